From an optimization exercise on the open Yosys and OpenROAD flow, aimed at a short achievable clock period and few clock cycles; shortcuts taken in it are not production practice. Where RTL was checked, it was by simulation tests only, not by an equivalence proof against the original. Order is by start time. A run may have started before the one above it ended, and the first run may already hold edits. Not every run is shown, and edits may drop behaviour that the tests do not exercise. Only the layout flow was run in runs 1 to 5; the RTL was not checked for function there. No activity file was given, so power comes from the tool's default toggle rates.

===== flow/config.mk =====
export PLATFORM = sky130hd
export DESIGN_NAME = cpu_core
export DESIGN_NICKNAME = cpu_core
export VERILOG_FILES = /design/flow/design.v
export SDC_FILE = /design/flow/constraint.sdc
export NUM_CORES = 4
export LEC_CHECK = 0
export CAP_MARGIN = 20
export CORE_MARGIN = 2
export CORE_UTILIZATION = 40
export SLEW_MARGIN = 20

===== flow/constraint.sdc =====
create_clock -name core_clock -period 10.0 [get_ports {clk}]
set_input_delay 2.0000 -clock core_clock [delete_from_list [all_inputs] [get_ports {clk}]]
set_output_delay 2.0000 -clock core_clock [all_outputs]
set_load 0.01 [all_outputs]

===== flow/design.v =====
`timescale 1ns/100ps
`default_nettype none
package cpu_isa_pkg;
	localparam int xlen     = 32;
	localparam int imm_w    = 16;  
	localparam int target_w = 26;  
	typedef logic [xlen-1:0] word_t;
	typedef logic [4:0]      reg_addr_t;
	typedef logic [5:0]      opcode_t;
	typedef logic [5:0]      funct_t;
	localparam opcode_t op_special = 6'h00;
	localparam opcode_t op_j       = 6'h02;
	localparam opcode_t op_jal     = 6'h03;
	localparam opcode_t op_beq     = 6'h04;
	localparam opcode_t op_bne     = 6'h05;
	localparam opcode_t op_addiu   = 6'h09;
	localparam opcode_t op_slti    = 6'h0a;
	localparam opcode_t op_sltiu   = 6'h0b;
	localparam opcode_t op_andi    = 6'h0c;
	localparam opcode_t op_ori     = 6'h0d;
	localparam opcode_t op_xori    = 6'h0e;
	localparam opcode_t op_lui     = 6'h0f;
	localparam opcode_t op_lw      = 6'h23;
	localparam opcode_t op_sw      = 6'h2b;
	localparam funct_t fn_jr   = 6'h08;
	localparam funct_t fn_jalr = 6'h09;
	localparam funct_t fn_addu = 6'h21;
	localparam funct_t fn_subu = 6'h23;
	localparam funct_t fn_and  = 6'h24;
	localparam funct_t fn_or   = 6'h25;
	localparam funct_t fn_xor  = 6'h26;
	localparam funct_t fn_nor  = 6'h27;
	localparam funct_t fn_slt  = 6'h2a;
	localparam funct_t fn_sltu = 6'h2b;
	typedef enum logic [2:0] {
		alu_add, alu_sub, alu_and, alu_or, alu_xor, alu_nor, alu_slt, alu_sltu
	} alu_op_t;
	localparam reg_addr_t link_reg = 5'd31;  
	localparam word_t     reset_pc = 32'h0000_0000;
	localparam word_t     pc_step  = 32'd4;
endpackage
`default_nettype wire
`timescale 1ns/100ps
`default_nettype none
package cpu_bus_pkg;
	typedef enum logic [8:0] {
		st_init  = 9'b0_0000_0001,
		st_if    = 9'b0_0000_0010,
		st_iw    = 9'b0_0000_0100,
		st_id    = 9'b0_0000_1000,
		st_ex    = 9'b0_0001_0000,
		st_store = 9'b0_0010_0000,
		st_load  = 9'b0_0100_0000,
		st_rdw   = 9'b0_1000_0000,
		st_wb    = 9'b1_0000_0000
	} cpu_state_t;
	typedef struct packed {
		logic [31:0] addr;
		logic [31:0] wdata;
		logic [3:0]         wstrb;
		logic               read;
		logic               write;
	} mem_req_t;
	typedef struct packed {
		logic                   wen;
		logic [4:0] waddr;
		logic [31:0]     wdata;
		logic [31:0]     pc;
	} retire_t;
	typedef struct packed {
		logic [2:0] alu_op;
		logic use_imm;    
		logic zero_ext;   
		logic is_lui;
		logic is_load;
		logic is_store;
		logic is_branch;
		logic branch_ne;  
		logic is_jump;
		logic jump_reg;   
		logic link;
		logic writes_rd;
		logic writes_rt;
	} ctrl_t;
endpackage
`default_nettype wire
`timescale 1ns/100ps
`default_nettype none
module cpu_core (
	input  logic                  clk,
	input  logic                  rst,
	output cpu_isa_pkg::word_t    pc,
	output logic                  inst_req_valid,
	input  logic                  inst_req_ready,
	input  cpu_isa_pkg::word_t    instruction,
	input  logic                  inst_valid,
	output logic                  inst_ready,
	output cpu_bus_pkg::mem_req_t mem_req,
	input  logic                  mem_req_ready,
	input  cpu_isa_pkg::word_t    read_data,
	input  logic                  read_data_valid,
	output logic                  read_data_ready,
	output cpu_bus_pkg::retire_t  retire
);
	logic [31:0] f_pc;
	logic        f_req;
	logic        rp;           
	logic [31:0] rp_tgt;
	logic [31:0] fq_pc   [2];
	logic [31:0] fq_ins  [2];
	logic [1:0]  fq_kill;
	logic [1:0]  fq_has;
	logic        fq_head, fq_tail, fq_rsp;
	logic [1:0]  fq_cnt;
	logic        ir_valid;
	logic [31:0] ir;
	logic [31:0] ir_pc;
	logic        d_done;
	logic        e_valid;
	logic [31:0] e_pc;
	logic        e_wen;
	logic [4:0]  e_waddr;
	logic [31:0] e_a, e_b, e_imm;
	logic [1:0]  e_fa, e_fb;    
	logic        e_use_imm, e_sub;
	logic        e_s_add, e_s_slt, e_s_sltu, e_s_and, e_s_or, e_s_xor, e_s_nor, e_s_imm;
	logic        e_load, e_store, e_br, e_bne, e_pred;
	logic [31:0] e_alt;
	logic        e_done;
	logic        m_valid, m_wen, m_load;
	logic [4:0]  m_waddr;
	logic [31:0] m_res, m_pc;
	logic        mq_read, mq_write;
	logic [31:0] mq_addr, mq_wdata;
	logic        l_valid, l_wen, l_load, l_have;
	logic [4:0]  l_waddr;
	logic [31:0] l_res, l_pc;
	logic        w_wen;
	logic [4:0]  w_waddr;
	logic [31:0] w_wdata, w_pc;
	logic [31:0] rf [32];
	logic hold;
	assign hold = ((mq_read | mq_write) & ~mem_req_ready) | (l_valid & l_load & ~l_have & ~read_data_valid);
	logic [5:0]  op, fn;
	logic [4:0]  rs, rt, rd;
	logic [15:0] imm;
	logic        is_r, is_jr, is_jalr, is_j, is_jal, is_beq, is_bne, is_alui, is_lui, is_lw, is_sw;
	logic        r_alu;
	logic        d_wen;
	logic [4:0]  d_waddr;
	logic        use_rs, use_rt, need_rs_d;
	assign op  = ir[31:26];
	assign fn  = ir[5:0];
	assign rs  = ir[25:21];
	assign rt  = ir[20:16];
	assign rd  = ir[15:11];
	assign imm = ir[15:0];
	assign is_r    = (op == 6'h00);
	assign is_jr   = is_r & (fn == 6'h08);
	assign is_jalr = is_r & (fn == 6'h09);
	assign r_alu   = is_r & ((fn == 6'h21) | (fn == 6'h23) | (fn == 6'h24) | (fn == 6'h25) |
	                         (fn == 6'h26) | (fn == 6'h27) | (fn == 6'h2a) | (fn == 6'h2b));
	assign is_j    = (op == 6'h02);
	assign is_jal  = (op == 6'h03);
	assign is_beq  = (op == 6'h04);
	assign is_bne  = (op == 6'h05);
	assign is_alui = (op == 6'h09) | (op == 6'h0a) | (op == 6'h0b) | (op == 6'h0c) | (op == 6'h0d) | (op == 6'h0e);
	assign is_lui  = (op == 6'h0f);
	assign is_lw   = (op == 6'h23);
	assign is_sw   = (op == 6'h2b);
	assign d_wen   = r_alu | is_jalr | is_jal | is_alui | is_lui | is_lw;
	assign d_waddr = is_jal ? 5'd31 : ((r_alu | is_jalr) ? rd : rt);
	assign use_rs  = r_alu | is_jr | is_jalr | is_beq | is_bne | is_alui | is_lw | is_sw;
	assign use_rt  = r_alu | is_beq | is_bne | is_sw;
	assign need_rs_d = is_jr | is_jalr;  
	logic hs_e, hs_m, hs_l, hs_w, ht_e, ht_m, ht_l, ht_w;
	assign hs_e = e_valid & e_wen & (e_waddr == rs) & (rs != 5'd0);
	assign hs_m = m_valid & m_wen & (m_waddr == rs) & (rs != 5'd0);
	assign hs_l = l_valid & l_wen & (l_waddr == rs) & (rs != 5'd0);
	assign hs_w = w_wen & (w_waddr == rs) & (rs != 5'd0);
	assign ht_e = e_valid & e_wen & (e_waddr == rt) & (rt != 5'd0);
	assign ht_m = m_valid & m_wen & (m_waddr == rt) & (rt != 5'd0);
	assign ht_l = l_valid & l_wen & (l_waddr == rt) & (rt != 5'd0);
	assign ht_w = w_wen & (w_waddr == rt) & (rt != 5'd0);
	logic [31:0] rs_val, rt_val;
	always_comb begin
		if (rs == 5'd0)   rs_val = '0;
		else if (hs_m)    rs_val = m_res;
		else if (hs_l)    rs_val = l_res;
		else if (hs_w)    rs_val = w_wdata;
		else              rs_val = rf[rs];
		if (rt == 5'd0)   rt_val = '0;
		else if (ht_m)    rt_val = m_res;
		else if (ht_l)    rt_val = l_res;
		else if (ht_w)    rt_val = w_wdata;
		else              rt_val = rf[rt];
	end
	logic [1:0] d_fa, d_fb;
	assign d_fa = {~hs_e & ~hs_m & hs_l & l_load, hs_e};
	assign d_fb = {~ht_e & ~ht_m & ht_l & l_load, ht_e};
	logic d_stall;
	always_comb begin
		d_stall = 1'b0;
		if (use_rs & ((hs_e & e_load) | (~hs_e & hs_m & m_load)))
			d_stall = 1'b1;
		if (use_rt & ((ht_e & e_load) | (~ht_e & ht_m & m_load)))
			d_stall = 1'b1;
		if (need_rs_d & (hs_e | (~hs_m & hs_l & l_load) | (hs_m & m_load)))
			d_stall = 1'b1;
	end
	logic [31:0] pc4, pc8, br_tgt, j_tgt, d_tgt;
	logic        d_pred, d_redir_cond, d_redir;
	logic        e_redir;
	assign pc4    = ir_pc + 32'd4;
	assign pc8    = ir_pc + 32'd8;
	assign br_tgt = pc4 + {{14{imm[15]}}, imm, 2'b00};
	assign j_tgt  = {pc4[31:28], ir[25:0], 2'b00};
	assign d_pred = (is_beq | is_bne) & imm[15];
	assign d_redir_cond = is_j | is_jal | is_jr | is_jalr | d_pred;
	assign d_tgt  = (is_jr | is_jalr) ? rs_val : (d_pred ? br_tgt : j_tgt);
	assign d_redir = ir_valid & d_redir_cond & ~d_stall & ~d_done & ~e_redir;
	logic d_adv;
	assign d_adv = ir_valid & ~d_stall & ~hold & ~e_redir;
	logic [31:0] ea, eb, ebop, sum, e_res;
	logic        lt_s, lt_u, eq, taken;
	logic [32:0] sum33;
	assign ea   = e_fa[0] ? m_res : (e_fa[1] ? w_wdata : e_a);
	assign eb   = e_fb[0] ? m_res : (e_fb[1] ? w_wdata : e_b);
	assign ebop = e_use_imm ? e_imm : eb;
	assign sum33 = {1'b0, ea} + {1'b0, ebop ^ {32{e_sub}}} + {32'd0, e_sub};
	assign sum  = sum33[31:0];
	assign lt_u = ~sum33[32];
	assign lt_s = (ea[31] ^ ebop[31]) ? ea[31] : sum[31];
	assign e_res = ({32{e_s_add}}  & sum) |
	               ({32{e_s_slt}}  & {31'd0, lt_s}) |
	               ({32{e_s_sltu}} & {31'd0, lt_u}) |
	               ({32{e_s_and}}  & (ea & ebop)) |
	               ({32{e_s_or}}   & (ea | ebop)) |
	               ({32{e_s_xor}}  & (ea ^ ebop)) |
	               ({32{e_s_nor}}  & ~(ea | ebop)) |
	               ({32{e_s_imm}}  & e_imm);
	assign eq    = (ea == eb);
	assign taken = e_bne ? ~eq : eq;
	assign e_redir = e_valid & e_br & (taken ^ e_pred) & ~e_done;
	logic        kill_now;
	logic [31:0] tgt;
	logic        acc, kill_new;
	logic        head_ready, ir_keep, ir_free, pop, load_ir;
	logic [1:0]  cnt_next;
	assign kill_now = e_redir | d_redir;
	assign tgt      = e_redir ? e_alt : d_tgt;
	assign acc      = f_req & inst_req_ready;
	assign kill_new = kill_now | rp;
	assign head_ready = (fq_cnt != 2'd0) & (fq_has[fq_head] | inst_valid);
	assign ir_keep    = ir_valid & ~d_adv & ~e_redir;
	assign ir_free    = ~ir_keep;
	assign pop        = head_ready & (ir_free | fq_kill[fq_head]);
	assign load_ir    = pop & ~fq_kill[fq_head] & ~kill_now;
	assign cnt_next   = fq_cnt + {1'b0, acc} - {1'b0, pop};
	always_ff @(posedge clk) begin
		if (rst) begin
			f_pc   <= '0;
			f_req  <= 1'b0;
			rp     <= 1'b0;
			fq_cnt <= '0;
			fq_head <= 1'b0;
			fq_tail <= 1'b0;
			fq_rsp  <= 1'b0;
		end else begin
			if (kill_now) begin
				if (acc | ~f_req) begin
					f_pc <= tgt;
					rp   <= 1'b0;
				end else begin
					rp     <= 1'b1;
					rp_tgt <= tgt;
				end
			end else if (rp) begin
				if (acc | ~f_req) begin
					f_pc <= rp_tgt;
					rp   <= 1'b0;
				end
			end else if (acc) begin
				f_pc <= f_pc + 32'd4;
			end
			f_req  <= (cnt_next != 2'd2);
			fq_cnt <= cnt_next;
			if (acc)
				fq_tail <= ~fq_tail;
			if (inst_valid)
				fq_rsp <= ~fq_rsp;
			if (pop)
				fq_head <= ~fq_head;
		end
	end
	always_ff @(posedge clk) begin
		if (kill_now)
			fq_kill <= 2'b11;
		if (acc) begin
			fq_pc[fq_tail]   <= f_pc;
			fq_kill[fq_tail] <= kill_new;
		end
		if (inst_valid)
			fq_ins[fq_rsp] <= instruction;
		if (rst)
			fq_has <= 2'b00;
		else begin
			if (pop)
				fq_has[fq_head] <= 1'b0;
			if (inst_valid & ~(pop & (fq_rsp == fq_head)))
				fq_has[fq_rsp] <= 1'b1;
		end
	end
	always_ff @(posedge clk) begin
		if (rst) begin
			ir_valid <= 1'b0;
			d_done   <= 1'b0;
		end else begin
			ir_valid <= ir_keep | load_ir;
			d_done   <= ir_keep & (d_done | d_redir);
		end
		if (load_ir) begin
			ir    <= fq_has[fq_head] ? fq_ins[fq_head] : instruction;
			ir_pc <= fq_pc[fq_head];
		end
	end
	always_ff @(posedge clk) begin
		if (rst) begin
			e_valid <= 1'b0;
			e_done  <= 1'b0;
		end else if (hold) begin
			e_done <= e_done | e_redir;
		end else begin
			e_valid <= d_adv;
			e_done  <= 1'b0;
		end
		if (hold) begin
			e_a  <= ea;
			e_b  <= eb;
			e_fa <= 2'b00;
			e_fb <= 2'b00;
		end else begin
			e_pc    <= ir_pc;
			e_wen   <= d_wen;
			e_waddr <= d_waddr;
			e_a     <= rs_val;
			e_b     <= rt_val;
			e_fa    <= d_fa;
			e_fb    <= d_fb;
			e_imm   <= is_lui ? {imm, 16'h0000} :
			           (is_jal | is_jalr) ? pc8 :
			           ((op == 6'h0c) | (op == 6'h0d) | (op == 6'h0e)) ? {16'h0000, imm} :
			           {{16{imm[15]}}, imm};
			e_use_imm <= is_alui | is_lw | is_sw;
			e_sub     <= (r_alu & ((fn == 6'h23) | (fn == 6'h2a) | (fn == 6'h2b))) | (op == 6'h0a) | (op == 6'h0b);
			e_s_add   <= (r_alu & ((fn == 6'h21) | (fn == 6'h23))) | (op == 6'h09) | is_lw | is_sw;
			e_s_slt   <= (r_alu & (fn == 6'h2a)) | (op == 6'h0a);
			e_s_sltu  <= (r_alu & (fn == 6'h2b)) | (op == 6'h0b);
			e_s_and   <= (r_alu & (fn == 6'h24)) | (op == 6'h0c);
			e_s_or    <= (r_alu & (fn == 6'h25)) | (op == 6'h0d);
			e_s_xor   <= (r_alu & (fn == 6'h26)) | (op == 6'h0e);
			e_s_nor   <= (r_alu & (fn == 6'h27));
			e_s_imm   <= is_lui | is_jal | is_jalr;
			e_load    <= is_lw;
			e_store   <= is_sw;
			e_br      <= is_beq | is_bne;
			e_bne     <= is_bne;
			e_pred    <= d_pred;
			e_alt     <= d_pred ? pc4 : br_tgt;
		end
	end
	always_ff @(posedge clk) begin
		if (rst) begin
			m_valid  <= 1'b0;
			mq_read  <= 1'b0;
			mq_write <= 1'b0;
		end else if (hold) begin
			if (mem_req_ready) begin
				mq_read  <= 1'b0;
				mq_write <= 1'b0;
			end
		end else begin
			m_valid  <= e_valid;
			mq_read  <= e_valid & e_load;
			mq_write <= e_valid & e_store;
		end
		if (!hold) begin
			m_wen    <= e_wen;
			m_waddr  <= e_waddr;
			m_load   <= e_load;
			m_res    <= e_res;
			m_pc     <= e_pc;
			mq_addr  <= {sum[31:2], 2'b00};
			mq_wdata <= eb;
		end
	end
	assign mem_req = {mq_addr, mq_wdata, {4{mq_write}}, mq_read, mq_write};
	always_ff @(posedge clk) begin
		if (rst) begin
			l_valid <= 1'b0;
			l_have  <= 1'b0;
			w_wen   <= 1'b0;
		end else if (hold) begin
			w_wen <= 1'b0;
			if (l_load & read_data_valid)
				l_have <= 1'b1;
		end else begin
			l_valid <= m_valid;
			l_have  <= 1'b0;
			w_wen   <= l_valid & l_wen;
		end
		if (!hold) begin
			l_wen   <= m_wen;
			l_waddr <= m_waddr;
			l_load  <= m_load;
			l_res   <= m_res;
			l_pc    <= m_pc;
			w_waddr <= l_waddr;
			w_wdata <= (l_load & ~l_have) ? read_data : l_res;
			w_pc    <= l_pc;
		end else if (l_load & ~l_have & read_data_valid) begin
			l_res <= read_data;
		end
	end
	always_ff @(posedge clk) begin
		if (w_wen && (w_waddr != 5'd0))
			rf[w_waddr] <= w_wdata;
	end
	assign retire          = {w_wen, w_waddr, w_wdata, w_pc};
	assign pc              = f_pc;
	assign inst_req_valid  = f_req;
	assign inst_ready      = 1'b1;
	assign read_data_ready = 1'b1;
endmodule
`default_nettype wire

===== flow/run.sh =====
#!/bin/bash
# synth_recipe.tcl (not shown) runs the flow's synth.tcl, then flattens the netlist and writes it again
# the make line also repeats each setting of config.mk as NAME=value (left out here)
make -C /OpenROAD-flow-scripts/flow DESIGN_CONFIG=/design/flow/config.mk WORK_HOME=/design/flow/orfs CLKGATE_MAP_FILE= SYNTH_SCRIPT=/design/flow/synth_recipe.tcl finish

==> metrics.md, run 1 <==
| Metric | Value |
|---|---|
| # hold bufs at CTS | 0 |
| Via density | between 6 and 7 |
| Arr. time, crit path | around 6400 ps |
| CTS Buffer Depth | 3 |
| Post-CTS Setup Bufs | 0 |
| WL/cell | 31.9 µm |
| Area grow syn2layout | 14.3% |
| Synth warnings | 1 |
| Placed Area | 92300 µm² |
| Post-synth EDFFs | 1636 |
| Worst hold slack | between 400 and 500 ps |
| Setup WS post-layout | 4090 ps |
| Total iterations of the first detailed-routing run | 6 |
| Worst reg2reg path depth | 11 |
| RSZ-0062 raised after global routing | no |
| Seq/Total Area, Yosys | 60.1% |
| Top Ports | 245 |
| CP max FO | 41 |
| Die Area | between 200000 and 250000 µm² |
| Net Sw Frac | about two fifths |
| Min-delay src | m_pc[25] |
| Pin slew with the least headroom to its limit | 1230 ps |
| Ys async rst share | 0% |
| Die width | roughly 470 µm |
| Multiplexer area fraction after synthesis | 19.3% |
| Post-Place Worst Slack | approximately 4300 ps |
| Seq pwr share | 34.2% |
| LEAKAGE | 34.0 nW |
| Vias | 56000 |
| VDD IR max | 0.000237 V |
| Post-route core utilization | 46.0% |
| Largest Register | rf |
| Synth Register Bits | 1768 |
| Initial Util | 40.2% |
| Met3 wire len | between 20000 and 30000 µm |
| Iter 0 DRT Violations | 7487 |
| Input/output buffers | 240 |
| Outcome | timing/DRC/antenna clean |
| First-pass GRT wire length | about 410000 µm |
| Setup crit end kind | flop |
| Max_slew headroom | 18.3% |
| Register-to-register setup slack | 4090 ps |
| Cts repair resizes | 0 |
| # nets final | 6212 |
| Critical Path RT | 10500 ps |
| Gate power share | roughly 44% |
| Tcrit/Tclk final | 59.1% |
| Grt total ovfl | 0 |
| Cell Pwr Density | 332 nW/µm² |
| XOR/XNOR Fraction of Synth Area | 2.50% |
| Final Cell Area | 98500 µm² |
| Cell variety after synth | 102 |
| Ys flop type | edfxtp_1 |
| CTS tree | done |
| CP startpoint kind | flop |
| Maxcap violations | 0 |
| Max Used Layer | met5 |
| Final hold vios | 0 |
| Final setup viols | 0 |
| Site Rows | 170 |
| Compound-Gate Fraction of Synth Area | under 10% |
| Placeable core area | ~210000 µm² |
| Max-slew violations | 0 |
| CTS Sinks | 1768 |
| End of the worst hold path | l_pc[25] |
| Worst hold path stage count | 0 |
| Critical path type | flop to flop |
| Clock latency on the worst-skew pair | 890 ps |
| Final min period | 5910 ps |
| Met2 WL post-DR | 131000 µm |
| Sw Pwr | 12.9 mW |
| Max reg flops | 1024 |
| Total wire length | ~290000 µm |
| Depth of the CTS H-tree | 4 |
| Initial antenna violation count | 11 |
| Fmax | roughly 170 MHz |
| Critical R2R Launch | e_fb[1] |
| Largest family of logic cells by synthesized area | multiplexers |
| Clk network pwr share | 21.5% |
| Final ANT Viol Nets | 0 |
| Syn_area_per_cell | 14.9 µm² |
| Post-synthesis simple-gate area fraction | between 5 and 6% |
| DRC Markers | 0 |
| Proportion of layout cells with a drive suffix above 1 | between 10% and 20% |
| HP Class | flop to flop |
| GRT Overall Usage | between 20% and 30% |
| Vias in the first global route | 54500 |
| Int Pwr | a little under 20 mW |
| Setup TNS | 0 ps |
| Worst-path clk slew | ~60 ps |
| Post-detail-place hpwl | 184000 µm |
| Fill cells | 18600 |
| Met1 Routed Length | approximately 120000 µm |
| Total CTS buffers | ~190 |
| Die span in y | 468 µm |
| Area share of fa/ha/maj cells after synthesis | 1.90% |
| RePlAce Congestion | 0.937 |
| Clock skew | between 90 and 100 ps |
| Post-Synthesis Cells | around 5800 |
| Post-Syn Area | 86200 µm² |
| RR Endpoint | rp_tgt[19] |
| Largest net degree at the start of global routing | 145 |
| Clock Tree Root | clkbuf_16 |
how the worst max path moves through the flow:
| stage | start | endpoint | slack [ps] | depth (start not counted) |
|---|---|---|---|---|
| after floorplan | read_data_valid | e_alt[10] | 2270 | 5 |
| after global placement | e_fb[1] | rp_tgt[3] | 4410 | 11 |
| after detailed placement | e_fb[1] | rp_tgt[5] | 4340 | 11 |
| after CTS | e_fb[1] | rp_tgt[25] | 4310 | 11 |
| after global routing | e_fb[1] | rp_tgt[25] | 3970 | 11 |
| final | e_fb[1] | rp_tgt[19] | 4090 | 11 |
Yosys cell counts (all sizes together) (18+ instances only):
| cell | count | share of area [%] |
|---|---|---|
| nand3 | 104 | 0.61 |
| clkbuf | 255 | 1.1 |
| a21oi | 214 | 1.2 |
| nor3 | 38 | 0.23 |
| a211oi | 47 | 0.41 |
| nand4 | 37 | 0.27 |
| dfxtp | 132 | 3.1 |
| o21a | 33 | 0.29 |
| xnor2 | 163 | 1.7 |
| a221oi | 88 | 0.89 |
| a22oi | 62 | 0.54 |
| a21o | 46 | 0.40 |
| o211ai | 39 | 0.35 |
| a222oi | 31 | 0.36 |
| mux4 | 518 | 14 |
| and2 | 24 | 0.18 |
| nand2 | 450 | 2.0 |
| inv | 144 | 0.63 |
| ha | 128 | 1.9 |
| mux2 | 139 | 1.9 |
| nor4 | 22 | 0.17 |
| nor2 | 312 | 1.4 |
| o21ai | 210 | 1.2 |
| buf | 149 | 0.96 |
| a31oi | 21 | 0.17 |
| o22ai | 75 | 0.54 |
| edfxtp | 1636 | 57 |
| and3 | 18 | 0.13 |
| mux2i | 332 | 3.9 |
| xor2 | 83 | 0.84 |
critical path: stages (launching register included):
cell	delay [ps]
dfxtp_2	970
mux2_2	420
mux2i_1	460
xor2_1	400
nor4_1	1000
and4_1	340
nand4_1	170
nand2_2	110
buf_4	450
nor2_2	250
nor3_2	410
buf_4	490
area by class of cell:
| type | count | area, µm² | area share, % |
|---|---|---|---|
| clock inverters | 117 | 1140 | 1.16 |
| clock buffers | 238 | 5070 | 5.15 |
| diodes | 5 | 12.5 | 0.0127 |
| well taps | 2838 | 3550 | 3.60 |
| multi-input cells | 3496 | 32600 | 33.1 |
| flip-flops and latches | 1768 | 51800 | 52.6 |
| inverters | 145 | 553 | 0.561 |
| repair buffers | 409 | 3810 | 3.86 |
cell families after synthesis:
kind of cell | count (synthesis)
flops | 1768
simple gates | 1090
compound gates | 1005
mux | 989
buf+inv | 549
xor+xnor | 246
fa+ha+maj | 130
other cells | 2
layer usage:
layer | GRT usage [%] | vias to the layer above
met5 | 0 | -
met3 | 5.28 | 435
met4 | 9.10 | 8
li1 | - | 23400
met1 | 36.7 | 29200
met2 | 39.3 | 2931
power by group through the flow:
stage	clock, mW	sequential, mW	combinational, mW
after floorplan	0	11.1	8.83
after global routing	7.43	11.3	15.3
after detailed placement	0	11.3	14.3
final	7.05	11.2	14.5
after global placement	0	11.3	14.3
after CTS	7.14	11.2	14.4
stage by stage:
step                total power, mW  cells
floorplan                      19.9   5813
global placement               25.6   8655
detailed placement             25.7   8656
CTS                            32.7   9011
global route                   34.0   9012
finish                         32.7   9016
layout by cell type (no fill, tap or decap), types with 128 or more instances in the layout:
master           synthesis  layout
edfxtp_1              1636    1636
mux4_2                 518     518
nand2_1                448     446
mux2i_1                327     326
nor2_1                 310     276
clkdlybuf4s50_1          0     240
a21oi_1                214     213
o21ai_0                204     199
clkbuf_16                0     195
xnor2_1                163     163
buf_4                   40     157
inv_1                  143     142
ha_1                   128     128
==> run 2, diff against run 1 <==
--- a/flow/design.v
+++ b/flow/design.v
@@ -109,6 +109,7 @@
 	logic [31:0] fq_pc   [2];
 	logic [31:0] fq_ins  [2];
 	logic [1:0]  fq_kill;
+	logic [1:0]  fq_pt;        
 	logic [1:0]  fq_has;
 	logic        fq_head, fq_tail, fq_rsp;
 	logic [1:0]  fq_cnt;
@@ -116,6 +117,10 @@
 	logic [31:0] ir;
 	logic [31:0] ir_pc;
 	logic        d_done;
+	logic        ir_pt;
+	logic [15:0] bt_v;
+	logic [25:0] bt_tag [16];
+	logic [29:0] bt_tgt [16];
 	logic        e_valid;
 	logic [31:0] e_pc;
 	logic        e_wen;
@@ -215,9 +220,10 @@
 	assign pc8    = ir_pc + 32'd8;
 	assign br_tgt = pc4 + {{14{imm[15]}}, imm, 2'b00};
 	assign j_tgt  = {pc4[31:28], ir[25:0], 2'b00};
-	assign d_pred = (is_beq | is_bne) & imm[15];
-	assign d_redir_cond = is_j | is_jal | is_jr | is_jalr | d_pred;
-	assign d_tgt  = (is_jr | is_jalr) ? rs_val : (d_pred ? br_tgt : j_tgt);
+	assign d_pred = (is_beq | is_bne) & (imm[15] | ir_pt);
+	assign d_redir_cond = ir_pt ? ~(is_j | is_jal | is_beq | is_bne)
+	                            : (is_j | is_jal | is_jr | is_jalr | d_pred);
+	assign d_tgt  = (is_jr | is_jalr) ? rs_val : ((is_beq | is_bne) ? br_tgt : ((is_j | is_jal) ? j_tgt : pc4));
 	assign d_redir = ir_valid & d_redir_cond & ~d_stall & ~d_done & ~e_redir;
 	logic d_adv;
 	assign d_adv = ir_valid & ~d_stall & ~hold & ~e_redir;
@@ -250,6 +256,10 @@
 	assign kill_now = e_redir | d_redir;
 	assign tgt      = e_redir ? e_alt : d_tgt;
 	assign acc      = f_req & inst_req_ready;
+	logic [3:0]  bt_i;
+	logic        bt_hit;
+	assign bt_i   = f_pc[5:2];
+	assign bt_hit = bt_v[bt_i] & (bt_tag[bt_i] == f_pc[31:6]);
 	assign kill_new = kill_now | rp;
 	assign head_ready = (fq_cnt != 2'd0) & (fq_has[fq_head] | inst_valid);
 	assign ir_keep    = ir_valid & ~d_adv & ~e_redir;
@@ -281,7 +291,7 @@
 					rp   <= 1'b0;
 				end
 			end else if (acc) begin
-				f_pc <= f_pc + 32'd4;
+				f_pc <= bt_hit ? {bt_tgt[bt_i], 2'b00} : f_pc + 32'd4;
 			end
 			f_req  <= (cnt_next != 2'd2);
 			fq_cnt <= cnt_next;
@@ -299,6 +309,7 @@
 		if (acc) begin
 			fq_pc[fq_tail]   <= f_pc;
 			fq_kill[fq_tail] <= kill_new;
+			fq_pt[fq_tail]   <= bt_hit;
 		end
 		if (inst_valid)
 			fq_ins[fq_rsp] <= instruction;
@@ -312,6 +323,16 @@
 		end
 	end
 	always_ff @(posedge clk) begin
+		if (rst)
+			bt_v <= '0;
+		else if (d_redir & ~ir_pt & (is_j | is_jal | is_beq | is_bne))
+			bt_v[ir_pc[5:2]] <= 1'b1;
+		if (d_redir & ~ir_pt & (is_j | is_jal | is_beq | is_bne)) begin
+			bt_tag[ir_pc[5:2]] <= ir_pc[31:6];
+			bt_tgt[ir_pc[5:2]] <= d_tgt[31:2];
+		end
+	end
+	always_ff @(posedge clk) begin
 		if (rst) begin
 			ir_valid <= 1'b0;
 			d_done   <= 1'b0;
@@ -322,6 +343,7 @@
 		if (load_ir) begin
 			ir    <= fq_has[fq_head] ? fq_ins[fq_head] : instruction;
 			ir_pc <= fq_pc[fq_head];
+			ir_pt <= fq_pt[fq_head];
 		end
 	end
 	always_ff @(posedge clk) begin
--- a/flow/config.mk
+++ b/flow/config.mk
@@ -8,4 +8,5 @@
 export CAP_MARGIN = 20
 export CORE_MARGIN = 2
 export CORE_UTILIZATION = 40
+export SETUP_SLACK_MARGIN = 5
 export SLEW_MARGIN = 20
==> run 2 against run 1 <==
  * Still clean
  * Clock power up 52%
  * Routed wire length up 47%
  * Hold slack worse by 9.0 ps
  * Sequential share of layout area up 3.3 points
  * Cell area up 44%
  * Total power up 37%
  * Critical endpoint is now rp_tgt[11]
  * Highest routed layer unchanged
==> metrics.md, run 2 <==
| Metric | Value |
|---|---|
| Outcome | timing/DRC/antenna clean |
| Area leader, netlist | edfxtp_1 |
| WL/cell | 34.7 µm (+8.8%) |
| GRT Overall Usage | 26.6% (+0.75 points) |
| Pin slew with the least headroom to its limit | 1140 ps (-89.9 ps) |
| Commonest non-fill, non-tap cell in the layout | edfxtp_1 |
| Placed Area | 130000 µm² (+41%) |
| Initial Util | 40.3% (+0.068 points) |
| Final ANT Viol Nets | 0 (unchanged) |
| Largest Register | rf |
| Critical Path End | rp_tgt[11] |
| Worst setup path startpoint | ir[23] |
| Ys async rst share | 0% (unchanged) |
| Critical R2R Launch | ir[23] |
| LEAKAGE | 47.7 nW (+40%) |
| Maxcap violations | 0 (unchanged) |
| Vias in the first global route | 73600 (+35%) |
| Proportion of layout cells with a drive suffix above 1 | 23.2% (+3.5 points) |
| Die Area | 310000 µm² (+41%) |
| Cell Chain, Critical Path | or4_1 -> o211ai_1 -> or2_1 -> buf_6 -> nand2_2 -> nor2_1 -> o211ai_1 -> nand2_1 -> o2bb2a_1 -> o31ai_4 -> buf_12 -> buf_12 -> mux2_1 |
| Placeable core area | 303000 µm² (+41%) |
| Post-detail-place hpwl | 268000 µm (+45%) |
| Max-slew violations | 0 (unchanged) |
| Setup TNS | 0 ps (unchanged) |
| Vias | 76300 (+36%) |
| RR Endpoint | rp_tgt[11] |
| Clock latency on the worst-skew pair | 910 ps (+20 ps) |
| Post-synth EDFFs | 2535 (+55%) |
| Most common cell in the netlist | edfxtp_1 |
| Critical path type | flop to flop |
| Final non-filler cell total | 12100 (+35%) |
| CP max-delay cell | or4_1 |
| Final min period | 5050 ps (-860 ps) |
| Fill cells | 25700 (+38%) |
| First-pass GRT wire length | 581000 µm (+43%) |
| Grt total ovfl | 0 (unchanged) |
| Levels on crit path | 13 (+2) |
| Final setup viols | 0 (unchanged) |
| Top cells by area, synth | edfxtp_1 62%, mux4_2 14%, mux2i_1 3.6% |
| RePlAce Congestion | 0.964 (+2.9%) |
| Fmax | 198 MHz (+17%) |
| Max Used Layer | met5 |
| Seq/Total Area, Yosys | 64.8% (+4.8 points) |
| Largest net degree at the start of global routing | 175 (+21%) |
| Total iterations of the first detailed-routing run | 7 (+1) |
| Synth Register Bits | 2687 (+52%) |
| Total CTS buffers | 290 (+51%) |
| CP max FO | 35 (-15%) |
| Initial antenna violation count | 32 (+21) |
| Max_slew headroom | 22.1% (+3.8 points) |
| Met2 WL post-DR | 188000 µm (+44%) |
| Clock skew | 49.9 ps (-41.3 ps) |
| CP max stage delay | 620 ps (-380 ps) |
| Total wire length | 422000 µm (+47%) |
| Post-route core utilization | 46.7% (+0.78 points) |
| Synth warnings | 1 (unchanged) |
| CTS Sinks | 2687 (+52%) |
| CTS tree | done |
| Worst Path Buf+Inv | 3 (+1) |
| Top Ports | 245 (unchanged) |
| VDD IR max | 0.000239 V (+0.94%) |
| Commonest cells after routing, fill and taps aside | 2535 x edfxtp_1, 735 x mux4_2, 496 x nand2_1, 407 x mux2i_1, 297 x clkbuf_16 |
| Dpl cells | 11500 (+33%) |
| Critical Path RT | 10630 ps (+130 ps) |
| Post-synth top cells | 2535 x edfxtp_1, 735 x mux4_2, 507 x nand2_1 |
| Depth of the CTS H-tree | 5 (+1) |
| RSZ-0062 raised after global routing | yes |
| CTS Buffer Depth | 4 (+1) |
| Syn_area_per_cell | 16.3 µm² (+9.4%) |
| CP startpoint kind | flop |
| Met3 wire len | 46600 µm (+73%) |
| Tcrit/Tclk final | 50.5% (-8.6 points) |
| Die span in y | 557 µm (+19%) |
| Input/output buffers | 240 (unchanged) |
| Final hold vios | 0 (unchanged) |
| Arr. time, crit path | 5680 ps (-730 ps) |
| Register-to-register setup slack | 4950 ps (+860 ps) |
| Clock Tree Root | clkbuf_16 |
| Iter 0 DRT Violations | 11100 (+49%) |
| Cell variety after synth | 89 (-13%) |
| DRC Markers | 0 (unchanged) |
| Top-area cell type share of the netlist area | 62.3% (+5.3 points) |
| Via density | 6.29 (+1.3%) |
| Setup crit end kind | flop |
| Post-Synthesis Cells | 7488 (+30%) |
| Ys flop type | edfxtp_1 |
| # nets final | 8115 (+31%) |
| Die width | 557 µm (+19%) |
| Post-Syn Area | 122000 µm² (+42%) |
| Cell Pwr Density | 316 nW/µm² (-4.8%) |
| Max reg flops | 1024 (unchanged) |
| # hold bufs at CTS | 0 (unchanged) |
| Worst-path clk slew | 60 ps (about the same) |
| Worst reg2reg path depth | 13 (+2) |
| HP Class | flop to flop |
| Met1 Routed Length | 167000 µm (+39%) |
| Final Cell Area | 142000 µm² (+44%) |
| Crit path max-delay family | simple AND/OR/NAND/NOR gates |
| Site Rows | 202 (+19%) |
| Area grow syn2layout | 16.1% |
run 2: changes by cell type in the layout (fill, tap and decap cells not counted), moves of 25 or more:
cell	delta
o21ai_0	+55
edfxtp_1	+899
mux2i_2	+25
mux2i_1	+81
clkbuf_16	+102
a211oi_1	+25
a21oi_1	-69
mux2_1	+43
buf_4	+135
mux4_2	+217
o211ai_1	+33
nand2_1	+50
run 2: worst register-to-register path, delay by kind of cell, from the launching register on:
family / cells / cell delay [ps]
AO/OA/AOI/OAI: 4 / 1390
buffers and inverters: 3 / 750
flip-flops: 1 / 570
multiplexers: 1 / 290
AND/OR/NAND/NOR: 5 / 1810
run 2: worst min-delay path by stage:
stage	startpoint	to	slack, ps	cells after the start
finish	e_pc[14]	m_pc[14]	410	0
global route	e_pc[11]	m_pc[11]	420	0
CTS	e_pc[30]	m_pc[30]	420	0
detailed placement	m_pc[6]	l_pc[6]	400	0
global placement	m_pc[16]	l_pc[16]	400	0
floorplan	m_pc[0]	l_pc[0]	400	0
run 2: through the flow:
stage          hold slack, ps  worst slack, ps  power (mW)
3_5_place_dp              405             3020        33.3
4_1_cts                   415             4990        44.3
3_3_place_gp              401             3080        33.2
6_report                  407             4950        44.9
2_1_floorplan             400             4030        26.0
5_1_grt                   421             4930        46.4
run 2: layer usage:
metal	vias to the layer above	track usage (%)
met5	-	0
met1	40000	36.7
met2	4573	39.9
li1	31000	-
met3	778	6.57
met4	8	11.3
run 2: cell type report:
type	count	area [µm²]	share of cell area (%)
Inverter	167	652	0.460
Sequential cell	2687	79200	55.9
Clock inverter	170	1700	1.20
Tap cell	3978	4980	3.51
Multi-Input combinational cell	4169	41800	29.5
Timing Repair Buffer	594	5710	4.03
Clock buffer	357	7690	5.43
Antenna cell	17	42.5	0.0300
run 2: report_power, final:
part	switching, mW	total (mW)	internal (mW)
logic	11.4	18.4	7.07
clock network	4.57	10.7	6.18
registers	1.20	15.7	14.5
total	17.1	44.9	27.7
run 2: cell families after synthesis:
group | share of synthesized area (%)
buffers and inverters | 2.25
adder cells (fa/ha/maj) | 1.41
flip-flops | 64.8
XOR/XNOR | 2.04
other | 0.00615
multiplexers | 18.7
AND/OR/NAND/NOR | 4.65
AO/OA/AOI/OAI | 6.12
run 2: what timing repair did:
item,CTS,global route
cloned,2,3
pin swaps,12,19
endpoints found under the setup margin,1418,913
setup buffers,46,37
gates resized for setup,138,137
==> run 3, diff against run 2 <==
--- a/flow/design.v
+++ b/flow/design.v
@@ -107,6 +107,7 @@
 	logic        rp;           
 	logic [31:0] rp_tgt;
 	logic [31:0] fq_pc   [2];
+	logic [31:0] fq_pc4  [2];
 	logic [31:0] fq_ins  [2];
 	logic [1:0]  fq_kill;
 	logic [1:0]  fq_pt;        
@@ -116,6 +117,7 @@
 	logic        ir_valid;
 	logic [31:0] ir;
 	logic [31:0] ir_pc;
+	logic [31:0] ir_pc4;
 	logic        d_done;
 	logic        ir_pt;
 	logic [15:0] bt_v;
@@ -135,17 +137,21 @@
 	logic        m_valid, m_wen, m_load;
 	logic [4:0]  m_waddr;
 	logic [31:0] m_res, m_pc;
-	logic        mq_read, mq_write;
-	logic [31:0] mq_addr, mq_wdata;
-	logic        l_valid, l_wen, l_load, l_have;
+	logic        q0_rd, q0_wr, q1_rd, q1_wr;
+	logic [31:0] q0_addr, q0_wdata, q1_addr, q1_wdata;
+	logic        l_valid, l_wen, l_load;
 	logic [4:0]  l_waddr;
 	logic [31:0] l_res, l_pc;
 	logic        w_wen;
+	logic        w_wait;       
+	logic [31:0] ld_buf [2];
+	logic        ld_head, ld_tail;
+	logic [1:0]  ld_cnt;
 	logic [4:0]  w_waddr;
 	logic [31:0] w_wdata, w_pc;
 	logic [31:0] rf [32];
-	logic hold;
-	assign hold = ((mq_read | mq_write) & ~mem_req_ready) | (l_valid & l_load & ~l_have & ~read_data_valid);
+	logic frz;
+	assign frz = w_wait | ((q0_rd | q0_wr) & (q1_rd | q1_wr));
 	logic [5:0]  op, fn;
 	logic [4:0]  rs, rt, rd;
 	logic [15:0] imm;
@@ -212,21 +218,23 @@
 			d_stall = 1'b1;
 		if (need_rs_d & (hs_e | (~hs_m & hs_l & l_load) | (hs_m & m_load)))
 			d_stall = 1'b1;
+		if ((is_beq | is_bne) & (d_fa[1] | d_fb[1]))
+			d_stall = 1'b1;
 	end
 	logic [31:0] pc4, pc8, br_tgt, j_tgt, d_tgt;
 	logic        d_pred, d_redir_cond, d_redir;
 	logic        e_redir;
-	assign pc4    = ir_pc + 32'd4;
-	assign pc8    = ir_pc + 32'd8;
+	assign pc4    = ir_pc4;
+	assign pc8    = ir_pc4 + 32'd4;
 	assign br_tgt = pc4 + {{14{imm[15]}}, imm, 2'b00};
 	assign j_tgt  = {pc4[31:28], ir[25:0], 2'b00};
 	assign d_pred = (is_beq | is_bne) & (imm[15] | ir_pt);
 	assign d_redir_cond = ir_pt ? ~(is_j | is_jal | is_beq | is_bne)
 	                            : (is_j | is_jal | is_jr | is_jalr | d_pred);
 	assign d_tgt  = (is_jr | is_jalr) ? rs_val : ((is_beq | is_bne) ? br_tgt : ((is_j | is_jal) ? j_tgt : pc4));
-	assign d_redir = ir_valid & d_redir_cond & ~d_stall & ~d_done & ~e_redir;
+	assign d_redir = ir_valid & d_redir_cond & ~d_stall & ~d_done;
 	logic d_adv;
-	assign d_adv = ir_valid & ~d_stall & ~hold & ~e_redir;
+	assign d_adv = ir_valid & ~d_stall & ~frz & ~e_redir;
 	logic [31:0] ea, eb, ebop, sum, e_res;
 	logic        lt_s, lt_u, eq, taken;
 	logic [32:0] sum33;
@@ -245,12 +253,14 @@
 	               ({32{e_s_xor}}  & (ea ^ ebop)) |
 	               ({32{e_s_nor}}  & ~(ea | ebop)) |
 	               ({32{e_s_imm}}  & e_imm);
-	assign eq    = (ea == eb);
+	assign eq    = e_fa[0] ? (e_fb[0] | (m_res == e_b)) : (e_fb[0] ? (e_a == m_res) : (e_a == e_b));
 	assign taken = e_bne ? ~eq : eq;
 	assign e_redir = e_valid & e_br & (taken ^ e_pred) & ~e_done;
 	logic        kill_now;
 	logic [31:0] tgt;
 	logic        acc, kill_new;
+	logic [31:0] f_pc4;
+	assign f_pc4 = f_pc + 32'd4;
 	logic        head_ready, ir_keep, ir_free, pop, load_ir;
 	logic [1:0]  cnt_next;
 	assign kill_now = e_redir | d_redir;
@@ -278,21 +288,19 @@
 			fq_rsp  <= 1'b0;
 		end else begin
 			if (kill_now) begin
-				if (acc | ~f_req) begin
+				rp <= ~(acc | ~f_req);
+				if (acc | ~f_req)
 					f_pc <= tgt;
-					rp   <= 1'b0;
-				end else begin
-					rp     <= 1'b1;
-					rp_tgt <= tgt;
-				end
 			end else if (rp) begin
 				if (acc | ~f_req) begin
 					f_pc <= rp_tgt;
 					rp   <= 1'b0;
 				end
 			end else if (acc) begin
-				f_pc <= bt_hit ? {bt_tgt[bt_i], 2'b00} : f_pc + 32'd4;
+				f_pc <= bt_hit ? {bt_tgt[bt_i], 2'b00} : f_pc4;
 			end
+			if (!rp | kill_now)
+				rp_tgt <= tgt;
 			f_req  <= (cnt_next != 2'd2);
 			fq_cnt <= cnt_next;
 			if (acc)
@@ -308,6 +316,7 @@
 			fq_kill <= 2'b11;
 		if (acc) begin
 			fq_pc[fq_tail]   <= f_pc;
+			fq_pc4[fq_tail]  <= f_pc4;
 			fq_kill[fq_tail] <= kill_new;
 			fq_pt[fq_tail]   <= bt_hit;
 		end
@@ -322,14 +331,25 @@
 				fq_has[fq_rsp] <= 1'b1;
 		end
 	end
+	logic        bw_en;
+	logic [29:0] bw_pc;
+	logic [29:0] bw_tgt;
+	always_ff @(posedge clk) begin
+		if (rst)
+			bw_en <= 1'b0;
+		else
+			bw_en <= d_redir & ~ir_pt & (is_j | is_jal | is_beq | is_bne);
+		bw_pc  <= ir_pc[31:2];
+		bw_tgt <= (is_beq | is_bne) ? br_tgt[31:2] : j_tgt[31:2];
+	end
 	always_ff @(posedge clk) begin
 		if (rst)
 			bt_v <= '0;
-		else if (d_redir & ~ir_pt & (is_j | is_jal | is_beq | is_bne))
-			bt_v[ir_pc[5:2]] <= 1'b1;
-		if (d_redir & ~ir_pt & (is_j | is_jal | is_beq | is_bne)) begin
-			bt_tag[ir_pc[5:2]] <= ir_pc[31:6];
-			bt_tgt[ir_pc[5:2]] <= d_tgt[31:2];
+		else if (bw_en)
+			bt_v[bw_pc[3:0]] <= 1'b1;
+		if (bw_en) begin
+			bt_tag[bw_pc[3:0]] <= bw_pc[29:4];
+			bt_tgt[bw_pc[3:0]] <= bw_tgt;
 		end
 	end
 	always_ff @(posedge clk) begin
@@ -343,6 +363,7 @@
 		if (load_ir) begin
 			ir    <= fq_has[fq_head] ? fq_ins[fq_head] : instruction;
 			ir_pc <= fq_pc[fq_head];
+			ir_pc4 <= fq_pc4[fq_head];
 			ir_pt <= fq_pt[fq_head];
 		end
 	end
@@ -350,18 +371,13 @@
 		if (rst) begin
 			e_valid <= 1'b0;
 			e_done  <= 1'b0;
-		end else if (hold) begin
+		end else if (frz) begin
 			e_done <= e_done | e_redir;
 		end else begin
 			e_valid <= d_adv;
 			e_done  <= 1'b0;
 		end
-		if (hold) begin
-			e_a  <= ea;
-			e_b  <= eb;
-			e_fa <= 2'b00;
-			e_fb <= 2'b00;
-		end else begin
+		if (!frz) begin
 			e_pc    <= ir_pc;
 			e_wen   <= d_wen;
 			e_waddr <= d_waddr;
@@ -392,56 +408,111 @@
 		end
 	end
 	always_ff @(posedge clk) begin
-		if (rst) begin
-			m_valid  <= 1'b0;
-			mq_read  <= 1'b0;
-			mq_write <= 1'b0;
-		end else if (hold) begin
-			if (mem_req_ready) begin
-				mq_read  <= 1'b0;
-				mq_write <= 1'b0;
-			end
-		end else begin
-			m_valid  <= e_valid;
-			mq_read  <= e_valid & e_load;
-			mq_write <= e_valid & e_store;
-		end
-		if (!hold) begin
+		if (rst)
+			m_valid <= 1'b0;
+		else if (!frz)
+			m_valid <= e_valid;
+		if (!frz) begin
 			m_wen    <= e_wen;
 			m_waddr  <= e_waddr;
 			m_load   <= e_load;
 			m_res    <= e_res;
 			m_pc     <= e_pc;
-			mq_addr  <= {sum[31:2], 2'b00};
-			mq_wdata <= eb;
 		end
 	end
-	assign mem_req = {mq_addr, mq_wdata, {4{mq_write}}, mq_read, mq_write};
+	logic        q_push, q_pop, q0_v, q1_v;
+	logic [31:0] n_addr;
+	assign q0_v   = q0_rd | q0_wr;
+	assign q1_v   = q1_rd | q1_wr;
+	assign q_push = ~frz & e_valid & (e_load | e_store);
+	assign q_pop  = q0_v & mem_req_ready;
+	assign n_addr = {sum[31:2], 2'b00};
+	always_ff @(posedge clk) begin
+		if (rst) begin
+			q0_rd <= 1'b0;
+			q0_wr <= 1'b0;
+			q1_rd <= 1'b0;
+			q1_wr <= 1'b0;
+		end else begin
+			if (q_pop) begin
+				if (q1_v) begin
+					q0_rd <= q1_rd;
+					q0_wr <= q1_wr;
+					q1_rd <= q_push & e_load;
+					q1_wr <= q_push & e_store;
+				end else begin
+					q0_rd <= q_push & e_load;
+					q0_wr <= q_push & e_store;
+				end
+			end else if (q_push) begin
+				if (q0_v) begin
+					q1_rd <= e_load;
+					q1_wr <= e_store;
+				end else begin
+					q0_rd <= e_load;
+					q0_wr <= e_store;
+				end
+			end
+		end
+		if (q_pop & q1_v) begin
+			q0_addr  <= q1_addr;
+			q0_wdata <= q1_wdata;
+		end else if (~q0_v | q_pop) begin
+			q0_addr  <= n_addr;
+			q0_wdata <= eb;
+		end
+		if (~q1_v | q_pop) begin
+			q1_addr  <= n_addr;
+			q1_wdata <= eb;
+		end
+	end
+	assign mem_req = {q0_addr, q0_wdata, {4{q0_wr}}, q0_rd, q0_wr};
+	logic        d_avail, d_take;
+	logic [31:0] d_val;
+	assign d_avail = (ld_cnt != 2'd0) | read_data_valid;
+	assign d_val   = (ld_cnt != 2'd0) ? ld_buf[ld_head] : read_data;
+	assign d_take  = frz ? (w_wait & d_avail) : (l_valid & l_load & d_avail);
+	always_ff @(posedge clk) begin
+		if (rst) begin
+			ld_cnt  <= '0;
+			ld_head <= 1'b0;
+			ld_tail <= 1'b0;
+		end else begin
+			if (read_data_valid & ~(d_take & (ld_cnt == 2'd0))) begin
+				ld_tail <= ~ld_tail;
+			end
+			if (d_take & (ld_cnt != 2'd0))
+				ld_head <= ~ld_head;
+			ld_cnt <= ld_cnt + {1'b0, read_data_valid & ~(d_take & (ld_cnt == 2'd0))}
+			                 - {1'b0, d_take & (ld_cnt != 2'd0)};
+		end
+		if (read_data_valid)
+			ld_buf[ld_tail] <= read_data;
+	end
 	always_ff @(posedge clk) begin
 		if (rst) begin
 			l_valid <= 1'b0;
-			l_have  <= 1'b0;
 			w_wen   <= 1'b0;
-		end else if (hold) begin
-			w_wen <= 1'b0;
-			if (l_load & read_data_valid)
-				l_have <= 1'b1;
+			w_wait  <= 1'b0;
+		end else if (frz) begin
+			w_wen  <= w_wait & d_avail;
+			w_wait <= w_wait & ~d_avail;
 		end else begin
 			l_valid <= m_valid;
-			l_have  <= 1'b0;
-			w_wen   <= l_valid & l_wen;
+			w_wen   <= l_valid & l_wen & (~l_load | d_avail);
+			w_wait  <= l_valid & l_load & ~d_avail;
 		end
-		if (!hold) begin
+		if (!frz) begin
 			l_wen   <= m_wen;
 			l_waddr <= m_waddr;
 			l_load  <= m_load;
 			l_res   <= m_res;
 			l_pc    <= m_pc;
 			w_waddr <= l_waddr;
-			w_wdata <= (l_load & ~l_have) ? read_data : l_res;
+			w_wdata <= l_load ? d_val : l_res;
 			w_pc    <= l_pc;
-		end else if (l_load & ~l_have & read_data_valid) begin
-			l_res <= read_data;
+		end else if (w_wait) begin
+			w_wdata <= d_val;
 		end
 	end
 	always_ff @(posedge clk) begin
==> flow/flow/run.sh (new file) <==
#!/bin/bash
# Standard layout (standard.sh), with timing repair aimed below the 10 ns
# constraint so that the achieved period shrinks. The SDC is not changed.
set -euo pipefail
MARGIN=$(cat flow/margin.txt)
TNS=$(cat flow/tns.txt)
bash standard.sh SETUP_SLACK_MARGIN=$MARGIN TNS_END_PERCENT=$TNS finish > standard_make.log 2>&1
==> flow/flow/margin.txt (new file) <==
7
==> flow/flow/tns.txt (new file) <==
10
==> flow/standard.sh (new file) <==
#!/bin/bash
# synth_recipe.tcl (not shown) runs the flow's synth.tcl, then flattens the netlist and writes it again
# the make line also repeats each setting of config.mk as NAME=value (left out here)
make -C /OpenROAD-flow-scripts/flow DESIGN_CONFIG=/design/flow/config.mk WORK_HOME=/design/flow/orfs CLKGATE_MAP_FILE= SYNTH_SCRIPT=/design/flow/synth_recipe.tcl "${@:-finish}"
--- a/flow/config.mk
+++ b/flow/config.mk
@@ -8,5 +8,4 @@
 export CAP_MARGIN = 20
 export CORE_MARGIN = 2
 export CORE_UTILIZATION = 40
-export SETUP_SLACK_MARGIN = 5
 export SLEW_MARGIN = 20
removed: flow/run.sh
==> run 3 against run 2 <==
  * Flip-flop and latch count up 284
  * Routed wire length rose by 7.2%
  * First-iteration DRC count fell by 4.2%
  * Maximum frequency is 12% higher
  * Combinational power increased by 24%
  * Sequential share of layout area down 1.4 points
  * Synthesized cell count up 7.2%
  * Hold slack got worse by 42 ps
  * Cell count increased by 11%
  * Clock skew grew 55 ps
  * Total power rose by 18%
  * Highest routed layer unchanged
==> metrics.md, run 3 <==
| Metric | Value |
|---|---|
| CTS Buffer Depth | 4 (unchanged) |
| RSZ-0062 raised after global routing | yes |
| Post-Syn Area | 132000 µm² (+8.1%) |
| Site Rows | 210 (+4.0%) |
| Die Area | 335000 µm² (+8.1%) |
| Final hold vios | 0 (unchanged) |
| Critical Path RT | 10670 ps (+40 ps) |
| Worst hold path stage count | 0 (unchanged) |
| Top-area cell type share of the netlist area | 64.1% (+1.8 points) |
| Die span in y | 579 µm (+4.0%) |
| Ys async rst share | 0% (unchanged) |
| Most common cell in the netlist | edfxtp_1 |
| CTS Sinks | 2971 (+11%) |
| Register-to-register setup slack | 5490 ps (+540 ps) |
| Worst-path clk slew | 70 ps (about the same) |
| Via density | 6.15 (-2.2%) |
| First-pass GRT wire length | 605000 µm (+4.2%) |
| Int Pwr | 33.7 mW (+21%) |
| Placeable core area | 328000 µm² (+8.1%) |
| Maxcap violations | 0 (unchanged) |
| FF+latch area | 87900 µm² (+11%) |
| Post-synth top cells | 2819 x edfxtp_1, 733 x mux4_2, 524 x mux2i_1 |
| Pin slew with the least headroom to its limit | 1100 ps (-32.3 ps) |
| Grt total ovfl | 0 (unchanged) |
| Post-Synthesis Cells | 8029 (+7.2%) |
| Critical R2R Launch | e_fb[1] |
| # hold bufs at CTS | 0 (unchanged) |
| Commonest non-fill, non-tap cell in the layout | edfxtp_1 |
| Clock skew | 105 ps (+54.7 ps) |
| Total CTS buffers | 323 (+11%) |
| Tcrit/Tclk final | 45.1% (-5.4 points) |
| Seq/Total Area, Yosys | 66.4% (+1.6 points) |
| Commonest cells after routing, fill and taps aside | 2819 x edfxtp_1, 733 x mux4_2, 495 x mux2i_1, 492 x buf_4, 441 x nand2_1 |
| Ys flop type | edfxtp_1 |
| Setup TNS | 0 ps (unchanged) |
| Post-synthesis simple-gate area fraction | 4.62% (-0.032 points) |
| Iter 0 DRT Violations | 10700 (-4.2%) |
| XOR/XNOR Fraction of Synth Area | 1.86% (-0.18 points) |
| LEAKAGE | 55.5 nW (+16%) |
| Cell variety after synth | 99 (+11%) |
| Compound-Gate Fraction of Synth Area | 6.05% (-0.070 points) |
| Depth of the CTS H-tree | 5 (unchanged) |
| CP max FO | 7 (-80%) |
| Gate power share | 43.1% (+2.0 points) |
| Multiplexer area fraction after synthesis | 17.5% (-1.2 points) |
| Area leader, netlist | edfxtp_1 |
| CP startpoint kind | flop |
| Outcome | timing/DRC/antenna clean |
| Die width | 579 µm (+4.0%) |
| Seq pwr share | 34.1% (-0.8 points) |
| Initial antenna violation count | 68 (+110%) |
| Synth Register Bits | 2971 (+11%) |
| Setup crit end kind | flop |
| Largest Register | rf |
| Arr. time, crit path | 5180 ps (-500 ps) |
| Net Sw Frac | 36.6% (-1.6 points) |
| Syn_area_per_cell | 16.4 µm² (+0.84%) |
| Final setup viols | 0 (unchanged) |
| DRC Markers | 0 (unchanged) |
| HP Class | flop to flop |
| Total wire length | 452000 µm (+7.2%) |
| VDD IR max | 0.000192 V (-20%) |
| End of the worst hold path | bw_pc[1] |
| Final ANT Viol Nets | 0 (unchanged) |
| Worst reg2reg path depth | 21 (+8) |
| Synth warnings | 1 (unchanged) |
| Total iterations of the first detailed-routing run | 9 (+2) |
| # nets final | 9087 (+12%) |
| Min-delay src | ir_pc[3] |
| WL/cell | 33.5 µm (-3.6%) |
| Critical path type | flop to flop |
| Post-synth EDFFs | 2819 (+11%) |
| Input/output buffers | 240 (unchanged) |
| Top cells by area, synth | edfxtp_1 64%, mux4_2 13%, mux2i_1 4.0% |
| RR Endpoint | m_res[0] |
| Initial Util | 40.3% (about the same) |
| Cell Pwr Density | 329 nW/µm² (+4.0%) |
| Post-detail-place hpwl | 262000 µm (-2.0%) |
| Sw Pwr | 19.4 mW (+13%) |
| Vias | 83100 (+8.8%) |
| Final min period | 4510 ps (-544 ps) |
| Fill cells | 27100 (+5.6%) |
| Largest net degree at the start of global routing | 124 (-29%) |
| Proportion of layout cells with a drive suffix above 1 | 29.1% (+5.9 points) |
| Max_slew headroom | 25.6% (+3.5 points) |
| Clock latency on the worst-skew pair | 940 ps (+30 ps) |
| Clk network pwr share | 22.8% (-1.2 points) |
| CTS tree | done |
| Max-slew violations | 0 (unchanged) |
| Largest family of logic cells by synthesized area | multiplexers |
| GRT Overall Usage | 25.4% (-1.1 points) |
| Clock Tree Root | clkbuf_16 |
| Area share of fa/ha/maj cells after synthesis | 1.30% (-0.11 points) |
| Area of the multi-input gates | 44500 µm² (+6.6%) |
| Area grow syn2layout | 22.1% |
| Vias in the first global route | 79900 (+8.5%) |
| RePlAce Congestion | 0.939 (-2.6%) |
| Top Ports | 245 (unchanged) |
| Fmax | 222 MHz (+12%) |
| Max reg flops | 1024 (unchanged) |
| Power, Total | 53.1 mW (+18%) |
==> run 3: worst max-delay path, cell delays in order, from the launching register on <==
cell and delay [ps]:
edfxtp_1 420, buf_12 180, mux2i_4 240, nor2_2 50, a21oi_2 130, nor2_1 70, a21oi_2 220, xnor2_2 150
inv_1 80, fa_2 360, nor2b_2 130, o21ai_2 80, a21boi_2 260, o32ai_4 120, or3_4 350, o31a_1 330
o221a_4 270, a21oi_4 190, a31oi_4 130, buf_4 160, a221oi_2 230, o21ai_1 100
==> run 3: final cells by class <==
type                            count  area share, %
Multi-Input combinational cell   4400           27.6
Clock inverter                    182           1.18
Timing Repair inverter              8         0.0916
Clock buffer                      409           5.40
Inverter                          164          0.410
Antenna cell                       18         0.0279
Tap cell                         4346           3.37
Sequential cell                  2971           54.5
Timing Repair Buffer             1013           7.43
==> run 3: metal layers <==
layer,up-vias,routed length [µm],track usage [%]
li1,33900,-,-
met1,43400,168000,33.3
met2,4699,213000,41.1
met3,1084,41100,4.25
met4,22,30200,12.7
met5,-,138,0
==> run 3: power groups by stage <==
stage	clock network, mW	registers [mW]	logic (mW)
2_1_floorplan	0	17.7	11.0
3_3_place_gp	0	18.6	17.0
3_5_place_dp	0	18.6	17.3
4_1_cts	12.2	18.2	19.7
5_1_grt	12.7	18.2	23.8
6_report	12.1	18.1	22.9
==> run 3: kinds of logic after synthesis <==
group,count (synthesis)
buffers and inverters,694
adder cells (fa/ha/maj),136
flip-flops,2971
multiplexers,1374
other,2
XOR/XNOR,280
AO/OA/AOI/OAI,1229
AND/OR/NAND/NOR,1343
==> run 3: repair_timing <==
action | 4_1_cts | 5_1_grt
setup endpoints to repair | 1973 | 2261
resized for setup | 484 | 738
gates cloned | 40 | 61
endpoints found under the hold margin | 0 | 0
pin swaps | 84 | 62
setup buffers | 165 | 284
==> run 3: per-stage QoR <==
step	setup WS [ps]	instances	util [%]	area, µm²	hold WS (ps)
2_1_floorplan	3420	8063	-	132000	343
3_3_place_gp	3620	12300	42.7	140000	365
3_5_place_dp	3670	12400	42.7	140000	359
4_1_cts	5580	13100	47.4	155000	370
5_1_grt	5360	13500	49.2	161000	382
6_report	5490	13500	49.2	161000	365
==> run 3: worst max path at each step <==
stage	from	end	slack, ps	cells after the start
finish	e_fb[1]	m_res[0]	5490	21
global route	e_fb[1]	m_res[0]	5360	21
CTS	w_wdata[23]	retire[55]	5580	2
detailed placement	e_fb[0]	ir_pc[28]	3670	12
global placement	e_fb[0]	ir_pc[20]	3620	12
floorplan	q0_wr	q0_wr	3420	10
==> run 4, diff against run 3 <==
==> flow/run.sh (new file) <==
#!/bin/bash
# synth_recipe.tcl (not shown) runs the flow's synth.tcl, then flattens the netlist and writes it again
# the make line also repeats each setting of config.mk as NAME=value (left out here)
make -C /OpenROAD-flow-scripts/flow DESIGN_CONFIG=/design/flow/config.mk WORK_HOME=/design/flow/orfs CLKGATE_MAP_FILE= SYNTH_SCRIPT=/design/flow/synth_recipe.tcl finish
--- a/flow/config.mk
+++ b/flow/config.mk
@@ -8,4 +8,6 @@
 export CAP_MARGIN = 20
 export CORE_MARGIN = 2
 export CORE_UTILIZATION = 40
+export SETUP_SLACK_MARGIN = 5
 export SLEW_MARGIN = 20
+export TNS_END_PERCENT = 10
removed: flow/flow/run.sh
removed: flow/flow/margin.txt
removed: flow/flow/tns.txt
removed: flow/standard.sh
==> run 4 against run 3 <==
  * Via count is 5.2% lower
  * Routed wire length shrank 7.9%
  * Cell count decreased by 4.0%
  * Core utilization shrank 3.1 points
  * Setup slack lost 700 ps
  * Total power down 9.7%
  * Synthesized cell count stayed put
  * Maximum frequency is 13% lower
  * Flip-flop and latch count did not move
  * Non-clock buffer count decreased by 524
  * Highest routed layer unchanged
==> metrics.md, run 4 <==
| Metric | Value |
|---|---|
| Outcome | timing/DRC/antenna clean |
| Seq/Total Area, Yosys | 66.4% (unchanged) |
| RSZ-0062 raised after global routing | yes |
| Max reg flops | 1024 (unchanged) |
| Crit path max-delay family | simple AND/OR/NAND/NOR gates |
| Top-area cell type share of the netlist area | 64.1% (unchanged) |
| Compound-Gate Fraction of Synth Area | 6.05% (unchanged) |
| Critical Path End | f_pc[14] |
| Post-Place Worst Slack | 3670 ps (unchanged) |
| GRT Overall Usage | 24.4% (-1.0 points) |
| Area leader, netlist | edfxtp_1 |
| Critical path type | flop to flop |
| CP max-delay cell | nor3_2 |
| DRC Markers | 0 (unchanged) |
| Net Sw Frac | 36.4% (-0.26 points) |
| Final setup viols | 0 (unchanged) |
| VDD IR max | 0.000248 V (+29%) |
| Total iterations of the first detailed-routing run | 7 (-2) |
| XOR/XNOR Fraction of Synth Area | 1.86% (unchanged) |
| Critical Path RT | 10850 ps (+180 ps) |
| Gate power share | 36.8% (-6.3 points) |
| Cell variety after synth | 99 (unchanged) |
| Clk network pwr share | 25.2% (+2.4 points) |
| Critical R2R Launch | ir[22] |
| Sw Pwr | 17.4 mW (-10%) |
| Ys flop type | edfxtp_1 |
| Post-synth EDFFs | 2819 (unchanged) |
| Commonest cells after routing, fill and taps aside | 2819 x edfxtp_1, 733 x mux4_2, 522 x mux2i_1, 447 x nand2_1, 397 x nor2_1 |
| Total wire length | 417000 µm (-7.9%) |
| Iter 0 DRT Violations | 9491 (-11%) |
| CTS tree | done |
| Vias in the first global route | 77700 (-2.7%) |
| Maxcap violations | 0 (unchanged) |
| Post-Synthesis Cells | 8029 (unchanged) |
| Largest family of logic cells by synthesized area | multiplexers |
| Die width | 579 µm (unchanged) |
| Multiplexer area fraction after synthesis | 17.5% (unchanged) |
| Fill cells | 28000 (+3.4%) |
| Die Area | 335000 µm² (unchanged) |
| Via density | 6.07 (-1.3%) |
| Most common cell in the netlist | edfxtp_1 |
| Grt total ovfl | 0 (unchanged) |
| CP max FO | 21 (+14) |
| Area share of fa/ha/maj cells after synthesis | 1.30% (unchanged) |
| WL/cell | 32.1 µm (-4.1%) |
| Register-to-register setup slack | 4790 ps (-700 ps) |
| Total CTS buffers | 323 (unchanged) |
| Final non-filler cell total | 13000 (-4.0%) |
| Initial antenna violation count | 59 (-13%) |
| Tcrit/Tclk final | 52.1% (+7.0 points) |
| Die span in y | 579 µm (unchanged) |
| Pin slew with the least headroom to its limit | 1230 ps (+129 ps) |
| Worst-path clk slew | 60 ps (about the same) |
| Synth Register Bits | 2971 (unchanged) |
| Worst reg2reg path depth | 12 (-43%) |
| Commonest non-fill, non-tap cell in the layout | edfxtp_1 |
| Arr. time, crit path | 6060 ps (+880 ps) |
| # nets final | 8556 (-5.8%) |
| Clock skew | 97.7 ps (-6.85 ps) |
| Site Rows | 210 (unchanged) |
| Setup crit end kind | flop |
| Worst setup path startpoint | ir[22] |
| Max_slew headroom | 17.8% (-7.8 points) |
| Final ANT Viol Nets | 0 (unchanged) |
| Post-Syn Area | 132000 µm² (unchanged) |
| Post-detail-place hpwl | 262000 µm (unchanged) |
| Post-synthesis simple-gate area fraction | 4.62% (unchanged) |
| Cell Chain, Critical Path | nor4_1 -> nor2b_1 -> buf_4 -> or3_1 -> nand4_1 -> buf_4 -> o22ai_1 -> nor3_2 -> a21oi_1 -> o21ai_0 -> a22oi_1 -> a21oi_1 |
| Cell Pwr Density | 317 nW/µm² (-3.7%) |
| Setup TNS | 0 ps (unchanged) |
| Top cells by area, synth | edfxtp_1 64%, mux4_2 13%, mux2i_1 4.0% |
| Final hold vios | 0 (unchanged) |
| Top Ports | 245 (unchanged) |
| Initial Util | 40.3% (unchanged) |
| Int Pwr | 30.5 mW (-9.3%) |
| Final min period | 5210 ps (+701 ps) |
| CTS Buffer Depth | 4 (unchanged) |
| HP Class | flop to flop |
| Input/output buffers | 240 (unchanged) |
| Post-synth top cells | 2819 x edfxtp_1, 733 x mux4_2, 524 x mux2i_1 |
| Area grow syn2layout | 14.6% |
| # hold bufs at CTS | 0 (unchanged) |
| CP startpoint kind | flop |
| Clock latency on the worst-skew pair | 940 ps (about the same) |
| RePlAce Congestion | 0.939 (unchanged) |
| Clock Tree Root | clkbuf_16 |
| RR Endpoint | f_pc[14] |
| Largest Register | rf |
| Setup WS post-layout | 4790 ps (-701 ps) |
| Syn_area_per_cell | 16.4 µm² (unchanged) |
| LEAKAGE | 50.8 nW (-8.5%) |
| Largest net degree at the start of global routing | 140 (+13%) |
| Dpl cells | 12400 (unchanged) |
| Fmax | 192 MHz (-13%) |
| Max-slew violations | 0 (unchanged) |
| Vias | 78800 (-5.2%) |
| CP max stage delay | 800 ps (+380 ps) |
| Placeable core area | 328000 µm² (unchanged) |
| Synth warnings | 1 (unchanged) |
| First-pass GRT wire length | 583000 µm (-3.6%) |
| Seq pwr share | 38.1% (+4.0 points) |
| Levels on crit path | 12 (-43%) |
| Proportion of layout cells with a drive suffix above 1 | 20.1% (-9.0 points) |
| Worst Path Buf+Inv | 2 (-1) |
| CTS Sinks | 2971 (unchanged) |
| Depth of the CTS H-tree | 5 (unchanged) |
| Ys async rst share | 0% (unchanged) |
run 4: cell count changes in the layout (fill, tap and decap cells not counted), moves of 26 or more:
cell	delta
buf_4	-276
clkbuf_16	-51
buf_12	-82
a21oi_2	-64
mux2i_1	+27
o21ai_2	-26
bufbuf_16	-26
dfxtp_1	+30
o21ai_0	+50
dfxtp_4	-28
a21oi_1	+76
buf_16	-31
clkdlybuf4s50_1	+64
buf_6	-74
run 4: how the worst min path moves through the flow:
stage | slack (ps) | from | cells after the start | end
final | 370 | ir_pc[3] | 0 | bw_pc[1]
after detailed placement | 360 | ir_pc[4] | 0 | bw_pc[2]
after CTS | 370 | ir_pc[10] | 0 | bw_pc[8]
after global placement | 360 | ir_pc[10] | 0 | bw_pc[8]
after floorplan | 340 | ir_pc[2] | 0 | bw_pc[0]
after global routing | 380 | ir_pc[3] | 0 | bw_pc[1]
run 4: layout make-up:
class | instances | area, µm² | share of cell area (%)
Inverter | 164 | 637 | 0.421
Antenna cell | 14 | 35.0 | 0.0232
Clock buffer | 409 | 8720 | 5.76
Clock inverter | 182 | 1910 | 1.26
Timing Repair inverter | 1 | 8.76 | 0.00579
Sequential cell | 2971 | 87800 | 58.0
Multi-Input combinational cell | 4400 | 42200 | 27.9
Timing Repair Buffer | 489 | 4580 | 3.03
Tap cell | 4346 | 5440 | 3.59
run 4: routing by layer:
metal / wire (µm) / track usage [%] / share of wire [%] / vias to the layer above
li1: - / - / - / 32800
met1: 163000 / 32.3 / 39 / 41300
met2: 199000 / 39.6 / 48 / 3912
met3: 33000 / 3.76 / 7.9 / 823
met4: 22200 / 11.4 / 5.3 / 8
met5: 56 / 0 / 0.013 / -
run 4: stage by stage:
stage                     hold WS (ps)  area (µm²)  util (%)  total power [mW]
after floorplan                    343      132000         -              28.7
after global placement             365      140000      42.7              35.6
after detailed placement           359      140000      42.7              35.8
after CTS                          370      151000      46.0              48.0
after global routing               382      151000      46.1              49.7
final                              368      151000      46.1              48.0
run 4: cells by family after synthesis:
| kind of cell | count (synthesis) |
|---|---|
| DFF | 2971 |
| muxes | 1374 |
| and+or+nand+nor | 1343 |
| AOI/OAI and AO/OA | 1229 |
| buffers and inverters | 694 |
| xor gates and xnor gates | 280 |
| adders and majority gates | 136 |
| other | 2 |
run 4: worst reg2reg max path, cell delays in order, from the launching register on:
cell	delay (ps)
edfxtp_1	690
nor4_1	160
nor2b_1	200
buf_4	230
or3_1	630
nand4_1	200
buf_4	450
o22ai_1	560
nor3_2	810
a21oi_1	150
o21ai_0	740
a22oi_1	210
a21oi_1	180
run 4: repair_timing:
action / in CTS / in global routing
gates resized for setup: 29 / 43
gates cloned: 3 / 1
pin swaps: 3 / 2
setup buffers: 5 / 11
endpoints found under the setup margin: 219 / 146
run 4: power by group through the flow:
stage / logic, mW / clock network (mW) / registers [mW]
floorplan: 11.0 / 0 / 17.7
global placement: 17.0 / 0 / 18.6
detailed placement: 17.3 / 0 / 18.6
CTS: 17.4 / 12.2 / 18.3
global route: 18.6 / 12.7 / 18.4
finish: 17.6 / 12.1 / 18.3
==> run 5, diff against run 4 <==
--- a/flow/design.v
+++ b/flow/design.v
@@ -106,33 +106,40 @@
 	logic        f_req;
 	logic        rp;           
 	logic [31:0] rp_tgt;
-	logic [31:0] fq_pc   [2];
 	logic [31:0] fq_pc4  [2];
 	logic [31:0] fq_ins  [2];
 	logic [1:0]  fq_kill;
 	logic [1:0]  fq_pt;        
+	logic [31:0] fq_ptgt [2];  
 	logic [1:0]  fq_has;
 	logic        fq_head, fq_tail, fq_rsp;
 	logic [1:0]  fq_cnt;
 	logic        ir_valid;
 	logic [31:0] ir;
-	logic [31:0] ir_pc;
 	logic [31:0] ir_pc4;
+	logic [31:0] ir_rs_oh, ir_rt_oh;  
 	logic        d_done;
 	logic        ir_pt;
-	logic [15:0] bt_v;
-	logic [25:0] bt_tag [16];
-	logic [29:0] bt_tgt [16];
+	logic [31:0] ir_ptgt;
+	logic [31:0] ras [4];
+	logic [1:0]  ras_sp;
+	logic [7:0] bt_v;
+	logic [26:0] bt_tag [8];
+	logic [29:0] bt_tgt [8];
+	logic [7:0] bt_ret;       
 	logic        e_valid;
 	logic [31:0] e_pc;
 	logic        e_wen;
 	logic [4:0]  e_waddr;
-	logic [31:0] e_a, e_b, e_imm;
-	logic [1:0]  e_fa, e_fb;    
-	logic        e_use_imm, e_sub;
+	logic [31:0] e_a, e_b;      
+	logic [31:0] e_bl;          
+	logic        e_sub;
 	logic        e_s_add, e_s_slt, e_s_sltu, e_s_and, e_s_or, e_s_xor, e_s_nor, e_s_imm;
 	logic        e_load, e_store, e_br, e_bne, e_pred;
 	logic [31:0] e_alt;
+	logic        e_jrchk;
+	logic [31:0] e_ptgt;
+	logic        e_z, e_zv;    
 	logic        e_done;
 	logic        m_valid, m_wen, m_load;
 	logic [4:0]  m_waddr;
@@ -183,7 +190,9 @@
 	assign d_waddr = is_jal ? 5'd31 : ((r_alu | is_jalr) ? rd : rt);
 	assign use_rs  = r_alu | is_jr | is_jalr | is_beq | is_bne | is_alui | is_lw | is_sw;
 	assign use_rt  = r_alu | is_beq | is_bne | is_sw;
-	assign need_rs_d = is_jr | is_jalr;  
+	logic jr_pred;
+	assign jr_pred   = is_jr & ir_pt;     
+	assign need_rs_d = (is_jr & ~ir_pt) | is_jalr;  
 	logic hs_e, hs_m, hs_l, hs_w, ht_e, ht_m, ht_l, ht_w;
 	assign hs_e = e_valid & e_wen & (e_waddr == rs) & (rs != 5'd0);
 	assign hs_m = m_valid & m_wen & (m_waddr == rs) & (rs != 5'd0);
@@ -193,32 +202,37 @@
 	assign ht_m = m_valid & m_wen & (m_waddr == rt) & (rt != 5'd0);
 	assign ht_l = l_valid & l_wen & (l_waddr == rt) & (rt != 5'd0);
 	assign ht_w = w_wen & (w_waddr == rt) & (rt != 5'd0);
+	logic [31:0] rs_rf, rt_rf;
+	always_comb begin
+		rs_rf = '0;
+		rt_rf = '0;
+		for (int i = 1; i < 32; i++) begin
+			rs_rf = rs_rf | ({32{ir_rs_oh[i]}} & rf[i]);
+			rt_rf = rt_rf | ({32{ir_rt_oh[i]}} & rf[i]);
+		end
+	end
 	logic [31:0] rs_val, rt_val;
 	always_comb begin
 		if (rs == 5'd0)   rs_val = '0;
 		else if (hs_m)    rs_val = m_res;
 		else if (hs_l)    rs_val = l_res;
 		else if (hs_w)    rs_val = w_wdata;
-		else              rs_val = rf[rs];
+		else              rs_val = rs_rf;
 		if (rt == 5'd0)   rt_val = '0;
 		else if (ht_m)    rt_val = m_res;
 		else if (ht_l)    rt_val = l_res;
 		else if (ht_w)    rt_val = w_wdata;
-		else              rt_val = rf[rt];
+		else              rt_val = rt_rf;
 	end
-	logic [1:0] d_fa, d_fb;
-	assign d_fa = {~hs_e & ~hs_m & hs_l & l_load, hs_e};
-	assign d_fb = {~ht_e & ~ht_m & ht_l & l_load, ht_e};
 	logic d_stall;
+	logic [4:0] e_ld, m_ld, l_ld;    
 	always_comb begin
 		d_stall = 1'b0;
-		if (use_rs & ((hs_e & e_load) | (~hs_e & hs_m & m_load)))
-			d_stall = 1'b1;
-		if (use_rt & ((ht_e & e_load) | (~ht_e & ht_m & m_load)))
+		if (use_rs & (rs != 5'd0) & ((rs == e_ld) | (rs == m_ld) | (rs == l_ld)))
 			d_stall = 1'b1;
-		if (need_rs_d & (hs_e | (~hs_m & hs_l & l_load) | (hs_m & m_load)))
+		if (use_rt & (rt != 5'd0) & ((rt == e_ld) | (rt == m_ld) | (rt == l_ld)))
 			d_stall = 1'b1;
-		if ((is_beq | is_bne) & (d_fa[1] | d_fb[1]))
+		if (need_rs_d & hs_e)
 			d_stall = 1'b1;
 	end
 	logic [31:0] pc4, pc8, br_tgt, j_tgt, d_tgt;
@@ -228,34 +242,58 @@
 	assign pc8    = ir_pc4 + 32'd4;
 	assign br_tgt = pc4 + {{14{imm[15]}}, imm, 2'b00};
 	assign j_tgt  = {pc4[31:28], ir[25:0], 2'b00};
-	assign d_pred = (is_beq | is_bne) & (imm[15] | ir_pt);
-	assign d_redir_cond = ir_pt ? ~(is_j | is_jal | is_beq | is_bne)
-	                            : (is_j | is_jal | is_jr | is_jalr | d_pred);
-	assign d_tgt  = (is_jr | is_jalr) ? rs_val : ((is_beq | is_bne) ? br_tgt : ((is_j | is_jal) ? j_tgt : pc4));
+	logic br_early, br_tk;
+	assign br_early = e_zv & ((rs == 5'd0 & ht_e) | (rt == 5'd0 & hs_e));
+	assign br_tk    = is_beq ? e_z : ~e_z;
+	assign d_pred = (is_beq | is_bne) & (br_early ? br_tk : (imm[15] | ir_pt));
+	assign d_redir_cond = (is_beq | is_bne) ? (d_pred ^ ir_pt)
+	                    : (ir_pt ? ~(is_j | is_jal | is_jr) : (is_j | is_jal | is_jr | is_jalr));
+	assign d_tgt  = (is_jr | is_jalr) ? rs_val : ((is_beq | is_bne) ? (d_pred ? br_tgt : pc4) : ((is_j | is_jal) ? j_tgt : pc4));
+	logic d_z, d_zv;
+	logic [31:0] sx_imm;
+	assign sx_imm = {{16{imm[15]}}, imm};
+	logic        za_rf, za_w, zn_rf, zn_w;
+	assign za_rf = ((rs_rf ^ sx_imm) == {rs_rf[30:0] | sx_imm[30:0], 1'b0});
+	assign za_w  = ((w_wdata ^ sx_imm) == {w_wdata[30:0] | sx_imm[30:0], 1'b0});
+	assign zn_rf = ((rs_rf[15:0] & imm) == 16'h0000);
+	assign zn_w  = ((w_wdata[15:0] & imm) == 16'h0000);
+	always_comb begin
+		d_z  = 1'b0;
+		d_zv = 1'b0;
+		if (op == 6'h09) begin         
+			d_z  = hs_w ? za_w : za_rf;
+			d_zv = ~hs_e & ~hs_m & ~hs_l;
+		end else if (op == 6'h0c) begin  
+			d_z  = hs_w ? zn_w : zn_rf;
+			d_zv = ~hs_e & ~hs_m & ~hs_l;
+		end else if (is_lui) begin
+			d_z  = (imm == 16'h0000);
+			d_zv = 1'b1;
+		end
+	end
 	assign d_redir = ir_valid & d_redir_cond & ~d_stall & ~d_done;
 	logic d_adv;
 	assign d_adv = ir_valid & ~d_stall & ~frz & ~e_redir;
-	logic [31:0] ea, eb, ebop, sum, e_res;
-	logic        lt_s, lt_u, eq, taken;
-	logic [32:0] sum33;
-	assign ea   = e_fa[0] ? m_res : (e_fa[1] ? w_wdata : e_a);
-	assign eb   = e_fb[0] ? m_res : (e_fb[1] ? w_wdata : e_b);
-	assign ebop = e_use_imm ? e_imm : eb;
-	assign sum33 = {1'b0, ea} + {1'b0, ebop ^ {32{e_sub}}} + {32'd0, e_sub};
-	assign sum  = sum33[31:0];
-	assign lt_u = ~sum33[32];
-	assign lt_s = (ea[31] ^ ebop[31]) ? ea[31] : sum[31];
+	logic [31:0] bop, sum, e_res;
+	logic        lt_s, lt_u, eq, taken, cout;
+	logic        cin_dummy;
+	assign bop = e_bl ^ {32{e_sub}};
+	assign {cout, sum, cin_dummy} = {1'b0, e_a, 1'b1} + {1'b0, bop, e_sub};
+	assign lt_u = ~cout;
+	assign lt_s = (e_a[31] ^ e_bl[31]) ? e_a[31] : sum[31];
 	assign e_res = ({32{e_s_add}}  & sum) |
 	               ({32{e_s_slt}}  & {31'd0, lt_s}) |
 	               ({32{e_s_sltu}} & {31'd0, lt_u}) |
-	               ({32{e_s_and}}  & (ea & ebop)) |
-	               ({32{e_s_or}}   & (ea | ebop)) |
-	               ({32{e_s_xor}}  & (ea ^ ebop)) |
-	               ({32{e_s_nor}}  & ~(ea | ebop)) |
-	               ({32{e_s_imm}}  & e_imm);
-	assign eq    = e_fa[0] ? (e_fb[0] | (m_res == e_b)) : (e_fb[0] ? (e_a == m_res) : (e_a == e_b));
+	               ({32{e_s_and}}  & (e_a & e_bl)) |
+	               ({32{e_s_or}}   & (e_a | e_bl)) |
+	               ({32{e_s_xor}}  & (e_a ^ e_bl)) |
+	               ({32{e_s_nor}}  & ~(e_a | e_bl)) |
+	               ({32{e_s_imm}}  & e_bl);
+	assign eq    = (e_a == e_b);
 	assign taken = e_bne ? ~eq : eq;
-	assign e_redir = e_valid & e_br & (taken ^ e_pred) & ~e_done;
+	logic eqj;
+	assign eqj     = (e_a == e_ptgt);
+	assign e_redir = e_valid & ~e_done & ((e_br & (taken ^ e_pred)) | (e_jrchk & ~eqj));
 	logic        kill_now;
 	logic [31:0] tgt;
 	logic        acc, kill_new;
@@ -264,12 +302,12 @@
 	logic        head_ready, ir_keep, ir_free, pop, load_ir;
 	logic [1:0]  cnt_next;
 	assign kill_now = e_redir | d_redir;
-	assign tgt      = e_redir ? e_alt : d_tgt;
+	assign tgt      = e_redir ? (e_jrchk ? e_a : e_alt) : d_tgt;
 	assign acc      = f_req & inst_req_ready;
-	logic [3:0]  bt_i;
+	logic [2:0]  bt_i;
 	logic        bt_hit;
-	assign bt_i   = f_pc[5:2];
-	assign bt_hit = bt_v[bt_i] & (bt_tag[bt_i] == f_pc[31:6]);
+	assign bt_i   = f_pc[4:2];
+	assign bt_hit = bt_v[bt_i] & (bt_tag[bt_i] == f_pc[31:5]);
 	assign kill_new = kill_now | rp;
 	assign head_ready = (fq_cnt != 2'd0) & (fq_has[fq_head] | inst_valid);
 	assign ir_keep    = ir_valid & ~d_adv & ~e_redir;
@@ -297,10 +335,8 @@
 					rp   <= 1'b0;
 				end
 			end else if (acc) begin
-				f_pc <= bt_hit ? {bt_tgt[bt_i], 2'b00} : f_pc4;
+				f_pc <= bt_hit ? (bt_ret[bt_i] ? ras[ras_sp] : {bt_tgt[bt_i], 2'b00}) : f_pc4;
 			end
-			if (!rp | kill_now)
-				rp_tgt <= tgt;
 			f_req  <= (cnt_next != 2'd2);
 			fq_cnt <= cnt_next;
 			if (acc)
@@ -312,16 +348,22 @@
 		end
 	end
 	always_ff @(posedge clk) begin
+		if (!rp | kill_now)
+			rp_tgt <= tgt;
+	end
+	always_ff @(posedge clk) begin
 		if (kill_now)
 			fq_kill <= 2'b11;
-		if (acc) begin
-			fq_pc[fq_tail]   <= f_pc;
+		if (fq_cnt != 2'd2) begin
 			fq_pc4[fq_tail]  <= f_pc4;
+			fq_ptgt[fq_tail] <= ras[ras_sp];
+		end
+		if (acc) begin
 			fq_kill[fq_tail] <= kill_new;
 			fq_pt[fq_tail]   <= bt_hit;
 		end
-		if (inst_valid)
-			fq_ins[fq_rsp] <= instruction;
+		if (!fq_has[fq_rsp])
+			fq_ins[fq_rsp] <= instruction;  
 		if (rst)
 			fq_has <= 2'b00;
 		else begin
@@ -331,27 +373,69 @@
 				fq_has[fq_rsp] <= 1'b1;
 		end
 	end
+	always_ff @(posedge clk) begin
+		if (rst) begin
+			e_ld <= '0;
+			m_ld <= '0;
+			l_ld <= '0;
+		end else if (!frz) begin
+			e_ld <= (d_adv & is_lw) ? rt : 5'd0;
+			m_ld <= e_ld;
+			l_ld <= m_ld;
+		end
+	end
 	logic        bw_en;
 	logic [29:0] bw_pc;
 	logic [29:0] bw_tgt;
+	logic        bw_ret;
 	always_ff @(posedge clk) begin
 		if (rst)
 			bw_en <= 1'b0;
 		else
-			bw_en <= d_redir & ~ir_pt & (is_j | is_jal | is_beq | is_bne);
-		bw_pc  <= ir_pc[31:2];
+			bw_en <= d_redir & ~ir_pt & (is_j | is_jal | ((is_beq | is_bne) & d_pred) | (is_jr & (rs == 5'd31)));
+		bw_ret <= is_jr;
+		bw_pc  <= ir_pc4[31:2] - 30'd1;
 		bw_tgt <= (is_beq | is_bne) ? br_tgt[31:2] : j_tgt[31:2];
 	end
 	always_ff @(posedge clk) begin
 		if (rst)
 			bt_v <= '0;
 		else if (bw_en)
-			bt_v[bw_pc[3:0]] <= 1'b1;
+			bt_v[bw_pc[2:0]] <= 1'b1;
 		if (bw_en) begin
-			bt_tag[bw_pc[3:0]] <= bw_pc[29:4];
-			bt_tgt[bw_pc[3:0]] <= bw_tgt;
+			bt_tag[bw_pc[2:0]] <= bw_pc[29:3];
+			bt_tgt[bw_pc[2:0]] <= bw_tgt;
+			bt_ret[bw_pc[2:0]] <= bw_ret;
+		end
+	end
+	logic        rs_push, rs_pop;
+	logic [31:0] rs_link;
+	always_ff @(posedge clk) begin
+		if (rst) begin
+			rs_push <= 1'b0;
+			rs_pop  <= 1'b0;
+		end else begin
+			rs_push <= d_adv & (is_jal | is_jalr);
+			rs_pop  <= d_adv & is_jr & (rs == 5'd31);
+		end
+		rs_link <= pc8;
+	end
+	always_ff @(posedge clk) begin
+		if (rst) begin
+			ras_sp <= '0;
+			ras[0] <= '0;
+			ras[1] <= '0;
+			ras[2] <= '0;
+			ras[3] <= '0;
+		end else if (rs_push) begin
+			ras_sp <= ras_sp + 2'd1;
+			ras[ras_sp + 2'd1] <= rs_link;
+		end else if (rs_pop) begin
+			ras_sp <= ras_sp - 2'd1;
 		end
 	end
+	logic [31:0] ir_next;
+	assign ir_next = fq_has[fq_head] ? fq_ins[fq_head] : instruction;
 	always_ff @(posedge clk) begin
 		if (rst) begin
 			ir_valid <= 1'b0;
@@ -360,11 +444,13 @@
 			ir_valid <= ir_keep | load_ir;
 			d_done   <= ir_keep & (d_done | d_redir);
 		end
-		if (load_ir) begin
-			ir    <= fq_has[fq_head] ? fq_ins[fq_head] : instruction;
-			ir_pc <= fq_pc[fq_head];
+		if (ir_free) begin
+			ir       <= ir_next;
+			ir_rs_oh <= 32'd1 << ir_next[25:21];
+			ir_rt_oh <= 32'd1 << ir_next[20:16];
 			ir_pc4 <= fq_pc4[fq_head];
 			ir_pt <= fq_pt[fq_head];
+			ir_ptgt <= fq_ptgt[fq_head];
 		end
 	end
 	always_ff @(posedge clk) begin
@@ -378,18 +464,16 @@
 			e_done  <= 1'b0;
 		end
 		if (!frz) begin
-			e_pc    <= ir_pc;
+			e_pc    <= ir_pc4 - 32'd4;
 			e_wen   <= d_wen;
 			e_waddr <= d_waddr;
-			e_a     <= rs_val;
-			e_b     <= rt_val;
-			e_fa    <= d_fa;
-			e_fb    <= d_fb;
-			e_imm   <= is_lui ? {imm, 16'h0000} :
+			e_a     <= hs_e ? e_res : rs_val;
+			e_b     <= ht_e ? e_res : rt_val;
+			e_bl    <= is_lui ? {imm, 16'h0000} :
 			           (is_jal | is_jalr) ? pc8 :
 			           ((op == 6'h0c) | (op == 6'h0d) | (op == 6'h0e)) ? {16'h0000, imm} :
-			           {{16{imm[15]}}, imm};
-			e_use_imm <= is_alui | is_lw | is_sw;
+			           (is_alui | is_lw | is_sw) ? {{16{imm[15]}}, imm} :
+			           (ht_e ? e_res : rt_val);
 			e_sub     <= (r_alu & ((fn == 6'h23) | (fn == 6'h2a) | (fn == 6'h2b))) | (op == 6'h0a) | (op == 6'h0b);
 			e_s_add   <= (r_alu & ((fn == 6'h21) | (fn == 6'h23))) | (op == 6'h09) | is_lw | is_sw;
 			e_s_slt   <= (r_alu & (fn == 6'h2a)) | (op == 6'h0a);
@@ -404,6 +488,10 @@
 			e_br      <= is_beq | is_bne;
 			e_bne     <= is_bne;
 			e_pred    <= d_pred;
+			e_jrchk   <= jr_pred;
+			e_ptgt    <= ir_ptgt;
+			e_z       <= d_z;
+			e_zv      <= d_zv & ir_valid;
 			e_alt     <= d_pred ? pc4 : br_tgt;
 		end
 	end
@@ -459,11 +547,11 @@
 			q0_wdata <= q1_wdata;
 		end else if (~q0_v | q_pop) begin
 			q0_addr  <= n_addr;
-			q0_wdata <= eb;
+			q0_wdata <= e_b;
 		end
 		if (~q1_v | q_pop) begin
 			q1_addr  <= n_addr;
-			q1_wdata <= eb;
+			q1_wdata <= e_b;
 		end
 	end
 	assign mem_req = {q0_addr, q0_wdata, {4{q0_wr}}, q0_rd, q0_wr};
==> flow/flow/run.sh (new file) <==
#!/bin/bash
# Standard layout (standard.sh), with timing repair aimed below the 10 ns
# constraint so that the achieved period shrinks. The SDC is not changed.
set -euo pipefail
MARGIN=$(cat flow/margin.txt)
TNS=$(cat flow/tns.txt)
bash standard.sh SETUP_SLACK_MARGIN=$MARGIN TNS_END_PERCENT=$TNS finish > standard_make.log 2>&1
==> flow/flow/margin.txt (new file) <==
7
==> flow/flow/tns.txt (new file) <==
10
==> flow/standard.sh (new file) <==
#!/bin/bash
# synth_recipe.tcl (not shown) runs the flow's synth.tcl, then flattens the netlist and writes it again
# the make line also repeats each setting of config.mk as NAME=value (left out here)
make -C /OpenROAD-flow-scripts/flow DESIGN_CONFIG=/design/flow/config.mk WORK_HOME=/design/flow/orfs CLKGATE_MAP_FILE= SYNTH_SCRIPT=/design/flow/synth_recipe.tcl "${@:-finish}"
--- a/flow/config.mk
+++ b/flow/config.mk
@@ -7,7 +7,5 @@
 export LEC_CHECK = 0
 export CAP_MARGIN = 20
 export CORE_MARGIN = 2
-export CORE_UTILIZATION = 40
-export SETUP_SLACK_MARGIN = 5
+export CORE_UTILIZATION = 55
 export SLEW_MARGIN = 20
-export TNS_END_PERCENT = 10
removed: flow/run.sh
==> run 5 against run 4 <==
  * Core utilization is 21 points higher
  * Sequential share of layout area down 3.0 points
  * Routed wire length is 27% higher
  * Sequential power down 7%
  * Synthesized cell count rose by 5.1%
  * Maximum frequency is 34% higher
  * First-iteration DRC count grew 110%
==> metrics.md, run 5 <==
| Metric | Value |
|---|---|
| Commonest non-fill, non-tap cell in the layout | edfxtp_1 |
| Syn_area_per_cell | 14.3 µm² (-13%) |
| Placeable core area | 219000 µm² (-33%) |
| GRT Overall Usage | 45.8% (+21 points) |
| Ys flop type | edfxtp_1 |
| CTS tree | done |
| Initial Util | 55.2% (+15 points) |
| Post-synth top cells | 2581 x edfxtp_1, 576 x nand2_1, 471 x nor2_1 |
| Post-Synthesis Cells | 8440 (+5.1%) |
| Initial antenna violation count | 71 (+20%) |
| Synth warnings | 1 (unchanged) |
| Critical Path RT | 10630 ps (-220 ps) |
| First-pass GRT wire length | 698000 µm (+20%) |
| Die span in y | 473 µm (-18%) |
| VDD IR max | 0.000315 V (+27%) |
| CTS Buffer Depth | 4 (unchanged) |
| Setup crit end kind | flop |
| Setup TNS | 0 ps (unchanged) |
| # hold bufs at CTS | 0 (unchanged) |
| # nets final | 9661 (+13%) |
| Max_slew headroom | 10.7% (-7.2 points) |
| Largest net degree at the start of global routing | 183 (+31%) |
| Via density | 7.45 (+23%) |
| GRT met3 Usage | 20.9% (+17 points) |
| Max-slew violations | 0 (unchanged) |
| Synth Register Bits | 2767 (-6.9%) |
| Top-area cell type share of the netlist area | 64.1% (about the same) |
| XOR/XNOR Fraction of Synth Area | 2.88% (+1.0 points) |
| WL/cell | 42.6 µm (+33%) |
| Total iterations of the first detailed-routing run | 15 (+8) |
| Pin slew with the least headroom to its limit | 1330 ps (+97.8 ps) |
| Area share of fa/ha/maj cells after synthesis | 2.40% (+1.1 points) |
| Final ANT Viol Nets | 0 (unchanged) |
| Area grow syn2layout | 22.4% |
| Final non-filler cell total | 12500 (-3.8%) |
| Maxcap violations | 0 (unchanged) |
| Worst hold slack | 405 ps (+36.7 ps) |
| Grt total ovfl | 0 (unchanged) |
| Total CTS buffers | 301 (-6.8%) |
| Post-synth EDFFs | 2581 (-8.4%) |
| Dpl cells | 11300 (-8.2%) |
| Vias | 92900 (+18%) |
| CP startpoint kind | flop |
| Die Area | 223000 µm² (-33%) |
| Die width | 473 µm (-18%) |
| Proportion of layout cells with a drive suffix above 1 | 23.4% (+3.2 points) |
| Tcrit/Tclk final | 38.8% (-13 points) |
| Site Rows | 172 (-18%) |
| Top cells by area, synth | edfxtp_1 64%, dfxtp_1 3.1%, mux4_2 2.8% |
| Depth of the CTS H-tree | 5 (unchanged) |
| LEAKAGE | 52.9 nW (+4.2%) |
| Final setup viols | 0 (unchanged) |
| Arr. time, crit path | 4510 ps (-1550 ps) |
| Outcome | timing/DRC/antenna clean |
| Critical path type | flop to flop |
| Most common cell in the netlist | edfxtp_1 |
| Post-Syn Area | 121000 µm² (-8.5%) |
| RePlAce Congestion | 1.00 (+6.5%) |
| Grt met1 use | 59.6% (+27 points) |
| Vias in the first global route | 84500 (+8.7%) |
| Multiplexer area fraction after synthesis | 5.96% (-12 points) |
| Ys async rst share | 0% (unchanged) |
| Busiest grt layer | met2 |
| DRC Markers | 0 (unchanged) |
| Final hold vios | 0 (unchanged) |
| Largest family of logic cells by synthesized area | compound AO/OA/AOI/OAI gates |
| Area leader, netlist | edfxtp_1 |
| Clock latency on the worst-skew pair | 980 ps (+40 ps) |
| Cell variety after synth | 96 (-3.0%) |
| Clock Tree Root | clkbuf_16 |
| Fmax | 258 MHz (+34%) |
| Post-route core utilization | 67.5% (+21 points) |
| Largest Register | rf |
| Compound-Gate Fraction of Synth Area | 12.1% (+6.0 points) |
| Clock skew | 91.7 ps (-6.05 ps) |
| Commonest cells after routing, fill and taps aside | 2581 x edfxtp_1, 625 x buf_4, 554 x nand2_1, 416 x nor2_1, 410 x a22oi_1 |
| Final min period | 3880 ps (-1330 ps) |
| Met2 GRT Util | 61.3% (+22 points) |
| Input/output buffers | 240 (unchanged) |
| Seq/Total Area, Yosys | 67.2% (+0.80 points) |
| Iter 0 DRT Violations | 19600 (+110%) |
| Fill cells | 15400 (-45%) |
| CP max FO | 7 (-67%) |
| Total wire length | 531000 µm (+27%) |
| CTS Sinks | 2767 (-6.9%) |
| Max reg flops | 992 (-3.1%) |
| Cell Pwr Density | 367 nW/µm² (+16%) |
| RSZ-0062 raised after global routing | yes |
| Top Ports | 245 (unchanged) |
| Post-synthesis simple-gate area fraction | 6.98% (+2.4 points) |
| HP Class | flop to flop |
| Worst-path clk slew | 60 ps (about the same) |
| Post-detail-place hpwl | 304000 µm (+16%) |
-- run 5: cell count changes after synthesis, moves of 167 or more --
cell      change
a221oi_1    +167
edfxtp_1    -238
a22o_1      +273
a22oi_1     +347
mux2i_1     -307
mux4_2      -583
-- run 5: cells by family after synthesis --
family | count (synthesis)
mux | 513
other cells | 2
simple gates | 1794
xor+xnor | 398
compound gates | 1972
fa+ha+maj | 231
flops | 2767
buf+inv | 763
-- run 5: power breakdown --
group | total (mW) | internal, mW | leakage [nW] | switching [mW]
registers | 17.0 | 15.6 | 26.8 | 1.35
clock network | 10.9 | 6.23 | 4.56 | 4.64
logic | 26.5 | 9.22 | 21.6 | 17.3
total | 54.4 | 31.1 | 52.9 | 23.3
-- run 5: critical path: stages (launching register included) --
cell	delay (ps)
edfxtp_1	510
buf_12	210
buf_4	140
xor2_1	160
ha_1	380
o21ai_2	160
nor2_2	70
o41ai_2	330
o21a_2	260
a211oi_4	90
or2_4	290
a211o_1	260
and2_4	170
a21oi_4	220
inv_2	70
a211oi_2	190
o21ai_1	100
-- run 5: layout make-up --
cell class	count	area [µm²]	area share (%)
Sequential cell	2767	81400	55.0
Multi-Input combinational cell	4922	40400	27.3
Timing Repair Buffer	1140	12200	8.24
Clock buffer	386	8160	5.52
Tap cell	2871	3590	2.43
Clock inverter	135	1230	0.831
Inverter	228	895	0.605
Antenna cell	32	80.1	0.0541
-- run 5: worst paths after layout --
check / start / end / slack (ps) / cells after the start
worst max-delay path: e_sub / e_bl[23] / 6120 / 16
worst min-delay path: m_pc[4] / l_pc[4] / 400 / 0
worst max register to register: e_sub / e_bl[23] / 6120 / 16
worst min register to register: m_pc[4] / l_pc[4] / 400 / 0
-- run 5: stage by stage --
step | power, mW | worst slack (ps) | instance area [µm²]
floorplan | 27.3 | 6010 | 121000
global placement | 37.2 | 4520 | 128000
detailed placement | 37.3 | 4590 | 128000
CTS | 50.9 | 6160 | 145000
global route | 54.9 | 5990 | 148000
finish | 54.4 | 6120 | 148000
-- run 5: repair_timing --
| item | in CTS | in global routing |
|---|---|---|
| pin swaps | 151 | 152 |
| resized for setup | 905 | 415 |
| setup buffers | 331 | 176 |
| setup endpoints to repair | 2162 | 1811 |
| cloned | 55 | 22 |
-- run 5: metal layers --
metal / share of wire, % / vias to the layer above / wire length (µm)
met3: 17 / 2559 / 92900
met5: 0.19 / - / 1010
met1: 34 / 45900 / 181000
met2: 39 / 9185 / 208000
met4: 8.9 / 52 / 47400
li1: - / 35300 / -
==> run 6, diff against run 5 <==
--- a/flow/design.v
+++ b/flow/design.v
@@ -113,18 +113,20 @@
 	logic [31:0] fq_ptgt [2];  
 	logic [1:0]  fq_has;
 	logic        fq_head, fq_tail, fq_rsp;
-	logic [1:0]  fq_cnt;
+	logic        fq_n1, fq_n2;    
 	logic        ir_valid;
 	logic [31:0] ir;
 	logic [31:0] ir_pc4;
-	logic [31:0] ir_rs_oh, ir_rt_oh;  
+	logic [31:0] ir_rsv, ir_rtv;      
 	logic        d_done;
 	logic        ir_pt;
+	logic        ir_ipred;     
+	logic [31:0] ir_next;      
 	logic [31:0] ir_ptgt;
 	logic [31:0] ras [4];
 	logic [1:0]  ras_sp;
 	logic [7:0] bt_v;
-	logic [26:0] bt_tag [8];
+	logic [5:0]  bt_tag [8];     
 	logic [29:0] bt_tgt [8];
 	logic [7:0] bt_ret;       
 	logic        e_valid;
@@ -133,12 +135,16 @@
 	logic [4:0]  e_waddr;
 	logic [31:0] e_a, e_b;      
 	logic [31:0] e_bl;          
+	logic [31:0] e_bop;         
 	logic        e_sub;
 	logic        e_s_add, e_s_slt, e_s_sltu, e_s_and, e_s_or, e_s_xor, e_s_nor, e_s_imm;
 	logic        e_load, e_store, e_br, e_bne, e_pred;
 	logic [31:0] e_alt;
 	logic        e_jrchk;
 	logic [31:0] e_ptgt;
+	logic        e_tchk;        
+	logic        e_tbad;        
+	logic [31:0] e_gtgt;        
 	logic        e_z, e_zv;    
 	logic        e_done;
 	logic        m_valid, m_wen, m_load;
@@ -146,10 +152,15 @@
 	logic [31:0] m_res, m_pc;
 	logic        q0_rd, q0_wr, q1_rd, q1_wr;
 	logic [31:0] q0_addr, q0_wdata, q1_addr, q1_wdata;
+	logic [31:0] q0o_addr, q0o_wdata, q0_addr_next, q0_wdata_next;
 	logic        l_valid, l_wen, l_load;
 	logic [4:0]  l_waddr;
 	logic [31:0] l_res, l_pc;
-	logic        w_wen;
+	logic        w_we;         
+	logic        wo_wen;
+	logic [4:0]  wo_waddr;
+	logic [31:0] wo_wdata, wo_pc;
+	logic [31:0] pc_o;         
 	logic        w_wait;       
 	logic [31:0] ld_buf [2];
 	logic        ld_head, ld_tail;
@@ -163,7 +174,8 @@
 	logic [4:0]  rs, rt, rd;
 	logic [15:0] imm;
 	logic        is_r, is_jr, is_jalr, is_j, is_jal, is_beq, is_bne, is_alui, is_lui, is_lw, is_sw;
-	logic        r_alu;
+	logic        r_alu, rs_z, rt_z;
+	logic [13:0] pd, n_pd;
 	logic        d_wen;
 	logic [4:0]  d_waddr;
 	logic        use_rs, use_rt, need_rs_d;
@@ -173,19 +185,20 @@
 	assign rt  = ir[20:16];
 	assign rd  = ir[15:11];
 	assign imm = ir[15:0];
-	assign is_r    = (op == 6'h00);
-	assign is_jr   = is_r & (fn == 6'h08);
-	assign is_jalr = is_r & (fn == 6'h09);
-	assign r_alu   = is_r & ((fn == 6'h21) | (fn == 6'h23) | (fn == 6'h24) | (fn == 6'h25) |
-	                         (fn == 6'h26) | (fn == 6'h27) | (fn == 6'h2a) | (fn == 6'h2b));
-	assign is_j    = (op == 6'h02);
-	assign is_jal  = (op == 6'h03);
-	assign is_beq  = (op == 6'h04);
-	assign is_bne  = (op == 6'h05);
-	assign is_alui = (op == 6'h09) | (op == 6'h0a) | (op == 6'h0b) | (op == 6'h0c) | (op == 6'h0d) | (op == 6'h0e);
-	assign is_lui  = (op == 6'h0f);
-	assign is_lw   = (op == 6'h23);
-	assign is_sw   = (op == 6'h2b);
+	assign is_r    = pd[0];
+	assign is_jr   = pd[1];
+	assign is_jalr = pd[2];
+	assign r_alu   = pd[3];
+	assign is_j    = pd[4];
+	assign is_jal  = pd[5];
+	assign is_beq  = pd[6];
+	assign is_bne  = pd[7];
+	assign is_alui = pd[8];
+	assign is_lui  = pd[9];
+	assign is_lw   = pd[10];
+	assign is_sw   = pd[11];
+	assign rs_z    = pd[12];
+	assign rt_z    = pd[13];
 	assign d_wen   = r_alu | is_jalr | is_jal | is_alui | is_lui | is_lw;
 	assign d_waddr = is_jal ? 5'd31 : ((r_alu | is_jalr) ? rd : rt);
 	assign use_rs  = r_alu | is_jr | is_jalr | is_beq | is_bne | is_alui | is_lw | is_sw;
@@ -194,31 +207,27 @@
 	assign jr_pred   = is_jr & ir_pt;     
 	assign need_rs_d = (is_jr & ~ir_pt) | is_jalr;  
 	logic hs_e, hs_m, hs_l, hs_w, ht_e, ht_m, ht_l, ht_w;
-	assign hs_e = e_valid & e_wen & (e_waddr == rs) & (rs != 5'd0);
-	assign hs_m = m_valid & m_wen & (m_waddr == rs) & (rs != 5'd0);
-	assign hs_l = l_valid & l_wen & (l_waddr == rs) & (rs != 5'd0);
-	assign hs_w = w_wen & (w_waddr == rs) & (rs != 5'd0);
-	assign ht_e = e_valid & e_wen & (e_waddr == rt) & (rt != 5'd0);
-	assign ht_m = m_valid & m_wen & (m_waddr == rt) & (rt != 5'd0);
-	assign ht_l = l_valid & l_wen & (l_waddr == rt) & (rt != 5'd0);
-	assign ht_w = w_wen & (w_waddr == rt) & (rt != 5'd0);
+	logic st_q, hse_q, hte_q;    
+	assign hs_e = hse_q;
+	logic [5:0] fm_q;
+	assign hs_m = m_valid & m_wen & fm_q[0] & ~rs_z;
+	assign hs_l = l_valid & l_wen & fm_q[1] & ~rs_z;
+	assign hs_w = w_we & fm_q[2];
+	assign ht_e = hte_q;
+	assign ht_m = m_valid & m_wen & fm_q[3] & ~rt_z;
+	assign ht_l = l_valid & l_wen & fm_q[4] & ~rt_z;
+	assign ht_w = w_we & fm_q[5];
 	logic [31:0] rs_rf, rt_rf;
-	always_comb begin
-		rs_rf = '0;
-		rt_rf = '0;
-		for (int i = 1; i < 32; i++) begin
-			rs_rf = rs_rf | ({32{ir_rs_oh[i]}} & rf[i]);
-			rt_rf = rt_rf | ({32{ir_rt_oh[i]}} & rf[i]);
-		end
-	end
+	assign rs_rf = rs_z ? 32'd0 : ir_rsv;
+	assign rt_rf = rt_z ? 32'd0 : ir_rtv;
 	logic [31:0] rs_val, rt_val;
 	always_comb begin
-		if (rs == 5'd0)   rs_val = '0;
+		if (rs_z)         rs_val = '0;
 		else if (hs_m)    rs_val = m_res;
 		else if (hs_l)    rs_val = l_res;
 		else if (hs_w)    rs_val = w_wdata;
 		else              rs_val = rs_rf;
-		if (rt == 5'd0)   rt_val = '0;
+		if (rt_z)         rt_val = '0;
 		else if (ht_m)    rt_val = m_res;
 		else if (ht_l)    rt_val = l_res;
 		else if (ht_w)    rt_val = w_wdata;
@@ -226,14 +235,19 @@
 	end
 	logic d_stall;
 	logic [4:0] e_ld, m_ld, l_ld;    
+	assign d_stall = st_q;
+	logic x_stall_next;
+	assign x_stall_next = (use_rs & (rs != 5'd0) & ((rs == e_ld) | (rs == m_ld))) |
+	                      (use_rt & (rt != 5'd0) & ((rt == e_ld) | (rt == m_ld)));
+	logic d_stall_comb_unused;
 	always_comb begin
-		d_stall = 1'b0;
+		d_stall_comb_unused = 1'b0;
 		if (use_rs & (rs != 5'd0) & ((rs == e_ld) | (rs == m_ld) | (rs == l_ld)))
-			d_stall = 1'b1;
+			d_stall_comb_unused = 1'b1;
 		if (use_rt & (rt != 5'd0) & ((rt == e_ld) | (rt == m_ld) | (rt == l_ld)))
-			d_stall = 1'b1;
+			d_stall_comb_unused = 1'b1;
 		if (need_rs_d & hs_e)
-			d_stall = 1'b1;
+			d_stall_comb_unused = 1'b1;
 	end
 	logic [31:0] pc4, pc8, br_tgt, j_tgt, d_tgt;
 	logic        d_pred, d_redir_cond, d_redir;
@@ -243,7 +257,7 @@
 	assign br_tgt = pc4 + {{14{imm[15]}}, imm, 2'b00};
 	assign j_tgt  = {pc4[31:28], ir[25:0], 2'b00};
 	logic br_early, br_tk;
-	assign br_early = e_zv & ((rs == 5'd0 & ht_e) | (rt == 5'd0 & hs_e));
+	assign br_early = e_zv & ((rs_z & ht_e) | (rt_z & hs_e));
 	assign br_tk    = is_beq ? e_z : ~e_z;
 	assign d_pred = (is_beq | is_bne) & (br_early ? br_tk : (imm[15] | ir_pt));
 	assign d_redir_cond = (is_beq | is_bne) ? (d_pred ^ ir_pt)
@@ -272,73 +286,105 @@
 		end
 	end
 	assign d_redir = ir_valid & d_redir_cond & ~d_stall & ~d_done;
-	logic d_adv;
-	assign d_adv = ir_valid & ~d_stall & ~frz & ~e_redir;
+	logic        bl_imm;
+	logic [31:0] bl_other;
+	assign bl_imm   = is_lui | is_jal | is_jalr | is_alui | is_lw | is_sw;
+	assign bl_other = is_lui ? {imm, 16'h0000} :
+	                  (is_jal | is_jalr) ? pc8 :
+	                  ((op == 6'h0c) | (op == 6'h0d) | (op == 6'h0e)) ? {16'h0000, imm} :
+	                  (is_alui | is_lw | is_sw) ? {{16{imm[15]}}, imm} : rt_val;
+	logic d_sub;
+	assign d_sub = (r_alu & ((fn == 6'h23) | (fn == 6'h2a) | (fn == 6'h2b))) | (op == 6'h0a) | (op == 6'h0b);
+	logic d_adv, d_adv_raw;
+	assign d_adv_raw = ir_valid & ~d_stall & ~frz;
+	assign d_adv     = d_adv_raw & ~e_redir;
 	logic [31:0] bop, sum, e_res;
 	logic        lt_s, lt_u, eq, taken, cout;
 	logic        cin_dummy;
-	assign bop = e_bl ^ {32{e_sub}};
+	assign bop = e_bop;
 	assign {cout, sum, cin_dummy} = {1'b0, e_a, 1'b1} + {1'b0, bop, e_sub};
 	assign lt_u = ~cout;
 	assign lt_s = (e_a[31] ^ e_bl[31]) ? e_a[31] : sum[31];
-	assign e_res = ({32{e_s_add}}  & sum) |
-	               ({32{e_s_slt}}  & {31'd0, lt_s}) |
-	               ({32{e_s_sltu}} & {31'd0, lt_u}) |
-	               ({32{e_s_and}}  & (e_a & e_bl)) |
-	               ({32{e_s_or}}   & (e_a | e_bl)) |
-	               ({32{e_s_xor}}  & (e_a ^ e_bl)) |
-	               ({32{e_s_nor}}  & ~(e_a | e_bl)) |
-	               ({32{e_s_imm}}  & e_bl);
+	logic [31:0] e_logic;
+	assign e_logic = ({32{e_s_and}}  & (e_a & e_bl)) |
+	                 ({32{e_s_or}}   & (e_a | e_bl)) |
+	                 ({32{e_s_xor}}  & (e_a ^ e_bl)) |
+	                 ({32{e_s_nor}}  & ~(e_a | e_bl)) |
+	                 ({32{e_s_imm}}  & e_bl);
+	assign e_res = e_s_add ? sum :
+	               {e_logic[31:1], e_logic[0] | (e_s_slt & lt_s) | (e_s_sltu & lt_u)};
 	assign eq    = (e_a == e_b);
 	assign taken = e_bne ? ~eq : eq;
 	logic eqj;
 	assign eqj     = (e_a == e_ptgt);
-	assign e_redir = e_valid & ~e_done & ((e_br & (taken ^ e_pred)) | (e_jrchk & ~eqj));
+	assign e_tbad = e_tchk & (e_ptgt != e_gtgt);
+	logic e_dir_bad;
+	assign e_dir_bad = e_br & (taken ^ e_pred);
+	assign e_redir = e_valid & ~e_done & (e_dir_bad | (e_jrchk & ~eqj) | (e_tbad & (~e_br | taken)));
 	logic        kill_now;
 	logic [31:0] tgt;
 	logic        acc, kill_new;
 	logic [31:0] f_pc4;
+	logic [31:0] f_pc_next, f_pc_base;
+	logic        i_take;
+	assign i_take    = i_redir & (acc | ~f_req);
+	assign f_pc_next = i_take ? i_tgt : f_pc_base;
+	always_comb begin
+		f_pc_base = f_pc;
+		if (kill_ed) begin
+			if (acc | ~f_req)
+				f_pc_base = tgt;
+		end else if (rp) begin
+			if (acc | ~f_req)
+				f_pc_base = rp_tgt;
+		end else if (acc) begin
+			f_pc_base = bt_hit ? (bt_ret[bt_i] ? ras[ras_sp] : {bt_tgt[bt_i], 2'b00}) : f_pc4;
+		end
+	end
 	assign f_pc4 = f_pc + 32'd4;
 	logic        head_ready, ir_keep, ir_free, pop, load_ir;
-	logic [1:0]  cnt_next;
-	assign kill_now = e_redir | d_redir;
-	assign tgt      = e_redir ? (e_jrchk ? e_a : e_alt) : d_tgt;
+	logic        n1_next, n2_next;
+	logic        kill_ed, i_j, i_redir;
+	logic [31:0] i_pc4, i_tgt;
+	assign kill_ed   = e_redir | d_redir;
+	assign i_pc4     = fq_pc4[fq_head];
+	assign i_j       = (ir_next[31:27] == 5'b00001);
+	assign i_tgt     = {i_pc4[31:28], ir_next[25:0], 2'b00};
+	assign i_redir   = pop & ~fq_kill[fq_head] & ~kill_ed & ~fq_pt[fq_head] & i_j;
+	assign kill_now = kill_ed | i_redir;
+	assign tgt      = e_redir ? (e_jrchk ? e_a : (e_dir_bad ? e_alt : e_gtgt)) : (d_redir ? d_tgt : i_tgt);
 	assign acc      = f_req & inst_req_ready;
 	logic [2:0]  bt_i;
 	logic        bt_hit;
 	assign bt_i   = f_pc[4:2];
-	assign bt_hit = bt_v[bt_i] & (bt_tag[bt_i] == f_pc[31:5]);
+	assign bt_hit = bt_v[bt_i] & (bt_tag[bt_i] == f_pc[10:5]);
 	assign kill_new = kill_now | rp;
-	assign head_ready = (fq_cnt != 2'd0) & (fq_has[fq_head] | inst_valid);
-	assign ir_keep    = ir_valid & ~d_adv & ~e_redir;
+	assign head_ready = fq_n1 & (fq_has[fq_head] | inst_valid);
+	assign ir_keep    = ir_valid & ~d_adv_raw;   
 	assign ir_free    = ~ir_keep;
 	assign pop        = head_ready & (ir_free | fq_kill[fq_head]);
-	assign load_ir    = pop & ~fq_kill[fq_head] & ~kill_now;
-	assign cnt_next   = fq_cnt + {1'b0, acc} - {1'b0, pop};
+	assign load_ir    = pop & ~fq_kill[fq_head] & ~kill_ed;
+	assign n1_next    = acc | (fq_n1 & ~pop) | fq_n2;
+	assign n2_next    = (fq_n2 & ~pop) | (fq_n1 & acc & ~pop);
 	always_ff @(posedge clk) begin
 		if (rst) begin
 			f_pc   <= '0;
 			f_req  <= 1'b0;
 			rp     <= 1'b0;
-			fq_cnt <= '0;
+			fq_n1  <= 1'b0;
+			fq_n2  <= 1'b0;
 			fq_head <= 1'b0;
 			fq_tail <= 1'b0;
 			fq_rsp  <= 1'b0;
 		end else begin
-			if (kill_now) begin
+			f_pc <= f_pc_next;
+			if (kill_now)
 				rp <= ~(acc | ~f_req);
-				if (acc | ~f_req)
-					f_pc <= tgt;
-			end else if (rp) begin
-				if (acc | ~f_req) begin
-					f_pc <= rp_tgt;
-					rp   <= 1'b0;
-				end
-			end else if (acc) begin
-				f_pc <= bt_hit ? (bt_ret[bt_i] ? ras[ras_sp] : {bt_tgt[bt_i], 2'b00}) : f_pc4;
-			end
-			f_req  <= (cnt_next != 2'd2);
-			fq_cnt <= cnt_next;
+			else if (rp & (acc | ~f_req))
+				rp <= 1'b0;
+			f_req  <= ~n2_next;
+			fq_n1  <= n1_next;
+			fq_n2  <= n2_next;
 			if (acc)
 				fq_tail <= ~fq_tail;
 			if (inst_valid)
@@ -351,12 +397,14 @@
 		if (!rp | kill_now)
 			rp_tgt <= tgt;
 	end
+	always_ff @(posedge clk)
+		pc_o <= f_pc_next;
 	always_ff @(posedge clk) begin
 		if (kill_now)
 			fq_kill <= 2'b11;
-		if (fq_cnt != 2'd2) begin
+		if (!fq_n2) begin
 			fq_pc4[fq_tail]  <= f_pc4;
-			fq_ptgt[fq_tail] <= ras[ras_sp];
+			fq_ptgt[fq_tail] <= bt_ret[bt_i] ? ras[ras_sp] : {bt_tgt[bt_i], 2'b00};
 		end
 		if (acc) begin
 			fq_kill[fq_tail] <= kill_new;
@@ -392,7 +440,8 @@
 		if (rst)
 			bw_en <= 1'b0;
 		else
-			bw_en <= d_redir & ~ir_pt & (is_j | is_jal | ((is_beq | is_bne) & d_pred) | (is_jr & (rs == 5'd31)));
+			bw_en <= (d_redir & ~ir_pt & (is_j | is_jal | ((is_beq | is_bne) & d_pred) | (is_jr & (rs == 5'd31)))) |
+			         (ir_valid & ir_ipred);
 		bw_ret <= is_jr;
 		bw_pc  <= ir_pc4[31:2] - 30'd1;
 		bw_tgt <= (is_beq | is_bne) ? br_tgt[31:2] : j_tgt[31:2];
@@ -403,7 +452,7 @@
 		else if (bw_en)
 			bt_v[bw_pc[2:0]] <= 1'b1;
 		if (bw_en) begin
-			bt_tag[bw_pc[2:0]] <= bw_pc[29:3];
+			bt_tag[bw_pc[2:0]] <= bw_pc[8:3];
 			bt_tgt[bw_pc[2:0]] <= bw_tgt;
 			bt_ret[bw_pc[2:0]] <= bw_ret;
 		end
@@ -415,8 +464,8 @@
 			rs_push <= 1'b0;
 			rs_pop  <= 1'b0;
 		end else begin
-			rs_push <= d_adv & (is_jal | is_jalr);
-			rs_pop  <= d_adv & is_jr & (rs == 5'd31);
+			rs_push <= d_adv_raw & ~e_redir & (is_jal | is_jalr);
+			rs_pop  <= d_adv_raw & ~e_redir & is_jr & (rs == 5'd31);
 		end
 		rs_link <= pc8;
 	end
@@ -434,25 +483,135 @@
 			ras_sp <= ras_sp - 2'd1;
 		end
 	end
-	logic [31:0] ir_next;
 	assign ir_next = fq_has[fq_head] ? fq_ins[fq_head] : instruction;
+	logic [4:0] n_rs, n_rt;
+	logic [5:0] n_op, n_fn;
+	logic       n_r, n_ralu, n_use_rs, n_use_rt, n_need, n_rsnz, n_rtnz;
+	assign n_rs   = ir_next[25:21];
+	assign n_rt   = ir_next[20:16];
+	assign n_op   = ir_next[31:26];
+	assign n_fn   = ir_next[5:0];
+	assign n_r    = (n_op == 6'h00);
+	assign n_ralu = n_r & ((n_fn == 6'h21) | (n_fn == 6'h23) | (n_fn == 6'h24) | (n_fn == 6'h25) |
+	                       (n_fn == 6'h26) | (n_fn == 6'h27) | (n_fn == 6'h2a) | (n_fn == 6'h2b));
+	assign n_use_rs = n_ralu | (n_r & ((n_fn == 6'h08) | (n_fn == 6'h09))) | (n_op == 6'h04) | (n_op == 6'h05) |
+	                  (n_op == 6'h09) | (n_op == 6'h0a) | (n_op == 6'h0b) | (n_op == 6'h0c) | (n_op == 6'h0d) |
+	                  (n_op == 6'h0e) | (n_op == 6'h23) | (n_op == 6'h2b);
+	assign n_use_rt = n_ralu | (n_op == 6'h04) | (n_op == 6'h05) | (n_op == 6'h2b);
+	assign n_need   = n_r & (((n_fn == 6'h08) & ~fq_pt[fq_head]) | (n_fn == 6'h09));
+	assign n_rsnz   = (n_rs != 5'd0);
+	assign n_rtnz   = (n_rt != 5'd0);
+	logic [4:0] d_ldst, d_wdst, e_wdst;
+	assign d_ldst = is_lw ? rt : 5'd0;
+	assign d_wdst = d_wen ? d_waddr : 5'd0;
+	assign e_wdst = (e_valid & e_wen) ? e_waddr : 5'd0;
+	logic ns_ld_f, ns_ld_a, ns_ld_b, nt_ld_f, nt_ld_a, nt_ld_b;
+	logic ns_e_f, ns_e_a, nt_e_f, nt_e_a;
+	assign ns_ld_f = (n_rs == e_ld) | (n_rs == m_ld) | (n_rs == l_ld);
+	assign nt_ld_f = (n_rt == e_ld) | (n_rt == m_ld) | (n_rt == l_ld);
+	assign ns_ld_a = (n_rs == d_ldst);
+	assign nt_ld_a = (n_rt == d_ldst);
+	assign ns_ld_b = (n_rs == e_ld) | (n_rs == m_ld);
+	assign nt_ld_b = (n_rt == e_ld) | (n_rt == m_ld);
+	assign ns_e_f  = (n_rs == e_wdst);
+	assign nt_e_f  = (n_rt == e_wdst);
+	assign ns_e_a  = (n_rs == d_wdst);
+	assign nt_e_a  = (n_rt == d_wdst);
+	logic n_st, n_hse, n_hte, x_st, x_hse, x_hte;
+	always_comb begin
+		if (frz) begin
+			n_hse = n_rsnz & ns_e_f;
+			n_hte = n_rtnz & nt_e_f;
+			n_st  = (n_use_rs & n_rsnz & ns_ld_f) | (n_use_rt & n_rtnz & nt_ld_f) | (n_need & n_hse);
+			x_st  = st_q;
+			x_hse = hse_q;
+			x_hte = hte_q;
+		end else begin
+			n_hse = n_rsnz & d_adv & ns_e_a;
+			n_hte = n_rtnz & d_adv & nt_e_a;
+			n_st  = (n_use_rs & n_rsnz & (ns_ld_b | (d_adv & ns_ld_a))) |
+			        (n_use_rt & n_rtnz & (nt_ld_b | (d_adv & nt_ld_a))) | (n_need & n_hse);
+			x_st  = x_stall_next;
+			x_hse = 1'b0;
+			x_hte = 1'b0;
+		end
+	end
+	logic [4:0] nm_wa, nl_wa, nw_wa, x_rs, x_rt;
+	assign nm_wa = frz ? m_waddr : e_waddr;
+	assign nl_wa = frz ? l_waddr : m_waddr;
+	assign nw_wa = frz ? w_waddr : l_waddr;
+	assign x_rs  = ir_keep ? rs : n_rs;
+	assign x_rt  = ir_keep ? rt : n_rt;
+	always_ff @(posedge clk) begin
+		fm_q <= {(nw_wa == x_rt), (nl_wa == x_rt), (nm_wa == x_rt),
+		         (nw_wa == x_rs), (nl_wa == x_rs), (nm_wa == x_rs)};
+	end
+	always_ff @(posedge clk) begin
+		if (rst) begin
+			st_q  <= 1'b0;
+			hse_q <= 1'b0;
+			hte_q <= 1'b0;
+		end else if (ir_keep) begin
+			st_q  <= x_st;
+			hse_q <= x_hse;
+			hte_q <= x_hte;
+		end else begin
+			st_q  <= n_st;
+			hse_q <= n_hse;
+			hte_q <= n_hte;
+		end
+	end
 	always_ff @(posedge clk) begin
 		if (rst) begin
 			ir_valid <= 1'b0;
 			d_done   <= 1'b0;
 		end else begin
-			ir_valid <= ir_keep | load_ir;
+			ir_valid <= (ir_keep & ~e_redir) | load_ir;
 			d_done   <= ir_keep & (d_done | d_redir);
 		end
 		if (ir_free) begin
 			ir       <= ir_next;
-			ir_rs_oh <= 32'd1 << ir_next[25:21];
-			ir_rt_oh <= 32'd1 << ir_next[20:16];
 			ir_pc4 <= fq_pc4[fq_head];
-			ir_pt <= fq_pt[fq_head];
+			pd     <= n_pd;
+			ir_pt <= fq_pt[fq_head] | i_j;
+			ir_ipred <= ~fq_pt[fq_head] & i_j;
 			ir_ptgt <= fq_ptgt[fq_head];
 		end
 	end
+	always_comb begin
+		logic [5:0] o, q;
+		o = ir_next[31:26];
+		q = ir_next[5:0];
+		n_pd[0]  = (o == 6'h00);
+		n_pd[1]  = (o == 6'h00) & (q == 6'h08);
+		n_pd[2]  = (o == 6'h00) & (q == 6'h09);
+		n_pd[3]  = (o == 6'h00) & ((q == 6'h21) | (q == 6'h23) | (q == 6'h24) | (q == 6'h25) |
+		                           (q == 6'h26) | (q == 6'h27) | (q == 6'h2a) | (q == 6'h2b));
+		n_pd[4]  = (o == 6'h02);
+		n_pd[5]  = (o == 6'h03);
+		n_pd[6]  = (o == 6'h04);
+		n_pd[7]  = (o == 6'h05);
+		n_pd[8]  = (o == 6'h09) | (o == 6'h0a) | (o == 6'h0b) | (o == 6'h0c) | (o == 6'h0d) | (o == 6'h0e);
+		n_pd[9]  = (o == 6'h0f);
+		n_pd[10] = (o == 6'h23);
+		n_pd[11] = (o == 6'h2b);
+		n_pd[12] = (ir_next[25:21] == 5'd0);
+		n_pd[13] = (ir_next[20:16] == 5'd0);
+	end
+	logic [31:0] n_rsv, n_rtv;
+	assign n_rsv = rf[ir_next[25:21]];    
+	assign n_rtv = rf[ir_next[20:16]];
+	always_ff @(posedge clk) begin
+		if (ir_free) begin
+			ir_rsv <= (w_we & (w_waddr == ir_next[25:21])) ? w_wdata : n_rsv;
+			ir_rtv <= (w_we & (w_waddr == ir_next[20:16])) ? w_wdata : n_rtv;
+		end else begin
+			if (w_we & (w_waddr == rs))
+				ir_rsv <= w_wdata;
+			if (w_we & (w_waddr == rt))
+				ir_rtv <= w_wdata;
+		end
+	end
 	always_ff @(posedge clk) begin
 		if (rst) begin
 			e_valid <= 1'b0;
@@ -469,12 +628,9 @@
 			e_waddr <= d_waddr;
 			e_a     <= hs_e ? e_res : rs_val;
 			e_b     <= ht_e ? e_res : rt_val;
-			e_bl    <= is_lui ? {imm, 16'h0000} :
-			           (is_jal | is_jalr) ? pc8 :
-			           ((op == 6'h0c) | (op == 6'h0d) | (op == 6'h0e)) ? {16'h0000, imm} :
-			           (is_alui | is_lw | is_sw) ? {{16{imm[15]}}, imm} :
-			           (ht_e ? e_res : rt_val);
-			e_sub     <= (r_alu & ((fn == 6'h23) | (fn == 6'h2a) | (fn == 6'h2b))) | (op == 6'h0a) | (op == 6'h0b);
+			e_bl    <= (ht_e & ~bl_imm) ? e_res : bl_other;
+			e_bop   <= (ht_e & ~bl_imm) ? (e_res ^ {32{d_sub}}) : (bl_other ^ {32{d_sub}});
+			e_sub     <= d_sub;
 			e_s_add   <= (r_alu & ((fn == 6'h21) | (fn == 6'h23))) | (op == 6'h09) | is_lw | is_sw;
 			e_s_slt   <= (r_alu & (fn == 6'h2a)) | (op == 6'h0a);
 			e_s_sltu  <= (r_alu & (fn == 6'h2b)) | (op == 6'h0b);
@@ -490,6 +646,8 @@
 			e_pred    <= d_pred;
 			e_jrchk   <= jr_pred;
 			e_ptgt    <= ir_ptgt;
+			e_tchk    <= ir_pt & ~ir_ipred & (is_j | is_jal | is_beq | is_bne);
+			e_gtgt    <= (is_beq | is_bne) ? br_tgt : j_tgt;
 			e_z       <= d_z;
 			e_zv      <= d_zv & ir_valid;
 			e_alt     <= d_pred ? pc4 : br_tgt;
@@ -515,6 +673,18 @@
 	assign q_push = ~frz & e_valid & (e_load | e_store);
 	assign q_pop  = q0_v & mem_req_ready;
 	assign n_addr = {sum[31:2], 2'b00};
+	always_comb begin
+		if (q_pop & q1_v) begin
+			q0_addr_next  = q1_addr;
+			q0_wdata_next = q1_wdata;
+		end else if (~q0_v | q_pop) begin
+			q0_addr_next  = n_addr;
+			q0_wdata_next = e_b;
+		end else begin
+			q0_addr_next  = q0_addr;
+			q0_wdata_next = q0_wdata;
+		end
+	end
 	always_ff @(posedge clk) begin
 		if (rst) begin
 			q0_rd <= 1'b0;
@@ -542,19 +712,16 @@
 				end
 			end
 		end
-		if (q_pop & q1_v) begin
-			q0_addr  <= q1_addr;
-			q0_wdata <= q1_wdata;
-		end else if (~q0_v | q_pop) begin
-			q0_addr  <= n_addr;
-			q0_wdata <= e_b;
-		end
+		q0_addr  <= q0_addr_next;
+		q0_wdata <= q0_wdata_next;
+		q0o_addr  <= q0_addr_next;
+		q0o_wdata <= q0_wdata_next;
 		if (~q1_v | q_pop) begin
 			q1_addr  <= n_addr;
 			q1_wdata <= e_b;
 		end
 	end
-	assign mem_req = {q0_addr, q0_wdata, {4{q0_wr}}, q0_rd, q0_wr};
+	assign mem_req = {q0o_addr, q0o_wdata, {4{q0_wr}}, q0_rd, q0_wr};
 	logic        d_avail, d_take;
 	logic [31:0] d_val;
 	assign d_avail = (ld_cnt != 2'd0) | read_data_valid;
@@ -580,16 +747,22 @@
 	always_ff @(posedge clk) begin
 		if (rst) begin
 			l_valid <= 1'b0;
-			w_wen   <= 1'b0;
+			w_we    <= 1'b0;
+			wo_wen  <= 1'b0;
 			w_wait  <= 1'b0;
 		end else if (frz) begin
-			w_wen  <= w_wait & d_avail;
+			w_we   <= w_wait & d_avail & (w_waddr != 5'd0);
+			wo_wen <= w_wait & d_avail;
 			w_wait <= w_wait & ~d_avail;
 		end else begin
 			l_valid <= m_valid;
-			w_wen   <= l_valid & l_wen & (~l_load | d_avail);
+			w_we    <= l_valid & l_wen & (~l_load | d_avail) & (l_waddr != 5'd0);
+			wo_wen  <= l_valid & l_wen & (~l_load | d_avail);
 			w_wait  <= l_valid & l_load & ~d_avail;
 		end
+		wo_waddr <= frz ? w_waddr : l_waddr;
+		wo_wdata <= (frz | l_load) ? d_val : l_res;
+		wo_pc    <= frz ? w_pc : l_pc;
 		if (!frz) begin
 			l_wen   <= m_wen;
 			l_waddr <= m_waddr;
@@ -604,11 +777,11 @@
 		end
 	end
 	always_ff @(posedge clk) begin
-		if (w_wen && (w_waddr != 5'd0))
+		if (w_we)
 			rf[w_waddr] <= w_wdata;
 	end
-	assign retire          = {w_wen, w_waddr, w_wdata, w_pc};
-	assign pc              = f_pc;
+	assign retire          = {wo_wen, wo_waddr, wo_wdata, wo_pc};
+	assign pc              = pc_o;
 	assign inst_req_valid  = f_req;
 	assign inst_ready      = 1'b1;
 	assign read_data_ready = 1'b1;
==> flow/flow/run.sh (replaced) <==
#!/bin/bash
# Standard layout (standard.sh), with timing repair aimed below the 10 ns
# constraint so that the achieved period shrinks, and plain buffers (not delay
# cells) on the ports. The SDC is not changed.
set -euo pipefail
MARGIN=$(cat flow/margin.txt)
TNS=$(cat flow/tns.txt)
bash standard.sh SETUP_SLACK_MARGIN=$MARGIN TNS_END_PERCENT=$TNS \
  "BUFFER_PORTS_ARGS=-buffer_cell sky130_fd_sc_hd__buf_4" finish > standard_make.log 2>&1
--- a/flow/config.mk
+++ b/flow/config.mk
@@ -7,5 +7,5 @@
 export LEC_CHECK = 0
 export CAP_MARGIN = 20
 export CORE_MARGIN = 2
-export CORE_UTILIZATION = 55
+export CORE_UTILIZATION = 40
 export SLEW_MARGIN = 20
==> run 6 against run 5 <==
  * Combinational power decreased by about 60%
  * Clock-buffer cell count is 7 lower
  * Non-clock buffer count is 10 lower
  * Sequential share of layout area is 5.4 points lower
  * Highest routed layer unchanged
  * Via count increased by 3.0%
  * Die area rose by 48%
  * Core utilization shrank 18 points
==> metrics.md, run 6 <==
| Metric | Value |
|---|---|
| Maxcap violations | 0 (unchanged) |
| Fmax | 269 MHz (+4.4%) |
| Top-area cell type share of the netlist area | 57.8% (-6.4 points) |
| Cell variety after synth | 113 (+18%) |
| Max_slew headroom | 18.7% (+8.1 points) |
| Setup TNS | 0 ps (unchanged) |
| Post-synth EDFFs | 2511 (-2.7%) |
| Cell Chain, Critical Path | buf_6 -> nand3_1 -> nor2_4 -> buf_4 |
| Setup WS post-layout | 6280 ps (+165 ps) |
| # nets final | 10700 (+11%) |
| Worst-path clk slew | 60 ps (about the same) |
| Critical Path RT | 10550 ps (-80 ps) |
| CTS tree | done |
| LEAKAGE | 58.8 nW (+11%) |
| Final min period | 3720 ps (-165 ps) |
| # hold bufs at CTS | 0 (unchanged) |
| Pin slew with the least headroom to its limit | 1210 ps (-124 ps) |
| CP startpoint kind | flop |
| Vias | 95700 (+3.0%) |
| CTS Sinks | 2762 (-0.18%) |
| Ys async rst share | 0% (unchanged) |
| Top cells by area, synth | edfxtp_1 58%, mux4_2 8.3%, dfxtp_1 3.9% |
| CTS Buffer Depth | 4 (unchanged) |
| Register-to-register setup slack | 6280 ps (+160 ps) |
| GRT Overall Usage | 31.1% (-15 points) |
| Die span in y | 575 µm (+22%) |
| Total wire length | 530000 µm (-0.19%) |
| Worst reg2reg path depth | 4 (-12) |
| CP max-delay cell | nor2_4 |
| DRC Markers | 0 (unchanged) |
| Post-Place Worst Slack | 3680 ps (-909 ps) |
| Area leader, netlist | edfxtp_1 |
| Largest net degree at the start of global routing | 164 (-10%) |
| Outcome | timing/DRC/antenna clean |
| Arr. time, crit path | 4260 ps (-250 ps) |
| Ys flop type | edfxtp_1 |
| Total iterations of the first detailed-routing run | 8 (-7) |
| Critical path type | flop to flop |
| Max-slew violations | 0 (unchanged) |
| Input/output buffers | 240 (unchanged) |
| WL/cell | 35.3 µm (-17%) |
| Placeable core area | 325000 µm² (+48%) |
| Post-detail-place hpwl | 314000 µm (+3.1%) |
| Site Rows | 209 (+22%) |
| Commonest non-fill, non-tap cell in the layout | edfxtp_1 |
| Worst hold path stage count | 0 (unchanged) |
| Post-Syn Area | 130000 µm² (+8.0%) |
| Die Area | 331000 µm² (+48%) |
| RSZ-0062 raised after global routing | yes |
| Clock skew | 63.4 ps (-28.2 ps) |
| Vias in the first global route | 91200 (+7.9%) |
| Levels on crit path | 4 (-12) |
| Iter 0 DRT Violations | 14800 (-25%) |
| Clock latency on the worst-skew pair | 970 ps (about the same) |
| Crit path max-delay family | simple AND/OR/NAND/NOR gates |
| Final hold vios | 0 (unchanged) |
| Synth warnings | 1 (unchanged) |
| Fill cells | 27100 (+75%) |
| First-pass GRT wire length | 725000 µm (+3.8%) |
| Syn_area_per_cell | 13.5 µm² (-5.5%) |
| Area grow syn2layout | 24.2% |
| Clock Tree Root | clkbuf_16 |
| Top Ports | 245 (unchanged) |
| Proportion of layout cells with a drive suffix above 1 | 27.8% (+4.4 points) |
| HP Class | flop to flop |
| Final setup viols | 0 (unchanged) |
| Initial antenna violation count | 43 (-39%) |
| CP max stage delay | 1080 ps (+570 ps) |
| RePlAce Congestion | 0.964 (-3.6%) |
| Synth Register Bits | 2762 (-0.18%) |
| Setup crit end kind | flop |
| Grt total ovfl | 0 (unchanged) |
| Largest Register | rf |
| Seq/Total Area, Yosys | 61.6% (-5.6 points) |
| Total CTS buffers | 300 (-0.33%) |
| Initial Util | 40.2% (-15 points) |
| Post-synth top cells | 2511 x edfxtp_1, 1033 x nand2_1, 546 x nor2_1 |
| Post-Synthesis Cells | 9645 (+14%) |
| Worst Path Buf+Inv | 2 (-1) |
| Die width | 575 µm (+22%) |
| Depth of the CTS H-tree | 5 (unchanged) |
| Max reg flops | 1024 (+3.2%) |
| Most common cell in the netlist | edfxtp_1 |
| Via density | 6.37 (-14%) |
| VDD IR max | 0.000138 V (-56%) |
| CP max FO | 44 (+37) |
| Final ANT Viol Nets | 0 (unchanged) |
| Power, Total | 37.1 mW (-32%) |
| Commonest cells after routing, fill and taps aside | 2511 x edfxtp_1, 1005 x nand2_1, 732 x buf_4, 482 x mux4_2, 471 x nor2_1 |
| Cell Pwr Density | 229 nW/µm² (-38%) |
| Tcrit/Tclk final | 37.2% (-1.6 points) |
==> run 6: changes by cell type after synthesis, moves of 135 or more <==
cell / previous run / this run
a21oi_1: 267 / 422
a22o_1: 273 / 13
mux4_2: 150 / 482
o221ai_1: 3 / 138
a221oi_1: 275 / 19
o21ai_0: 252 / 448
a22oi_1: 419 / 23
buf_2: 24 / 164
nand2_1: 576 / 1033
mux2i_1: 217 / 466
==> run 6: cells by family (layout without fill, tap and decap cells) <==
kind of cell    after synthesis  in the layout  share of synthesized area [%]
xor+xnor                    458            458                           3.07
fa+ha+maj                   229            229                           2.21
mux                        1078           1083                           13.0
compound gates             1744           1745                           8.57
other cells                   2             23                        0.00576
simple gates               2399           2404                           8.34
buf+inv                     973           1998                           3.14
flops                      2762           2762                           61.6
==> run 6: area by class of cell <==
type                       instances  area [µm²]  share of cell area [%]
clock buffer                     379        8060                    4.97
multi-input combinational       5923       51400                    31.7
inverter                         309        1350                   0.833
tap                             4325        5410                    3.34
timing repair buffer            1130       13500                    8.30
sequential                      2762       80500                    49.6
timing repair inverter            17         250                   0.154
clock inverter                   163        1720                    1.06
antenna                           19        47.5                  0.0293
==> run 6: report_power, final <==
part	leakage (nW)	total (mW)	switching, mW	internal, mW
Combinational	27.1	10.6	6.42	4.15
Clock	4.75	11.2	4.84	6.40
Sequential	27.0	15.3	0.941	14.4
Total	58.8	37.1	12.2	24.9
==> run 6: what timing repair did <==
action / 4_1_cts / 5_1_grt
pin swaps: 332 / 80
cloned: 127 / 4
setup endpoints to repair: 2006 / 1681
gates resized for setup: 1298 / 172
setup buffers: 431 / 75
==> run 6: through the flow <==
step | utilization [%] | cell area (µm²) | hold slack [ps] | instances
finish | 50.0 | 162000 | 411 | 15000
global route | 50.0 | 162000 | 419 | 15000
CTS | 49.4 | 160000 | 411 | 14900
detailed placement | 42.4 | 138000 | 405 | 13800
global placement | 42.4 | 138000 | 400 | 13800
floorplan | - | 131000 | 395 | 9647
==> run 6: per-layer routing <==
metal  vias up  global-route usage, %  share of wire [%]
met5         -                      0              0.021
met1     48000                   39.3                 35
li1      38600                      -                  -
met3      1701                   7.87                 12
met2      7371                   47.1                 44
met4        20                   21.6                8.5
==> run 6: worst paths after layout <==
kind / startpoint / to
worst min register to register: e_pc[27] / m_pc[27]
worst max register to register: w_we / rf[23][0]
worst max-delay path: w_we / rf[23][0]
worst min-delay path: e_pc[27] / m_pc[27]
Testbench counts for the RTL of run 6, summed over its fixed seeds: cycles 13,840.
==> run 7, diff against run 6 <==
==> flow/run.sh (new file) <==
#!/bin/bash
# synth_recipe.tcl (not shown) runs the flow's synth.tcl, then flattens the netlist and writes it again
# the make line also repeats each setting of config.mk as NAME=value (left out here)
make -C /OpenROAD-flow-scripts/flow DESIGN_CONFIG=/design/flow/config.mk WORK_HOME=/design/flow/orfs CLKGATE_MAP_FILE= SYNTH_SCRIPT=/design/flow/synth_recipe.tcl finish
--- a/flow/config.mk
+++ b/flow/config.mk
@@ -8,4 +8,6 @@
 export CAP_MARGIN = 20
 export CORE_MARGIN = 2
 export CORE_UTILIZATION = 40
+export SETUP_SLACK_MARGIN = 5
 export SLEW_MARGIN = 20
+export TNS_END_PERCENT = 10
removed: flow/flow/run.sh
removed: flow/flow/margin.txt
removed: flow/flow/tns.txt
removed: flow/standard.sh
==> run 7 against run 6 <==
  * Still clean on timing, DRC and antenna
  * Hold slack worse by 3.0 ps
  * Routed wire length is 9.1% lower
  * Synthesized cell count stayed put
  * Maximum frequency is 27% lower
  * Highest routed layer unchanged
==> metrics.md, run 7 <==
| Metric | Value |
|---|---|
| Clock Tree Root | clkbuf_16 |
| Largest Register | rf |
| VDD IR max | 0.000152 V (+10%) |
| Outcome | timing/DRC/antenna clean |
| Proportion of layout cells with a drive suffix above 1 | 15.2% (-13 points) |
| Arr. time, crit path | 6000 ps (+1740 ps) |
| Worst hold slack | 408 ps (-3.03 ps) |
| Final min period | 5110 ps (+1400 ps) |
| Top-area cell type share of the netlist area | 57.8% (unchanged) |
| Commonest cells after routing, fill and taps aside | 2511 x edfxtp_1, 1030 x nand2_1, 499 x nor2_1, 482 x mux4_2, 464 x mux2i_1 |
| Post-Synthesis Cells | 9645 (unchanged) |
| DRC Markers | 0 (unchanged) |
| Total CTS buffers | 305 (+1.7%) |
| Largest net degree at the start of global routing | 132 (-20%) |
| Most common cell in the netlist | edfxtp_1 |
| CTS Sinks | 2762 (unchanged) |
| Post-Syn Area | 130000 µm² (unchanged) |
| Cell variety after synth | 113 (unchanged) |
| Worst-path clk slew | 60 ps (about the same) |
| Site Rows | 209 (unchanged) |
| Top Ports | 245 (unchanged) |
| Ys flop type | edfxtp_1 |
| Input/output buffers | 240 (unchanged) |
| Fmax | 196 MHz (-27%) |
| Placeable core area | 325000 µm² (unchanged) |
| Ys async rst share | 0% (unchanged) |
| Total wire length | 482000 µm (-9.1%) |
| Setup TNS | 0 ps (unchanged) |
| Synth warnings | 1 (unchanged) |
| Total iterations of the first detailed-routing run | 6 (-2) |
| Seq/Total Area, Yosys | 61.6% (unchanged) |
| Clock skew | 73.6 ps (+10.1 ps) |
| Critical path type | flop to flop |
| LEAKAGE | 52.9 nW (-10%) |
| First-pass GRT wire length | 664000 µm (-8.4%) |
| Setup crit end kind | flop |
| Post-synth EDFFs | 2511 (unchanged) |
| # hold bufs at CTS | 0 (unchanged) |
| Final ANT Viol Nets | 0 (unchanged) |
| Pin slew with the least headroom to its limit | 1270 ps (+68.1 ps) |
| Placed Area | 138000 µm² (+0.57%) |
| Post-detail-place hpwl | 316000 µm (+0.94%) |
| Syn_area_per_cell | 13.5 µm² (unchanged) |
| Final setup viols | 0 (unchanged) |
| # nets final | 10100 (-5.6%) |
| WL/cell | 33.4 µm (-5.3%) |
| Post-route core utilization | 45.8% (-4.2 points) |
| Critical Path RT | 10890 ps (+340 ps) |
| Iter 0 DRT Violations | 12600 (-15%) |
| Top cells by area, synth | edfxtp_1 58%, mux4_2 8.3%, dfxtp_1 3.9% |
| Via density | 6.22 (-2.3%) |
| Post-synth top cells | 2511 x edfxtp_1, 1033 x nand2_1, 546 x nor2_1 |
| Maxcap violations | 0 (unchanged) |
| Area grow syn2layout | 13.9% |
| Max_slew headroom | 14.1% (-4.6 points) |
| Setup WS post-layout | 4890 ps (-1400 ps) |
| CP max FO | 43 (-2.3%) |
| Tcrit/Tclk final | 51.1% (+14 points) |
| CP startpoint kind | flop |
| RePlAce Congestion | 0.954 (-1.0%) |
| Die Area | 331000 µm² (unchanged) |
| Commonest non-fill, non-tap cell in the layout | edfxtp_1 |
| Die width | 575 µm (unchanged) |
| Area leader, netlist | edfxtp_1 |
| Max-slew violations | 0 (unchanged) |
| GRT Overall Usage | 28.2% (-2.9 points) |
| CTS tree | done |
| Final Cell Area | 149000 µm² (-8.3%) |
| Grt total ovfl | 0 (unchanged) |
| Depth of the CTS H-tree | 5 (unchanged) |
| Final hold vios | 0 (unchanged) |
| CTS Buffer Depth | 4 (unchanged) |
| Vias in the first global route | 85800 (-5.9%) |
| Cell Pwr Density | 234 nW/µm² (+2.2%) |
| RSZ-0062 raised after global routing | yes |
| Synth Register Bits | 2762 (unchanged) |
| Die span in y | 575 µm (unchanged) |
| Initial antenna violation count | 53 (+23%) |
| Post-Place Worst Slack | 3420 ps (-265 ps) |
| Initial Util | 40.2% (unchanged) |
| Vias | 89800 (-6.2%) |
| Fill cells | 28300 (+4.8%) |
| HP Class | flop to flop |
| Clock latency on the worst-skew pair | 960 ps (about the same) |
| Max reg flops | 1024 (unchanged) |
## run 7: cell count changes in the layout (fill, tap and decap cells not counted), moves of 59 or more
cell             previous run  this run
clkdlybuf4s50_1             0       239
buf_12                    125        11
buf_16                     97         5
o21ai_0                   329       435
o21ai_1                    70        11
buf_4                     732       276
buf_6                     112        11
## run 7: cell type report
class / instances / area (µm²) / share of cell area, %
flip-flops and latches: 2762 / 80400 / 54.1
repair buffers: 545 / 5000 / 3.36
inverters: 309 / 1220 / 0.818
clock inverters: 154 / 1510 / 1.02
clock buffers: 403 / 8390 / 5.64
diodes: 14 / 35.0 / 0.0236
well taps: 4325 / 5410 / 3.64
multi-input cells: 5913 / 46600 / 31.4
repair inverters: 1 / 8.76 / 0.00589
## run 7: where the power goes
group / switching [mW] / internal [mW] / total (mW)
logic: 5.24 / 2.86 / 8.10
registers: 1.04 / 14.3 / 15.4
clock network: 4.81 / 6.48 / 11.3
total: 11.1 / 23.7 / 34.8
## run 7: cells by family (layout without fill, tap and decap cells)
| family | count (synthesis) | after routing | synth area share (%) |
|---|---|---|---|
| xor gates and xnor gates | 458 | 458 | 3.07 |
| and+or+nand+nor | 2399 | 2400 | 8.34 |
| buffers and inverters | 973 | 1412 | 3.14 |
| other | 2 | 18 | 0.00576 |
| AOI/OAI and AO/OA | 1744 | 1744 | 8.57 |
| DFF | 2762 | 2762 | 61.6 |
| muxes | 1078 | 1078 | 13.0 |
| adders and majority gates | 229 | 229 | 2.21 |
## run 7: per-layer routing
layer / vias up / global-route usage [%] / wire, µm
li1: 37300 / - / -
met5: - / 0.430 / 425
met4: 28 / 17.1 / 34500
met3: 1231 / 6.39 / 51700
met2: 5766 / 43.2 / 215000
met1: 45400 / 36.6 / 180000
## run 7: what timing repair did
action | in CTS | in global routing
pin swaps | 1 | 2
setup buffers | 2 | 4
endpoints found under the setup margin | 80 | 79
endpoints found under the hold margin | 0 | 0
gates resized for setup | 11 | 15
gates cloned | 0 | 3
## run 7: final timing paths
check	slack, ps	end	startpoint	cells past startpoint
setup / recovery	4890	f_pc[2]	f_pc[3]	12
hold / removal	410	e_ptgt[1]	ir_ptgt[1]	0
setup reg to reg	4890	f_pc[2]	f_pc[3]	12
hold reg to reg	410	e_ptgt[1]	ir_ptgt[1]	0
## run 7: through the flow
stage / cells / power (mW)
2_1_floorplan: 9647 / 19.7
3_3_place_gp: 13800 / 23.3
3_5_place_dp: 13800 / 23.4
4_1_cts: 14400 / 34.7
5_1_grt: 14400 / 35.8
6_report: 14400 / 34.8
## run 7: worst max-delay path, stage by stage (launching register included)
cell and delay [ps]:
dfxtp_4 690, buf_6 480, nor2b_1 490, a22o_1 270, nor3_1 90, nor4b_4 620
nand4_4 540, inv_8 420, a21oi_1 130, o211ai_1 260, a31oi_1 120, a32oi_1 600
and2_1 230

==> re-timing with driven ports <==
Ports are ideal in the flow. The routed layouts listed here were re-timed in OpenROAD.
Step 1 assumes that a clkbuf_16 drives the clock port and a buf_2 every other input.
Step 2, shift: input delay + t, output delay - t, t = (earliest + latest rising clock arrival at the registers) / 2. This alone moves slack from input paths to output paths.
a / b / c = no drivers / after step 1 / after step 2; a / b = the first two.
run | shift t [ns] | slack for setup (ns) | worst setup path after step 2 | worst register clock-pin slew, ns | cell pins on the clock port's net
run 1 | 0.928 | 4.087 / 4.087 / 4.087 | register to register | 0.07 / 0.07 | 1
run 2 | 0.984 | 4.947 / 4.947 / 4.250 | input to register | 0.07 / 0.07 | 1
run 3 | 0.987 | 5.490 / 5.490 / 5.335 | input to register | 0.07 / 0.07 | 1
run 4 | 0.987 | 4.789 / 4.789 / 4.789 | register to register | 0.07 / 0.07 | 1
run 5 | 1.027 | 6.120 / 6.083 / 5.358 | input to register | 0.07 / 0.07 | 1
run 6 | 1.047 | 6.285 / 6.285 / 5.311 | input to register | 0.07 / 0.07 | 1
run 7 | 1.025 | 4.890 / 4.890 / 3.933 | input to register | 0.08 / 0.08 | 1
After both steps setup and hold are still met in every run listed. The setup slack of run 6, which loses most, moves by 0.000 ns with the drivers and by -0.974 ns with both steps.
